This design comes from an exercise in tuning for small area, a short achievable clock period and few clock cycles on the open sky130 flow, not from production work. Only simulation tests tie the RTL to the original design; equivalence was not proved. Runs are listed by start time; runs that overlapped did not see each other's results, and the first one shown may already differ from the original design. Not every run is shown, and edits may drop behaviour that the tests do not exercise.

$ cat design/flow/run.sh
#!/bin/bash
# synth_recipe.tcl (not shown) runs the flow's synth.tcl, then flattens the netlist and writes it again
# the make line also repeats each setting of config.mk as NAME=value (left out here)
make -C /OpenROAD-flow-scripts/flow DESIGN_CONFIG=/design/flow/config.mk WORK_HOME=/design/flow/orfs CLKGATE_MAP_FILE= SYNTH_SCRIPT=/design/flow/synth_recipe.tcl finish
$ cat design/flow/config.mk
export PLATFORM = sky130hd
export DESIGN_NAME = cobra_stream_core
export DESIGN_NICKNAME = cobra_stream_core
export VERILOG_FILES = /design/flow/design.v
export SDC_FILE = /design/flow/constraint.sdc
export NUM_CORES = 4
export LEC_CHECK = 0
export CAP_MARGIN = 20
export CORE_MARGIN = 2
export CORE_UTILIZATION = 25
export PLACE_DENSITY = 0.35
export SLEW_MARGIN = 20
$ cat design/flow/constraint.sdc
create_clock -name core_clock -period 15.0 [get_ports {clk_i}]
set_input_delay 3.0000 -clock core_clock [delete_from_list [all_inputs] [get_ports {clk_i}]]
set_output_delay 3.0000 -clock core_clock [all_outputs]
set_load 0.01 [all_outputs]
$ cat design/flow/design.v
module cobra_stream_core #(
  parameter int XLEN  = 32,
  parameter int NREGS = 32,
  parameter int SW_W  = 16,
  parameter int PC_W  = 10
) (
  input  logic            clk_i,
  input  logic            rst_ni,
  output logic [PC_W-1:0] pc_o,
  input  logic [31:0]     instr_i,
  input  logic [SW_W-1:0] sw_i,
  input  logic            sw_valid_i,
  output logic            sw_ready_o,
  output logic [XLEN-1:0] out_o,
  output logic            out_valid_o,
  input  logic            out_ready_i,
  output logic            halted_o
);
  localparam int RA_W = $clog2(NREGS);
  localparam int SH_W = $clog2(XLEN);
  localparam logic [3:0] OP_LI   = 4'd0;
  localparam logic [3:0] OP_ALU  = 4'd1;
  localparam logic [3:0] OP_IN   = 4'd2;
  localparam logic [3:0] OP_OUT  = 4'd3;
  localparam logic [3:0] OP_BR   = 4'd4;
  localparam logic [3:0] OP_JMP  = 4'd5;
  localparam logic [3:0] OP_HALT = 4'd6;
  typedef enum logic {RUN, HALT} state_t;
  state_t            state_q, state_d;
  logic [PC_W-1:0]   pc_q, pc_d;
  logic [XLEN-1:0]   rf [NREGS];
  logic [XLEN-1:0]   out_data_p1;
  logic              out_vld_p1;
  logic [3:0]        op;
  logic [RA_W-1:0]   wa, ra1, ra2;
  logic [XLEN-1:0]   rd1, rd2;
  logic [XLEN-1:0]   li_val;
  logic [PC_W-1:0]   br_off, jmp_off;
  logic              we, out_load, sw_ready;
  logic [XLEN-1:0]   wdata;
  function automatic logic [XLEN-1:0] alu_f(input logic [3:0] f,
                                            input logic [XLEN-1:0] a,
                                            input logic [XLEN-1:0] b);
    logic signed [XLEN-1:0] sa, sb;
    logic [SH_W-1:0]        sh;
    logic [XLEN-1:0]        r;
    sa = a;
    sb = b;
    sh = b[SH_W-1:0];
    case (f)
      4'd0:    r = a + b;
      4'd1:    r = a - b;
      4'd2:    r = a & b;
      4'd3:    r = a | b;
      4'd4:    r = a ^ b;
      4'd5:    r = a << sh;
      4'd6:    r = a >> sh;
      4'd7:    r = sa >>> sh;
      4'd8:    r = {{(XLEN-1){1'b0}}, sa < sb};
      4'd9:    r = {{(XLEN-1){1'b0}}, a < b};
      4'd10:   r = a * b;
      default: r = '0;
    endcase
    alu_f = r;
  endfunction
  function automatic logic br_taken(input logic [2:0] cond,
                                    input logic [XLEN-1:0] a,
                                    input logic [XLEN-1:0] b);
    logic signed [XLEN-1:0] sa, sb;
    sa = a;
    sb = b;
    case (cond)
      3'd0:    br_taken = a == b;
      3'd1:    br_taken = a != b;
      3'd2:    br_taken = sa < sb;
      3'd3:    br_taken = sa >= sb;
      3'd4:    br_taken = a < b;
      3'd5:    br_taken = a >= b;
      default: br_taken = 1'b0;
    endcase
  endfunction
  assign op      = instr_i[31:28];
  assign wa      = instr_i[23 +: RA_W];
  assign ra1     = instr_i[18 +: RA_W];
  assign ra2     = instr_i[13 +: RA_W];
  assign rd1     = (ra1 == '0) ? '0 : rf[ra1];
  assign rd2     = (ra2 == '0) ? '0 : rf[ra2];
  assign li_val  = XLEN'($signed(instr_i[22:0]));
  assign br_off  = PC_W'($signed(instr_i[9:0]));
  assign jmp_off = PC_W'($signed(instr_i[22:0]));
  always_comb begin
    state_d  = state_q;
    pc_d     = pc_q;
    we       = 1'b0;
    wdata    = '0;
    out_load = 1'b0;
    sw_ready = 1'b0;
    if (state_q == RUN) begin
      case (op)
        OP_LI: begin
          we    = 1'b1;
          wdata = li_val;
          pc_d  = pc_q + PC_W'(1);
        end
        OP_ALU: begin
          we    = 1'b1;
          wdata = alu_f(instr_i[3:0], rd1, rd2);
          pc_d  = pc_q + PC_W'(1);
        end
        OP_IN: begin
          sw_ready = 1'b1;
          if (sw_valid_i) begin
            we    = 1'b1;
            wdata = XLEN'(sw_i);
            pc_d  = pc_q + PC_W'(1);
          end
        end
        OP_OUT: begin
          if (!out_vld_p1 || out_ready_i) begin
            out_load = 1'b1;
            pc_d     = pc_q + PC_W'(1);
          end
        end
        OP_BR:   pc_d = br_taken(instr_i[12:10], rd1, rd2) ? pc_q + br_off : pc_q + PC_W'(1);
        OP_JMP:  pc_d = pc_q + jmp_off;
        OP_HALT: state_d = HALT;
        default: pc_d = pc_q + PC_W'(1);
      endcase
    end
  end
  always_ff @(posedge clk_i or negedge rst_ni) begin
    if (!rst_ni) begin
      state_q <= RUN;
      pc_q    <= '0;
      for (int i = 0; i < NREGS; i++) rf[i] <= '0;
    end else begin
      state_q <= state_d;
      pc_q    <= pc_d;
      if (we && wa != '0) rf[wa] <= wdata;
    end
  end
  always_ff @(posedge clk_i or negedge rst_ni) begin
    if (!rst_ni) begin
      out_data_p1 <= '0;
      out_vld_p1  <= 1'b0;
    end else if (out_load) begin
      out_data_p1 <= rd1;
      out_vld_p1  <= 1'b1;
    end else if (out_vld_p1 && out_ready_i) begin
      out_vld_p1  <= 1'b0;
    end
  end
  assign pc_o        = pc_q;
  assign sw_ready_o  = sw_ready;
  assign out_o       = out_data_p1;
  assign out_valid_o = out_vld_p1;
  assign halted_o    = (state_q == HALT);
endmodule
==> out/metrics.yaml, run 1 <==
status:
  status: "complete, no violations"
synthesis:
  netlist_instances: 9140
  synth-edff-count: 0
  synth_cell_types: 106
  ys_seq_area_frac: 0.338
  synth-seq-cells: 1036
  yosys-top-cells-area: "dfrtp_1 34%, fa_1 11%, nand2_1 6.8%, o21ai_0 6.0%, nand3_1 3.8%"
  syn_area_mm2: 0.0767
  synth-main-ff-cell: "dfrtp_1"
  synth_common_cells: "1387 x nand2_1, 1036 x dfrtp_1, 922 x o21ai_0"
  synth_top_area_cell: "dfrtp_1"
  synth_top_area_share: 0.338
  synthArstFlopShare: 1.00
  yosys.cell_count.top_type: "nand2_1"
  syn_avg_cell_area_um2: 8.39
  ys_warn_count: 2
  syn_nets: 9833
place:
  placed_cells: 13052
  hpwl_um: 367000
  numPortBuffers: 96
  routabilityCongestion: 0.976
sta:
  setup_viol: 0
  fmax_mhz: 72.0
  finalCritPeriodShare: 0.926
  worstMarginPinSlew_ns: 1.23
  hold_viol: 0
  rsz0062_at_grt: "false"
  finalMaxSlewViolations: 0
  slew_headroom: 0.173
  tns_ns: 0
  period_minus_slack_ns: 13.89
  finalClockSkew_ns: 0.0750
setup_path:
  end_kind: "flip-flop"
  slowest_delay_ns: 1.12
  cp.required_ns: 15.63
  rrSetupSlack_ns: 4.41
  worstSetupPathType: "input port to flip-flop"
  arrival_ns: 14.52
  path_max_fanout: 36
  cpMostUsedCell: "fa_1"
  cp-start-kind: "input port"
  cp_slowest_cell: "and3b_4"
clock_tree:
  cts_buffers: 142
  h-tree-depth: 4
  cts_setup_buffers: 0
  path_clk_slew_ns: 0.05
  cts_tree: "done"
  holdBufCountCts: 0
  cts_resized: 0
  root_buffer: "clkbuf_16"
  clock_latency_ns: 0.87
  clkSinkCount: 1036
  cts.path.max_buffers: 4
worst_hold_path:
  hp-class: "flip-flop to flip-flop"
final_layout:
  fin_util: 0.293
  fin_nets: 9791
  fin_cells: 13320
  drive_above_1_share: 0.123
  syn_to_final_growth_pct: 16.7
grt:
  grt_pass1_wl_um: 698000
  antenna_found_initial: 57
  gr-usage-all-layers: 0.326
  grt_max_degree: 161
  grt.overflow.total: 0
  grt_pass1_vias: 77208
die:
  num_rows: 203
  coreArea_mm2: 0.306
  die_width_um: 558
  die_y_um: 558
  ios: 97
  start_util: 0.251
  die-area_mm2: 0.311
detailed_routing:
  ant_nets: 0
  vias_per_cell: 5.89
  drt_iter0_markers: 10817
  routed_wl_um: 518000
  drc: 0
  wl_per_cell_um: 38.9
  dr_total_vias: 78520
  first_pass_iters: 8
job:
  cap_viol_max_count: 0
==> cell families (layout without fill, tap and decap cells) <==
family / Yosys count / in the layout / synth area share
compound gates: 2355 / 2355 / 0.196
xor+xnor: 119 / 119 / 0.0145
fa+ha+maj: 641 / 641 / 0.145
buf+inv: 1375 / 1428 / 0.0705
flops: 1036 / 1036 / 0.338
mux: 191 / 191 / 0.0272
other cells: 0 / 27 / 0
simple gates: 3423 / 3423 / 0.209
==> critical path: cells and delay by family <==
family	cells	cell delay (ns)
adder cells (fa/ha/maj)	9	4.35
AND/OR/NAND/NOR	7	2.65
buffers and inverters	7	2.26
AO/OA/AOI/OAI	6	1.91
XOR/XNOR	1	0.23
==> sequential cells by signal, indices dropped and copies added (netlist names) <==
register and cells:
state_q 1, out_vld_p1 1, out_data_p1 32, rf 992, pc_q 10
==> cell type report <==
cell class,count,area [µm²]
Fill cell,32721,216000
Inverter,583,2190
Clock buffer,200,4110
Antenna cell,27,67.6
Timing Repair Buffer,606,5220
Clock inverter,39,433
Multi-Input combinational cell,6729,46500
Tap cell,4100,5130
Sequential cell,1036,25900
==> layout by cell type (no fill, tap or decap), drive strengths merged, types with 92 or more instances in the layout <==
master,Yosys,final
nor2,520,520
ha,230,230
nand2,1388,1388
nand3,577,577
fa,411,411
a2111oi,112,112
clkbuf,599,200
inv,577,585
and3,357,357
mux2,131,131
a22oi,342,342
o21ai,1001,1001
buf,193,522
dfrtp,1036,1036
nand4,197,197
xnor2,92,92
nor3,122,122
a21oi,353,353
==> metal layers <==
metal | vias to the layer above | track usage | share of wire
met5 | - | 0.00123 | 0.00041
met4 | 24 | 0.193 | 0.069
met3 | 1294 | 0.0606 | 0.079
met2 | 4740 | 0.510 | 0.44
met1 | 40354 | 0.418 | 0.41
li1 | 32108 | - | -
==> metrics by stage <==
step                hold WS (ns)  worst slack, ns  area, µm²
floorplan                  0.452             2.00      76700
global placement           0.462            0.516      84800
detailed placement         0.464            0.602      84900
CTS                        0.474             1.42      89400
global route               0.500            0.984      89500
finish                     0.466             1.11      89500
==> worst paths after layout <==
kind | start | endpoint | cells past startpoint
setup / recovery | instr_i[19] | rf[11][28] | 30
hold / removal | pc_q[9] | pc_q[9] | 1
setup reg to reg | rf[16][4] | rf[11][28] | 33
hold reg to reg | pc_q[9] | pc_q[9] | 1
max in group asynchronous | rst_ni | rf[6][29] | 4
min in group asynchronous | rst_ni | pc_q[9] | 1
Testbench counts, summed over its fixed seeds: cycles 268,539.
Power of run 1 is not shown: the default activity estimate is doubtful for this run.
==> inputs of run 2 (changes only) <==
==> design/flow/design.v (replaced) <==
module cobra_stream_core #(
  parameter int XLEN  = 32,
  parameter int NREGS = 32,
  parameter int SW_W  = 16,
  parameter int PC_W  = 10
) (
  input  logic            clk_i,
  input  logic            rst_ni,
  output logic [PC_W-1:0] pc_o,
  input  logic [31:0]     instr_i,
  input  logic [SW_W-1:0] sw_i,
  input  logic            sw_valid_i,
  output logic            sw_ready_o,
  output logic [XLEN-1:0] out_o,
  output logic            out_valid_o,
  input  logic            out_ready_i,
  output logic            halted_o
);
  localparam int RA_W = $clog2(NREGS);
  localparam int SH_W = $clog2(XLEN);
  localparam logic [3:0] OP_LI   = 4'd0;
  localparam logic [3:0] OP_ALU  = 4'd1;
  localparam logic [3:0] OP_IN   = 4'd2;
  localparam logic [3:0] OP_OUT  = 4'd3;
  localparam logic [3:0] OP_BR   = 4'd4;
  localparam logic [3:0] OP_JMP  = 4'd5;
  localparam logic [3:0] OP_HALT = 4'd6;
  logic [XLEN-1:0]   rf [1:NREGS-1];
  logic [NREGS-1:1]  rf_vld;
  logic              halted_q;
  logic              e_li, e_in, e_out, e_br, e_halt, e_mul;
  logic              e_wen;                   
  logic              e_pred;                  
  logic              e_isub;                  
  logic [RA_W-1:0]   e_wa;
  logic              e_sub, e_add, e_and, e_or, e_xor, e_sh, e_left, e_arith, e_slt, e_sltu;
  logic [2:0]        e_cond;
  logic [22:0]       e_imm;
  logic [PC_W-1:0]   pc_q;                    
  logic [PC_W-1:0]   e_alt;                   
  logic [XLEN-1:0]   opa, opb;
  logic              m_busy;
  logic [XLEN-1:0]   m_r0, m_r1, m_r2;
  logic [1:0]        m_top;
  logic [XLEN-1:0]   out_q;
  logic              out_vld_q;
  logic [XLEN:0]     sum;
  logic              ltu, lts, eq, taken, mispred;
  logic [XLEN-1:0]   axb, shin, shout, shres, mt_r0, mt_r1, mt_r2, mul_res, wdata, res;
  logic [1:0]        mt_top;
  logic              adv, we;
  assign sum  = {1'b0, opa} + {1'b0, opb ^ {XLEN{e_sub}}} + {{XLEN{1'b0}}, e_sub};
  assign ltu  = ~sum[XLEN];
  assign lts  = ltu ^ opa[XLEN-1] ^ opb[XLEN-1];
  assign axb  = opa ^ opb;
  assign eq   = (axb == '0);
  always_comb begin
    case (e_cond)
      3'd0:    taken = eq;
      3'd1:    taken = ~eq;
      3'd2:    taken = lts;
      3'd3:    taken = ~lts;
      3'd4:    taken = ltu;
      3'd5:    taken = ~ltu;
      default: taken = 1'b0;
    endcase
  end
  assign mispred = e_br & (taken ^ e_pred);
  always_comb begin
    for (int i = 0; i < XLEN; i++) shin[i] = e_left ? opa[XLEN-1-i] : opa[i];
  end
  assign shout = XLEN'($signed({e_arith & opa[XLEN-1], shin}) >>> opb[SH_W-1:0]);
  always_comb begin
    for (int i = 0; i < XLEN; i++) shres[i] = e_left ? shout[XLEN-1-i] : shout[i];
  end
  logic [15:0] bo_one, bo_two, bo_neg;
  assign bo_one[0] = opb[0] ^ 1'b0;
  assign bo_two[0] = (opb[1] & ~opb[0] & ~1'b0) | (~opb[1] & opb[0] & 1'b0);
  assign bo_neg[0] = opb[1];
  assign bo_one[1] = opb[2] ^ opb[1];
  assign bo_two[1] = (opb[3] & ~opb[2] & ~opb[1]) | (~opb[3] & opb[2] & opb[1]);
  assign bo_neg[1] = opb[3];
  assign bo_one[2] = opb[4] ^ opb[3];
  assign bo_two[2] = (opb[5] & ~opb[4] & ~opb[3]) | (~opb[5] & opb[4] & opb[3]);
  assign bo_neg[2] = opb[5];
  assign bo_one[3] = opb[6] ^ opb[5];
  assign bo_two[3] = (opb[7] & ~opb[6] & ~opb[5]) | (~opb[7] & opb[6] & opb[5]);
  assign bo_neg[3] = opb[7];
  assign bo_one[4] = opb[8] ^ opb[7];
  assign bo_two[4] = (opb[9] & ~opb[8] & ~opb[7]) | (~opb[9] & opb[8] & opb[7]);
  assign bo_neg[4] = opb[9];
  assign bo_one[5] = opb[10] ^ opb[9];
  assign bo_two[5] = (opb[11] & ~opb[10] & ~opb[9]) | (~opb[11] & opb[10] & opb[9]);
  assign bo_neg[5] = opb[11];
  assign bo_one[6] = opb[12] ^ opb[11];
  assign bo_two[6] = (opb[13] & ~opb[12] & ~opb[11]) | (~opb[13] & opb[12] & opb[11]);
  assign bo_neg[6] = opb[13];
  assign bo_one[7] = opb[14] ^ opb[13];
  assign bo_two[7] = (opb[15] & ~opb[14] & ~opb[13]) | (~opb[15] & opb[14] & opb[13]);
  assign bo_neg[7] = opb[15];
  assign bo_one[8] = opb[16] ^ opb[15];
  assign bo_two[8] = (opb[17] & ~opb[16] & ~opb[15]) | (~opb[17] & opb[16] & opb[15]);
  assign bo_neg[8] = opb[17];
  assign bo_one[9] = opb[18] ^ opb[17];
  assign bo_two[9] = (opb[19] & ~opb[18] & ~opb[17]) | (~opb[19] & opb[18] & opb[17]);
  assign bo_neg[9] = opb[19];
  assign bo_one[10] = opb[20] ^ opb[19];
  assign bo_two[10] = (opb[21] & ~opb[20] & ~opb[19]) | (~opb[21] & opb[20] & opb[19]);
  assign bo_neg[10] = opb[21];
  assign bo_one[11] = opb[22] ^ opb[21];
  assign bo_two[11] = (opb[23] & ~opb[22] & ~opb[21]) | (~opb[23] & opb[22] & opb[21]);
  assign bo_neg[11] = opb[23];
  assign bo_one[12] = opb[24] ^ opb[23];
  assign bo_two[12] = (opb[25] & ~opb[24] & ~opb[23]) | (~opb[25] & opb[24] & opb[23]);
  assign bo_neg[12] = opb[25];
  assign bo_one[13] = opb[26] ^ opb[25];
  assign bo_two[13] = (opb[27] & ~opb[26] & ~opb[25]) | (~opb[27] & opb[26] & opb[25]);
  assign bo_neg[13] = opb[27];
  assign bo_one[14] = opb[28] ^ opb[27];
  assign bo_two[14] = (opb[29] & ~opb[28] & ~opb[27]) | (~opb[29] & opb[28] & opb[27]);
  assign bo_neg[14] = opb[29];
  assign bo_one[15] = opb[30] ^ opb[29];
  assign bo_two[15] = (opb[31] & ~opb[30] & ~opb[29]) | (~opb[31] & opb[30] & opb[29]);
  assign bo_neg[15] = opb[31];
  logic [31:0] bp0;
  assign bp0[0] = ((bo_one[0] & opa[0]) | (bo_two[0] & 1'b0)) ^ bo_neg[0];
  assign bp0[1] = ((bo_one[0] & opa[1]) | (bo_two[0] & opa[0])) ^ bo_neg[0];
  assign bp0[2] = ((bo_one[0] & opa[2]) | (bo_two[0] & opa[1])) ^ bo_neg[0];
  assign bp0[3] = ((bo_one[0] & opa[3]) | (bo_two[0] & opa[2])) ^ bo_neg[0];
  assign bp0[4] = ((bo_one[0] & opa[4]) | (bo_two[0] & opa[3])) ^ bo_neg[0];
  assign bp0[5] = ((bo_one[0] & opa[5]) | (bo_two[0] & opa[4])) ^ bo_neg[0];
  assign bp0[6] = ((bo_one[0] & opa[6]) | (bo_two[0] & opa[5])) ^ bo_neg[0];
  assign bp0[7] = ((bo_one[0] & opa[7]) | (bo_two[0] & opa[6])) ^ bo_neg[0];
  assign bp0[8] = ((bo_one[0] & opa[8]) | (bo_two[0] & opa[7])) ^ bo_neg[0];
  assign bp0[9] = ((bo_one[0] & opa[9]) | (bo_two[0] & opa[8])) ^ bo_neg[0];
  assign bp0[10] = ((bo_one[0] & opa[10]) | (bo_two[0] & opa[9])) ^ bo_neg[0];
  assign bp0[11] = ((bo_one[0] & opa[11]) | (bo_two[0] & opa[10])) ^ bo_neg[0];
  assign bp0[12] = ((bo_one[0] & opa[12]) | (bo_two[0] & opa[11])) ^ bo_neg[0];
  assign bp0[13] = ((bo_one[0] & opa[13]) | (bo_two[0] & opa[12])) ^ bo_neg[0];
  assign bp0[14] = ((bo_one[0] & opa[14]) | (bo_two[0] & opa[13])) ^ bo_neg[0];
  assign bp0[15] = ((bo_one[0] & opa[15]) | (bo_two[0] & opa[14])) ^ bo_neg[0];
  assign bp0[16] = ((bo_one[0] & opa[16]) | (bo_two[0] & opa[15])) ^ bo_neg[0];
  assign bp0[17] = ((bo_one[0] & opa[17]) | (bo_two[0] & opa[16])) ^ bo_neg[0];
  assign bp0[18] = ((bo_one[0] & opa[18]) | (bo_two[0] & opa[17])) ^ bo_neg[0];
  assign bp0[19] = ((bo_one[0] & opa[19]) | (bo_two[0] & opa[18])) ^ bo_neg[0];
  assign bp0[20] = ((bo_one[0] & opa[20]) | (bo_two[0] & opa[19])) ^ bo_neg[0];
  assign bp0[21] = ((bo_one[0] & opa[21]) | (bo_two[0] & opa[20])) ^ bo_neg[0];
  assign bp0[22] = ((bo_one[0] & opa[22]) | (bo_two[0] & opa[21])) ^ bo_neg[0];
  assign bp0[23] = ((bo_one[0] & opa[23]) | (bo_two[0] & opa[22])) ^ bo_neg[0];
  assign bp0[24] = ((bo_one[0] & opa[24]) | (bo_two[0] & opa[23])) ^ bo_neg[0];
  assign bp0[25] = ((bo_one[0] & opa[25]) | (bo_two[0] & opa[24])) ^ bo_neg[0];
  assign bp0[26] = ((bo_one[0] & opa[26]) | (bo_two[0] & opa[25])) ^ bo_neg[0];
  assign bp0[27] = ((bo_one[0] & opa[27]) | (bo_two[0] & opa[26])) ^ bo_neg[0];
  assign bp0[28] = ((bo_one[0] & opa[28]) | (bo_two[0] & opa[27])) ^ bo_neg[0];
  assign bp0[29] = ((bo_one[0] & opa[29]) | (bo_two[0] & opa[28])) ^ bo_neg[0];
  assign bp0[30] = ((bo_one[0] & opa[30]) | (bo_two[0] & opa[29])) ^ bo_neg[0];
  assign bp0[31] = ((bo_one[0] & opa[31]) | (bo_two[0] & opa[30])) ^ bo_neg[0];
  logic [29:0] bp1;
  assign bp1[0] = ((bo_one[1] & opa[0]) | (bo_two[1] & 1'b0)) ^ bo_neg[1];
  assign bp1[1] = ((bo_one[1] & opa[1]) | (bo_two[1] & opa[0])) ^ bo_neg[1];
  assign bp1[2] = ((bo_one[1] & opa[2]) | (bo_two[1] & opa[1])) ^ bo_neg[1];
  assign bp1[3] = ((bo_one[1] & opa[3]) | (bo_two[1] & opa[2])) ^ bo_neg[1];
  assign bp1[4] = ((bo_one[1] & opa[4]) | (bo_two[1] & opa[3])) ^ bo_neg[1];
  assign bp1[5] = ((bo_one[1] & opa[5]) | (bo_two[1] & opa[4])) ^ bo_neg[1];
  assign bp1[6] = ((bo_one[1] & opa[6]) | (bo_two[1] & opa[5])) ^ bo_neg[1];
  assign bp1[7] = ((bo_one[1] & opa[7]) | (bo_two[1] & opa[6])) ^ bo_neg[1];
  assign bp1[8] = ((bo_one[1] & opa[8]) | (bo_two[1] & opa[7])) ^ bo_neg[1];
  assign bp1[9] = ((bo_one[1] & opa[9]) | (bo_two[1] & opa[8])) ^ bo_neg[1];
  assign bp1[10] = ((bo_one[1] & opa[10]) | (bo_two[1] & opa[9])) ^ bo_neg[1];
  assign bp1[11] = ((bo_one[1] & opa[11]) | (bo_two[1] & opa[10])) ^ bo_neg[1];
  assign bp1[12] = ((bo_one[1] & opa[12]) | (bo_two[1] & opa[11])) ^ bo_neg[1];
  assign bp1[13] = ((bo_one[1] & opa[13]) | (bo_two[1] & opa[12])) ^ bo_neg[1];
  assign bp1[14] = ((bo_one[1] & opa[14]) | (bo_two[1] & opa[13])) ^ bo_neg[1];
  assign bp1[15] = ((bo_one[1] & opa[15]) | (bo_two[1] & opa[14])) ^ bo_neg[1];
  assign bp1[16] = ((bo_one[1] & opa[16]) | (bo_two[1] & opa[15])) ^ bo_neg[1];
  assign bp1[17] = ((bo_one[1] & opa[17]) | (bo_two[1] & opa[16])) ^ bo_neg[1];
  assign bp1[18] = ((bo_one[1] & opa[18]) | (bo_two[1] & opa[17])) ^ bo_neg[1];
  assign bp1[19] = ((bo_one[1] & opa[19]) | (bo_two[1] & opa[18])) ^ bo_neg[1];
  assign bp1[20] = ((bo_one[1] & opa[20]) | (bo_two[1] & opa[19])) ^ bo_neg[1];
  assign bp1[21] = ((bo_one[1] & opa[21]) | (bo_two[1] & opa[20])) ^ bo_neg[1];
  assign bp1[22] = ((bo_one[1] & opa[22]) | (bo_two[1] & opa[21])) ^ bo_neg[1];
  assign bp1[23] = ((bo_one[1] & opa[23]) | (bo_two[1] & opa[22])) ^ bo_neg[1];
  assign bp1[24] = ((bo_one[1] & opa[24]) | (bo_two[1] & opa[23])) ^ bo_neg[1];
  assign bp1[25] = ((bo_one[1] & opa[25]) | (bo_two[1] & opa[24])) ^ bo_neg[1];
  assign bp1[26] = ((bo_one[1] & opa[26]) | (bo_two[1] & opa[25])) ^ bo_neg[1];
  assign bp1[27] = ((bo_one[1] & opa[27]) | (bo_two[1] & opa[26])) ^ bo_neg[1];
  assign bp1[28] = ((bo_one[1] & opa[28]) | (bo_two[1] & opa[27])) ^ bo_neg[1];
  assign bp1[29] = ((bo_one[1] & opa[29]) | (bo_two[1] & opa[28])) ^ bo_neg[1];
  logic [27:0] bp2;
  assign bp2[0] = ((bo_one[2] & opa[0]) | (bo_two[2] & 1'b0)) ^ bo_neg[2];
  assign bp2[1] = ((bo_one[2] & opa[1]) | (bo_two[2] & opa[0])) ^ bo_neg[2];
  assign bp2[2] = ((bo_one[2] & opa[2]) | (bo_two[2] & opa[1])) ^ bo_neg[2];
  assign bp2[3] = ((bo_one[2] & opa[3]) | (bo_two[2] & opa[2])) ^ bo_neg[2];
  assign bp2[4] = ((bo_one[2] & opa[4]) | (bo_two[2] & opa[3])) ^ bo_neg[2];
  assign bp2[5] = ((bo_one[2] & opa[5]) | (bo_two[2] & opa[4])) ^ bo_neg[2];
  assign bp2[6] = ((bo_one[2] & opa[6]) | (bo_two[2] & opa[5])) ^ bo_neg[2];
  assign bp2[7] = ((bo_one[2] & opa[7]) | (bo_two[2] & opa[6])) ^ bo_neg[2];
  assign bp2[8] = ((bo_one[2] & opa[8]) | (bo_two[2] & opa[7])) ^ bo_neg[2];
  assign bp2[9] = ((bo_one[2] & opa[9]) | (bo_two[2] & opa[8])) ^ bo_neg[2];
  assign bp2[10] = ((bo_one[2] & opa[10]) | (bo_two[2] & opa[9])) ^ bo_neg[2];
  assign bp2[11] = ((bo_one[2] & opa[11]) | (bo_two[2] & opa[10])) ^ bo_neg[2];
  assign bp2[12] = ((bo_one[2] & opa[12]) | (bo_two[2] & opa[11])) ^ bo_neg[2];
  assign bp2[13] = ((bo_one[2] & opa[13]) | (bo_two[2] & opa[12])) ^ bo_neg[2];
  assign bp2[14] = ((bo_one[2] & opa[14]) | (bo_two[2] & opa[13])) ^ bo_neg[2];
  assign bp2[15] = ((bo_one[2] & opa[15]) | (bo_two[2] & opa[14])) ^ bo_neg[2];
  assign bp2[16] = ((bo_one[2] & opa[16]) | (bo_two[2] & opa[15])) ^ bo_neg[2];
  assign bp2[17] = ((bo_one[2] & opa[17]) | (bo_two[2] & opa[16])) ^ bo_neg[2];
  assign bp2[18] = ((bo_one[2] & opa[18]) | (bo_two[2] & opa[17])) ^ bo_neg[2];
  assign bp2[19] = ((bo_one[2] & opa[19]) | (bo_two[2] & opa[18])) ^ bo_neg[2];
  assign bp2[20] = ((bo_one[2] & opa[20]) | (bo_two[2] & opa[19])) ^ bo_neg[2];
  assign bp2[21] = ((bo_one[2] & opa[21]) | (bo_two[2] & opa[20])) ^ bo_neg[2];
  assign bp2[22] = ((bo_one[2] & opa[22]) | (bo_two[2] & opa[21])) ^ bo_neg[2];
  assign bp2[23] = ((bo_one[2] & opa[23]) | (bo_two[2] & opa[22])) ^ bo_neg[2];
  assign bp2[24] = ((bo_one[2] & opa[24]) | (bo_two[2] & opa[23])) ^ bo_neg[2];
  assign bp2[25] = ((bo_one[2] & opa[25]) | (bo_two[2] & opa[24])) ^ bo_neg[2];
  assign bp2[26] = ((bo_one[2] & opa[26]) | (bo_two[2] & opa[25])) ^ bo_neg[2];
  assign bp2[27] = ((bo_one[2] & opa[27]) | (bo_two[2] & opa[26])) ^ bo_neg[2];
  logic [25:0] bp3;
  assign bp3[0] = ((bo_one[3] & opa[0]) | (bo_two[3] & 1'b0)) ^ bo_neg[3];
  assign bp3[1] = ((bo_one[3] & opa[1]) | (bo_two[3] & opa[0])) ^ bo_neg[3];
  assign bp3[2] = ((bo_one[3] & opa[2]) | (bo_two[3] & opa[1])) ^ bo_neg[3];
  assign bp3[3] = ((bo_one[3] & opa[3]) | (bo_two[3] & opa[2])) ^ bo_neg[3];
  assign bp3[4] = ((bo_one[3] & opa[4]) | (bo_two[3] & opa[3])) ^ bo_neg[3];
  assign bp3[5] = ((bo_one[3] & opa[5]) | (bo_two[3] & opa[4])) ^ bo_neg[3];
  assign bp3[6] = ((bo_one[3] & opa[6]) | (bo_two[3] & opa[5])) ^ bo_neg[3];
  assign bp3[7] = ((bo_one[3] & opa[7]) | (bo_two[3] & opa[6])) ^ bo_neg[3];
  assign bp3[8] = ((bo_one[3] & opa[8]) | (bo_two[3] & opa[7])) ^ bo_neg[3];
  assign bp3[9] = ((bo_one[3] & opa[9]) | (bo_two[3] & opa[8])) ^ bo_neg[3];
  assign bp3[10] = ((bo_one[3] & opa[10]) | (bo_two[3] & opa[9])) ^ bo_neg[3];
  assign bp3[11] = ((bo_one[3] & opa[11]) | (bo_two[3] & opa[10])) ^ bo_neg[3];
  assign bp3[12] = ((bo_one[3] & opa[12]) | (bo_two[3] & opa[11])) ^ bo_neg[3];
  assign bp3[13] = ((bo_one[3] & opa[13]) | (bo_two[3] & opa[12])) ^ bo_neg[3];
  assign bp3[14] = ((bo_one[3] & opa[14]) | (bo_two[3] & opa[13])) ^ bo_neg[3];
  assign bp3[15] = ((bo_one[3] & opa[15]) | (bo_two[3] & opa[14])) ^ bo_neg[3];
  assign bp3[16] = ((bo_one[3] & opa[16]) | (bo_two[3] & opa[15])) ^ bo_neg[3];
  assign bp3[17] = ((bo_one[3] & opa[17]) | (bo_two[3] & opa[16])) ^ bo_neg[3];
  assign bp3[18] = ((bo_one[3] & opa[18]) | (bo_two[3] & opa[17])) ^ bo_neg[3];
  assign bp3[19] = ((bo_one[3] & opa[19]) | (bo_two[3] & opa[18])) ^ bo_neg[3];
  assign bp3[20] = ((bo_one[3] & opa[20]) | (bo_two[3] & opa[19])) ^ bo_neg[3];
  assign bp3[21] = ((bo_one[3] & opa[21]) | (bo_two[3] & opa[20])) ^ bo_neg[3];
  assign bp3[22] = ((bo_one[3] & opa[22]) | (bo_two[3] & opa[21])) ^ bo_neg[3];
  assign bp3[23] = ((bo_one[3] & opa[23]) | (bo_two[3] & opa[22])) ^ bo_neg[3];
  assign bp3[24] = ((bo_one[3] & opa[24]) | (bo_two[3] & opa[23])) ^ bo_neg[3];
  assign bp3[25] = ((bo_one[3] & opa[25]) | (bo_two[3] & opa[24])) ^ bo_neg[3];
  logic [23:0] bp4;
  assign bp4[0] = ((bo_one[4] & opa[0]) | (bo_two[4] & 1'b0)) ^ bo_neg[4];
  assign bp4[1] = ((bo_one[4] & opa[1]) | (bo_two[4] & opa[0])) ^ bo_neg[4];
  assign bp4[2] = ((bo_one[4] & opa[2]) | (bo_two[4] & opa[1])) ^ bo_neg[4];
  assign bp4[3] = ((bo_one[4] & opa[3]) | (bo_two[4] & opa[2])) ^ bo_neg[4];
  assign bp4[4] = ((bo_one[4] & opa[4]) | (bo_two[4] & opa[3])) ^ bo_neg[4];
  assign bp4[5] = ((bo_one[4] & opa[5]) | (bo_two[4] & opa[4])) ^ bo_neg[4];
  assign bp4[6] = ((bo_one[4] & opa[6]) | (bo_two[4] & opa[5])) ^ bo_neg[4];
  assign bp4[7] = ((bo_one[4] & opa[7]) | (bo_two[4] & opa[6])) ^ bo_neg[4];
  assign bp4[8] = ((bo_one[4] & opa[8]) | (bo_two[4] & opa[7])) ^ bo_neg[4];
  assign bp4[9] = ((bo_one[4] & opa[9]) | (bo_two[4] & opa[8])) ^ bo_neg[4];
  assign bp4[10] = ((bo_one[4] & opa[10]) | (bo_two[4] & opa[9])) ^ bo_neg[4];
  assign bp4[11] = ((bo_one[4] & opa[11]) | (bo_two[4] & opa[10])) ^ bo_neg[4];
  assign bp4[12] = ((bo_one[4] & opa[12]) | (bo_two[4] & opa[11])) ^ bo_neg[4];
  assign bp4[13] = ((bo_one[4] & opa[13]) | (bo_two[4] & opa[12])) ^ bo_neg[4];
  assign bp4[14] = ((bo_one[4] & opa[14]) | (bo_two[4] & opa[13])) ^ bo_neg[4];
  assign bp4[15] = ((bo_one[4] & opa[15]) | (bo_two[4] & opa[14])) ^ bo_neg[4];
  assign bp4[16] = ((bo_one[4] & opa[16]) | (bo_two[4] & opa[15])) ^ bo_neg[4];
  assign bp4[17] = ((bo_one[4] & opa[17]) | (bo_two[4] & opa[16])) ^ bo_neg[4];
  assign bp4[18] = ((bo_one[4] & opa[18]) | (bo_two[4] & opa[17])) ^ bo_neg[4];
  assign bp4[19] = ((bo_one[4] & opa[19]) | (bo_two[4] & opa[18])) ^ bo_neg[4];
  assign bp4[20] = ((bo_one[4] & opa[20]) | (bo_two[4] & opa[19])) ^ bo_neg[4];
  assign bp4[21] = ((bo_one[4] & opa[21]) | (bo_two[4] & opa[20])) ^ bo_neg[4];
  assign bp4[22] = ((bo_one[4] & opa[22]) | (bo_two[4] & opa[21])) ^ bo_neg[4];
  assign bp4[23] = ((bo_one[4] & opa[23]) | (bo_two[4] & opa[22])) ^ bo_neg[4];
  logic [21:0] bp5;
  assign bp5[0] = ((bo_one[5] & opa[0]) | (bo_two[5] & 1'b0)) ^ bo_neg[5];
  assign bp5[1] = ((bo_one[5] & opa[1]) | (bo_two[5] & opa[0])) ^ bo_neg[5];
  assign bp5[2] = ((bo_one[5] & opa[2]) | (bo_two[5] & opa[1])) ^ bo_neg[5];
  assign bp5[3] = ((bo_one[5] & opa[3]) | (bo_two[5] & opa[2])) ^ bo_neg[5];
  assign bp5[4] = ((bo_one[5] & opa[4]) | (bo_two[5] & opa[3])) ^ bo_neg[5];
  assign bp5[5] = ((bo_one[5] & opa[5]) | (bo_two[5] & opa[4])) ^ bo_neg[5];
  assign bp5[6] = ((bo_one[5] & opa[6]) | (bo_two[5] & opa[5])) ^ bo_neg[5];
  assign bp5[7] = ((bo_one[5] & opa[7]) | (bo_two[5] & opa[6])) ^ bo_neg[5];
  assign bp5[8] = ((bo_one[5] & opa[8]) | (bo_two[5] & opa[7])) ^ bo_neg[5];
  assign bp5[9] = ((bo_one[5] & opa[9]) | (bo_two[5] & opa[8])) ^ bo_neg[5];
  assign bp5[10] = ((bo_one[5] & opa[10]) | (bo_two[5] & opa[9])) ^ bo_neg[5];
  assign bp5[11] = ((bo_one[5] & opa[11]) | (bo_two[5] & opa[10])) ^ bo_neg[5];
  assign bp5[12] = ((bo_one[5] & opa[12]) | (bo_two[5] & opa[11])) ^ bo_neg[5];
  assign bp5[13] = ((bo_one[5] & opa[13]) | (bo_two[5] & opa[12])) ^ bo_neg[5];
  assign bp5[14] = ((bo_one[5] & opa[14]) | (bo_two[5] & opa[13])) ^ bo_neg[5];
  assign bp5[15] = ((bo_one[5] & opa[15]) | (bo_two[5] & opa[14])) ^ bo_neg[5];
  assign bp5[16] = ((bo_one[5] & opa[16]) | (bo_two[5] & opa[15])) ^ bo_neg[5];
  assign bp5[17] = ((bo_one[5] & opa[17]) | (bo_two[5] & opa[16])) ^ bo_neg[5];
  assign bp5[18] = ((bo_one[5] & opa[18]) | (bo_two[5] & opa[17])) ^ bo_neg[5];
  assign bp5[19] = ((bo_one[5] & opa[19]) | (bo_two[5] & opa[18])) ^ bo_neg[5];
  assign bp5[20] = ((bo_one[5] & opa[20]) | (bo_two[5] & opa[19])) ^ bo_neg[5];
  assign bp5[21] = ((bo_one[5] & opa[21]) | (bo_two[5] & opa[20])) ^ bo_neg[5];
  logic [19:0] bp6;
  assign bp6[0] = ((bo_one[6] & opa[0]) | (bo_two[6] & 1'b0)) ^ bo_neg[6];
  assign bp6[1] = ((bo_one[6] & opa[1]) | (bo_two[6] & opa[0])) ^ bo_neg[6];
  assign bp6[2] = ((bo_one[6] & opa[2]) | (bo_two[6] & opa[1])) ^ bo_neg[6];
  assign bp6[3] = ((bo_one[6] & opa[3]) | (bo_two[6] & opa[2])) ^ bo_neg[6];
  assign bp6[4] = ((bo_one[6] & opa[4]) | (bo_two[6] & opa[3])) ^ bo_neg[6];
  assign bp6[5] = ((bo_one[6] & opa[5]) | (bo_two[6] & opa[4])) ^ bo_neg[6];
  assign bp6[6] = ((bo_one[6] & opa[6]) | (bo_two[6] & opa[5])) ^ bo_neg[6];
  assign bp6[7] = ((bo_one[6] & opa[7]) | (bo_two[6] & opa[6])) ^ bo_neg[6];
  assign bp6[8] = ((bo_one[6] & opa[8]) | (bo_two[6] & opa[7])) ^ bo_neg[6];
  assign bp6[9] = ((bo_one[6] & opa[9]) | (bo_two[6] & opa[8])) ^ bo_neg[6];
  assign bp6[10] = ((bo_one[6] & opa[10]) | (bo_two[6] & opa[9])) ^ bo_neg[6];
  assign bp6[11] = ((bo_one[6] & opa[11]) | (bo_two[6] & opa[10])) ^ bo_neg[6];
  assign bp6[12] = ((bo_one[6] & opa[12]) | (bo_two[6] & opa[11])) ^ bo_neg[6];
  assign bp6[13] = ((bo_one[6] & opa[13]) | (bo_two[6] & opa[12])) ^ bo_neg[6];
  assign bp6[14] = ((bo_one[6] & opa[14]) | (bo_two[6] & opa[13])) ^ bo_neg[6];
  assign bp6[15] = ((bo_one[6] & opa[15]) | (bo_two[6] & opa[14])) ^ bo_neg[6];
  assign bp6[16] = ((bo_one[6] & opa[16]) | (bo_two[6] & opa[15])) ^ bo_neg[6];
  assign bp6[17] = ((bo_one[6] & opa[17]) | (bo_two[6] & opa[16])) ^ bo_neg[6];
  assign bp6[18] = ((bo_one[6] & opa[18]) | (bo_two[6] & opa[17])) ^ bo_neg[6];
  assign bp6[19] = ((bo_one[6] & opa[19]) | (bo_two[6] & opa[18])) ^ bo_neg[6];
  logic [17:0] bp7;
  assign bp7[0] = ((bo_one[7] & opa[0]) | (bo_two[7] & 1'b0)) ^ bo_neg[7];
  assign bp7[1] = ((bo_one[7] & opa[1]) | (bo_two[7] & opa[0])) ^ bo_neg[7];
  assign bp7[2] = ((bo_one[7] & opa[2]) | (bo_two[7] & opa[1])) ^ bo_neg[7];
  assign bp7[3] = ((bo_one[7] & opa[3]) | (bo_two[7] & opa[2])) ^ bo_neg[7];
  assign bp7[4] = ((bo_one[7] & opa[4]) | (bo_two[7] & opa[3])) ^ bo_neg[7];
  assign bp7[5] = ((bo_one[7] & opa[5]) | (bo_two[7] & opa[4])) ^ bo_neg[7];
  assign bp7[6] = ((bo_one[7] & opa[6]) | (bo_two[7] & opa[5])) ^ bo_neg[7];
  assign bp7[7] = ((bo_one[7] & opa[7]) | (bo_two[7] & opa[6])) ^ bo_neg[7];
  assign bp7[8] = ((bo_one[7] & opa[8]) | (bo_two[7] & opa[7])) ^ bo_neg[7];
  assign bp7[9] = ((bo_one[7] & opa[9]) | (bo_two[7] & opa[8])) ^ bo_neg[7];
  assign bp7[10] = ((bo_one[7] & opa[10]) | (bo_two[7] & opa[9])) ^ bo_neg[7];
  assign bp7[11] = ((bo_one[7] & opa[11]) | (bo_two[7] & opa[10])) ^ bo_neg[7];
  assign bp7[12] = ((bo_one[7] & opa[12]) | (bo_two[7] & opa[11])) ^ bo_neg[7];
  assign bp7[13] = ((bo_one[7] & opa[13]) | (bo_two[7] & opa[12])) ^ bo_neg[7];
  assign bp7[14] = ((bo_one[7] & opa[14]) | (bo_two[7] & opa[13])) ^ bo_neg[7];
  assign bp7[15] = ((bo_one[7] & opa[15]) | (bo_two[7] & opa[14])) ^ bo_neg[7];
  assign bp7[16] = ((bo_one[7] & opa[16]) | (bo_two[7] & opa[15])) ^ bo_neg[7];
  assign bp7[17] = ((bo_one[7] & opa[17]) | (bo_two[7] & opa[16])) ^ bo_neg[7];
  logic [15:0] bp8;
  assign bp8[0] = ((bo_one[8] & opa[0]) | (bo_two[8] & 1'b0)) ^ bo_neg[8];
  assign bp8[1] = ((bo_one[8] & opa[1]) | (bo_two[8] & opa[0])) ^ bo_neg[8];
  assign bp8[2] = ((bo_one[8] & opa[2]) | (bo_two[8] & opa[1])) ^ bo_neg[8];
  assign bp8[3] = ((bo_one[8] & opa[3]) | (bo_two[8] & opa[2])) ^ bo_neg[8];
  assign bp8[4] = ((bo_one[8] & opa[4]) | (bo_two[8] & opa[3])) ^ bo_neg[8];
  assign bp8[5] = ((bo_one[8] & opa[5]) | (bo_two[8] & opa[4])) ^ bo_neg[8];
  assign bp8[6] = ((bo_one[8] & opa[6]) | (bo_two[8] & opa[5])) ^ bo_neg[8];
  assign bp8[7] = ((bo_one[8] & opa[7]) | (bo_two[8] & opa[6])) ^ bo_neg[8];
  assign bp8[8] = ((bo_one[8] & opa[8]) | (bo_two[8] & opa[7])) ^ bo_neg[8];
  assign bp8[9] = ((bo_one[8] & opa[9]) | (bo_two[8] & opa[8])) ^ bo_neg[8];
  assign bp8[10] = ((bo_one[8] & opa[10]) | (bo_two[8] & opa[9])) ^ bo_neg[8];
  assign bp8[11] = ((bo_one[8] & opa[11]) | (bo_two[8] & opa[10])) ^ bo_neg[8];
  assign bp8[12] = ((bo_one[8] & opa[12]) | (bo_two[8] & opa[11])) ^ bo_neg[8];
  assign bp8[13] = ((bo_one[8] & opa[13]) | (bo_two[8] & opa[12])) ^ bo_neg[8];
  assign bp8[14] = ((bo_one[8] & opa[14]) | (bo_two[8] & opa[13])) ^ bo_neg[8];
  assign bp8[15] = ((bo_one[8] & opa[15]) | (bo_two[8] & opa[14])) ^ bo_neg[8];
  logic [13:0] bp9;
  assign bp9[0] = ((bo_one[9] & opa[0]) | (bo_two[9] & 1'b0)) ^ bo_neg[9];
  assign bp9[1] = ((bo_one[9] & opa[1]) | (bo_two[9] & opa[0])) ^ bo_neg[9];
  assign bp9[2] = ((bo_one[9] & opa[2]) | (bo_two[9] & opa[1])) ^ bo_neg[9];
  assign bp9[3] = ((bo_one[9] & opa[3]) | (bo_two[9] & opa[2])) ^ bo_neg[9];
  assign bp9[4] = ((bo_one[9] & opa[4]) | (bo_two[9] & opa[3])) ^ bo_neg[9];
  assign bp9[5] = ((bo_one[9] & opa[5]) | (bo_two[9] & opa[4])) ^ bo_neg[9];
  assign bp9[6] = ((bo_one[9] & opa[6]) | (bo_two[9] & opa[5])) ^ bo_neg[9];
  assign bp9[7] = ((bo_one[9] & opa[7]) | (bo_two[9] & opa[6])) ^ bo_neg[9];
  assign bp9[8] = ((bo_one[9] & opa[8]) | (bo_two[9] & opa[7])) ^ bo_neg[9];
  assign bp9[9] = ((bo_one[9] & opa[9]) | (bo_two[9] & opa[8])) ^ bo_neg[9];
  assign bp9[10] = ((bo_one[9] & opa[10]) | (bo_two[9] & opa[9])) ^ bo_neg[9];
  assign bp9[11] = ((bo_one[9] & opa[11]) | (bo_two[9] & opa[10])) ^ bo_neg[9];
  assign bp9[12] = ((bo_one[9] & opa[12]) | (bo_two[9] & opa[11])) ^ bo_neg[9];
  assign bp9[13] = ((bo_one[9] & opa[13]) | (bo_two[9] & opa[12])) ^ bo_neg[9];
  logic [11:0] bp10;
  assign bp10[0] = ((bo_one[10] & opa[0]) | (bo_two[10] & 1'b0)) ^ bo_neg[10];
  assign bp10[1] = ((bo_one[10] & opa[1]) | (bo_two[10] & opa[0])) ^ bo_neg[10];
  assign bp10[2] = ((bo_one[10] & opa[2]) | (bo_two[10] & opa[1])) ^ bo_neg[10];
  assign bp10[3] = ((bo_one[10] & opa[3]) | (bo_two[10] & opa[2])) ^ bo_neg[10];
  assign bp10[4] = ((bo_one[10] & opa[4]) | (bo_two[10] & opa[3])) ^ bo_neg[10];
  assign bp10[5] = ((bo_one[10] & opa[5]) | (bo_two[10] & opa[4])) ^ bo_neg[10];
  assign bp10[6] = ((bo_one[10] & opa[6]) | (bo_two[10] & opa[5])) ^ bo_neg[10];
  assign bp10[7] = ((bo_one[10] & opa[7]) | (bo_two[10] & opa[6])) ^ bo_neg[10];
  assign bp10[8] = ((bo_one[10] & opa[8]) | (bo_two[10] & opa[7])) ^ bo_neg[10];
  assign bp10[9] = ((bo_one[10] & opa[9]) | (bo_two[10] & opa[8])) ^ bo_neg[10];
  assign bp10[10] = ((bo_one[10] & opa[10]) | (bo_two[10] & opa[9])) ^ bo_neg[10];
  assign bp10[11] = ((bo_one[10] & opa[11]) | (bo_two[10] & opa[10])) ^ bo_neg[10];
  logic [9:0] bp11;
  assign bp11[0] = ((bo_one[11] & opa[0]) | (bo_two[11] & 1'b0)) ^ bo_neg[11];
  assign bp11[1] = ((bo_one[11] & opa[1]) | (bo_two[11] & opa[0])) ^ bo_neg[11];
  assign bp11[2] = ((bo_one[11] & opa[2]) | (bo_two[11] & opa[1])) ^ bo_neg[11];
  assign bp11[3] = ((bo_one[11] & opa[3]) | (bo_two[11] & opa[2])) ^ bo_neg[11];
  assign bp11[4] = ((bo_one[11] & opa[4]) | (bo_two[11] & opa[3])) ^ bo_neg[11];
  assign bp11[5] = ((bo_one[11] & opa[5]) | (bo_two[11] & opa[4])) ^ bo_neg[11];
  assign bp11[6] = ((bo_one[11] & opa[6]) | (bo_two[11] & opa[5])) ^ bo_neg[11];
  assign bp11[7] = ((bo_one[11] & opa[7]) | (bo_two[11] & opa[6])) ^ bo_neg[11];
  assign bp11[8] = ((bo_one[11] & opa[8]) | (bo_two[11] & opa[7])) ^ bo_neg[11];
  assign bp11[9] = ((bo_one[11] & opa[9]) | (bo_two[11] & opa[8])) ^ bo_neg[11];
  logic [7:0] bp12;
  assign bp12[0] = ((bo_one[12] & opa[0]) | (bo_two[12] & 1'b0)) ^ bo_neg[12];
  assign bp12[1] = ((bo_one[12] & opa[1]) | (bo_two[12] & opa[0])) ^ bo_neg[12];
  assign bp12[2] = ((bo_one[12] & opa[2]) | (bo_two[12] & opa[1])) ^ bo_neg[12];
  assign bp12[3] = ((bo_one[12] & opa[3]) | (bo_two[12] & opa[2])) ^ bo_neg[12];
  assign bp12[4] = ((bo_one[12] & opa[4]) | (bo_two[12] & opa[3])) ^ bo_neg[12];
  assign bp12[5] = ((bo_one[12] & opa[5]) | (bo_two[12] & opa[4])) ^ bo_neg[12];
  assign bp12[6] = ((bo_one[12] & opa[6]) | (bo_two[12] & opa[5])) ^ bo_neg[12];
  assign bp12[7] = ((bo_one[12] & opa[7]) | (bo_two[12] & opa[6])) ^ bo_neg[12];
  logic [5:0] bp13;
  assign bp13[0] = ((bo_one[13] & opa[0]) | (bo_two[13] & 1'b0)) ^ bo_neg[13];
  assign bp13[1] = ((bo_one[13] & opa[1]) | (bo_two[13] & opa[0])) ^ bo_neg[13];
  assign bp13[2] = ((bo_one[13] & opa[2]) | (bo_two[13] & opa[1])) ^ bo_neg[13];
  assign bp13[3] = ((bo_one[13] & opa[3]) | (bo_two[13] & opa[2])) ^ bo_neg[13];
  assign bp13[4] = ((bo_one[13] & opa[4]) | (bo_two[13] & opa[3])) ^ bo_neg[13];
  assign bp13[5] = ((bo_one[13] & opa[5]) | (bo_two[13] & opa[4])) ^ bo_neg[13];
  logic [3:0] bp14;
  assign bp14[0] = ((bo_one[14] & opa[0]) | (bo_two[14] & 1'b0)) ^ bo_neg[14];
  assign bp14[1] = ((bo_one[14] & opa[1]) | (bo_two[14] & opa[0])) ^ bo_neg[14];
  assign bp14[2] = ((bo_one[14] & opa[2]) | (bo_two[14] & opa[1])) ^ bo_neg[14];
  assign bp14[3] = ((bo_one[14] & opa[3]) | (bo_two[14] & opa[2])) ^ bo_neg[14];
  logic [1:0] bp15;
  assign bp15[0] = ((bo_one[15] & opa[0]) | (bo_two[15] & 1'b0)) ^ bo_neg[15];
  assign bp15[1] = ((bo_one[15] & opa[1]) | (bo_two[15] & opa[0])) ^ bo_neg[15];
  assign mt_r0[0] = bo_neg[0];
  assign mt_r1[0] = bp0[0];
  assign mt_r2[0] = 1'b0;
  assign mt_r0[1] = bp0[1];
  assign mt_r1[1] = 1'b0;
  assign mt_r2[1] = 1'b0;
  assign mt_r0[2] = bo_neg[1];
  assign mt_r1[2] = bp0[2];
  assign mt_r2[2] = bp1[0];
  assign mt_r0[3] = bp0[3];
  assign mt_r1[3] = bp1[1];
  assign mt_r2[3] = 1'b0;
  logic mt_w1, mt_w2;
  assign mt_w1 = bo_neg[2] ^ bp0[4];
  assign mt_w2 = bo_neg[2] & bp0[4];
  assign mt_r0[4] = bp1[2];
  assign mt_r1[4] = bp2[0];
  assign mt_r2[4] = mt_w1;
  logic mt_w3, mt_w4;
  assign mt_w3 = bp0[5] ^ bp1[3];
  assign mt_w4 = bp0[5] & bp1[3];
  assign mt_r0[5] = bp2[1];
  assign mt_r1[5] = mt_w2;
  assign mt_r2[5] = mt_w3;
  logic mt_w5;
  assign mt_w5 = bo_neg[3] ^ bp0[6] ^ bp1[4];
  logic mt_w6;
  assign mt_w6 = (bo_neg[3] & bp0[6]) | (bp1[4] & (bo_neg[3] ^ bp0[6]));
  logic mt_w7, mt_w8;
  assign mt_w7 = bp2[2] ^ bp3[0];
  assign mt_w8 = bp2[2] & bp3[0];
  assign mt_r0[6] = mt_w4;
  assign mt_r1[6] = mt_w7;
  assign mt_r2[6] = mt_w5;
  logic mt_w9;
  assign mt_w9 = bp0[7] ^ bp1[5] ^ bp2[3];
  logic mt_w10;
  assign mt_w10 = (bp0[7] & bp1[5]) | (bp2[3] & (bp0[7] ^ bp1[5]));
  logic mt_w11, mt_w12;
  assign mt_w11 = bp3[1] ^ mt_w8;
  assign mt_w12 = bp3[1] & mt_w8;
  assign mt_r0[7] = mt_w6;
  assign mt_r1[7] = mt_w11;
  assign mt_r2[7] = mt_w9;
  logic mt_w13;
  assign mt_w13 = bo_neg[4] ^ bp0[8] ^ bp1[6];
  logic mt_w14;
  assign mt_w14 = (bo_neg[4] & bp0[8]) | (bp1[6] & (bo_neg[4] ^ bp0[8]));
  logic mt_w15;
  assign mt_w15 = bp2[4] ^ bp3[2] ^ bp4[0];
  logic mt_w16;
  assign mt_w16 = (bp2[4] & bp3[2]) | (bp4[0] & (bp2[4] ^ bp3[2]));
  logic mt_w17, mt_w18;
  assign mt_w17 = mt_w10 ^ mt_w12;
  assign mt_w18 = mt_w10 & mt_w12;
  assign mt_r0[8] = mt_w13;
  assign mt_r1[8] = mt_w15;
  assign mt_r2[8] = mt_w17;
  logic mt_w19;
  assign mt_w19 = bp0[9] ^ bp1[7] ^ bp2[5];
  logic mt_w20;
  assign mt_w20 = (bp0[9] & bp1[7]) | (bp2[5] & (bp0[9] ^ bp1[7]));
  logic mt_w21;
  assign mt_w21 = bp3[3] ^ bp4[1] ^ mt_w14;
  logic mt_w22;
  assign mt_w22 = (bp3[3] & bp4[1]) | (mt_w14 & (bp3[3] ^ bp4[1]));
  logic mt_w23, mt_w24;
  assign mt_w23 = mt_w16 ^ mt_w19;
  assign mt_w24 = mt_w16 & mt_w19;
  assign mt_r0[9] = mt_w18;
  assign mt_r1[9] = mt_w23;
  assign mt_r2[9] = mt_w21;
  logic mt_w25;
  assign mt_w25 = bo_neg[5] ^ bp0[10] ^ bp1[8];
  logic mt_w26;
  assign mt_w26 = (bo_neg[5] & bp0[10]) | (bp1[8] & (bo_neg[5] ^ bp0[10]));
  logic mt_w27;
  assign mt_w27 = bp2[6] ^ bp3[4] ^ bp4[2];
  logic mt_w28;
  assign mt_w28 = (bp2[6] & bp3[4]) | (bp4[2] & (bp2[6] ^ bp3[4]));
  logic mt_w29;
  assign mt_w29 = bp5[0] ^ mt_w20 ^ mt_w25;
  logic mt_w30;
  assign mt_w30 = (bp5[0] & mt_w20) | (mt_w25 & (bp5[0] ^ mt_w20));
  logic mt_w31, mt_w32;
  assign mt_w31 = mt_w27 ^ mt_w22;
  assign mt_w32 = mt_w27 & mt_w22;
  assign mt_r0[10] = mt_w24;
  assign mt_r1[10] = mt_w31;
  assign mt_r2[10] = mt_w29;
  logic mt_w33;
  assign mt_w33 = bp0[11] ^ bp1[9] ^ bp2[7];
  logic mt_w34;
  assign mt_w34 = (bp0[11] & bp1[9]) | (bp2[7] & (bp0[11] ^ bp1[9]));
  logic mt_w35;
  assign mt_w35 = bp3[5] ^ bp4[3] ^ bp5[1];
  logic mt_w36;
  assign mt_w36 = (bp3[5] & bp4[3]) | (bp5[1] & (bp3[5] ^ bp4[3]));
  logic mt_w37;
  assign mt_w37 = mt_w26 ^ mt_w28 ^ mt_w33;
  logic mt_w38;
  assign mt_w38 = (mt_w26 & mt_w28) | (mt_w33 & (mt_w26 ^ mt_w28));
  logic mt_w39, mt_w40;
  assign mt_w39 = mt_w35 ^ mt_w30;
  assign mt_w40 = mt_w35 & mt_w30;
  assign mt_r0[11] = mt_w32;
  assign mt_r1[11] = mt_w37;
  assign mt_r2[11] = mt_w39;
  logic mt_w41;
  assign mt_w41 = bo_neg[6] ^ bp0[12] ^ bp1[10];
  logic mt_w42;
  assign mt_w42 = (bo_neg[6] & bp0[12]) | (bp1[10] & (bo_neg[6] ^ bp0[12]));
  logic mt_w43;
  assign mt_w43 = bp2[8] ^ bp3[6] ^ bp4[4];
  logic mt_w44;
  assign mt_w44 = (bp2[8] & bp3[6]) | (bp4[4] & (bp2[8] ^ bp3[6]));
  logic mt_w45;
  assign mt_w45 = bp5[2] ^ bp6[0] ^ mt_w34;
  logic mt_w46;
  assign mt_w46 = (bp5[2] & bp6[0]) | (mt_w34 & (bp5[2] ^ bp6[0]));
  logic mt_w47;
  assign mt_w47 = mt_w36 ^ mt_w41 ^ mt_w43;
  logic mt_w48;
  assign mt_w48 = (mt_w36 & mt_w41) | (mt_w43 & (mt_w36 ^ mt_w41));
  logic mt_w49, mt_w50;
  assign mt_w49 = mt_w38 ^ mt_w45;
  assign mt_w50 = mt_w38 & mt_w45;
  assign mt_r0[12] = mt_w47;
  assign mt_r1[12] = mt_w40;
  assign mt_r2[12] = mt_w49;
  logic mt_w51;
  assign mt_w51 = bp0[13] ^ bp1[11] ^ bp2[9];
  logic mt_w52;
  assign mt_w52 = (bp0[13] & bp1[11]) | (bp2[9] & (bp0[13] ^ bp1[11]));
  logic mt_w53;
  assign mt_w53 = bp3[7] ^ bp4[5] ^ bp5[3];
  logic mt_w54;
  assign mt_w54 = (bp3[7] & bp4[5]) | (bp5[3] & (bp3[7] ^ bp4[5]));
  logic mt_w55;
  assign mt_w55 = bp6[1] ^ mt_w42 ^ mt_w44;
  logic mt_w56;
  assign mt_w56 = (bp6[1] & mt_w42) | (mt_w44 & (bp6[1] ^ mt_w42));
  logic mt_w57;
  assign mt_w57 = mt_w51 ^ mt_w53 ^ mt_w46;
  logic mt_w58;
  assign mt_w58 = (mt_w51 & mt_w53) | (mt_w46 & (mt_w51 ^ mt_w53));
  logic mt_w59, mt_w60;
  assign mt_w59 = mt_w48 ^ mt_w55;
  assign mt_w60 = mt_w48 & mt_w55;
  assign mt_r0[13] = mt_w50;
  assign mt_r1[13] = mt_w59;
  assign mt_r2[13] = mt_w57;
  logic mt_w61;
  assign mt_w61 = bo_neg[7] ^ bp0[14] ^ bp1[12];
  logic mt_w62;
  assign mt_w62 = (bo_neg[7] & bp0[14]) | (bp1[12] & (bo_neg[7] ^ bp0[14]));
  logic mt_w63;
  assign mt_w63 = bp2[10] ^ bp3[8] ^ bp4[6];
  logic mt_w64;
  assign mt_w64 = (bp2[10] & bp3[8]) | (bp4[6] & (bp2[10] ^ bp3[8]));
  logic mt_w65;
  assign mt_w65 = bp5[4] ^ bp6[2] ^ bp7[0];
  logic mt_w66;
  assign mt_w66 = (bp5[4] & bp6[2]) | (bp7[0] & (bp5[4] ^ bp6[2]));
  logic mt_w67;
  assign mt_w67 = mt_w52 ^ mt_w54 ^ mt_w61;
  logic mt_w68;
  assign mt_w68 = (mt_w52 & mt_w54) | (mt_w61 & (mt_w52 ^ mt_w54));
  logic mt_w69;
  assign mt_w69 = mt_w63 ^ mt_w65 ^ mt_w56;
  logic mt_w70;
  assign mt_w70 = (mt_w63 & mt_w65) | (mt_w56 & (mt_w63 ^ mt_w65));
  logic mt_w71, mt_w72;
  assign mt_w71 = mt_w58 ^ mt_w67;
  assign mt_w72 = mt_w58 & mt_w67;
  assign mt_r0[14] = mt_w60;
  assign mt_r1[14] = mt_w69;
  assign mt_r2[14] = mt_w71;
  logic mt_w73;
  assign mt_w73 = bp0[15] ^ bp1[13] ^ bp2[11];
  logic mt_w74;
  assign mt_w74 = (bp0[15] & bp1[13]) | (bp2[11] & (bp0[15] ^ bp1[13]));
  logic mt_w75;
  assign mt_w75 = bp3[9] ^ bp4[7] ^ bp5[5];
  logic mt_w76;
  assign mt_w76 = (bp3[9] & bp4[7]) | (bp5[5] & (bp3[9] ^ bp4[7]));
  logic mt_w77;
  assign mt_w77 = bp6[3] ^ bp7[1] ^ mt_w62;
  logic mt_w78;
  assign mt_w78 = (bp6[3] & bp7[1]) | (mt_w62 & (bp6[3] ^ bp7[1]));
  logic mt_w79;
  assign mt_w79 = mt_w64 ^ mt_w66 ^ mt_w73;
  logic mt_w80;
  assign mt_w80 = (mt_w64 & mt_w66) | (mt_w73 & (mt_w64 ^ mt_w66));
  logic mt_w81;
  assign mt_w81 = mt_w75 ^ mt_w68 ^ mt_w77;
  logic mt_w82;
  assign mt_w82 = (mt_w75 & mt_w68) | (mt_w77 & (mt_w75 ^ mt_w68));
  logic mt_w83, mt_w84;
  assign mt_w83 = mt_w70 ^ mt_w79;
  assign mt_w84 = mt_w70 & mt_w79;
  assign mt_r0[15] = mt_w72;
  assign mt_r1[15] = mt_w83;
  assign mt_r2[15] = mt_w81;
  logic mt_w85;
  assign mt_w85 = bo_neg[8] ^ bp0[16] ^ bp1[14];
  logic mt_w86;
  assign mt_w86 = (bo_neg[8] & bp0[16]) | (bp1[14] & (bo_neg[8] ^ bp0[16]));
  logic mt_w87;
  assign mt_w87 = bp2[12] ^ bp3[10] ^ bp4[8];
  logic mt_w88;
  assign mt_w88 = (bp2[12] & bp3[10]) | (bp4[8] & (bp2[12] ^ bp3[10]));
  logic mt_w89;
  assign mt_w89 = bp5[6] ^ bp6[4] ^ bp7[2];
  logic mt_w90;
  assign mt_w90 = (bp5[6] & bp6[4]) | (bp7[2] & (bp5[6] ^ bp6[4]));
  logic mt_w91;
  assign mt_w91 = bp8[0] ^ mt_w74 ^ mt_w76;
  logic mt_w92;
  assign mt_w92 = (bp8[0] & mt_w74) | (mt_w76 & (bp8[0] ^ mt_w74));
  logic mt_w93;
  assign mt_w93 = mt_w85 ^ mt_w87 ^ mt_w89;
  logic mt_w94;
  assign mt_w94 = (mt_w85 & mt_w87) | (mt_w89 & (mt_w85 ^ mt_w87));
  logic mt_w95;
  assign mt_w95 = mt_w78 ^ mt_w80 ^ mt_w91;
  logic mt_w96;
  assign mt_w96 = (mt_w78 & mt_w80) | (mt_w91 & (mt_w78 ^ mt_w80));
  logic mt_w97, mt_w98;
  assign mt_w97 = mt_w93 ^ mt_w82;
  assign mt_w98 = mt_w93 & mt_w82;
  assign mt_r0[16] = mt_w84;
  assign mt_r1[16] = mt_w95;
  assign mt_r2[16] = mt_w97;
  logic mt_w99;
  assign mt_w99 = bp0[17] ^ bp1[15] ^ bp2[13];
  logic mt_w100;
  assign mt_w100 = (bp0[17] & bp1[15]) | (bp2[13] & (bp0[17] ^ bp1[15]));
  logic mt_w101;
  assign mt_w101 = bp3[11] ^ bp4[9] ^ bp5[7];
  logic mt_w102;
  assign mt_w102 = (bp3[11] & bp4[9]) | (bp5[7] & (bp3[11] ^ bp4[9]));
  logic mt_w103;
  assign mt_w103 = bp6[5] ^ bp7[3] ^ bp8[1];
  logic mt_w104;
  assign mt_w104 = (bp6[5] & bp7[3]) | (bp8[1] & (bp6[5] ^ bp7[3]));
  logic mt_w105;
  assign mt_w105 = mt_w86 ^ mt_w88 ^ mt_w90;
  logic mt_w106;
  assign mt_w106 = (mt_w86 & mt_w88) | (mt_w90 & (mt_w86 ^ mt_w88));
  logic mt_w107;
  assign mt_w107 = mt_w101 ^ mt_w103 ^ mt_w99;
  logic mt_w108;
  assign mt_w108 = (mt_w101 & mt_w103) | (mt_w99 & (mt_w101 ^ mt_w103));
  logic mt_w109;
  assign mt_w109 = mt_w92 ^ mt_w105 ^ mt_w94;
  logic mt_w110;
  assign mt_w110 = (mt_w92 & mt_w105) | (mt_w94 & (mt_w92 ^ mt_w105));
  logic mt_w111, mt_w112;
  assign mt_w111 = mt_w107 ^ mt_w96;
  assign mt_w112 = mt_w107 & mt_w96;
  assign mt_r0[17] = mt_w109;
  assign mt_r1[17] = mt_w111;
  assign mt_r2[17] = mt_w98;
  logic mt_w113;
  assign mt_w113 = bo_neg[9] ^ bp0[18] ^ bp1[16];
  logic mt_w114;
  assign mt_w114 = (bo_neg[9] & bp0[18]) | (bp1[16] & (bo_neg[9] ^ bp0[18]));
  logic mt_w115;
  assign mt_w115 = bp2[14] ^ bp3[12] ^ bp4[10];
  logic mt_w116;
  assign mt_w116 = (bp2[14] & bp3[12]) | (bp4[10] & (bp2[14] ^ bp3[12]));
  logic mt_w117;
  assign mt_w117 = bp5[8] ^ bp6[6] ^ bp7[4];
  logic mt_w118;
  assign mt_w118 = (bp5[8] & bp6[6]) | (bp7[4] & (bp5[8] ^ bp6[6]));
  logic mt_w119;
  assign mt_w119 = bp8[2] ^ bp9[0] ^ mt_w100;
  logic mt_w120;
  assign mt_w120 = (bp8[2] & bp9[0]) | (mt_w100 & (bp8[2] ^ bp9[0]));
  logic mt_w121;
  assign mt_w121 = mt_w102 ^ mt_w104 ^ mt_w113;
  logic mt_w122;
  assign mt_w122 = (mt_w102 & mt_w104) | (mt_w113 & (mt_w102 ^ mt_w104));
  logic mt_w123;
  assign mt_w123 = mt_w115 ^ mt_w117 ^ mt_w106;
  logic mt_w124;
  assign mt_w124 = (mt_w115 & mt_w117) | (mt_w106 & (mt_w115 ^ mt_w117));
  logic mt_w125;
  assign mt_w125 = mt_w108 ^ mt_w119 ^ mt_w121;
  logic mt_w126;
  assign mt_w126 = (mt_w108 & mt_w119) | (mt_w121 & (mt_w108 ^ mt_w119));
  logic mt_w127, mt_w128;
  assign mt_w127 = mt_w110 ^ mt_w123;
  assign mt_w128 = mt_w110 & mt_w123;
  assign mt_r0[18] = mt_w112;
  assign mt_r1[18] = mt_w127;
  assign mt_r2[18] = mt_w125;
  logic mt_w129;
  assign mt_w129 = bp0[19] ^ bp1[17] ^ bp2[15];
  logic mt_w130;
  assign mt_w130 = (bp0[19] & bp1[17]) | (bp2[15] & (bp0[19] ^ bp1[17]));
  logic mt_w131;
  assign mt_w131 = bp3[13] ^ bp4[11] ^ bp5[9];
  logic mt_w132;
  assign mt_w132 = (bp3[13] & bp4[11]) | (bp5[9] & (bp3[13] ^ bp4[11]));
  logic mt_w133;
  assign mt_w133 = bp6[7] ^ bp7[5] ^ bp8[3];
  logic mt_w134;
  assign mt_w134 = (bp6[7] & bp7[5]) | (bp8[3] & (bp6[7] ^ bp7[5]));
  logic mt_w135;
  assign mt_w135 = bp9[1] ^ mt_w114 ^ mt_w116;
  logic mt_w136;
  assign mt_w136 = (bp9[1] & mt_w114) | (mt_w116 & (bp9[1] ^ mt_w114));
  logic mt_w137;
  assign mt_w137 = mt_w118 ^ mt_w129 ^ mt_w131;
  logic mt_w138;
  assign mt_w138 = (mt_w118 & mt_w129) | (mt_w131 & (mt_w118 ^ mt_w129));
  logic mt_w139;
  assign mt_w139 = mt_w133 ^ mt_w120 ^ mt_w122;
  logic mt_w140;
  assign mt_w140 = (mt_w133 & mt_w120) | (mt_w122 & (mt_w133 ^ mt_w120));
  logic mt_w141;
  assign mt_w141 = mt_w135 ^ mt_w124 ^ mt_w137;
  logic mt_w142;
  assign mt_w142 = (mt_w135 & mt_w124) | (mt_w137 & (mt_w135 ^ mt_w124));
  logic mt_w143, mt_w144;
  assign mt_w143 = mt_w126 ^ mt_w139;
  assign mt_w144 = mt_w126 & mt_w139;
  assign mt_r0[19] = mt_w128;
  assign mt_r1[19] = mt_w141;
  assign mt_r2[19] = mt_w143;
  logic mt_w145;
  assign mt_w145 = bo_neg[10] ^ bp0[20] ^ bp10[0];
  logic mt_w146;
  assign mt_w146 = (bo_neg[10] & bp0[20]) | (bp10[0] & (bo_neg[10] ^ bp0[20]));
  logic mt_w147;
  assign mt_w147 = bp1[18] ^ bp2[16] ^ bp3[14];
  logic mt_w148;
  assign mt_w148 = (bp1[18] & bp2[16]) | (bp3[14] & (bp1[18] ^ bp2[16]));
  logic mt_w149;
  assign mt_w149 = bp4[12] ^ bp5[10] ^ bp6[8];
  logic mt_w150;
  assign mt_w150 = (bp4[12] & bp5[10]) | (bp6[8] & (bp4[12] ^ bp5[10]));
  logic mt_w151;
  assign mt_w151 = bp7[6] ^ bp8[4] ^ bp9[2];
  logic mt_w152;
  assign mt_w152 = (bp7[6] & bp8[4]) | (bp9[2] & (bp7[6] ^ bp8[4]));
  logic mt_w153;
  assign mt_w153 = mt_w130 ^ mt_w132 ^ mt_w134;
  logic mt_w154;
  assign mt_w154 = (mt_w130 & mt_w132) | (mt_w134 & (mt_w130 ^ mt_w132));
  logic mt_w155;
  assign mt_w155 = mt_w145 ^ mt_w147 ^ mt_w149;
  logic mt_w156;
  assign mt_w156 = (mt_w145 & mt_w147) | (mt_w149 & (mt_w145 ^ mt_w147));
  logic mt_w157;
  assign mt_w157 = mt_w151 ^ mt_w136 ^ mt_w138;
  logic mt_w158;
  assign mt_w158 = (mt_w151 & mt_w136) | (mt_w138 & (mt_w151 ^ mt_w136));
  logic mt_w159;
  assign mt_w159 = mt_w153 ^ mt_w155 ^ mt_w140;
  logic mt_w160;
  assign mt_w160 = (mt_w153 & mt_w155) | (mt_w140 & (mt_w153 ^ mt_w155));
  logic mt_w161, mt_w162;
  assign mt_w161 = mt_w142 ^ mt_w157;
  assign mt_w162 = mt_w142 & mt_w157;
  assign mt_r0[20] = mt_w144;
  assign mt_r1[20] = mt_w161;
  assign mt_r2[20] = mt_w159;
  logic mt_w163;
  assign mt_w163 = bp0[21] ^ bp10[1] ^ bp1[19];
  logic mt_w164;
  assign mt_w164 = (bp0[21] & bp10[1]) | (bp1[19] & (bp0[21] ^ bp10[1]));
  logic mt_w165;
  assign mt_w165 = bp2[17] ^ bp3[15] ^ bp4[13];
  logic mt_w166;
  assign mt_w166 = (bp2[17] & bp3[15]) | (bp4[13] & (bp2[17] ^ bp3[15]));
  logic mt_w167;
  assign mt_w167 = bp5[11] ^ bp6[9] ^ bp7[7];
  logic mt_w168;
  assign mt_w168 = (bp5[11] & bp6[9]) | (bp7[7] & (bp5[11] ^ bp6[9]));
  logic mt_w169;
  assign mt_w169 = bp8[5] ^ bp9[3] ^ mt_w146;
  logic mt_w170;
  assign mt_w170 = (bp8[5] & bp9[3]) | (mt_w146 & (bp8[5] ^ bp9[3]));
  logic mt_w171;
  assign mt_w171 = mt_w148 ^ mt_w150 ^ mt_w152;
  logic mt_w172;
  assign mt_w172 = (mt_w148 & mt_w150) | (mt_w152 & (mt_w148 ^ mt_w150));
  logic mt_w173;
  assign mt_w173 = mt_w163 ^ mt_w165 ^ mt_w167;
  logic mt_w174;
  assign mt_w174 = (mt_w163 & mt_w165) | (mt_w167 & (mt_w163 ^ mt_w165));
  logic mt_w175;
  assign mt_w175 = mt_w154 ^ mt_w156 ^ mt_w169;
  logic mt_w176;
  assign mt_w176 = (mt_w154 & mt_w156) | (mt_w169 & (mt_w154 ^ mt_w156));
  logic mt_w177;
  assign mt_w177 = mt_w171 ^ mt_w173 ^ mt_w158;
  logic mt_w178;
  assign mt_w178 = (mt_w171 & mt_w173) | (mt_w158 & (mt_w171 ^ mt_w173));
  logic mt_w179, mt_w180;
  assign mt_w179 = mt_w175 ^ mt_w160;
  assign mt_w180 = mt_w175 & mt_w160;
  assign mt_r0[21] = mt_w162;
  assign mt_r1[21] = mt_w177;
  assign mt_r2[21] = mt_w179;
  logic mt_w181;
  assign mt_w181 = bo_neg[11] ^ bp0[22] ^ bp10[2];
  logic mt_w182;
  assign mt_w182 = (bo_neg[11] & bp0[22]) | (bp10[2] & (bo_neg[11] ^ bp0[22]));
  logic mt_w183;
  assign mt_w183 = bp11[0] ^ bp1[20] ^ bp2[18];
  logic mt_w184;
  assign mt_w184 = (bp11[0] & bp1[20]) | (bp2[18] & (bp11[0] ^ bp1[20]));
  logic mt_w185;
  assign mt_w185 = bp3[16] ^ bp4[14] ^ bp5[12];
  logic mt_w186;
  assign mt_w186 = (bp3[16] & bp4[14]) | (bp5[12] & (bp3[16] ^ bp4[14]));
  logic mt_w187;
  assign mt_w187 = bp6[10] ^ bp7[8] ^ bp8[6];
  logic mt_w188;
  assign mt_w188 = (bp6[10] & bp7[8]) | (bp8[6] & (bp6[10] ^ bp7[8]));
  logic mt_w189;
  assign mt_w189 = bp9[4] ^ mt_w164 ^ mt_w166;
  logic mt_w190;
  assign mt_w190 = (bp9[4] & mt_w164) | (mt_w166 & (bp9[4] ^ mt_w164));
  logic mt_w191;
  assign mt_w191 = mt_w168 ^ mt_w181 ^ mt_w183;
  logic mt_w192;
  assign mt_w192 = (mt_w168 & mt_w181) | (mt_w183 & (mt_w168 ^ mt_w181));
  logic mt_w193;
  assign mt_w193 = mt_w185 ^ mt_w187 ^ mt_w170;
  logic mt_w194;
  assign mt_w194 = (mt_w185 & mt_w187) | (mt_w170 & (mt_w185 ^ mt_w187));
  logic mt_w195;
  assign mt_w195 = mt_w172 ^ mt_w174 ^ mt_w189;
  logic mt_w196;
  assign mt_w196 = (mt_w172 & mt_w174) | (mt_w189 & (mt_w172 ^ mt_w174));
  logic mt_w197;
  assign mt_w197 = mt_w191 ^ mt_w176 ^ mt_w193;
  logic mt_w198;
  assign mt_w198 = (mt_w191 & mt_w176) | (mt_w193 & (mt_w191 ^ mt_w176));
  logic mt_w199, mt_w200;
  assign mt_w199 = mt_w195 ^ mt_w178;
  assign mt_w200 = mt_w195 & mt_w178;
  assign mt_r0[22] = mt_w197;
  assign mt_r1[22] = mt_w180;
  assign mt_r2[22] = mt_w199;
  logic mt_w201;
  assign mt_w201 = bp0[23] ^ bp10[3] ^ bp11[1];
  logic mt_w202;
  assign mt_w202 = (bp0[23] & bp10[3]) | (bp11[1] & (bp0[23] ^ bp10[3]));
  logic mt_w203;
  assign mt_w203 = bp1[21] ^ bp2[19] ^ bp3[17];
  logic mt_w204;
  assign mt_w204 = (bp1[21] & bp2[19]) | (bp3[17] & (bp1[21] ^ bp2[19]));
  logic mt_w205;
  assign mt_w205 = bp4[15] ^ bp5[13] ^ bp6[11];
  logic mt_w206;
  assign mt_w206 = (bp4[15] & bp5[13]) | (bp6[11] & (bp4[15] ^ bp5[13]));
  logic mt_w207;
  assign mt_w207 = bp7[9] ^ bp8[7] ^ bp9[5];
  logic mt_w208;
  assign mt_w208 = (bp7[9] & bp8[7]) | (bp9[5] & (bp7[9] ^ bp8[7]));
  logic mt_w209;
  assign mt_w209 = mt_w182 ^ mt_w184 ^ mt_w186;
  logic mt_w210;
  assign mt_w210 = (mt_w182 & mt_w184) | (mt_w186 & (mt_w182 ^ mt_w184));
  logic mt_w211;
  assign mt_w211 = mt_w188 ^ mt_w201 ^ mt_w203;
  logic mt_w212;
  assign mt_w212 = (mt_w188 & mt_w201) | (mt_w203 & (mt_w188 ^ mt_w201));
  logic mt_w213;
  assign mt_w213 = mt_w205 ^ mt_w207 ^ mt_w190;
  logic mt_w214;
  assign mt_w214 = (mt_w205 & mt_w207) | (mt_w190 & (mt_w205 ^ mt_w207));
  logic mt_w215;
  assign mt_w215 = mt_w192 ^ mt_w209 ^ mt_w194;
  logic mt_w216;
  assign mt_w216 = (mt_w192 & mt_w209) | (mt_w194 & (mt_w192 ^ mt_w209));
  logic mt_w217;
  assign mt_w217 = mt_w211 ^ mt_w196 ^ mt_w213;
  logic mt_w218;
  assign mt_w218 = (mt_w211 & mt_w196) | (mt_w213 & (mt_w211 ^ mt_w196));
  logic mt_w219, mt_w220;
  assign mt_w219 = mt_w198 ^ mt_w215;
  assign mt_w220 = mt_w198 & mt_w215;
  assign mt_r0[23] = mt_w217;
  assign mt_r1[23] = mt_w200;
  assign mt_r2[23] = mt_w219;
  logic mt_w221;
  assign mt_w221 = bo_neg[12] ^ bp0[24] ^ bp10[4];
  logic mt_w222;
  assign mt_w222 = (bo_neg[12] & bp0[24]) | (bp10[4] & (bo_neg[12] ^ bp0[24]));
  logic mt_w223;
  assign mt_w223 = bp11[2] ^ bp12[0] ^ bp1[22];
  logic mt_w224;
  assign mt_w224 = (bp11[2] & bp12[0]) | (bp1[22] & (bp11[2] ^ bp12[0]));
  logic mt_w225;
  assign mt_w225 = bp2[20] ^ bp3[18] ^ bp4[16];
  logic mt_w226;
  assign mt_w226 = (bp2[20] & bp3[18]) | (bp4[16] & (bp2[20] ^ bp3[18]));
  logic mt_w227;
  assign mt_w227 = bp5[14] ^ bp6[12] ^ bp7[10];
  logic mt_w228;
  assign mt_w228 = (bp5[14] & bp6[12]) | (bp7[10] & (bp5[14] ^ bp6[12]));
  logic mt_w229;
  assign mt_w229 = bp8[8] ^ bp9[6] ^ mt_w202;
  logic mt_w230;
  assign mt_w230 = (bp8[8] & bp9[6]) | (mt_w202 & (bp8[8] ^ bp9[6]));
  logic mt_w231;
  assign mt_w231 = mt_w204 ^ mt_w206 ^ mt_w208;
  logic mt_w232;
  assign mt_w232 = (mt_w204 & mt_w206) | (mt_w208 & (mt_w204 ^ mt_w206));
  logic mt_w233;
  assign mt_w233 = mt_w221 ^ mt_w223 ^ mt_w225;
  logic mt_w234;
  assign mt_w234 = (mt_w221 & mt_w223) | (mt_w225 & (mt_w221 ^ mt_w223));
  logic mt_w235;
  assign mt_w235 = mt_w227 ^ mt_w210 ^ mt_w212;
  logic mt_w236;
  assign mt_w236 = (mt_w227 & mt_w210) | (mt_w212 & (mt_w227 ^ mt_w210));
  logic mt_w237;
  assign mt_w237 = mt_w229 ^ mt_w231 ^ mt_w214;
  logic mt_w238;
  assign mt_w238 = (mt_w229 & mt_w231) | (mt_w214 & (mt_w229 ^ mt_w231));
  logic mt_w239;
  assign mt_w239 = mt_w233 ^ mt_w216 ^ mt_w235;
  logic mt_w240;
  assign mt_w240 = (mt_w233 & mt_w216) | (mt_w235 & (mt_w233 ^ mt_w216));
  logic mt_w241, mt_w242;
  assign mt_w241 = mt_w218 ^ mt_w237;
  assign mt_w242 = mt_w218 & mt_w237;
  assign mt_r0[24] = mt_w220;
  assign mt_r1[24] = mt_w241;
  assign mt_r2[24] = mt_w239;
  logic mt_w243;
  assign mt_w243 = bp0[25] ^ bp10[5] ^ bp11[3];
  logic mt_w244;
  assign mt_w244 = (bp0[25] & bp10[5]) | (bp11[3] & (bp0[25] ^ bp10[5]));
  logic mt_w245;
  assign mt_w245 = bp12[1] ^ bp1[23] ^ bp2[21];
  logic mt_w246;
  assign mt_w246 = (bp12[1] & bp1[23]) | (bp2[21] & (bp12[1] ^ bp1[23]));
  logic mt_w247;
  assign mt_w247 = bp3[19] ^ bp4[17] ^ bp5[15];
  logic mt_w248;
  assign mt_w248 = (bp3[19] & bp4[17]) | (bp5[15] & (bp3[19] ^ bp4[17]));
  logic mt_w249;
  assign mt_w249 = bp6[13] ^ bp7[11] ^ bp8[9];
  logic mt_w250;
  assign mt_w250 = (bp6[13] & bp7[11]) | (bp8[9] & (bp6[13] ^ bp7[11]));
  logic mt_w251;
  assign mt_w251 = bp9[7] ^ mt_w222 ^ mt_w224;
  logic mt_w252;
  assign mt_w252 = (bp9[7] & mt_w222) | (mt_w224 & (bp9[7] ^ mt_w222));
  logic mt_w253;
  assign mt_w253 = mt_w226 ^ mt_w228 ^ mt_w243;
  logic mt_w254;
  assign mt_w254 = (mt_w226 & mt_w228) | (mt_w243 & (mt_w226 ^ mt_w228));
  logic mt_w255;
  assign mt_w255 = mt_w245 ^ mt_w247 ^ mt_w249;
  logic mt_w256;
  assign mt_w256 = (mt_w245 & mt_w247) | (mt_w249 & (mt_w245 ^ mt_w247));
  logic mt_w257;
  assign mt_w257 = mt_w230 ^ mt_w232 ^ mt_w234;
  logic mt_w258;
  assign mt_w258 = (mt_w230 & mt_w232) | (mt_w234 & (mt_w230 ^ mt_w232));
  logic mt_w259;
  assign mt_w259 = mt_w251 ^ mt_w253 ^ mt_w255;
  logic mt_w260;
  assign mt_w260 = (mt_w251 & mt_w253) | (mt_w255 & (mt_w251 ^ mt_w253));
  logic mt_w261;
  assign mt_w261 = mt_w236 ^ mt_w238 ^ mt_w257;
  logic mt_w262;
  assign mt_w262 = (mt_w236 & mt_w238) | (mt_w257 & (mt_w236 ^ mt_w238));
  logic mt_w263, mt_w264;
  assign mt_w263 = mt_w259 ^ mt_w240;
  assign mt_w264 = mt_w259 & mt_w240;
  assign mt_r0[25] = mt_w242;
  assign mt_r1[25] = mt_w261;
  assign mt_r2[25] = mt_w263;
  logic mt_w265;
  assign mt_w265 = bo_neg[13] ^ bp0[26] ^ bp10[6];
  logic mt_w266;
  assign mt_w266 = (bo_neg[13] & bp0[26]) | (bp10[6] & (bo_neg[13] ^ bp0[26]));
  logic mt_w267;
  assign mt_w267 = bp11[4] ^ bp12[2] ^ bp13[0];
  logic mt_w268;
  assign mt_w268 = (bp11[4] & bp12[2]) | (bp13[0] & (bp11[4] ^ bp12[2]));
  logic mt_w269;
  assign mt_w269 = bp1[24] ^ bp2[22] ^ bp3[20];
  logic mt_w270;
  assign mt_w270 = (bp1[24] & bp2[22]) | (bp3[20] & (bp1[24] ^ bp2[22]));
  logic mt_w271;
  assign mt_w271 = bp4[18] ^ bp5[16] ^ bp6[14];
  logic mt_w272;
  assign mt_w272 = (bp4[18] & bp5[16]) | (bp6[14] & (bp4[18] ^ bp5[16]));
  logic mt_w273;
  assign mt_w273 = bp7[12] ^ bp8[10] ^ bp9[8];
  logic mt_w274;
  assign mt_w274 = (bp7[12] & bp8[10]) | (bp9[8] & (bp7[12] ^ bp8[10]));
  logic mt_w275;
  assign mt_w275 = mt_w244 ^ mt_w246 ^ mt_w248;
  logic mt_w276;
  assign mt_w276 = (mt_w244 & mt_w246) | (mt_w248 & (mt_w244 ^ mt_w246));
  logic mt_w277;
  assign mt_w277 = mt_w250 ^ mt_w265 ^ mt_w267;
  logic mt_w278;
  assign mt_w278 = (mt_w250 & mt_w265) | (mt_w267 & (mt_w250 ^ mt_w265));
  logic mt_w279;
  assign mt_w279 = mt_w269 ^ mt_w271 ^ mt_w273;
  logic mt_w280;
  assign mt_w280 = (mt_w269 & mt_w271) | (mt_w273 & (mt_w269 ^ mt_w271));
  logic mt_w281;
  assign mt_w281 = mt_w252 ^ mt_w254 ^ mt_w256;
  logic mt_w282;
  assign mt_w282 = (mt_w252 & mt_w254) | (mt_w256 & (mt_w252 ^ mt_w254));
  logic mt_w283;
  assign mt_w283 = mt_w275 ^ mt_w277 ^ mt_w279;
  logic mt_w284;
  assign mt_w284 = (mt_w275 & mt_w277) | (mt_w279 & (mt_w275 ^ mt_w277));
  logic mt_w285;
  assign mt_w285 = mt_w258 ^ mt_w260 ^ mt_w281;
  logic mt_w286;
  assign mt_w286 = (mt_w258 & mt_w260) | (mt_w281 & (mt_w258 ^ mt_w260));
  logic mt_w287, mt_w288;
  assign mt_w287 = mt_w283 ^ mt_w262;
  assign mt_w288 = mt_w283 & mt_w262;
  assign mt_r0[26] = mt_w285;
  assign mt_r1[26] = mt_w264;
  assign mt_r2[26] = mt_w287;
  logic mt_w289;
  assign mt_w289 = bp0[27] ^ bp10[7] ^ bp11[5];
  logic mt_w290;
  assign mt_w290 = (bp0[27] & bp10[7]) | (bp11[5] & (bp0[27] ^ bp10[7]));
  logic mt_w291;
  assign mt_w291 = bp12[3] ^ bp13[1] ^ bp1[25];
  logic mt_w292;
  assign mt_w292 = (bp12[3] & bp13[1]) | (bp1[25] & (bp12[3] ^ bp13[1]));
  logic mt_w293;
  assign mt_w293 = bp2[23] ^ bp3[21] ^ bp4[19];
  logic mt_w294;
  assign mt_w294 = (bp2[23] & bp3[21]) | (bp4[19] & (bp2[23] ^ bp3[21]));
  logic mt_w295;
  assign mt_w295 = bp5[17] ^ bp6[15] ^ bp7[13];
  logic mt_w296;
  assign mt_w296 = (bp5[17] & bp6[15]) | (bp7[13] & (bp5[17] ^ bp6[15]));
  logic mt_w297;
  assign mt_w297 = bp8[11] ^ bp9[9] ^ mt_w266;
  logic mt_w298;
  assign mt_w298 = (bp8[11] & bp9[9]) | (mt_w266 & (bp8[11] ^ bp9[9]));
  logic mt_w299;
  assign mt_w299 = mt_w268 ^ mt_w270 ^ mt_w272;
  logic mt_w300;
  assign mt_w300 = (mt_w268 & mt_w270) | (mt_w272 & (mt_w268 ^ mt_w270));
  logic mt_w301;
  assign mt_w301 = mt_w274 ^ mt_w289 ^ mt_w291;
  logic mt_w302;
  assign mt_w302 = (mt_w274 & mt_w289) | (mt_w291 & (mt_w274 ^ mt_w289));
  logic mt_w303;
  assign mt_w303 = mt_w293 ^ mt_w295 ^ mt_w276;
  logic mt_w304;
  assign mt_w304 = (mt_w293 & mt_w295) | (mt_w276 & (mt_w293 ^ mt_w295));
  logic mt_w305;
  assign mt_w305 = mt_w278 ^ mt_w280 ^ mt_w297;
  logic mt_w306;
  assign mt_w306 = (mt_w278 & mt_w280) | (mt_w297 & (mt_w278 ^ mt_w280));
  logic mt_w307;
  assign mt_w307 = mt_w299 ^ mt_w301 ^ mt_w282;
  logic mt_w308;
  assign mt_w308 = (mt_w299 & mt_w301) | (mt_w282 & (mt_w299 ^ mt_w301));
  logic mt_w309;
  assign mt_w309 = mt_w303 ^ mt_w284 ^ mt_w305;
  logic mt_w310;
  assign mt_w310 = (mt_w303 & mt_w284) | (mt_w305 & (mt_w303 ^ mt_w284));
  logic mt_w311, mt_w312;
  assign mt_w311 = mt_w286 ^ mt_w307;
  assign mt_w312 = mt_w286 & mt_w307;
  assign mt_r0[27] = mt_w309;
  assign mt_r1[27] = mt_w288;
  assign mt_r2[27] = mt_w311;
  logic mt_w313;
  assign mt_w313 = bo_neg[14] ^ bp0[28] ^ bp10[8];
  logic mt_w314;
  assign mt_w314 = (bo_neg[14] & bp0[28]) | (bp10[8] & (bo_neg[14] ^ bp0[28]));
  logic mt_w315;
  assign mt_w315 = bp11[6] ^ bp12[4] ^ bp13[2];
  logic mt_w316;
  assign mt_w316 = (bp11[6] & bp12[4]) | (bp13[2] & (bp11[6] ^ bp12[4]));
  logic mt_w317;
  assign mt_w317 = bp14[0] ^ bp1[26] ^ bp2[24];
  logic mt_w318;
  assign mt_w318 = (bp14[0] & bp1[26]) | (bp2[24] & (bp14[0] ^ bp1[26]));
  logic mt_w319;
  assign mt_w319 = bp3[22] ^ bp4[20] ^ bp5[18];
  logic mt_w320;
  assign mt_w320 = (bp3[22] & bp4[20]) | (bp5[18] & (bp3[22] ^ bp4[20]));
  logic mt_w321;
  assign mt_w321 = bp6[16] ^ bp7[14] ^ bp8[12];
  logic mt_w322;
  assign mt_w322 = (bp6[16] & bp7[14]) | (bp8[12] & (bp6[16] ^ bp7[14]));
  logic mt_w323;
  assign mt_w323 = bp9[10] ^ mt_w290 ^ mt_w292;
  logic mt_w324;
  assign mt_w324 = (bp9[10] & mt_w290) | (mt_w292 & (bp9[10] ^ mt_w290));
  logic mt_w325;
  assign mt_w325 = mt_w294 ^ mt_w296 ^ mt_w313;
  logic mt_w326;
  assign mt_w326 = (mt_w294 & mt_w296) | (mt_w313 & (mt_w294 ^ mt_w296));
  logic mt_w327;
  assign mt_w327 = mt_w315 ^ mt_w317 ^ mt_w319;
  logic mt_w328;
  assign mt_w328 = (mt_w315 & mt_w317) | (mt_w319 & (mt_w315 ^ mt_w317));
  logic mt_w329;
  assign mt_w329 = mt_w321 ^ mt_w298 ^ mt_w300;
  logic mt_w330;
  assign mt_w330 = (mt_w321 & mt_w298) | (mt_w300 & (mt_w321 ^ mt_w298));
  logic mt_w331;
  assign mt_w331 = mt_w302 ^ mt_w323 ^ mt_w304;
  logic mt_w332;
  assign mt_w332 = (mt_w302 & mt_w323) | (mt_w304 & (mt_w302 ^ mt_w323));
  logic mt_w333;
  assign mt_w333 = mt_w325 ^ mt_w327 ^ mt_w306;
  logic mt_w334;
  assign mt_w334 = (mt_w325 & mt_w327) | (mt_w306 & (mt_w325 ^ mt_w327));
  logic mt_w335;
  assign mt_w335 = mt_w329 ^ mt_w308 ^ mt_w331;
  logic mt_w336;
  assign mt_w336 = (mt_w329 & mt_w308) | (mt_w331 & (mt_w329 ^ mt_w308));
  logic mt_w337, mt_w338;
  assign mt_w337 = mt_w310 ^ mt_w333;
  assign mt_w338 = mt_w310 & mt_w333;
  assign mt_r0[28] = mt_w312;
  assign mt_r1[28] = mt_w337;
  assign mt_r2[28] = mt_w335;
  logic mt_w339;
  assign mt_w339 = bp0[29] ^ bp10[9] ^ bp11[7];
  logic mt_w340;
  assign mt_w340 = (bp0[29] & bp10[9]) | (bp11[7] & (bp0[29] ^ bp10[9]));
  logic mt_w341;
  assign mt_w341 = bp12[5] ^ bp13[3] ^ bp14[1];
  logic mt_w342;
  assign mt_w342 = (bp12[5] & bp13[3]) | (bp14[1] & (bp12[5] ^ bp13[3]));
  logic mt_w343;
  assign mt_w343 = bp1[27] ^ bp2[25] ^ bp3[23];
  logic mt_w344;
  assign mt_w344 = (bp1[27] & bp2[25]) | (bp3[23] & (bp1[27] ^ bp2[25]));
  logic mt_w345;
  assign mt_w345 = bp4[21] ^ bp5[19] ^ bp6[17];
  logic mt_w346;
  assign mt_w346 = (bp4[21] & bp5[19]) | (bp6[17] & (bp4[21] ^ bp5[19]));
  logic mt_w347;
  assign mt_w347 = bp7[15] ^ bp8[13] ^ bp9[11];
  logic mt_w348;
  assign mt_w348 = (bp7[15] & bp8[13]) | (bp9[11] & (bp7[15] ^ bp8[13]));
  logic mt_w349;
  assign mt_w349 = mt_w314 ^ mt_w316 ^ mt_w318;
  logic mt_w350;
  assign mt_w350 = (mt_w314 & mt_w316) | (mt_w318 & (mt_w314 ^ mt_w316));
  logic mt_w351;
  assign mt_w351 = mt_w320 ^ mt_w322 ^ mt_w339;
  logic mt_w352;
  assign mt_w352 = (mt_w320 & mt_w322) | (mt_w339 & (mt_w320 ^ mt_w322));
  logic mt_w353;
  assign mt_w353 = mt_w341 ^ mt_w343 ^ mt_w345;
  logic mt_w354;
  assign mt_w354 = (mt_w341 & mt_w343) | (mt_w345 & (mt_w341 ^ mt_w343));
  logic mt_w355;
  assign mt_w355 = mt_w347 ^ mt_w324 ^ mt_w326;
  logic mt_w356;
  assign mt_w356 = (mt_w347 & mt_w324) | (mt_w326 & (mt_w347 ^ mt_w324));
  logic mt_w357;
  assign mt_w357 = mt_w328 ^ mt_w349 ^ mt_w330;
  logic mt_w358;
  assign mt_w358 = (mt_w328 & mt_w349) | (mt_w330 & (mt_w328 ^ mt_w349));
  logic mt_w359;
  assign mt_w359 = mt_w351 ^ mt_w353 ^ mt_w332;
  logic mt_w360;
  assign mt_w360 = (mt_w351 & mt_w353) | (mt_w332 & (mt_w351 ^ mt_w353));
  logic mt_w361;
  assign mt_w361 = mt_w355 ^ mt_w334 ^ mt_w357;
  logic mt_w362;
  assign mt_w362 = (mt_w355 & mt_w334) | (mt_w357 & (mt_w355 ^ mt_w334));
  logic mt_w363, mt_w364;
  assign mt_w363 = mt_w336 ^ mt_w359;
  assign mt_w364 = mt_w336 & mt_w359;
  assign mt_r0[29] = mt_w338;
  assign mt_r1[29] = mt_w361;
  assign mt_r2[29] = mt_w363;
  logic mt_w365;
  assign mt_w365 = bo_neg[15] ^ bp0[30] ^ bp10[10];
  logic mt_w366;
  assign mt_w366 = (bo_neg[15] & bp0[30]) | (bp10[10] & (bo_neg[15] ^ bp0[30]));
  logic mt_w367;
  assign mt_w367 = bp11[8] ^ bp12[6] ^ bp13[4];
  logic mt_w368;
  assign mt_w368 = (bp11[8] & bp12[6]) | (bp13[4] & (bp11[8] ^ bp12[6]));
  logic mt_w369;
  assign mt_w369 = bp14[2] ^ bp15[0] ^ bp1[28];
  logic mt_w370;
  assign mt_w370 = (bp14[2] & bp15[0]) | (bp1[28] & (bp14[2] ^ bp15[0]));
  logic mt_w371;
  assign mt_w371 = bp2[26] ^ bp3[24] ^ bp4[22];
  logic mt_w372;
  assign mt_w372 = (bp2[26] & bp3[24]) | (bp4[22] & (bp2[26] ^ bp3[24]));
  logic mt_w373;
  assign mt_w373 = bp5[20] ^ bp6[18] ^ bp7[16];
  logic mt_w374;
  assign mt_w374 = (bp5[20] & bp6[18]) | (bp7[16] & (bp5[20] ^ bp6[18]));
  logic mt_w375;
  assign mt_w375 = bp8[14] ^ bp9[12] ^ mt_w340;
  logic mt_w376;
  assign mt_w376 = (bp8[14] & bp9[12]) | (mt_w340 & (bp8[14] ^ bp9[12]));
  logic mt_w377;
  assign mt_w377 = mt_w342 ^ mt_w344 ^ mt_w346;
  logic mt_w378;
  assign mt_w378 = (mt_w342 & mt_w344) | (mt_w346 & (mt_w342 ^ mt_w344));
  logic mt_w379;
  assign mt_w379 = mt_w348 ^ mt_w365 ^ mt_w367;
  logic mt_w380;
  assign mt_w380 = (mt_w348 & mt_w365) | (mt_w367 & (mt_w348 ^ mt_w365));
  logic mt_w381;
  assign mt_w381 = mt_w369 ^ mt_w371 ^ mt_w373;
  logic mt_w382;
  assign mt_w382 = (mt_w369 & mt_w371) | (mt_w373 & (mt_w369 ^ mt_w371));
  logic mt_w383;
  assign mt_w383 = mt_w350 ^ mt_w352 ^ mt_w354;
  logic mt_w384;
  assign mt_w384 = (mt_w350 & mt_w352) | (mt_w354 & (mt_w350 ^ mt_w352));
  logic mt_w385;
  assign mt_w385 = mt_w375 ^ mt_w377 ^ mt_w379;
  logic mt_w386;
  assign mt_w386 = (mt_w375 & mt_w377) | (mt_w379 & (mt_w375 ^ mt_w377));
  logic mt_w387;
  assign mt_w387 = mt_w381 ^ mt_w356 ^ mt_w358;
  logic mt_w388;
  assign mt_w388 = (mt_w381 & mt_w356) | (mt_w358 & (mt_w381 ^ mt_w356));
  logic mt_w389;
  assign mt_w389 = mt_w383 ^ mt_w385 ^ mt_w360;
  logic mt_w390;
  assign mt_w390 = (mt_w383 & mt_w385) | (mt_w360 & (mt_w383 ^ mt_w385));
  logic mt_w391, mt_w392;
  assign mt_w391 = mt_w362 ^ mt_w387;
  assign mt_w392 = mt_w362 & mt_w387;
  assign mt_r0[30] = mt_w364;
  assign mt_r1[30] = mt_w391;
  assign mt_r2[30] = mt_w389;
  logic mt_w393;
  assign mt_w393 = bp0[31] ^ bp10[11] ^ bp11[9];
  logic mt_w394;
  assign mt_w394 = bp12[7] ^ bp13[5] ^ bp14[3];
  logic mt_w395;
  assign mt_w395 = bp15[1] ^ bp1[29] ^ bp2[27];
  logic mt_w396;
  assign mt_w396 = bp3[25] ^ bp4[23] ^ bp5[21];
  logic mt_w397;
  assign mt_w397 = bp6[19] ^ bp7[17] ^ bp8[15];
  logic mt_w398;
  assign mt_w398 = bp9[13] ^ mt_w366 ^ mt_w368;
  logic mt_w399;
  assign mt_w399 = mt_w370 ^ mt_w372 ^ mt_w374;
  logic mt_w400;
  assign mt_w400 = mt_w393 ^ mt_w394 ^ mt_w395;
  logic mt_w401;
  assign mt_w401 = mt_w396 ^ mt_w397 ^ mt_w376;
  logic mt_w402;
  assign mt_w402 = mt_w378 ^ mt_w398 ^ mt_w399;
  logic mt_w403;
  assign mt_w403 = mt_w400 ^ mt_w380 ^ mt_w382;
  logic mt_w404;
  assign mt_w404 = mt_w401 ^ mt_w402 ^ mt_w384;
  logic mt_w405;
  assign mt_w405 = mt_w403 ^ mt_w386 ^ mt_w404;
  assign mt_r0[31] = mt_w388;
  assign mt_r1[31] = mt_w405;
  assign mt_r2[31] = mt_w390;
  assign mt_top[0] = mt_w392;
  assign mt_top[1] = 1'b0;
  assign mul_res = (m_r0 + m_r1 + m_r2) ^ {^m_top, {(XLEN-1){1'b0}}};
  always_comb begin
    res = '0;
    if (e_add)  res = res | sum[XLEN-1:0];
    if (e_and)  res = res | (opa & opb);
    if (e_or)   res = res | (opa | opb);
    if (e_xor)  res = res | axb;
    if (e_sh)   res = res | shres;
    if (e_slt)  res = res | {{(XLEN-1){1'b0}}, lts};
    if (e_sltu) res = res | {{(XLEN-1){1'b0}}, ltu};
    if (e_mul)  res = res | mul_res;
    if (e_li)   res = res | XLEN'($signed(e_imm));
  end
  assign wdata = e_in ? XLEN'(sw_i) : res;
  assign adv = ~halted_q & ~e_halt
             & ~(e_in & ~sw_valid_i)
             & ~(e_out & out_vld_q & ~out_ready_i)
             & ~(e_mul & ~m_busy);
  assign we  = e_wen & (~e_in | sw_valid_i) & (~e_mul | m_busy);
  assign pc_o = pc_q;
  logic [3:0]        op;
  logic [RA_W-1:0]   wa, ra1, ra2;
  logic [3:0]        fn;
  logic [2:0]        cond;
  logic [XLEN-1:0]   rd1, rd2;
  logic              pred, early;
  logic [PC_W-1:0]   pc_seq, pc_tgt;
  assign op   = instr_i[31:28];
  assign wa   = instr_i[23 +: RA_W];
  assign ra1  = instr_i[18 +: RA_W];
  assign ra2  = instr_i[13 +: RA_W];
  assign fn   = instr_i[3:0];
  assign cond = instr_i[12:10];
  assign early = e_isub && e_wen && op == OP_BR && cond[2:1] == 2'b00 &&
                 ((ra1 == e_wa && ra2 == '0) || (ra2 == e_wa && ra1 == '0));
  always_comb begin
    if (op == OP_JMP)
      pred = 1'b1;
    else if (op != OP_BR || cond[2:1] == 2'b11)
      pred = 1'b0;
    else if (early)
      pred = eq ^ cond[0];
    else if (ra1 == ra2)
      pred = cond == 3'd0 || cond == 3'd3 || cond == 3'd5;
    else if (instr_i[PC_W-1])
      pred = 1'b1;
    else
      pred = cond == 3'd1 || cond == 3'd3 || cond == 3'd5;
  end
  assign pc_seq = pc_q + PC_W'(1);
  assign pc_tgt = pc_q + instr_i[PC_W-1:0];
  logic [NREGS-1:1]  sel1, sel2;
  logic [XLEN-1:0]   or1, or2;
  always_comb begin
    or1 = '0;
    or2 = '0;
    for (int i = 1; i < NREGS; i++) begin
      sel1[i] = ra1 == RA_W'(i) && rf_vld[i];
      sel2[i] = ra2 == RA_W'(i) && rf_vld[i];
      or1 = or1 | ({XLEN{sel1[i]}} & rf[i]);
      or2 = or2 | ({XLEN{sel2[i]}} & rf[i]);
    end
  end
  assign rd1 = (e_wen && ra1 == e_wa) ? wdata : or1;
  assign rd2 = (e_wen && ra2 == e_wa) ? wdata : or2;
  always_ff @(posedge clk_i or negedge rst_ni) begin
    if (!rst_ni) begin
      halted_q <= 1'b0;
      e_li     <= 1'b0;
      e_in     <= 1'b0;
      e_out    <= 1'b0;
      e_br     <= 1'b0;
      e_halt   <= 1'b0;
      e_mul    <= 1'b0;
      e_wen    <= 1'b0;
      e_pred   <= 1'b0;
      pc_q     <= '0;
      m_busy   <= 1'b0;
      rf_vld   <= '0;
    end else begin
      if (e_halt) halted_q <= 1'b1;
      m_busy <= e_mul & ~m_busy;
      if (we) rf_vld[e_wa] <= 1'b1;
      if (adv) begin
        e_li   <= ~mispred && op == OP_LI;
        e_in   <= ~mispred && op == OP_IN;
        e_out  <= ~mispred && op == OP_OUT;
        e_br   <= ~mispred && op == OP_BR;
        e_halt <= ~mispred && op == OP_HALT;
        e_mul  <= ~mispred && op == OP_ALU && fn == 4'd10;
        e_wen  <= ~mispred && (op == OP_LI || op == OP_ALU || op == OP_IN) && wa != '0;
        e_pred <= ~mispred && pred;
        pc_q   <= mispred ? e_alt : pred ? pc_tgt : pc_seq;
      end
    end
  end
  always_ff @(posedge clk_i) begin
    if (adv) begin
      e_wa    <= wa;
      e_sub   <= op == OP_BR || fn == 4'd1 || fn == 4'd8 || fn == 4'd9;
      e_isub  <= op == OP_ALU && fn == 4'd1;
      e_add   <= op == OP_ALU && (fn == 4'd0 || fn == 4'd1);
      e_and   <= op == OP_ALU && fn == 4'd2;
      e_or    <= op == OP_ALU && fn == 4'd3;
      e_xor   <= op == OP_ALU && fn == 4'd4;
      e_sh    <= op == OP_ALU && (fn == 4'd5 || fn == 4'd6 || fn == 4'd7);
      e_left  <= fn == 4'd5;
      e_arith <= fn == 4'd7;
      e_slt   <= op == OP_ALU && fn == 4'd8;
      e_sltu  <= op == OP_ALU && fn == 4'd9;
      e_cond  <= cond;
      e_imm   <= instr_i[22:0];
      e_alt   <= pred ? pc_seq : pc_tgt;
      opa     <= rd1;
      opb     <= rd2;
    end
    m_r0 <= mt_r0;
    m_r1 <= mt_r1;
    m_r2 <= mt_r2;
    m_top <= mt_top;
    if (we) rf[e_wa] <= wdata;
  end
  always_ff @(posedge clk_i or negedge rst_ni) begin
    if (!rst_ni) begin
      out_q     <= '0;
      out_vld_q <= 1'b0;
    end else if (adv && e_out) begin
      out_q     <= opa;
      out_vld_q <= 1'b1;
    end else if (out_vld_q && out_ready_i) begin
      out_vld_q <= 1'b0;
    end
  end
  assign sw_ready_o  = e_in;
  assign out_o       = out_q;
  assign out_valid_o = out_vld_q;
  assign halted_o    = halted_q;
endmodule
==> design/flow/flow/run.sh (new file) <==
#!/bin/bash
# The standard layout (standard.sh, unchanged synthesis, floorplan, power grid,
# placement, CTS and routing) with one change: timing repair aims for a setup slack of
# SETUP_SLACK_MARGIN ns instead of 0, so it keeps improving paths below the clock period.
# The SDC and the clock period are the standard flow's, untouched.
set -o pipefail
cd "$(dirname "$0")/.."
MARGIN=$(cat flow/margin.txt)
bash standard.sh SETUP_SLACK_MARGIN="$MARGIN" finish > flow_make.log 2>&1
==> design/flow/flow/margin.txt (new file) <==
10.4
==> design/flow/standard.sh (new file) <==
#!/bin/bash
# synth_recipe.tcl (not shown) runs the flow's synth.tcl, then flattens the netlist and writes it again
# the make line also repeats each setting of config.mk as NAME=value (left out here)
make -C /OpenROAD-flow-scripts/flow DESIGN_CONFIG=/design/flow/config.mk WORK_HOME=/design/flow/orfs CLKGATE_MAP_FILE= SYNTH_SCRIPT=/design/flow/synth_recipe.tcl "${@:-finish}"
--- a/design/flow/config.mk
+++ b/design/flow/config.mk
@@ -7,6 +7,9 @@
 export LEC_CHECK = 0
 export CAP_MARGIN = 20
 export CORE_MARGIN = 2
-export CORE_UTILIZATION = 25
-export PLACE_DENSITY = 0.35
+export CORE_UTILIZATION = 35
+export CTS_BUF_LIST = sky130_fd_sc_hd__clkbuf_16
+export CTS_CLUSTER_DIAMETER = 60
+export CTS_CLUSTER_SIZE = 22
+export PLACE_DENSITY = 0.45
 export SLEW_MARGIN = 20
removed: design/flow/run.sh
==> run 2 against run 1 <==
Utilization is 13 points higher. Area after synthesis shrank 2.6%. Critical path type unchanged. Die area fell by 30%.
==> out/metrics.yaml, run 2 <==
status:
  status: "complete, no violations"
grt:
  grt_pass1_wl_um: 550000  # -21%
  antenna_found_initial: 18  # -68%
  grt_max_degree: 94  # -42%
  grt.overflow.total: 0  # unchanged
  gr-usage-all-layers: 0.367  # +0.0410
  grt_pass1_vias: 63228  # -18%
synthesis:
  syn_avg_cell_area_um2: 11.2  # +33%
  synth-edff-count: 1105  # +1105
  syn_nets: 7119  # -28%
  syn_area_mm2: 0.0747  # -2.6%
  ys_seq_area_frac: 0.497  # +0.159
  synthArstFlopShare: 0.0655  # -0.934
  ys_warn_count: 1  # -1
  synth-seq-cells: 1282  # +24%
  yosys-top-cells-area: "edfxtp_1 44%, fa_1 5.3%, a221oi_1 4.5%, a22oi_1 4.0%, a22o_1 3.9%"
  synth-main-ff-cell: "edfxtp_1"
  synth_cell_types: 93  # -12%
  synth_top_area_cell: "edfxtp_1"
  yosys.cell_count.top_type: "edfxtp_1"
  synth_top_area_share: 0.444  # +0.106
  synth_common_cells: "1105 x edfxtp_1, 520 x clkbuf_1, 423 x nor2_1"
  netlist_instances: 6692  # -27%
die:
  ios: 97  # unchanged
  die_y_um: 466  # -16%
  start_util: 0.352  # +0.101
  coreArea_mm2: 0.212  # -31%
  num_rows: 169  # -17%
  die_width_um: 466  # -16%
  die-area_mm2: 0.217  # -30%
setup_path:
  slowest_delay_ns: 0.62  # -0.50 ns
  cp_top_family: "simple AND/OR/NAND/NOR gates"
  cp_num_buf_inv: 2  # -5
  crit_chain: "buf_8, nor3b_4, and3_4, buf_16, a22o_1, a221oi_2, nand4_1, or4_4, o21a_1"
  cp_slowest_cell: "or4_4"
  cp-start-kind: "input port"
  path_max_fanout: 14  # -61%
  worstSetupPathType: "input port to flip-flop"
  cp.required_ns: 15.54  # -0.09 ns
  end_kind: "flip-flop"
  arrival_ns: 5.21  # -9.31 ns
clock_tree:
  cts.path.max_buffers: 3  # -1
  cts_tree: "done"
  clkSinkCount: 1282  # +24%
  h-tree-depth: 3  # -1
  clock_latency_ns: 0.86  # about the same
  path_clk_slew_ns: 0.08  # +0.03 ns
  cts_buffers: 111  # -22%
  root_buffer: "clkbuf_16"
sta:
  slew_headroom: 0.145  # -0.0280
  fmax_mhz: 214  # +200%
  tns_ns: 0  # unchanged
  period_minus_slack_ns: 4.68  # -9.22 ns
  setup_viol: 0  # unchanged
  finalCritPeriodShare: 0.312  # -0.614
  finalClockSkew_ns: 0.0926  # +0.0176 ns
  rsz0062_at_grt: "true"
  worstMarginPinSlew_ns: 1.28  # +0.0475 ns
  finalMaxSlewViolations: 0  # unchanged
  hold_viol: 0  # unchanged
final_layout:
  drive_above_1_share: 0.192  # +0.0693
  fin_nets: 7226  # -26%
  most-common-layout-cells: "1105 x edfxtp_1, 391 x a22oi_1, 379 x nor2_1"
  syn_to_final_growth_pct: 21.4
  fin_cells: 9731  # -27%
  top_register: "rf"
  fillers: 19637  # -40%
  largest_register_ffs: 992  # unchanged
  layout.cells.most_common: "edfxtp_1"
detailed_routing:
  ant_nets: 0  # unchanged
  wl_per_cell_um: 43.5  # +12%
  drc: 0  # unchanged
  dr_total_vias: 69079  # -12%
  routed_wl_um: 423000  # -18%
  drt_iter0_markers: 13302  # +23%
  vias_per_cell: 7.10  # +20%
  first_pass_iters: 13  # +5
place:
  placed_cells: 9207  # -29%
  routabilityCongestion: 0.967  # -0.92%
  hpwl_um: 239000  # -35%
  numPortBuffers: 96  # unchanged
job:
  cap_viol_max_count: 0  # unchanged
worst_hold_path:
  hp-class: "flip-flop to flip-flop"
-- run 2: metal layers --
metal	up-vias	global-route usage	routed length, µm	share of wire
met4	16	0.247	38800	0.092
met1	34316	0.453	152000	0.36
met3	1909	0.108	52800	0.12
li1	26628	-	-	-
met5	-	0.00461	182	0.00043
met2	6210	0.555	179000	0.42
-- run 2: worst paths after layout --
check	cells past startpoint	slack, ns	start	to
setup / recovery	9	10.32	instr_i[14]	opb[23]
hold / removal	1	0.43	m_busy	m_busy
max in group asynchronous	2	11.71	rst_ni	e_in
min in group asynchronous	1	2.17	rst_ni	out_q[0]
setup reg to reg	14	10.40	m_r0[10]	rf[12][25]
hold reg to reg	1	0.43	m_busy	m_busy
-- run 2: layout make-up --
| class | count | area [µm²] | area share |
|---|---|---|---|
| diodes | 13 | 32.5 | 0.000359 |
| clock buffers | 112 | 2800 | 0.0309 |
| clock inverters | 99 | 1330 | 0.0146 |
| inverters | 254 | 1080 | 0.0120 |
| multi-input cells | 4483 | 36700 | 0.404 |
| flip-flops and latches | 1282 | 37200 | 0.410 |
| well taps | 2821 | 3530 | 0.0389 |
| repair buffers | 652 | 8010 | 0.0883 |
| repair inverters | 15 | 113 | 0.00124 |
-- run 2: metrics by stage --
stage | worst slack, ns | instance area, µm² | hold WS [ns] | utilization
5_1_grt | 10.34 | 90700 | 0.442 | 0.428
6_report | 10.32 | 90700 | 0.429 | 0.428
2_1_floorplan | 10.05 | 77500 | 0.369 | -
3_3_place_gp | 7.93 | 80100 | 0.409 | 0.378
3_5_place_dp | 7.90 | 80200 | 0.411 | 0.378
4_1_cts | 10.32 | 87400 | 0.426 | 0.412
-- run 2: timing repair --
item	in CTS	in global routing
hold buffers	0	0
endpoints found under the hold margin	0	0
setup buffers	92	149
gates resized for setup	572	322
cloned	25	34
pin swaps	30	70
endpoints found under the setup margin	2159	657
-- run 2: kinds of logic (layout without fill, tap and decap cells) --
group,Yosys count,count (layout),synth area share
AO/OA/AOI/OAI,2427,2429,0.238
XOR/XNOR,191,191,0.0224
adder cells (fa/ha/maj),375,375,0.0827
buffers and inverters,931,1132,0.0487
flip-flops,1282,1282,0.497
multiplexers,134,134,0.0264
other,0,13,0
AND/OR/NAND/NOR,1352,1354,0.0848
Testbench counts for the RTL of run 2, summed over its fixed seeds: cycles 283,099.
Power of run 2 is not shown: the default activity estimate is doubtful for this run.
==> inputs of run 3 (changes only) <==
--- a/design/flow/design.v
+++ b/design/flow/design.v
@@ -1309,7 +1309,7 @@
              & ~(e_in & ~sw_valid_i)
              & ~(e_out & out_vld_q & ~out_ready_i)
              & ~(e_mul & ~m_busy);
-  assign we  = e_wen & (~e_in | sw_valid_i) & (~e_mul | m_busy);
+  assign we  = e_wen & (~e_mul | m_busy);
   assign pc_o = pc_q;
   logic [3:0]        op;
   logic [RA_W-1:0]   wa, ra1, ra2;
--- a/design/flow/config.mk
+++ b/design/flow/config.mk
@@ -7,9 +7,9 @@
 export LEC_CHECK = 0
 export CAP_MARGIN = 20
 export CORE_MARGIN = 2
-export CORE_UTILIZATION = 35
+export CORE_UTILIZATION = 45
 export CTS_BUF_LIST = sky130_fd_sc_hd__clkbuf_16
 export CTS_CLUSTER_DIAMETER = 60
 export CTS_CLUSTER_SIZE = 22
-export PLACE_DENSITY = 0.45
+export PLACE_DENSITY = 0.55
 export SLEW_MARGIN = 20
==> run 3 against run 2 <==
Still clean. Flip-flop and latch count is the same. Clock skew is 0.015 ns lower. Sequential share of layout area up 1.1 points. Utilization increased by 11 points. Hold slack better by 0.039 ns. Global-route usage up 7.8 points. Critical path depth up 2. Critical path type unchanged. Largest cell class unchanged.
==> out/metrics.yaml, run 3 <==
status:
  status: "complete, no violations"
final_layout:
  drive_above_1_share: 0.186  # -0.00595
  top_register: "rf"
  fillers: 14142  # -28%
  largest_register_ffs: 992  # unchanged
  layout.cells.most_common: "edfxtp_1"
  syn_to_final_growth_pct: 18.3
  most-common-layout-cells: "1105 x edfxtp_1, 364 x nand2_1, 350 x a22oi_1"
  fin_nets: 7134  # -1.3%
die:
  start_util: 0.453  # +0.100
  num_rows: 149  # -12%
  die-area_mm2: 0.169  # -22%
  coreArea_mm2: 0.165  # -22%
  ios: 97  # unchanged
  die_y_um: 411  # -12%
  die_width_um: 411  # -12%
grt:
  grt_pass1_wl_um: 523000  # -5.1%
  antenna_found_initial: 17  # -1
  grt_pass1_vias: 63302  # +0.12%
  grt_max_degree: 103  # +9.6%
  grt.overflow.total: 0  # unchanged
  gr-usage-all-layers: 0.446  # +0.0785
sta:
  finalClockSkew_ns: 0.0772  # -0.0154 ns
  worstMarginPinSlew_ns: 1.27  # -0.0156 ns
  tns_ns: 0  # unchanged
  finalMaxSlewViolations: 0  # unchanged
  finalCritPeriodShare: 0.320  # +0.00833
  slew_headroom: 0.155  # +0.0104
  rsz0062_at_grt: "true"
  fmax_mhz: 208  # -2.6%
  setup_viol: 0  # unchanged
  period_minus_slack_ns: 4.80  # +0.125 ns
  hold_viol: 0  # unchanged
setup_path:
  worstSetupPathType: "input port to flip-flop"
  cp.required_ns: 15.51  # -0.03 ns
  arrival_ns: 5.31  # +0.10 ns
  slowest_delay_ns: 0.31  # -0.31 ns
  cp-start-kind: "input port"
  end_kind: "flip-flop"
  path_max_fanout: 32  # +18
  cp_slowest_cell: "a22o_1"
  cp_num_buf_inv: 3  # +1
  cp_top_family: "simple AND/OR/NAND/NOR gates"
  crit_chain: "buf_8, nor3b_4, buf_4, and3_2, buf_12, a22o_1, a221oi_2, nand4_1, nor3_4, a2bb2oi_1, o31ai_1"
synthesis:
  synth_top_area_cell: "edfxtp_1"
  syn_avg_cell_area_um2: 11.2  # +0.58%
  ys_warn_count: 1  # unchanged
  synth-seq-cells: 1282  # unchanged
  synth_cell_types: 94  # +1.1%
  synth-main-ff-cell: "edfxtp_1"
  synth_top_area_share: 0.445  # +0.000685
  syn_area_mm2: 0.0746  # -0.15%
  synthArstFlopShare: 0.0655  # unchanged
  syn_nets: 7070  # -0.69%
  netlist_instances: 6643  # -0.73%
  synth-edff-count: 1105  # unchanged
  synth_common_cells: "1105 x edfxtp_1, 563 x clkbuf_1, 394 x nor2_1"
  yosys.cell_count.top_type: "edfxtp_1"
  yosys-top-cells-area: "edfxtp_1 44%, fa_1 5.3%, a221oi_1 4.6%, a22o_1 4.1%, a22oi_1 3.6%"
  ys_seq_area_frac: 0.498  # +0.000767
detailed_routing:
  wl_per_cell_um: 44.4  # +2.0%
  ant_nets: 0  # unchanged
  routed_wl_um: 399000  # -5.6%
  drt_iter0_markers: 15308  # +15%
  vias_per_cell: 7.77  # +9.4%
  dr_total_vias: 69913  # +1.2%
  drc: 0  # unchanged
  first_pass_iters: 13  # unchanged
clock_tree:
  cts_buffers: 103  # -7.2%
  clkSinkCount: 1282  # unchanged
  root_buffer: "clkbuf_16"
  cts_tree: "done"
  path_clk_slew_ns: 0.08  # about the same
  h-tree-depth: 3  # unchanged
  clock_latency_ns: 0.80  # -0.06 ns
  cts.path.max_buffers: 3  # unchanged
job:
  cap_viol_max_count: 0  # unchanged
place:
  numPortBuffers: 96  # unchanged
  hpwl_um: 221000  # -7.6%
  routabilityCongestion: 0.995  # +2.8%
worst_hold_path:
  hp-class: "flip-flop to flip-flop"
==> run 3: changes by cell type in the layout (fill, tap and decap cells not counted), moves of 30 or more <==
cell / delta
a22oi_1: -41
nand2_1: +33
nand3_1: -73
nor2_1: -33
buf_6: -33
nand4_1: +30
a21o_1: +44
==> run 3: worst register-to-register path: cells and delay by family (launching register included) <==
| family | cells | cell delay (ns) |
|---|---|---|
| flip-flops | 1 | 0.31 |
| XOR/XNOR | 1 | 0.59 |
| AO/OA/AOI/OAI | 6 | 2.06 |
| AND/OR/NAND/NOR | 2 | 0.35 |
| adder cells (fa/ha/maj) | 2 | 1.03 |
==> run 3: cell type report <==
class,count,area [µm²],share of cell area
flip-flops and latches,1282,37200,0.421
multi-input cells,4456,36500,0.414
repair buffers,602,6930,0.0785
well taps,2189,2740,0.0310
clock buffers,104,2600,0.0295
inverters,249,1090,0.0123
clock inverters,84,1060,0.0120
repair inverters,13,97.6,0.00111
diodes,24,60.1,0.000680
==> run 3: timing repair <==
| item | 4_1_cts | 5_1_grt |
|---|---|---|
| cloned | 16 | 34 |
| setup endpoints to repair | 1049 | 572 |
| setup buffers | 84 | 149 |
| resized for setup | 493 | 233 |
| hold buffers | 0 | 0 |
| pin swaps | 19 | 55 |
==> run 3: worst paths after layout <==
| kind | from | endpoint | slack, ns | cells past startpoint |
|---|---|---|---|---|
| hold / removal | halted_q | halted_q | 0.47 | 2 |
| hold reg to reg | halted_q | halted_q | 0.47 | 2 |
| setup / recovery | instr_i[21] | opa[24] | 10.20 | 11 |
| min in group asynchronous | rst_ni | pc_q[7] | 2.20 | 1 |
| max in group asynchronous | rst_ni | e_in | 11.73 | 2 |
| setup reg to reg | m_r0[12] | rf[30][24] | 10.37 | 11 |
==> run 3: per-layer routing <==
layer | global-route usage | up-vias | routed length [µm]
met2 | 0.640 | 7331 | 161000
li1 | - | 26372 | -
met5 | 0 | - | 233
met4 | 0.338 | 14 | 42700
met1 | 0.540 | 33813 | 133000
met3 | 0.172 | 2383 | 62700
==> run 3: per-stage QoR <==
stage | hold WS, ns | std cells | util | setup slack, ns | area (µm²)
after CTS | 0.471 | 8796 | 0.518 | 10.37 | 85300
after floorplan | 0.372 | 6643 | - | 10.02 | 77200
after detailed placement | 0.457 | 8508 | 0.480 | 8.18 | 79200
final | 0.468 | 9003 | 0.536 | 10.20 | 88300
after global routing | 0.489 | 8981 | 0.535 | 10.24 | 88200
after global placement | 0.461 | 8508 | 0.480 | 8.22 | 79200
==> run 3: logic make-up (layout without fill, tap and decap cells) <==
group	count (synthesis)	in the layout	share of synthesized area
compound gates	2388	2390	0.236
simple gates	1338	1342	0.0846
flops	1282	1282	0.498
buf+inv	911	1052	0.0470
fa+ha+maj	376	376	0.0829
xor+xnor	184	184	0.0217
mux	164	164	0.0294
other cells	0	24	0
Testbench counts for the RTL of run 3, summed over its fixed seeds: cycles 283,099.
Power of run 3 is not shown: the default activity estimate is doubtful for this run.
==> inputs of run 4 (changes only) <==
--- a/design/flow/design.v
+++ b/design/flow/design.v
@@ -1390,23 +1390,23 @@
   always_ff @(posedge clk_i) begin
     if (adv) begin
       e_wa    <= wa;
-      e_sub   <= op == OP_BR || fn == 4'd1 || fn == 4'd8 || fn == 4'd9;
       e_isub  <= op == OP_ALU && fn == 4'd1;
       e_add   <= op == OP_ALU && (fn == 4'd0 || fn == 4'd1);
       e_and   <= op == OP_ALU && fn == 4'd2;
       e_or    <= op == OP_ALU && fn == 4'd3;
       e_xor   <= op == OP_ALU && fn == 4'd4;
       e_sh    <= op == OP_ALU && (fn == 4'd5 || fn == 4'd6 || fn == 4'd7);
-      e_left  <= fn == 4'd5;
-      e_arith <= fn == 4'd7;
       e_slt   <= op == OP_ALU && fn == 4'd8;
       e_sltu  <= op == OP_ALU && fn == 4'd9;
-      e_cond  <= cond;
-      e_imm   <= instr_i[22:0];
-      e_alt   <= pred ? pc_seq : pc_tgt;
       opa     <= rd1;
-      opb     <= rd2;
     end
+    e_sub   <= op == OP_BR || fn == 4'd1 || fn == 4'd8 || fn == 4'd9;
+    e_left  <= fn == 4'd5;
+    e_arith <= fn == 4'd7;
+    e_cond  <= cond;
+    e_imm   <= instr_i[22:0];
+    e_alt   <= pred ? pc_seq : pc_tgt;
+    opb     <= rd2;
     m_r0 <= mt_r0;
     m_r1 <= mt_r1;
     m_r2 <= mt_r2;
==> design/flow/flow/margin.txt (replaced) <==
10.3
--- a/design/flow/config.mk
+++ b/design/flow/config.mk
@@ -8,8 +8,8 @@
 export CAP_MARGIN = 20
 export CORE_MARGIN = 2
 export CORE_UTILIZATION = 45
-export CTS_BUF_LIST = sky130_fd_sc_hd__clkbuf_16
-export CTS_CLUSTER_DIAMETER = 60
-export CTS_CLUSTER_SIZE = 22
+export CTS_BUF_LIST = sky130_fd_sc_hd__clkbuf_8
+export CTS_CLUSTER_DIAMETER = 40
+export CTS_CLUSTER_SIZE = 12
 export PLACE_DENSITY = 0.55
 export SLEW_MARGIN = 20
==> run 4 against run 3 <==
Still clean. Final area fell by 3.9%. Flip-flop and latch count did not move. Maximum frequency rose by 0.12%. Via count fell by 2.6%. Global-route usage fell by 0.31 points. Critical path depth fell by 2. Clock skew rose by 0.022 ns. Setup slack improved by 0.0056 ns. Largest cell class unchanged.
==> out/metrics.yaml, run 4 <==
detailed_routing:
  drc: 0  # unchanged
  wl_per_cell_um: 43.2  # -2.6%
  ant_nets: 0  # unchanged
  drt_iter0_markers: 15070  # -1.6%
  dr_total_vias: 68103  # -2.6%
  first_pass_iters: 17  # +4
  routed_wl_um: 384000  # -3.9%
  vias_per_cell: 7.66  # -1.3%
status:
  status: "complete, no violations"
synthesis:
  synth-edff-count: 1037  # -6.2%
  ys_warn_count: 1  # unchanged
  netlist_instances: 6584  # -0.89%
  yosys.cell_count.top_type: "edfxtp_1"
  yosys-top-cells-area: "edfxtp_1 42%, a221oi_1 5.6%, fa_1 5.4%, a22o_1 4.9%, dfxtp_1 4.4%"
  synth-main-ff-cell: "edfxtp_1"
  syn_avg_cell_area_um2: 11.2  # about the same
  synth_cell_types: 98  # +4.3%
  ys_seq_area_frac: 0.493  # -0.00487
  synth_top_area_share: 0.421  # -0.0237
  synthArstFlopShare: 0.0655  # unchanged
  synth_common_cells: "1037 x edfxtp_1, 532 x clkbuf_1, 472 x a221oi_1"
  syn_area_mm2: 0.0740  # -0.86%
  synth-seq-cells: 1282  # unchanged
  syn_nets: 7011  # -0.83%
  synth_top_area_cell: "edfxtp_1"
sta:
  tns_ns: 0  # unchanged
  rsz0062_at_grt: "true"
  fmax_mhz: 209  # +0.12%
  finalCritPeriodShare: 0.320  # -0.000373
  hold_viol: 0  # unchanged
  finalClockSkew_ns: 0.0995  # +0.0223 ns
  finalMaxSlewViolations: 0  # unchanged
  slew_headroom: 0.167  # +0.0116
  setup_viol: 0  # unchanged
  period_minus_slack_ns: 4.79  # -0.00560 ns
  worstMarginPinSlew_ns: 1.24  # -0.0231 ns
setup_path:
  arrival_ns: 5.67  # +0.36 ns
  worstSetupPathType: "input port to flip-flop"
  ff2ff_path_depth: 12  # +1
  cp-start-kind: "input port"
  cp.required_ns: 15.87  # +0.36 ns
  r2r_end: "rf[12][12]"
  end_kind: "flip-flop"
  r2r-start: "opb[5]"
  path_max_fanout: 20  # -38%
  rrSetupSlack_ns: 10.31  # -0.06 ns
worst_hold_path:
  holdCritStartpoint: "out_q[23]"
  hp-class: "flip-flop to flip-flop"
  min_to: "out_q[23]"
  min_path_cells: 2  # unchanged
final_layout:
  fin_nets: 6979  # -2.2%
  layout.cells.most_common: "edfxtp_1"
  top_register: "rf"
  syn_to_final_growth_pct: 14.7
  largest_register_ffs: 992  # unchanged
  fillers: 14283  # +1.0%
  most-common-layout-cells: "1037 x edfxtp_1, 411 x a22o_1, 368 x nor2_1"
  drive_above_1_share: 0.173  # -0.0135
die:
  num_rows: 148  # -0.67%
  start_util: 0.454  # +0.00118
  ios: 97  # unchanged
  coreArea_mm2: 0.163  # -1.1%
  die-area_mm2: 0.168  # -0.85%
  die_y_um: 409  # -0.43%
  die_width_um: 409  # -0.43%
clock_tree:
  clock_latency_ns: 1.03  # +0.23 ns
  clkSinkCount: 1282  # unchanged
  root_buffer: "clkbuf_8"
  cts_tree: "done"
  cts.path.max_buffers: 3  # unchanged
  holdBufCountCts: 0  # unchanged
  h-tree-depth: 4  # +1
  cts_buffers: 179  # +74%
  path_clk_slew_ns: 0.07  # about the same
job:
  cap_viol_max_count: 0  # unchanged
grt:
  grt_max_degree: 78  # -24%
  gr-usage-all-layers: 0.442  # -0.00314
  grt_pass1_wl_um: 517000  # -1.1%
  grt_pass1_vias: 63253  # -0.077%
  grt.overflow.total: 0  # unchanged
  antenna_found_initial: 19  # +2
place:
  routabilityCongestion: 1.00  # +0.71%
  numPortBuffers: 96  # unchanged
  hpwl_um: 223000  # +1.0%
[run 4: what timing repair did]
item | CTS | global route
pin swaps | 11 | 17
endpoints found under the setup margin | 677 | 546
resized for setup | 332 | 232
setup buffers | 42 | 44
gates cloned | 15 | 5
[run 4: how the worst max path moves through the flow]
stage | slack, ns | end | startpoint | depth (start not counted)
2_1_floorplan | 10.08 | pc_q[8] | instr_i[22] | 11
3_3_place_gp | 8.49 | opb[3] | instr_i[16] | 9
3_5_place_dp | 8.46 | opa[24] | instr_i[18] | 9
4_1_cts | 10.24 | m_r2[30] | opa[23] | 13
5_1_grt | 10.26 | m_r1[30] | opa[6] | 15
6_report | 10.21 | opb[3] | instr_i[14] | 9
[run 4: area by class of cell]
| cell class | count | area [µm²] | share of cell area |
|---|---|---|---|
| sequential | 1282 | 36500 | 0.431 |
| multi-input combinational | 4389 | 35900 | 0.423 |
| timing repair buffer | 439 | 4630 | 0.0546 |
| tap | 2175 | 2720 | 0.0321 |
| clock buffer | 191 | 2630 | 0.0310 |
| clock inverter | 139 | 1310 | 0.0155 |
| inverter | 253 | 1020 | 0.0121 |
| timing repair inverter | 8 | 60.1 | 0.000708 |
| antenna | 11 | 27.5 | 0.000324 |
[run 4: per-stage QoR]
stage                     setup slack (ns)  utilization  instance area [µm²]  cells  hold slack, ns
after global routing                 10.26        0.521                84800   8880           0.517
after detailed placement              8.46        0.480                78200   8439           0.469
after CTS                            10.24        0.513                83700   8826           0.480
final                                10.21        0.521                84800   8887           0.475
after floorplan                      10.08            -                75700   6584           0.350
after global placement                8.49        0.480                78100   8438           0.462
[run 4: cells by family after synthesis]
logic type                 count (synthesis)  share of synthesized area
adders and majority gates                376                     0.0837
AOI/OAI and AO/OA                       2378                      0.241
buffers and inverters                    916                     0.0476
muxes                                    176                     0.0314
DFF                                     1282                      0.493
xor gates and xnor gates                 183                     0.0217
and+or+nand+nor                         1273                     0.0817
[run 4: critical path, cell delays in order]
cell and delay (ns):
clkdlybuf4s50_1 0.45, buf_12 0.18, nor3b_2 0.19, and3_4 0.38, buf_8 0.28, a221oi_1 0.35, nand4_1 0.17, nor3_2 0.48
a21oi_1 0.16
[run 4: metal layers]
| layer | part of all wire | global-route usage |
|---|---|---|
| met1 | 0.34 | 0.544 |
| met2 | 0.41 | 0.641 |
| met3 | 0.15 | 0.159 |
| met5 | 0.00066 | 0.00661 |
| met4 | 0.098 | 0.318 |
Testbench counts for the RTL of run 4, summed over its fixed seeds: cycles 283,099.
Power of run 4 is not shown: the default activity estimate is doubtful for this run.
==> inputs of run 5 (changes only) <==
==> design/flow/flow/margin.txt (replaced) <==
10.4
--- a/design/flow/config.mk
+++ b/design/flow/config.mk
@@ -8,8 +8,8 @@
 export CAP_MARGIN = 20
 export CORE_MARGIN = 2
 export CORE_UTILIZATION = 45
-export CTS_BUF_LIST = sky130_fd_sc_hd__clkbuf_8
-export CTS_CLUSTER_DIAMETER = 40
-export CTS_CLUSTER_SIZE = 12
+export CTS_BUF_LIST = sky130_fd_sc_hd__clkbuf_16
+export CTS_CLUSTER_DIAMETER = 60
+export CTS_CLUSTER_SIZE = 22
 export PLACE_DENSITY = 0.55
 export SLEW_MARGIN = 20
==> run 5 against run 4 <==
Wire length increased by 4.2%. Count of clock-buffer cells in the layout decreased by 85. Global-route usage increased by 1.6 points. Setup slack improved by 0.084 ns. Hold slack got worse by 0.0022 ns.
==> out/metrics.yaml, run 5 <==
status:
  status: "complete, no violations"
grt:
  gr-usage-all-layers: 0.459  # +0.0162
  antenna_found_initial: 27  # +8
  grt_pass1_vias: 63609  # +0.56%
  grt_pass1_wl_um: 533000  # +3.1%
  grt_max_degree: 94  # +21%
  grt.overflow.total: 0  # unchanged
sta:
  hold_slack_ns: 0.473  # -0.00221 ns
  finalMaxSlewViolations: 0  # unchanged
  finalClockSkew_ns: 0.102  # +0.00263 ns
  finalCritPeriodShare: 0.314  # -0.00560
  period_minus_slack_ns: 4.71  # -0.0840 ns
  slew_headroom: 0.185  # +0.0177
  rsz0062_at_grt: "true"
  tns_ns: 0  # unchanged
  worstMarginPinSlew_ns: 1.22  # -0.0208 ns
  fmax_mhz: 212  # +1.8%
  hold_viol: 0  # unchanged
  setup_viol: 0  # unchanged
clock_tree:
  h-tree-depth: 3  # -1
  holdBufCountCts: 0  # unchanged
  cts_tree: "done"
  path_clk_slew_ns: 0.08  # about the same
  cts_buffers: 105  # -41%
  clock_latency_ns: 0.84  # -0.19 ns
  cts.path.max_buffers: 3  # unchanged
  clkSinkCount: 1282  # unchanged
  root_buffer: "clkbuf_16"
final_layout:
  fin_util: 0.530  # +0.00983
  most-common-layout-cells: "1037 x edfxtp_1, 411 x a22o_1, 368 x nor2_1"
  layout.cells.most_common: "edfxtp_1"
  fin_nets: 7038  # +0.85%
  syn_to_final_growth_pct: 16.9
  drive_above_1_share: 0.180  # +0.00686
  top_register: "rf"
  largest_register_ffs: 992  # unchanged
synthesis:
  synth_compound_area_frac: 0.241  # unchanged
  yosys-top-cells-area: "edfxtp_1 42%, a221oi_1 5.6%, fa_1 5.4%, a22o_1 4.9%, dfxtp_1 4.4%"
  netlist_instances: 6584  # unchanged
  ys_seq_area_frac: 0.493  # unchanged
  syn_area_mm2: 0.0740  # unchanged
  synth-edff-count: 1037  # unchanged
  synth_common_cells: "1037 x edfxtp_1, 532 x clkbuf_1, 472 x a221oi_1"
  muxShareOfSynthArea: 0.0314  # unchanged
  synthArstFlopShare: 0.0655  # unchanged
  synth_comb_area_leader: "compound AO/OA/AOI/OAI gates"
  ys_warn_count: 1  # unchanged
  syn_nets: 7011  # unchanged
  synth-seq-cells: 1282  # unchanged
  synthAdderAreaFrac: 0.0837  # unchanged
  syn_avg_cell_area_um2: 11.2  # unchanged
  synth-xor-area-share: 0.0217  # unchanged
  synth_cell_types: 98  # unchanged
  synth-main-ff-cell: "edfxtp_1"
  synth_top_area_cell: "edfxtp_1"
  synth_top_area_share: 0.421  # unchanged
  yosys.cell_count.top_type: "edfxtp_1"
  synthSimpleGateAreaFrac: 0.0817  # unchanged
setup_path:
  cp_slowest_cell: "nor3_2"
  slowest_delay_ns: 0.40  # -0.08 ns
  worst-path-stages: 9  # unchanged
  cp-start-kind: "input port"
  crit_chain: "buf_4, nor2b_2, and3_2, buf_8, a22o_1, a221oi_1, nand4_1, nor3_2, a21oi_1"
  end_kind: "flip-flop"
  path_max_fanout: 32  # +60%
  arrival_ns: 5.23  # -0.44 ns
  ff2ff_path_depth: 12  # unchanged
  cp_num_buf_inv: 2  # -1
  worstSetupPathType: "input port to flip-flop"
  rrSetupSlack_ns: 10.34  # +0.03 ns
  cp.required_ns: 15.52  # -0.35 ns
  cp_top_family: "simple AND/OR/NAND/NOR gates"
detailed_routing:
  drt_iter0_markers: 14297  # -5.1%
  ant_nets: 0  # unchanged
  drc: 0  # unchanged
  wl_per_cell_um: 45.0  # +4.1%
  dr_total_vias: 69000  # +1.3%
  first_pass_iters: 12  # -5
  vias_per_cell: 7.76  # +1.2%
  routed_wl_um: 400000  # +4.2%
place:
  numPortBuffers: 96  # unchanged
  routabilityCongestion: 1.03  # +2.9%
  hpwl_um: 227000  # +1.6%
job:
  cap_viol_max_count: 0  # unchanged
die:
  ios: 97  # unchanged
  die_y_um: 409  # unchanged
  coreArea_mm2: 0.163  # unchanged
  start_util: 0.454  # unchanged
  num_rows: 148  # unchanged
  die-area_mm2: 0.168  # unchanged
  die_width_um: 409  # unchanged
worst_hold_path:
  min_path_cells: 2  # unchanged
  hp-class: "flip-flop to flip-flop"
[run 5: path summary, 6_finish.rpt]
| kind | startpoint | end |
|---|---|---|
| setup / recovery | instr_i[20] | opa[30] |
| hold reg to reg | halted_q | halted_q |
| max in group asynchronous | rst_ni | pc_q[8] |
| hold / removal | halted_q | halted_q |
| min in group asynchronous | rst_ni | rf_vld[26] |
| setup reg to reg | m_r0[13] | opa[16] |
[run 5: what timing repair did]
| action | in CTS | in global routing |
|---|---|---|
| setup endpoints to repair | 834 | 468 |
| pin swaps | 37 | 33 |
| gates cloned | 17 | 12 |
| setup buffers | 116 | 86 |
| gates resized for setup | 457 | 196 |
[run 5: area by class of cell]
class | count | area [µm²]
Clock buffer | 106 | 2650
Clock inverter | 91 | 986
Multi-Input combinational cell | 4394 | 36300
Sequential cell | 1282 | 36500
Timing Repair Buffer | 566 | 6130
Fill cell | 13980 | 76500
Inverter | 253 | 1050
Tap cell | 2175 | 2720
Timing Repair inverter | 9 | 67.6
Antenna cell | 18 | 45.0
[run 5: stage by stage]
stage | cell area, µm² | instances | setup WS, ns
final | 86400 | 8894 | 10.29
after global routing | 86400 | 8881 | 10.34
after CTS | 84700 | 8777 | 10.30
after detailed placement | 78400 | 8447 | 8.35
after global placement | 78400 | 8446 | 8.36
after floorplan | 76100 | 6584 | 10.09
[run 5: routing by layer]
metal | share of wire | vias up | GRT usage | wire length [µm]
met1 | 0.34 | 33473 | 0.551 | 135000
met3 | 0.15 | 2278 | 0.174 | 60100
met4 | 0.11 | 22 | 0.374 | 43100
li1 | - | 26102 | - | -
met5 | 0.00041 | - | 0.00402 | 165
met2 | 0.41 | 7125 | 0.653 | 162000
[run 5: worst reg2reg max path: cells and delay by family, from the launching register on]
kind            cells  cell delay, ns
simple gates        4            1.45
fa+ha+maj           2            0.91
compound gates      4            0.82
xor+xnor            1            0.74
buf+inv             1            0.36
flops               1            0.31
[run 5: kinds of logic after synthesis]
| kind of cell | after synthesis |
|---|---|
| compound gates | 2378 |
| flops | 1282 |
| simple gates | 1273 |
| buf+inv | 916 |
| fa+ha+maj | 376 |
| xor+xnor | 183 |
| mux | 176 |
Power of run 5 is not shown: the default activity estimate is doubtful for this run.
==> inputs of run 6 (changes only) <==
--- a/design/flow/config.mk
+++ b/design/flow/config.mk
@@ -7,9 +7,9 @@
 export LEC_CHECK = 0
 export CAP_MARGIN = 20
 export CORE_MARGIN = 2
-export CORE_UTILIZATION = 45
+export CORE_UTILIZATION = 35
 export CTS_BUF_LIST = sky130_fd_sc_hd__clkbuf_16
 export CTS_CLUSTER_DIAMETER = 60
 export CTS_CLUSTER_SIZE = 22
-export PLACE_DENSITY = 0.55
+export PLACE_DENSITY = 0.45
 export SLEW_MARGIN = 20
==> run 6 against run 5 <==
Still clean on timing, DRC and antenna. Setup slack worse by 0.038 ns. First-iteration DRC count down 11%. Maximum frequency fell by 0.80%. Synthesized cell count is the same. Count of clock-buffer cells in the layout rose by 7. Sequential share of layout area is 0.49 points lower. Critical path depth grew 1. Non-clock buffer count decreased by 17. Highest routed layer unchanged.
==> out/metrics.yaml, run 6 <==
clock_tree:
  root_buffer: "clkbuf_16"
  cts.path.max_buffers: 3  # unchanged
  clock_latency_ns: 0.85  # about the same
  cts_buffers: 111  # +5.7%
  h-tree-depth: 3  # unchanged
  holdBufCountCts: 0  # unchanged
  path_clk_slew_ns: 0.07  # about the same
  cts_tree: "done"
  clkSinkCount: 1282  # unchanged
die:
  coreArea_mm2: 0.210  # +29%
  die_width_um: 464  # +13%
  die-area_mm2: 0.215  # +28%
  start_util: 0.353  # -0.101
  num_rows: 168  # +14%
  die_y_um: 464  # +13%
  ios: 97  # unchanged
grt:
  grtUsageMet1: 0.461  # -0.0899
  gr-usage-all-layers: 0.376  # -0.0824
  grt.overflow.total: 0  # unchanged
  met2_usage: 0.571  # -0.0826
  grt_pass1_wl_um: 559000  # +5.0%
  grt_max_degree: 74  # -21%
  antenna_found_initial: 13  # -52%
  grt_pass1_vias: 63070  # -0.85%
  busiest_layer: "met2"
  globalRouteMet3Util: 0.107  # -0.0672
synthesis:
  synth_top_area_share: 0.421  # unchanged
  yosys.cell_count.top_type: "edfxtp_1"
  ys_warn_count: 1  # unchanged
  syn_nets: 7011  # unchanged
  synth_top_area_cell: "edfxtp_1"
  synth-main-ff-cell: "edfxtp_1"
  synth_cell_types: 98  # unchanged
  syn_avg_cell_area_um2: 11.2  # unchanged
  netlist_instances: 6584  # unchanged
  ys_seq_area_frac: 0.493  # unchanged
  synth-edff-count: 1037  # unchanged
  synth_common_cells: "1037 x edfxtp_1, 532 x clkbuf_1, 472 x a221oi_1"
  yosys-top-cells-area: "edfxtp_1 42%, a221oi_1 5.6%, fa_1 5.4%, a22o_1 4.9%, dfxtp_1 4.4%"
  synth-seq-cells: 1282  # unchanged
  synthArstFlopShare: 0.0655  # unchanged
  syn_area_mm2: 0.0740  # unchanged
detailed_routing:
  wl_per_cell_um: 44.4  # -1.2%
  drc: 0  # unchanged
  routed_wl_um: 422000  # +5.6%
  ant_nets: 0  # unchanged
  drt_iter0_markers: 12762  # -11%
  vias_per_cell: 7.12  # -8.3%
  first_pass_iters: 11  # -1
  dr_total_vias: 67662  # -1.9%
setup_path:
  crit_chain: "buf_6, nor3b_2, and3_2, buf_6, buf_12, a22o_1, a221oi_2, nand4_1, nor3_2, a21oi_1"
  end_kind: "flip-flop"
  path_max_fanout: 17  # -47%
  cp.required_ns: 15.52  # about the same
  cp_slowest_cell: "nor3_2"
  arrival_ns: 5.27  # +0.04 ns
  worstSetupPathType: "input port to flip-flop"
  cp-start-kind: "input port"
  cp_top_family: "simple AND/OR/NAND/NOR gates"
  cpMostUsedCell: "buf_6"
  cp_num_buf_inv: 3  # +1
  slowest_delay_ns: 0.37  # -0.03 ns
sta:
  finalMaxSlewViolations: 0  # unchanged
  finalClockSkew_ns: 0.126  # +0.0236 ns
  tns_ns: 0  # unchanged
  rsz0062_at_grt: "true"
  period_minus_slack_ns: 4.75  # +0.0381 ns
  setup_viol: 0  # unchanged
  finalCritPeriodShare: 0.317  # +0.00254
  fmax_mhz: 211  # -0.80%
  slew_headroom: 0.174  # -0.0104
  hold_viol: 0  # unchanged
  worstMarginPinSlew_ns: 1.24  # +0.0156 ns
final_layout:
  stdcell_area_mm2: 0.0875  # +1.2%
  layout.cells.most_common: "edfxtp_1"
  syn_to_final_growth_pct: 18.3
  fillers: 19885  # +42%
  drive_above_1_share: 0.184  # +0.00386
  seqCellArea_mm2: 0.0365  # about the same
  largest_register_ffs: 992  # unchanged
  fin_nets: 7023  # -0.21%
  top_register: "rf"
  most-common-layout-cells: "1037 x edfxtp_1, 410 x a22o_1, 369 x nor2_1"
  fin_util: 0.417  # -0.113
  multi_input_area_mm2: 0.0363  # +0.18%
place:
  numPortBuffers: 96  # unchanged
  hpwl_um: 247000  # +8.8%
  routabilityCongestion: 0.985  # -4.4%
  post_dp_cell_area_mm2: 0.0793  # +1.1%
status:
  status: "complete, no violations"
worst_hold_path:
  hp-class: "flip-flop to flip-flop"
job:
  cap_viol_max_count: 0  # unchanged
## run 6: cell counts after synthesis
No cell type changed its count.
## run 6: repair_timing
item                       in CTS  in global routing
pin swaps                      38                 33
setup buffers                 129                 46
gates resized for setup       496                151
cloned                         22                  8
setup endpoints to repair     987                429
## run 6: kinds of logic (layout without fill, tap and decap cells)
| group | Yosys count | after routing | synth area share |
|---|---|---|---|
| AOI/OAI and AO/OA | 2378 | 2380 | 0.241 |
| DFF | 1282 | 1282 | 0.493 |
| and+or+nand+nor | 1273 | 1273 | 0.0817 |
| buffers and inverters | 916 | 1021 | 0.0476 |
| adders and majority gates | 376 | 376 | 0.0837 |
| xor gates and xnor gates | 183 | 183 | 0.0217 |
| muxes | 176 | 176 | 0.0314 |
| other | 0 | 11 | 0 |
## run 6: path summary, 6_finish.rpt
kind | to | start | cells after the start | slack [ns]
worst min-delay path | halted_q | halted_q | 2 | 0.47
max in group asynchronous | e_mul | rst_ni | 2 | 11.72
worst max-delay path | opa[31] | instr_i[18] | 10 | 10.25
min in group asynchronous | pc_q[9] | rst_ni | 1 | 2.17
worst max register to register | m_r1[31] | opa[9] | 17 | 10.39
worst min register to register | halted_q | halted_q | 2 | 0.47
## run 6: final cells by class
class,count,area share
Antenna cell,11,0.000315
Clock buffer,113,0.0323
Clock inverter,95,0.0121
Inverter,253,0.0120
Multi-Input combinational cell,4388,0.415
Sequential cell,1282,0.418
Tap cell,2805,0.0401
Timing Repair Buffer,549,0.0692
Timing Repair inverter,11,0.000944
## run 6: per-layer routing
layer / vias up / share of wire / wire length [µm]
met4: 12 / 0.091 / 38600
met5: - / 0.00052 / 219
li1: 26035 / - / -
met1: 33791 / 0.36 / 151000
met2: 6001 / 0.43 / 181000
met3: 1823 / 0.12 / 51200
## run 6: worst register-to-register path, cell delays in order (launching register included)
cell	delay, ns
edfxtp_1	0.36
buf_6	0.31
buf_6	0.38
nor2_1	0.09
a211oi_1	0.24
nor2_1	0.06
a221oi_1	0.38
fa_1	0.49
inv_1	0.09
fa_1	0.44
fa_1	0.44
xor2_1	0.18
xnor2_1	0.20
xnor2_1	0.17
xnor2_1	0.16
xnor2_1	0.12
xnor2_1	0.22
xnor2_1	0.15
## run 6: per-stage QoR
step	cells	worst slack, ns	hold WS [ns]
after global placement	9083	8.20	0.460
final	9507	10.25	0.475
after floorplan	6584	10.09	0.350
after global routing	9498	10.15	0.508
after detailed placement	9083	8.15	0.466
after CTS	9442	10.33	0.480
Power of run 6 is not shown: the default activity estimate is doubtful for this run.

[static timing again, ports no longer ideal]
In the flow no input, the clock included, has a driving cell. The finished layouts below were timed again as built, in two steps.
Step 1: set_driving_cell puts a clkbuf_16 on clk_i and a buf_2 on each other input, an assumption about the parent block.
Step 2 moves the port delays by t, midway between the first and last clock arrival at a register: inputs arrive t later, outputs are due t later. That takes back most of the time a late clock gives input paths.
Three values: ideal ports, drivers, drivers and shift; two values: the first two.
run | shift t [ns] | slack for setup (ns) | worst setup path after step 2 | clock arrival spread, ns | slew at the worst register clock pin (ns)
run 1 | 0.945 | 1.108 / 1.105 / 0.161 | input to register | 0.075 / 0.075 | 0.07 / 0.07
run 2 | 0.900 | 10.325 / 10.357 / 9.458 | input to register | 0.092 / 0.092 | 0.09 / 0.09
run 3 | 0.853 | 10.200 / 10.204 / 9.350 | input to register | 0.078 / 0.077 | 0.09 / 0.09
run 4 | 1.082 | 10.205 / 10.259 / 9.194 | input to register | 0.100 / 0.099 | 0.09 / 0.09
run 5 | 0.883 | 10.289 / 10.342 / 9.479 | input to register | 0.102 / 0.102 | 0.09 / 0.09
run 6 | 0.877 | 10.251 / 10.310 / 9.433 | input to register | 0.126 / 0.126 | 0.09 / 0.09
After both steps setup and hold are still met in every run listed. The setup slack of run 4, which loses most, moves by +0.054 ns with the drivers and by -1.011 ns with both steps.
